What follows belongs to an exercise in optimizing a design on an open flow for small area, a short achievable clock period and few clock cycles; a production flow would make more cautious choices. RTL that was checked went through simulation tests only; none was proved equivalent to the original. Runs are listed by start time; runs that overlapped did not see each other's results, and the first one shown may already differ from the original design. Not every run is shown, and edits may drop behaviour that the tests do not exercise. For runs 6, 7, 13, 17, 18 and 21, only the layout was checked, not whether the RTL still works. Power is estimated from default activity; no workload was simulated.

$ cat design.v
module dcache_controller (
   input  logic         CLK,
   input  logic         RESET_N,
   input  logic         CPU_READ,
   input  logic         CPU_WRITE,
   input  logic [31:0]  CPU_ADDRESS,
   input  logic [31:0]  CPU_WRITEDATA,
   output logic [31:0]  CPU_READDATA,
   output logic         CPU_BUSYWAIT,
   output logic         MEM_READ,
   output logic         MEM_WRITE,
   output logic [27:0]  MEM_ADDRESS,
   output logic [127:0] MEM_WRITEDATA,
   input  logic [127:0] MEM_READDATA,
   input  logic         MEM_BUSYWAIT
);
   logic [7:0][127:0] data_q;
   logic [7:0][24:0]  tag_q;
   logic [7:0]        valid_q;
   logic [7:0]        dirty_q;
   logic              req_old_q;
   logic [24:0]  addr_tag;
   logic [2:0]   addr_idx;
   logic [1:0]   addr_word;
   logic         access;
   logic [24:0]  line_tag;
   logic [127:0] line_data;
   logic         line_valid;
   logic         line_dirty;
   logic         hit;
   logic         mem_done;
   logic         fill;
   logic         wb_done;
   logic         store_hit;
   logic [127:0] line_in;
   logic         unused_addr_bits;
   assign addr_tag         = CPU_ADDRESS[31:7];
   assign addr_idx         = CPU_ADDRESS[6:4];
   assign addr_word        = CPU_ADDRESS[3:2];
   assign unused_addr_bits = ^CPU_ADDRESS[1:0];
   assign access = CPU_READ ^ CPU_WRITE;
   always_comb begin
      line_tag   = tag_q[addr_idx];
      line_data  = data_q[addr_idx];
      line_valid = valid_q[addr_idx];
      line_dirty = dirty_q[addr_idx];
   end
   assign hit = line_valid && (line_tag == addr_tag);
   assign MEM_WRITE     = access && !hit && line_valid && line_dirty;
   assign MEM_READ      = access && !hit && !(line_valid && line_dirty);
   assign MEM_ADDRESS   = (line_valid && line_dirty) ? {line_tag, addr_idx} : CPU_ADDRESS[31:4];
   assign MEM_WRITEDATA = line_data;
   assign mem_done  = req_old_q && !MEM_BUSYWAIT;
   assign fill      = MEM_READ && mem_done;
   assign wb_done   = MEM_WRITE && mem_done;
   assign store_hit = access && CPU_WRITE && hit;
   assign CPU_BUSYWAIT = access && !hit && !fill;
   always_comb begin
      if (req_old_q) CPU_READDATA = MEM_READDATA[addr_word*32 +: 32];
      else           CPU_READDATA = line_data[addr_word*32 +: 32];
   end
   always_comb begin
      for (int w = 0; w < 4; w++) begin
         if (CPU_WRITE && addr_word == w) line_in[w*32 +: 32] = CPU_WRITEDATA;
         else                             line_in[w*32 +: 32] = MEM_READDATA[w*32 +: 32];
      end
   end
   always_ff @(posedge CLK) begin
      for (int i = 0; i < 8; i++) begin
         if (addr_idx == i) begin
            if (fill) tag_q[i] <= addr_tag;
            for (int w = 0; w < 4; w++) begin
               if (fill || (store_hit && addr_word == w)) data_q[i][w*32 +: 32] <= line_in[w*32 +: 32];
            end
            if (fill || store_hit) dirty_q[i] <= CPU_WRITE;
            else if (wb_done)      dirty_q[i] <= 1'b0;
         end
      end
   end
   always_ff @(posedge CLK or negedge RESET_N) begin
      if (!RESET_N) begin
         req_old_q <= 1'b0;
         valid_q   <= 8'd0;
      end else begin
         req_old_q <= (MEM_READ || MEM_WRITE) && !mem_done;
         if (fill) valid_q[addr_idx] <= 1'b1;
      end
   end
endmodule
$ cat run.sh
#!/bin/bash
# synth_recipe.tcl (not shown) runs the flow's synth.tcl, then flattens the netlist and writes it again
# the make line also repeats each setting of config.mk as NAME=value (left out here)
make -C /OpenROAD-flow-scripts/flow DESIGN_CONFIG=/design/flow/config.mk WORK_HOME=/design/flow/orfs CLKGATE_MAP_FILE= SYNTH_SCRIPT=/design/flow/synth_recipe.tcl finish
$ cat config.mk
export PLATFORM = sky130hd
export DESIGN_NAME = dcache_controller
export DESIGN_NICKNAME = dcache_controller
export VERILOG_FILES = /design/flow/design.v
export SDC_FILE = /design/flow/constraint.sdc
export NUM_CORES = 4
export LEC_CHECK = 0
export CAP_MARGIN = 20
export CORE_MARGIN = 2
export CORE_UTILIZATION = 30
export PLACE_DENSITY = 0.45
export SLEW_MARGIN = 20
$ cat constraint.sdc
create_clock -name core_clock -period 9.0 [get_ports {CLK}]
set_input_delay 1.8000 -clock core_clock [delete_from_list [all_inputs] [get_ports {CLK}]]
set_output_delay 1.8000 -clock core_clock [all_outputs]
set_load 0.01 [all_outputs]
==> summary.txt, run 1 <==
Pwr
  – Pint: 10.28 mW
  – VDD IR max: 0.2128 mV
  – P_sw: 3.213 mW
  – Reg power frac: 47.9%
  – Logic pwr share: 10.2%
  – Sw Share: 23.82%
  – Clock power share: 41.9%
  – LEAKAGE: 20.78 nW
  – PwrDens: 213.8 nW/um^2

Floorplanning
  – FP Rows: 152
  – Die W: 418.7 um
  – Die area: 175300 um^2
  – Die Y-Extent: 418.7 um
  – Core area: 171200 um^2
  – Boundary pin count: 388
  – Initial Util: 30.14%

Routing
  – Vias per std cell: 5.113
  – Routed Antenna Nets: 0
  – Vias: 28578
  – Routed Wire Length: 172300 um
  – DRT iter0 DRCs: 2539
  – Routed len/inst: 30.83 um
  – Remaining DRCs: 0
  – DR pass1 iterations: 5

Placed design
  – Worst slack, placed: 1.550 ns
  – Port-buffer cells: 385
  – Post-DP HPWL: 109800 um
  – RD Place Congestion: 0.8014

Timing
  – Setup Total Neg Slack: 0 ns
  – Slew Viols, Final: 0
  – PnR worst setup slack: 1.549 ns
  – Worst clock skew: 0.05309 ns
  – Final-report hold violation count: 0
  – Peak Freq: 0.1342 GHz
  – Max_slew headroom: 24.42%
  – RSZ-0062 raised after global routing: false
  – Final period utilization: 82.78%
  – Setup-failing EPs final: 0
  – Fin Hold WS: 0.4708 ns
  – Worst slew pin tran: 1.134 ns
  – Fin crit period: 7.451 ns

Clocking
  – Post-CTS sizing: 0
  – H-tree Lvls: 4
  – Sink Count: 1241
  – CTS tree: built
  – Clock latency (worst-skew pair): 0.80 ns
  – Hold-fix buffers at CTS: 0
  – Root Driver: clkbuf_16
  – Postcts setup bufs: 0
  – Cts bufs inserted: 141
  – Clock slew at reported path FFs: 0.06 ns
  – Clock Tree Buf Depth: 3

Synthesis
  – YS warnings: 1
  – Synth Flop Type: edfxtp_1
  – Count leader, synth: edfxtp_1
  – Cell Area, Synth: 51600 um^2
  – Register area share after synthesis: 72.14%
  – Seq cells post-synth: 1241
  – Synth area leader: edfxtp_1
  – EDFF count, synth: 1232
  – Cell variety after synth: 64
  – Syn_nets: 2997
  – Synth top area share: 71.70%
  – Mean post-synth cell area: 18.47 um^2
  – Synth top cells by count: 1232 x edfxtp_1, 410 x nand2_1, 285 x mux4_2
  – Post-Syn Instances: 2793
  – Synth async-reset ratio: 0.7252%
  – Area contributors post-synth: edfxtp_1 72%, mux4_2 12%, mux2_2 3.4%

Worst setup path
  – Max incr delay on CP: 0.60 ns
  – Startpoint Class: primary input
  – R2r endpoint: data_q[927]
  – Crit-path max FO: 80
  – RR Startpoint: tag_q[104]
  – Critical-path top delay cell: mux2i_1
  – Most frequent CP cell: nand2_1
  – Critical Path RT: 7.20 ns
  – Worst path cell trace: buf_8 > buf_12 > buf_4 > mux4_2 > nand2_1 > nand2_1 > mux2i_1 > o22ai_1 > or3_1 > clkdlybuf4s50_1
  – Reg2reg path depth: 9
  – CP endpoint kind: primary output
  – Crit path max-delay family: buffers and inverters
  – WS Path Type: primary input to primary output
  – Worst R2R Setup Slack: 4.46 ns
  – Crit path DAT: 5.65 ns
  – Buf/Inv on CP: 4

GRT
  – GRT Residual Overflow: 0
  – Vias in the first global route: 29494
  – Initial antenna violation count: 17
  – First-pass GRT wire length: 235400 um
  – Pin count of the biggest net entering global routing: 93
  – Gr usage total: 19.46%

Worst hold path
  – WHS Path Cells: 1
  – Hold wc startpoint: valid_q[6]
  – Hold Crit Class: register to register
  – Hold endpoint: valid_q[6]

Cells and area
  – Share of layout cells above drive strength 1: 23.45%
  – Fill count: 15791
  – Fin nets: 3443
  – Layout area overhead: 22.32%
  – Post-layout util: 36.87%

Outcome
  – Outcome: no timing/DRC/antenna violations

Run
  – Max cap viols: 0
-- worst register-to-register path: stages, from the launching register on --
cell	delay [ns]
edfxtp_1	0.36
mux4_2	0.47
nor2_1	0.20
nor3_1	0.11
nor4b_1	0.71
nand4b_2	0.28
nor4_4	0.63
o2bb2a_4	0.30
nor2_4	0.46
buf_4	0.58
-- power groups by stage --
stage,Combinational (mW),Sequential (mW),Clock (mW)
floorplan,0.687,6.58,0
global placement,1.37,6.58,0
detailed placement,1.39,6.59,0
CTS,1.40,6.47,5.78
global route,1.45,6.47,5.99
finish,1.37,6.47,5.65
-- sequential cells by signal, indices dropped and copies added, names as in the netlist --
name       count
tag_q        200
dirty_q        8
valid_q        8
data_q      1024
req_old_q      1
-- cell usage in the layout (no fill, tap or decap), types with 8 or more instances in the layout --
master           synthesis  routed
clkbuf_1                63      25
nor3_1                  13      13
nor2b_4                  0       8
dfrtp_1                  9       9
clkinv_2                 0      16
nand3_1                 10      10
nor2_4                   0      25
a21oi_1                 25      25
nand2_1                410     407
mux4_2                 285     285
buf_12                   0      11
nor2b_1                 19      10
clkinv_1                 0      35
mux2_2                 158     158
o221ai_1                12      12
mux2i_1                137     137
nand2b_1                10       9
clkbuf_16                0     143
edfxtp_1              1232    1232
buf_4                   12      69
o22ai_1                 28      28
o21ai_0                 21      21
clkdlybuf4s50_1          0     382
nor2_1                 114      83
a31oi_1                  8       8
bufinv_16                0      11
clkinvlp_4               0       8
or3_1                   21      21
-- routing by layer --
layer	share of wire, %	up-vias	GRT usage (%)	wire (um)
met5	0.0075	-	0	13
met4	4.0	2	7.899	6842
met3	4.9	265	3.291	8379
met2	50	913	33.42	86790
met1	41	15323	24.34	70310
li1	-	12075	-	-
-- logic make-up after synthesis --
| group | after synthesis | synth area share (%) |
|---|---|---|
| fa+ha+maj | 7 | 0.1697 |
| mux | 585 | 18.68 |
| simple gates | 628 | 5.141 |
| flops | 1241 | 72.14 |
| compound gates | 150 | 2.156 |
| buf+inv | 171 | 1.533 |
| xor+xnor | 11 | 0.1867 |
-- per-stage QoR --
stage | cell area (um^2) | power, mW | std cells
2_1_floorplan | 51600 | 7.269 | 2793
3_3_place_gp | 58510 | 7.957 | 5328
3_5_place_dp | 58510 | 7.982 | 5328
4_1_cts | 63080 | 13.64 | 5584
5_1_grt | 63110 | 13.91 | 5587
6_report | 63110 | 13.49 | 5589
-- worst max-delay path by stage --
stage / from / end / slack [ns] / cells past startpoint
finish: CPU_ADDRESS[5] / CPU_READDATA[31] / 1.55 / 10
global route: CPU_ADDRESS[4] / MEM_WRITE / 1.43 / 11
CTS: CPU_ADDRESS[4] / CPU_READDATA[19] / 1.55 / 9
detailed placement: CPU_ADDRESS[4] / CPU_READDATA[19] / 1.55 / 9
global placement: CPU_ADDRESS[4] / CPU_READDATA[19] / 1.54 / 9
floorplan: CPU_ADDRESS[4] / CPU_READDATA[16] / 2.60 / 12
-- cell type report --
class / count / area [um^2] / share of cell area [%]
diodes: 4 / 10.01 / 0.01586
clock buffers: 168 / 3672 / 5.818
clock inverters: 88 / 900.9 / 1.427
inverters: 9 / 46.29 / 0.07335
multi-input cells: 1381 / 13870 / 21.97
flip-flops and latches: 1241 / 37220 / 58.97
well taps: 2233 / 2794 / 4.427
repair buffers: 465 / 4603 / 7.293
Testbench counts, summed over its fixed seeds: cycles 72,898.
==> run 2, diff against run 1 <==
--- a/config.mk
+++ b/config.mk
@@ -7,6 +7,7 @@
 export LEC_CHECK = 0
 export CAP_MARGIN = 20
 export CORE_MARGIN = 2
-export CORE_UTILIZATION = 30
-export PLACE_DENSITY = 0.45
+export CORE_UTILIZATION = 50
+export PLACE_DENSITY = 0.6
+export SETUP_SLACK_MARGIN = 3.5
 export SLEW_MARGIN = 20
==> run 2 against run 1 <==
- final cell count decreased by 12%
- first-iteration DRC count increased by 44%
- setup slack improved by 1.4 ns
- wire length decreased by 3.2%
- synthesized cell count unchanged
- global-route usage increased by 12 points
- critical endpoint is now CPU_BUSYWAIT
- largest cell class unchanged
==> summary.txt, run 2 <==
Clocking
  – Cts bufs inserted: 132 (was 141)
  – Sink Count: 1241 (unchanged)
  – CTS tree: built (unchanged)
  – Clock Tree Buf Depth: 3 (unchanged)
  – Clock latency (worst-skew pair): 0.74 ns (was 0.80 ns)
  – Hold-fix buffers at CTS: 0 (unchanged)
  – H-tree Lvls: 4 (unchanged)
  – Root Driver: clkbuf_16 (unchanged)
  – Clock slew at reported path FFs: 0.06 ns (about the same)

Placed design
  – Placed Instance Area: 57650 um^2 (was 58510 um^2)
  – Placed cell count: 4453 (was 5328)
  – Port-buffer cells: 385 (unchanged)
  – RD Place Congestion: 0.8429 (was 0.8014)
  – Post-DP HPWL: 95110 um (was 109800 um)

Timing
  – Worst slew pin tran: 1.041 ns (was 1.134 ns)
  – Slew Viols, Final: 0 (unchanged)
  – Final period utilization: 67.32% (was 82.78%)
  – Peak Freq: 0.1651 GHz (was 0.1342 GHz)
  – Worst clock skew: 0.02171 ns (was 0.05309 ns)
  – Setup Total Neg Slack: 0 ns (unchanged)
  – Final-report hold violation count: 0 (unchanged)
  – Setup-failing EPs final: 0 (unchanged)
  – Max_slew headroom: 30.45% (was 24.42%)
  – RSZ-0062 raised after global routing: true (was false)
  – Fin crit period: 6.059 ns (was 7.451 ns)

Cells and area
  – Max reg flops: 1024 (unchanged)
  – Layout area overhead: 28.66% (was 22.32%)
  – Fill count: 7132 (was 15791)
  – Commonest cells after routing, fill and taps aside: 1232 x edfxtp_1, 298 x clkdlybuf4s50_1, 285 x mux4_2, 264 x nand2_1, 157 x buf_4 (was 1232 x edfxtp_1, 407 x nand2_1, 382 x clkdlybuf4s50_1, 285 x mux4_2, 158 x mux2_2)
  – Reg area: 37220 um^2 (unchanged)
  – Fin nets: 3643 (was 3443)
  – Share of layout cells above drive strength 1: 36.97% (was 23.45%)
  – Largest Register: data_q (unchanged)
  – Layout Cells excl Fill: 4910 (was 5589)
  – Most common cell after layout, fill and taps aside: edfxtp_1 (unchanged)
  – Multi-input gate area: 15490 um^2 (was 13870 um^2)
  – Fin area: 66380 um^2 (was 63110 um^2)
  – Biggest regs: data_q x1024, tag_q x200 (unchanged)

Synthesis
  – Synth async-reset ratio: 0.7252% (unchanged)
  – Mean post-synth cell area: 18.47 um^2 (unchanged)
  – Synth area leader: edfxtp_1 (unchanged)
  – Syn_nets: 2997 (unchanged)
  – Register area share after synthesis: 72.14% (unchanged)
  – Synth Flop Type: edfxtp_1 (unchanged)
  – Seq cells post-synth: 1241 (unchanged)
  – Area contributors post-synth: edfxtp_1 72%, mux4_2 12%, mux2_2 3.4% (unchanged)
  – Cell variety after synth: 64 (unchanged)
  – YS warnings: 1 (unchanged)
  – Synth top cells by count: 1232 x edfxtp_1, 410 x nand2_1, 285 x mux4_2 (unchanged)
  – Count leader, synth: edfxtp_1 (unchanged)
  – Cell Area, Synth: 51600 um^2 (unchanged)
  – Synth top area share: 71.70% (unchanged)
  – EDFF count, synth: 1232 (unchanged)
  – Post-Syn Instances: 2793 (unchanged)

Worst hold path
  – Hold wc startpoint: valid_q[2] (was valid_q[6])
  – Hold endpoint: valid_q[2] (was valid_q[6])
  – WHS Path Cells: 1 (unchanged)
  – Hold Crit Class: register to register (unchanged)

GRT
  – Gr usage total: 31.47% (was 19.46%)
  – Pin count of the biggest net entering global routing: 76 (was 93)
  – GRT Residual Overflow: 0 (unchanged)
  – Vias in the first global route: 30647 (was 29494)
  – Initial antenna violation count: 11 (was 17)
  – First-pass GRT wire length: 232400 um (was 235400 um)

Floorplanning
  – Boundary pin count: 388 (unchanged)
  – Die W: 325.2 um (was 418.7 um)
  – Die area: 105800 um^2 (was 175300 um^2)
  – Core area: 102000 um^2 (was 171200 um^2)
  – Initial Util: 50.57% (was 30.14%)
  – FP Rows: 117 (was 152)
  – Die Y-Extent: 325.2 um (was 418.7 um)

Worst setup path
  – Reg2reg path depth: 12 (was 9)
  – Crit path DAT: 4.26 ns (was 5.65 ns)
  – Startpoint Class: primary input (unchanged)
  – R2r endpoint: data_q[832] (was data_q[927])
  – RR Startpoint: tag_q[167] (was tag_q[104])
  – WS Path Type: primary input to primary output (unchanged)
  – Worst R2R Setup Slack: 4.37 ns (was 4.46 ns)
  – Critical Path RT: 7.20 ns (about the same)
  – Crit-path max FO: 34 (was 80)
  – CP endpoint kind: primary output (unchanged)

Routing
  – Met1 wire length: 65130 um (was 70310 um)
  – Max layer used: met5 (unchanged)
  – Vias per std cell: 6.264 (was 5.113)
  – DR WL met3: 15650 um (was 8379 um)
  – Routed Antenna Nets: 0 (unchanged)
  – DRT iter0 DRCs: 3665 (was 2539)
  – Vias: 30755 (was 28578)
  – Routed Wire Length: 166900 um (was 172300 um)
  – Routed len/inst: 33.98 um (was 30.83 um)
  – Met2 WL: 79600 um (was 86790 um)
  – Remaining DRCs: 0 (unchanged)
  – DR pass1 iterations: 6 (was 5)

Pwr
  – PwrDens: 204.4 nW/um^2 (was 213.8 nW/um^2)
  – VDD IR max: 0.1596 mV (was 0.2128 mV)
  – LEAKAGE: 22.64 nW (was 20.78 nW)
  – Power Total: 13.57 mW (was 13.49 mW)

Run
  – Max cap viols: 0 (unchanged)

Outcome
  – Outcome: no timing/DRC/antenna violations (unchanged)
## run 2: worst max-delay path by stage
stage | from | end | slack (ns) | cells after the start
3_5_place_dp | CPU_ADDRESS[5] | MEM_WRITE | 1.49 | 11
3_3_place_gp | CPU_ADDRESS[5] | MEM_WRITE | 1.58 | 11
4_1_cts | CPU_ADDRESS[6] | CPU_BUSYWAIT | 3.06 | 11
6_report | CPU_ADDRESS[6] | CPU_BUSYWAIT | 2.94 | 12
5_1_grt | CPU_ADDRESS[6] | CPU_BUSYWAIT | 2.89 | 12
2_1_floorplan | CPU_ADDRESS[4] | CPU_BUSYWAIT | 3.13 | 11
## run 2: stage by stage
stage	hold WS (ns)	setup WS, ns	utilization, %
after global routing	0.4878	2.885	65.06
after CTS	0.4738	3.057	63.87
after floorplan	0.4227	3.131	-
after detailed placement	0.4604	1.491	56.50
after global placement	0.4409	1.575	56.50
final	0.4755	2.941	65.06
## run 2: report_power, final
group          internal, mW  total [mW]  switching (mW)  leakage [nW]
clock network          3.19        5.37            2.18          2.06
registers              6.45        6.47          0.0212          11.2
logic                 0.792        1.73           0.941          9.38
## run 2: cells by family (layout without fill, tap and decap cells)
family                     after synthesis  after routing  synth area share (%)
AOI/OAI and AO/OA                      150            150                 2.156
xor gates and xnor gates                11             11                0.1867
adders and majority gates                7              7                0.1697
buffers and inverters                  171            910                 1.533
DFF                                   1241           1241                 72.14
muxes                                  585            585                 18.68
other                                    0              4                     0
and+or+nand+nor                        628            634                 5.141
## run 2: worst max-delay path, stage by stage
cell	delay, ns
buf_16	0.15
buf_12	0.19
buf_8	0.32
nand4bb_1	0.19
o211ai_1	0.12
a21oi_2	0.23
xor2_1	0.25
nand4_1	0.24
o41ai_4	0.37
buf_6	0.17
nor2_1	0.05
buf_2	0.16
## run 2: area by class of cell
| type | instances | share of cell area [%] |
|---|---|---|
| Clock inverter | 58 | 0.9217 |
| Multi-Input combinational cell | 1387 | 23.33 |
| Tap cell | 1368 | 2.578 |
| Antenna cell | 4 | 0.01508 |
| Clock buffer | 175 | 5.443 |
| Timing Repair Buffer | 668 | 11.56 |
| Inverter | 9 | 0.08105 |
| Sequential cell | 1241 | 56.07 |
## run 2: metal layers
metal / global-route usage (%) / up-vias
met5: 0 / -
met4: 11.97 / 12
met3: 6.830 / 303
met2: 49.84 / 1654
met1: 43.11 / 16282
li1: - / 12504
## run 2: timing repair
action | in CTS | in global routing
pin swaps | 61 | 69
setup buffers | 110 | 57
resized for setup | 464 | 185
endpoints found under the setup margin | 1151 | 79
gates cloned | 49 | 3
==> run 3, diff against run 2 <==
--- a/design.v
+++ b/design.v
@@ -27,6 +27,7 @@
    logic [127:0] line_data;
    logic         line_valid;
    logic         line_dirty;
+   logic [7:0]   line_hit;
    logic         hit;
    logic         mem_done;
    logic         fill;
@@ -45,7 +46,10 @@
       line_valid = valid_q[addr_idx];
       line_dirty = dirty_q[addr_idx];
    end
-   assign hit = line_valid && (line_tag == addr_tag);
+   always_comb begin
+      for (int i = 0; i < 8; i++) line_hit[i] = valid_q[i] && (tag_q[i] == addr_tag);
+   end
+   assign hit = line_hit[addr_idx];
    assign MEM_WRITE     = access && !hit && line_valid && line_dirty;
    assign MEM_READ      = access && !hit && !(line_valid && line_dirty);
    assign MEM_ADDRESS   = (line_valid && line_dirty) ? {line_tag, addr_idx} : CPU_ADDRESS[31:4];
==> run 3 against run 2 <==
- fmax up 5.7%
- non-clock buffer count decreased by 36
- clock power decreased by 4%
- total power shrank 2.6%
- sequential share of layout area down 0.87 points
- synthesized area grew 2.9%
- still clean
- die area is 2.8% higher
- clock-buffer cell count down 8
- critical path depth shrank 1
==> summary.txt, run 3 <==
Pwr
  – Reg power frac: 48.9% (was 47.7%)
  – PwrDens: 196.0 nW/um^2 (was 204.4 nW/um^2)
  – Clock power share: 39.2% (was 39.5%)
  – LEAKAGE: 22.64 nW (about the same)
  – Logic pwr share: 11.9% (was 12.8%)
  – Sw Share: 23.55% (was 23.14%)
  – VDD IR max: 0.1525 mV (was 0.1596 mV)
  – Power Total: 13.22 mW (was 13.57 mW)
  – P_sw: 3.112 mW (was 3.140 mW)
  – Pint: 10.10 mW (was 10.43 mW)

GRT
  – GRT Residual Overflow: 0 (unchanged)
  – Gr usage total: 32.94% (was 31.47%)
  – Pin count of the biggest net entering global routing: 82 (was 76)
  – Initial antenna violation count: 12 (was 11)
  – First-pass GRT wire length: 245700 um (was 232400 um)
  – Vias in the first global route: 31979 (was 30647)

Clocking
  – Sink Count: 1241 (unchanged)
  – CTS tree: built (unchanged)
  – Hold-fix buffers at CTS: 0 (unchanged)
  – Clock latency (worst-skew pair): 0.74 ns (about the same)
  – H-tree Lvls: 4 (unchanged)
  – Clock slew at reported path FFs: 0.05 ns (was 0.06 ns)
  – Cts bufs inserted: 132 (unchanged)
  – Clock Tree Buf Depth: 3 (unchanged)
  – Root Driver: clkbuf_16 (unchanged)

Synthesis
  – Synth Flop Type: edfxtp_1 (unchanged)
  – YS warnings: 1 (unchanged)
  – Area contributors post-synth: edfxtp_1 70%, mux4_2 13%, nand2_1 3.2% (was edfxtp_1 72%, mux4_2 12%, mux2_2 3.4%)
  – Mean post-synth cell area: 17.81 um^2 (was 18.47 um^2)
  – Synth async-reset ratio: 0.7252% (unchanged)
  – Syn_nets: 3185 (was 2997)
  – Synth top cells by count: 1232 x edfxtp_1, 456 x nand2_1, 309 x mux4_2 (was 1232 x edfxtp_1, 410 x nand2_1, 285 x mux4_2)
  – Count leader, synth: edfxtp_1 (unchanged)
  – Cell variety after synth: 51 (was 64)
  – Synth top area share: 69.70% (was 71.70%)
  – Seq cells post-synth: 1241 (unchanged)
  – Cell Area, Synth: 53080 um^2 (was 51600 um^2)
  – Synth area leader: edfxtp_1 (unchanged)
  – EDFF count, synth: 1232 (unchanged)
  – Post-Syn Instances: 2981 (was 2793)
  – Register area share after synthesis: 70.13% (was 72.14%)

Worst setup path
  – WS Path Type: primary input to primary output (unchanged)
  – Max incr delay on CP: 0.38 ns (was 0.37 ns)
  – Critical Path RT: 7.20 ns (about the same)
  – Most frequent CP cell: buf_6
  – Crit path DAT: 3.93 ns (was 4.26 ns)
  – Worst path cell trace: buf_6 > xor2_1 > nor4_2 > nand3_2 > o41ai_4 > a21oi_2 > nor4_4 > buf_6 > or2_4 > nor2b_1 > buf_2 (was buf_16 > buf_12 > buf_8 > nand4bb_1 > o211ai_1 > a21oi_2 > xor2_1 > nand4_1 > o41ai_4 > buf_6 > nor2_1 > buf_2)
  – Startpoint Class: primary input (unchanged)
  – Buf/Inv on CP: 3 (was 5)
  – Crit-path max FO: 17 (was 34)
  – Critical-path top delay cell: o41ai_4 (unchanged)
  – CP endpoint kind: primary output (unchanged)
  – Crit path max-delay family: simple AND/OR/NAND/NOR gates (was buffers and inverters)

Run
  – Max cap viols: 0 (unchanged)

Placed design
  – Port-buffer cells: 385 (unchanged)
  – Post-DP HPWL: 107200 um (was 95110 um)
  – RD Place Congestion: 0.8807 (was 0.8429)

Cells and area
  – Max reg flops: 1024 (unchanged)
  – Layout area overhead: 27.06% (was 28.66%)
  – Most common cell after layout, fill and taps aside: edfxtp_1 (unchanged)
  – Fill count: 7378 (was 7132)
  – Biggest regs: data_q x1024, tag_q x200 (unchanged)
  – Largest Register: data_q (unchanged)
  – Commonest cells after routing, fill and taps aside: 1232 x edfxtp_1, 338 x nand2_1, 313 x mux4_2, 283 x clkdlybuf4s50_1, 139 x clkbuf_16 (was 1232 x edfxtp_1, 298 x clkdlybuf4s50_1, 285 x mux4_2, 264 x nand2_1, 157 x buf_4)
  – Fin nets: 3775 (was 3643)
  – Share of layout cells above drive strength 1: 34.56% (was 36.97%)

Timing
  – Setup Total Neg Slack: 0 ns (unchanged)
  – Final period utilization: 63.67% (was 67.32%)
  – Final-report hold violation count: 0 (unchanged)
  – Worst clock skew: 0.02071 ns (was 0.02171 ns)
  – Peak Freq: 0.1745 GHz (was 0.1651 GHz)
  – Fin crit period: 5.730 ns (was 6.059 ns)
  – Setup-failing EPs final: 0 (unchanged)
  – Worst slew pin tran: 1.123 ns (was 1.041 ns)
  – RSZ-0062 raised after global routing: true (unchanged)
  – Slew Viols, Final: 0 (unchanged)
  – Max_slew headroom: 24.98% (was 30.45%)

Routing
  – Remaining DRCs: 0 (unchanged)
  – Vias: 32054 (was 30755)
  – DR pass1 iterations: 6 (unchanged)
  – Routed len/inst: 35.21 um (was 33.98 um)
  – Routed Wire Length: 178500 um (was 166900 um)
  – DRT iter0 DRCs: 4152 (was 3665)
  – Vias per std cell: 6.321 (was 6.264)
  – Routed Antenna Nets: 0 (unchanged)

Floorplanning
  – Die W: 329.8 um (was 325.2 um)
  – Core area: 105300 um^2 (was 102000 um^2)
  – Die area: 108800 um^2 (was 105800 um^2)
  – Initial Util: 50.42% (was 50.57%)
  – FP Rows: 119 (was 117)
  – Boundary pin count: 388 (unchanged)
  – Die Y-Extent: 329.8 um (was 325.2 um)

Worst hold path
  – Hold Crit Class: register to register (unchanged)

Outcome
  – Outcome: no timing/DRC/antenna violations (unchanged)
run 3: cells by family (layout without fill, tap and decap cells):
| family | after synthesis | count (layout) | share of synthesized area (%) |
|---|---|---|---|
| xor gates and xnor gates | 200 | 200 | 3.300 |
| adders and majority gates | 7 | 7 | 0.1650 |
| muxes | 531 | 536 | 17.60 |
| DFF | 1241 | 1241 | 70.13 |
| and+or+nand+nor | 668 | 668 | 5.325 |
| buffers and inverters | 188 | 877 | 1.627 |
| AOI/OAI and AO/OA | 146 | 146 | 1.858 |
| other | 0 | 5 | 0 |
run 3: worst paths after layout:
kind,startpoint,endpoint,slack (ns),cells after the start
worst max-delay path,CPU_ADDRESS[19],CPU_BUSYWAIT,3.27,11
worst min-delay path,valid_q[2],valid_q[2],0.47,1
worst max register to register,valid_q[4],data_q[136],4.41,10
worst min register to register,valid_q[2],valid_q[2],0.47,1
max in group asynchronous,RESET_N,req_old_q,7.06,1
min in group asynchronous,RESET_N,valid_q[5],1.48,1
run 3: routing by layer:
layer  up-vias  routed length [um]  global-route usage (%)
met4        12                6726                   11.96
met1     16914               69400                   45.45
li1      13005                   -                       -
met3       306               17000                   6.954
met2      1817               85340                   52.32
met5         -                  79                       0
run 3: final cells by class:
type	instances	area [um^2]	area share [%]
Antenna cell	5	12.51	0.01855
Clock buffer	167	3541	5.251
Clock inverter	71	513.0	0.7607
Inverter	7	50.05	0.07421
Multi-Input combinational cell	1557	17280	25.63
Sequential cell	1241	37220	55.19
Tap cell	1391	1740	2.581
Timing Repair Buffer	632	7074	10.49
run 3: per-stage QoR:
stage | cells | hold slack [ns] | setup WS, ns | cell area, um^2 | utilization [%]
after floorplan | 2981 | 0.4202 | 3.473 | 53100 | -
after global placement | 4652 | 0.4327 | 1.554 | 58850 | 55.91
after detailed placement | 4652 | 0.4366 | 1.532 | 58850 | 55.91
after CTS | 5025 | 0.4494 | 3.277 | 66290 | 62.98
after global routing | 5068 | 0.4785 | 3.190 | 67430 | 64.06
final | 5071 | 0.4664 | 3.270 | 67440 | 64.06
run 3: what timing repair did:
action | 4_1_cts | 5_1_grt
gates cloned | 31 | 2
pin swaps | 76 | 71
endpoints found under the setup margin | 1409 | 52
endpoints found under the hold margin | 0 | 0
resized for setup | 713 | 200
setup buffers | 104 | 36
run 3: power groups by stage:
stage | clock (mW) | sequential [mW] | combinational, mW
2_1_floorplan | 0 | 6.56 | 0.663
3_3_place_gp | 0 | 6.57 | 1.26
3_5_place_dp | 0 | 6.58 | 1.28
4_1_cts | 5.22 | 6.46 | 1.49
5_1_grt | 5.45 | 6.46 | 1.64
6_report | 5.18 | 6.46 | 1.58
Testbench counts for the RTL of run 3, summed over its fixed seeds: cycles 72,898.
==> run 4, diff against run 3 <==
==> flow/run.sh (new file) <==
#!/bin/bash
# Standard layout, with plain buffers on the ports (instead of delay cells) and resizing free to
# change a cell's footprint. Every tool's output goes to a log file in this folder.
set -euo pipefail
export BUFFER_PORTS_ARGS="-buffer_cell sky130_fd_sc_hd__buf_2"
bash standard.sh MATCH_CELL_FOOTPRINT=0 finish > standard.log 2>&1
==> standard.sh (new file) <==
#!/bin/bash
# synth_recipe.tcl (not shown) runs the flow's synth.tcl, then flattens the netlist and writes it again
# the make line also repeats each setting of config.mk as NAME=value (left out here)
make -C /OpenROAD-flow-scripts/flow DESIGN_CONFIG=/design/flow/config.mk WORK_HOME=/design/flow/orfs CLKGATE_MAP_FILE= SYNTH_SCRIPT=/design/flow/synth_recipe.tcl "${@:-finish}"
removed: run.sh
==> run 4 against run 3 <==
- setup slack got worse by 0.0016 ns
- first-iteration DRC count rose by 2.0%
- worst hold slack improved by 0.0064 ns
- largest cell class unchanged
==> summary.txt, run 4 <==
Outcome
  – Outcome: no timing/DRC/antenna violations (unchanged)

GRT
  – Gr usage total: 32.92% (was 32.94%)
  – Initial antenna violation count: 13 (was 12)
  – Pin count of the biggest net entering global routing: 51 (was 82)
  – GRT Residual Overflow: 0 (unchanged)
  – First-pass GRT wire length: 245800 um (was 245700 um)
  – Vias in the first global route: 31789 (was 31979)

Routing
  – Routed len/inst: 35.72 um (was 35.21 um)
  – DR pass1 iterations: 6 (unchanged)
  – Remaining DRCs: 0 (unchanged)
  – Routed Antenna Nets: 0 (unchanged)
  – Vias per std cell: 6.425 (was 6.321)
  – Routed Wire Length: 180000 um (was 178500 um)
  – DRT iter0 DRCs: 4235 (was 4152)
  – Vias: 32377 (was 32054)

Timing
  – Worst slew pin tran: 1.058 ns (was 1.123 ns)
  – Fin crit period: 5.731 ns (was 5.730 ns)
  – Slew Viols, Final: 0 (unchanged)
  – Worst clock skew: 0.03053 ns (was 0.02071 ns)
  – Setup-failing EPs final: 0 (unchanged)
  – Final period utilization: 63.68% (was 63.67%)
  – Final-report hold violation count: 0 (unchanged)
  – Setup Total Neg Slack: 0 ns (unchanged)
  – Max_slew headroom: 29.28% (was 24.98%)
  – Fin Hold WS: 0.4728 ns (was 0.4664 ns)
  – Peak Freq: 0.1745 GHz (about the same)
  – RSZ-0062 raised after global routing: true (unchanged)

Clocking
  – Clock slew at reported path FFs: 0.05 ns (about the same)
  – Root Driver: clkbuf_16 (unchanged)
  – Cts bufs inserted: 132 (unchanged)
  – Clock Tree Buf Depth: 3 (unchanged)
  – Sink Count: 1241 (unchanged)
  – Clock latency (worst-skew pair): 0.75 ns (was 0.74 ns)
  – CTS tree: built (unchanged)
  – H-tree Lvls: 4 (unchanged)

Placed design
  – Placed cell count: 4674 (was 4652)
  – Post-DP HPWL: 110200 um (was 107200 um)
  – Port-buffer cells: 385 (unchanged)
  – RD Place Congestion: 0.9000 (was 0.8807)

Worst setup path
  – Crit-path max FO: 7 (was 17)
  – Max incr delay on CP: 0.39 ns (was 0.38 ns)
  – Crit path DAT: 3.93 ns (about the same)
  – Crit path max-delay family: simple AND/OR/NAND/NOR gates (unchanged)
  – Buf/Inv on CP: 2 (was 3)
  – Critical-path top delay cell: nor4_4 (was o41ai_4)
  – Critical Path RT: 7.20 ns (about the same)
  – Worst path cell trace: buf_16 > xor2_4 > nor4_4 > nand3_2 > nor4_4 > nor4_4 > nor4_4 > or2_4 > nor2b_4 > buf_6 (was buf_6 > xor2_1 > nor4_2 > nand3_2 > o41ai_4 > a21oi_2 > nor4_4 > buf_6 > or2_4 > nor2b_1 > buf_2)
  – WS Path Type: primary input to primary output (unchanged)
  – Startpoint Class: primary input (unchanged)
  – CP endpoint kind: primary output (unchanged)
  – Most frequent CP cell: nor4_4 (was buf_6)

Cells and area
  – Fill count: 7600 (was 7378)
  – Fin nets: 3753 (was 3775)
  – Reg area: 37220 um^2 (unchanged)
  – Largest Register: data_q (unchanged)
  – Layout area overhead: 22.95% (was 27.06%)
  – Share of layout cells above drive strength 1: 41.16% (was 34.56%)
  – Biggest regs: data_q x1024, tag_q x200 (unchanged)
  – Layout Cells excl Fill: 5039 (was 5071)
  – Multi-input gate area: 16720 um^2 (was 17280 um^2)
  – Commonest cells after routing, fill and taps aside: 1232 x edfxtp_1, 378 x nand2_1, 350 x buf_2, 309 x mux4_2, 168 x clkbuf_16 (was 1232 x edfxtp_1, 338 x nand2_1, 313 x mux4_2, 283 x clkdlybuf4s50_1, 139 x clkbuf_16)
  – Max reg flops: 1024 (unchanged)
  – Most common cell after layout, fill and taps aside: edfxtp_1 (unchanged)
  – Post-layout util: 61.99% (was 64.06%)

Floorplanning
  – FP Rows: 119 (unchanged)
  – Core area: 105300 um^2 (unchanged)
  – Initial Util: 50.42% (unchanged)
  – Die W: 329.8 um (unchanged)
  – Boundary pin count: 388 (unchanged)
  – Die Y-Extent: 329.8 um (unchanged)
  – Die area: 108800 um^2 (unchanged)

Synthesis
  – Cell Area, Synth: 53080 um^2 (unchanged)
  – Count leader, synth: edfxtp_1 (unchanged)
  – YS warnings: 1 (unchanged)
  – Mean post-synth cell area: 17.81 um^2 (unchanged)
  – Synth area leader: edfxtp_1 (unchanged)
  – Syn_nets: 3185 (unchanged)
  – Synth top cells by count: 1232 x edfxtp_1, 456 x nand2_1, 309 x mux4_2 (unchanged)
  – EDFF count, synth: 1232 (unchanged)
  – Synth top area share: 69.70% (unchanged)
  – Synth Flop Type: edfxtp_1 (unchanged)
  – Register area share after synthesis: 70.13% (unchanged)
  – Cell variety after synth: 51 (unchanged)
  – Seq cells post-synth: 1241 (unchanged)
  – Post-Syn Instances: 2981 (unchanged)
  – Synth async-reset ratio: 0.7252% (unchanged)
  – Area contributors post-synth: edfxtp_1 70%, mux4_2 13%, nand2_1 3.2% (unchanged)

Pwr
  – VDD IR max: 0.1514 mV (was 0.1525 mV)
  – LEAKAGE: 22.52 nW (was 22.64 nW)
  – PwrDens: 204.0 nW/um^2 (was 196.0 nW/um^2)

Worst hold path
  – Hold Crit Class: register to register (unchanged)

Run
  – Max cap viols: 0 (unchanged)
## run 4: cell types whose count changed in the layout (fill, tap and decap cells not counted), sizes merged, moves of 4 or more
cell	delta
clkbuf	+23
clkdlybuf4s15	-5
clkdlybuf4s50	-283
diode	-4
bufbuf	-6
mux4	-5
bufinv	+6
clkinv	-9
dlygate4sd2	-23
buf	+279
clkinvlp	-4
## run 4: area by class of cell
cell class	count	share of cell area, %
Sequential cell	1241	57.04
Clock buffer	168	5.462
Timing Repair Buffer	613	7.999
Antenna cell	1	0.003835
Inverter	7	0.08820
Clock inverter	64	1.087
Multi-Input combinational cell	1552	25.62
Tap cell	1391	2.667
Timing Repair inverter	2	0.03451
## run 4: report_power, final
group | internal [mW] | switching [mW]
combinational | 0.568 | 0.868
sequential | 6.43 | 0.0276
clock | 3.18 | 2.24
## run 4: kinds of logic (layout without fill, tap and decap cells)
logic type / count (synthesis) / after routing / synth area share, %
buffers and inverters: 188 / 854 / 1.627
DFF: 1241 / 1241 / 70.13
and+or+nand+nor: 668 / 668 / 5.325
other: 0 / 1 / 0
muxes: 531 / 531 / 17.60
AOI/OAI and AO/OA: 146 / 146 / 1.858
xor gates and xnor gates: 200 / 200 / 3.300
adders and majority gates: 7 / 7 / 0.1650
## run 4: metal layers
| metal | part of all wire [%] | GRT usage (%) | routed length (um) | vias up |
|---|---|---|---|---|
| li1 | - | - | - | 12907 |
| met1 | 38 | 45.02 | 67720 | 17133 |
| met2 | 48 | 52.75 | 86830 | 1968 |
| met3 | 10 | 6.510 | 17950 | 349 |
| met4 | 4.1 | 12.54 | 7375 | 20 |
| met5 | 0.072 | 0 | 130 | - |
## run 4: worst paths after layout
kind | from | end | slack (ns) | cells after the start
max in group asynchronous | RESET_N | req_old_q | 7.88 | 1
min | valid_q[4] | valid_q[4] | 0.47 | 1
min reg2reg | valid_q[4] | valid_q[4] | 0.47 | 1
max | CPU_ADDRESS[8] | CPU_BUSYWAIT | 3.27 | 10
max reg2reg | tag_q[176] | data_q[813] | 4.58 | 12
min in group asynchronous | RESET_N | valid_q[3] | 0.91 | 1
## run 4: what timing repair did
item                                    4_1_cts  5_1_grt
resized for setup                           307      183
cloned                                       34        6
endpoints found under the setup margin      765       38
pin swaps                                    48       54
hold buffers                                  0        0
setup buffers                                47       45
## run 4: through the flow
| stage | total power [mW] | cell area, um^2 | setup WS, ns |
|---|---|---|---|
| 6_report | 13.31 | 65260 | 3.269 |
| 5_1_grt | 13.64 | 65260 | 3.245 |
| 4_1_cts | 13.26 | 63880 | 3.317 |
| 3_5_place_dp | 7.743 | 57080 | 2.171 |
| 3_3_place_gp | 7.720 | 57080 | 2.193 |
| 2_1_floorplan | 7.228 | 53110 | 3.473 |
==> run 5, diff against run 4 <==
==> flow/run.sh (replaced) <==
#!/bin/bash
# Standard layout, with plain buffers on the ports (instead of delay cells), resizing free to
# change a cell's footprint, and a clock tree of smaller buffers without dummy loads.
# Every tool's output goes to a log file in this folder.
set -euo pipefail
export BUFFER_PORTS_ARGS="-buffer_cell sky130_fd_sc_hd__buf_2"
export CTS_ARGS="-sink_clustering_enable -repair_clock_nets -dont_use_dummy_load -root_buf sky130_fd_sc_hd__clkbuf_16 -buf_list {sky130_fd_sc_hd__clkbuf_4 sky130_fd_sc_hd__clkbuf_8}"
bash standard.sh MATCH_CELL_FOOTPRINT=0 finish > standard.log 2>&1
==> run 5 against run 4 <==
- wire length down 0.39%
- sequential power about the same
- clock power down 27%
- utilization down 1.6 points
- fmax up 0.25%
- sequential share of layout area up 1.6 points
- critical path depth unchanged
- register-to-register slack better by 0.07 ns
- via count about the same
- sequential cell count unchanged
==> summary.txt, run 5 <==
Outcome
  – Outcome: no timing/DRC/antenna violations (unchanged)

Cells and area
  – Biggest regs: data_q x1024, tag_q x200 (unchanged)
  – Largest Register: data_q (unchanged)
  – Share of layout cells above drive strength 1: 41.49% (was 41.16%)
  – Max reg flops: 1024 (unchanged)
  – Fin nets: 3814 (was 3753)
  – Fin area: 63530 um^2 (was 65260 um^2)
  – Commonest cells after routing, fill and taps aside: 1232 x edfxtp_1, 383 x nand2_1, 354 x buf_2, 309 x mux4_2, 199 x clkbuf_8 (was 1232 x edfxtp_1, 378 x nand2_1, 350 x buf_2, 309 x mux4_2, 168 x clkbuf_16)
  – Layout area overhead: 19.69% (was 22.95%)
  – Fill count: 7777 (was 7600)
  – Most common cell after layout, fill and taps aside: edfxtp_1 (unchanged)

Timing
  – Setup-failing EPs final: 0 (unchanged)
  – Worst slew pin tran: 1.057 ns (was 1.058 ns)
  – Slew Viols, Final: 0 (unchanged)
  – Worst clock skew: 0.07127 ns (was 0.03053 ns)
  – RSZ-0062 raised after global routing: true (unchanged)
  – Setup Total Neg Slack: 0 ns (unchanged)
  – Peak Freq: 0.1749 GHz (was 0.1745 GHz)
  – Max_slew headroom: 29.40% (was 29.28%)
  – Final period utilization: 63.53% (was 63.68%)
  – Fin crit period: 5.717 ns (was 5.731 ns)
  – Final-report hold violation count: 0 (unchanged)

Floorplanning
  – Boundary pin count: 388 (unchanged)
  – Initial Util: 50.42% (unchanged)
  – Die Y-Extent: 329.8 um (unchanged)
  – Die W: 329.8 um (unchanged)
  – FP Rows: 119 (unchanged)
  – Die area: 108800 um^2 (unchanged)
  – Core area: 105300 um^2 (unchanged)

Worst setup path
  – WS Path Type: primary input to primary output (unchanged)
  – Crit path DAT: 3.92 ns (was 3.93 ns)
  – CP endpoint kind: primary output (unchanged)
  – Critical Path RT: 7.20 ns (about the same)
  – Crit-path max FO: 17 (was 7)
  – Startpoint Class: primary input (unchanged)

Routing
  – Routed Antenna Nets: 0 (unchanged)
  – Vias per std cell: 6.467 (was 6.425)
  – Routed len/inst: 35.83 um (was 35.72 um)
  – Vias: 32361 (was 32377)
  – DRT iter0 DRCs: 4156 (was 4235)
  – Remaining DRCs: 0 (unchanged)
  – Routed Wire Length: 179300 um (was 180000 um)
  – DR pass1 iterations: 7 (was 6)

Pwr
  – Sw Share: 24.27% (was 23.54%)
  – Pint: 8.952 mW (was 10.18 mW)
  – Reg power frac: 54.7% (was 48.5%)
  – Clock power share: 33.3% (was 40.7%)
  – LEAKAGE: 21.81 nW (was 22.52 nW)
  – Logic pwr share: 12.0% (was 10.8%)
  – P_sw: 2.869 mW (was 3.134 mW)
  – VDD IR max: 0.1603 mV (was 0.1514 mV)
  – PwrDens: 186.1 nW/um^2 (was 204.0 nW/um^2)

Synthesis
  – Synth area leader: edfxtp_1 (unchanged)
  – Cell Area, Synth: 53080 um^2 (unchanged)
  – Synth top cells by count: 1232 x edfxtp_1, 456 x nand2_1, 309 x mux4_2 (unchanged)
  – Synth top area share: 69.70% (unchanged)
  – Area contributors post-synth: edfxtp_1 70%, mux4_2 13%, nand2_1 3.2% (unchanged)
  – Count leader, synth: edfxtp_1 (unchanged)
  – Mean post-synth cell area: 17.81 um^2 (unchanged)
  – Seq cells post-synth: 1241 (unchanged)
  – EDFF count, synth: 1232 (unchanged)
  – Register area share after synthesis: 70.13% (unchanged)
  – Post-Syn Instances: 2981 (unchanged)
  – Synth async-reset ratio: 0.7252% (unchanged)
  – Synth Flop Type: edfxtp_1 (unchanged)
  – YS warnings: 1 (unchanged)
  – Cell variety after synth: 51 (unchanged)
  – Syn_nets: 3185 (unchanged)

Clocking
  – H-tree Lvls: 4 (unchanged)
  – Cts bufs inserted: 200 (was 132)
  – Sink Count: 1241 (unchanged)
  – Hold-fix buffers at CTS: 0 (unchanged)
  – Clock slew at reported path FFs: 0.05 ns (about the same)
  – Clock latency (worst-skew pair): 0.76 ns (was 0.75 ns)
  – Clock Tree Buf Depth: 3 (unchanged)
  – CTS tree: built (unchanged)
  – Root Driver: clkbuf_16 (unchanged)

GRT
  – Initial antenna violation count: 14 (was 13)
  – GRT Residual Overflow: 0 (unchanged)
  – First-pass GRT wire length: 245900 um (was 245800 um)
  – Pin count of the biggest net entering global routing: 51 (unchanged)
  – Vias in the first global route: 32128 (was 31789)
  – Gr usage total: 32.95% (was 32.92%)

Placed design
  – RD Place Congestion: 0.9000 (unchanged)
  – Port-buffer cells: 385 (unchanged)
  – Post-DP HPWL: 110200 um (unchanged)
  – Placed Instance Area: 57080 um^2 (unchanged)

Worst hold path
  – Hold Crit Class: register to register (unchanged)

Run
  – Max cap viols: 0 (unchanged)
## run 5: cell counts after synthesis
No cell type changed its count.
## run 5: final timing paths
kind                                  from           end  slack, ns  depth (start not counted)
max in group asynchronous          RESET_N     req_old_q       7.85                          1
setup reg to reg                tag_q[106]   data_q[814]       4.65                         12
setup / recovery           CPU_ADDRESS[10]  CPU_BUSYWAIT       3.28                         10
hold reg to reg                 valid_q[2]    valid_q[2]       0.48                          1
hold / removal                  valid_q[2]    valid_q[2]       0.48                          1
min in group asynchronous          RESET_N    valid_q[3]       0.94                          1
## run 5: area by class of cell
class                   count  area [um^2]  share of cell area, %
repair inverters            2        22.52                0.03545
flip-flops and latches   1241        37220                  58.59
inverters                   7        57.56                0.09060
well taps                1391         1740                  2.740
multi-input cells        1552        16560                  26.06
clock buffers             200         2764                  4.351
repair buffers            606         5151                  8.109
diodes                      5        12.51                0.01970
## run 5: worst max-delay path, cell delays in order
cell and delay, ns:
buf_8 0.14, xor2_2 0.17, nor4_2 0.31, nand3_1 0.16, o41ai_2 0.43, a21oi_2 0.08, nor4_4 0.37, or2_4 0.25
nor2b_4 0.08, buf_6 0.12
## run 5: per-layer routing
| metal | wire (um) | vias up | global-route usage, % |
|---|---|---|---|
| met3 | 18620 | 354 | 6.792 |
| met2 | 85720 | 1977 | 52.40 |
| li1 | - | 12907 | - |
| met4 | 7256 | 18 | 12.81 |
| met1 | 67590 | 17105 | 45.14 |
| met5 | 114 | - | 0 |
## run 5: power by group through the flow
stage,logic (mW),registers [mW],clock network (mW)
2_1_floorplan,0.663,6.56,0
3_3_place_gp,1.14,6.58,0
3_5_place_dp,1.16,6.58,0
4_1_cts,1.34,6.46,3.98
5_1_grt,1.48,6.46,4.21
6_report,1.42,6.46,3.94
## run 5: kinds of logic after synthesis
group / share of synthesized area [%]
XOR/XNOR: 3.300
multiplexers: 17.60
AND/OR/NAND/NOR: 5.325
adder cells (fa/ha/maj): 0.1650
AO/OA/AOI/OAI: 1.858
flip-flops: 70.13
buffers and inverters: 1.627
## run 5: per-stage QoR
| step | setup WS (ns) | util (%) | hold slack, ns | cells | power [mW] |
|---|---|---|---|---|---|
| after floorplan | 3.473 | - | 0.4202 | 2981 | 7.228 |
| after global routing | 3.216 | 60.34 | 0.5021 | 5001 | 12.15 |
| final | 3.283 | 60.35 | 0.4768 | 5004 | 11.82 |
| after global placement | 2.193 | 54.23 | 0.4391 | 4674 | 7.720 |
| after CTS | 3.331 | 59.32 | 0.4691 | 4963 | 11.78 |
| after detailed placement | 2.171 | 54.23 | 0.4493 | 4674 | 7.743 |
## run 5: repair_timing
item | 4_1_cts | 5_1_grt
resized for setup | 306 | 143
setup endpoints to repair | 748 | 40
setup buffers | 54 | 28
cloned | 35 | 8
pin swaps | 44 | 48
==> run 6, diff against run 5 <==
--- a/design.v
+++ b/design.v
@@ -1,3 +1,31 @@
+module dcache_hit (
+   input  logic [7:0][24:0] tags,
+   input  logic [7:0]       valid,
+   input  logic [24:0]      addr_tag,
+   input  logic [2:0]       idx,
+   output logic             hit
+);
+   logic [7:0] line_hit;
+   always_comb begin
+      for (int i = 0; i < 8; i++) line_hit[i] = valid[i] && (tags[i] == addr_tag);
+   end
+   assign hit = line_hit[idx];
+endmodule
+module dcache_rdmux (
+   input  logic [7:0][127:0] lines,
+   input  logic [2:0]        idx,
+   input  logic [1:0]        word,
+   input  logic              use_mem,
+   input  logic [127:0]      mem,
+   output logic [127:0]      line,
+   output logic [31:0]       rdata
+);
+   assign line = lines[idx];
+   always_comb begin
+      if (use_mem) rdata = mem[word*32 +: 32];
+      else         rdata = line[word*32 +: 32];
+   end
+endmodule
 module dcache_controller (
    input  logic         CLK,
    input  logic         RESET_N,
@@ -25,9 +53,7 @@
    logic         access;
    logic [24:0]  line_tag;
    logic [127:0] line_data;
-   logic         line_valid;
-   logic         line_dirty;
-   logic [7:0]   line_hit;
+   logic         line_vd;
    logic         hit;
    logic         mem_done;
    logic         fill;
@@ -40,29 +66,24 @@
    assign addr_word        = CPU_ADDRESS[3:2];
    assign unused_addr_bits = ^CPU_ADDRESS[1:0];
    assign access = CPU_READ ^ CPU_WRITE;
-   always_comb begin
-      line_tag   = tag_q[addr_idx];
-      line_data  = data_q[addr_idx];
-      line_valid = valid_q[addr_idx];
-      line_dirty = dirty_q[addr_idx];
-   end
-   always_comb begin
-      for (int i = 0; i < 8; i++) line_hit[i] = valid_q[i] && (tag_q[i] == addr_tag);
-   end
-   assign hit = line_hit[addr_idx];
-   assign MEM_WRITE     = access && !hit && line_valid && line_dirty;
-   assign MEM_READ      = access && !hit && !(line_valid && line_dirty);
-   assign MEM_ADDRESS   = (line_valid && line_dirty) ? {line_tag, addr_idx} : CPU_ADDRESS[31:4];
+   assign line_tag = tag_q[addr_idx];
+   assign line_vd  = valid_q[addr_idx] && dirty_q[addr_idx];
+   dcache_hit u_hit (
+      .tags(tag_q), .valid(valid_q), .addr_tag(addr_tag), .idx(addr_idx), .hit(hit)
+   );
+   dcache_rdmux u_rd (
+      .lines(data_q), .idx(addr_idx), .word(addr_word), .use_mem(req_old_q), .mem(MEM_READDATA),
+      .line(line_data), .rdata(CPU_READDATA)
+   );
+   assign MEM_WRITE     = access && !hit && line_vd;
+   assign MEM_READ      = access && !hit && !line_vd;
+   assign MEM_ADDRESS   = line_vd ? {line_tag, addr_idx} : CPU_ADDRESS[31:4];
    assign MEM_WRITEDATA = line_data;
    assign mem_done  = req_old_q && !MEM_BUSYWAIT;
-   assign fill      = MEM_READ && mem_done;
-   assign wb_done   = MEM_WRITE && mem_done;
+   assign fill      = mem_done && !line_vd;
+   assign wb_done   = mem_done && line_vd;
    assign store_hit = access && CPU_WRITE && hit;
    assign CPU_BUSYWAIT = access && !hit && !fill;
-   always_comb begin
-      if (req_old_q) CPU_READDATA = MEM_READDATA[addr_word*32 +: 32];
-      else           CPU_READDATA = line_data[addr_word*32 +: 32];
-   end
    always_comb begin
       for (int w = 0; w < 4; w++) begin
          if (CPU_WRITE && addr_word == w) line_in[w*32 +: 32] = CPU_WRITEDATA;
--- a/config.mk
+++ b/config.mk
@@ -11,3 +11,5 @@
 export PLACE_DENSITY = 0.6
 export SETUP_SLACK_MARGIN = 3.5
 export SLEW_MARGIN = 20
+export SYNTH_HIERARCHICAL = 1
+export SYNTH_MINIMUM_KEEP_SIZE = 0
==> run 6 against run 5 <==
- clock skew increased by 0.0028 ns
- worst hold slack improved by 0.081 ns
- still clean
- clock-buffer cell count decreased by 2
- register-to-register slack got worse by 0.45 ns
- sequential share of layout area decreased by 1.9 points
- die area increased by 1.5%
- synthesized cell count increased by 2.1%
- global-route usage increased by 1.1 points
- first-iteration DRC count decreased by 0.63%
- final cell count increased by 3.5%
- critical path type unchanged
==> summary.txt, run 6 <==
Pwr
  – Pint: 9.005 mW (was 8.952 mW)
  – PwrDens: 183.3 nW/um^2 (was 186.1 nW/um^2)
  – LEAKAGE: 22.07 nW (was 21.81 nW)
  – Logic pwr share: 13.5% (was 12.0%)
  – Reg power frac: 53.9% (was 54.7%)
  – Sw Share: 25.24% (was 24.27%)
  – Clock power share: 32.6% (was 33.3%)
  – Power Total: 12.04 mW (was 11.82 mW)
  – VDD IR max: 0.1145 mV (was 0.1603 mV)
  – P_sw: 3.040 mW (was 2.869 mW)

Synthesis
  – Synth Flop Type: edfxtp_1 (unchanged)
  – Post-Syn Instances: 3043 (was 2981)
  – Synth area leader: edfxtp_1 (unchanged)
  – Synth top area share: 68.63% (was 69.70%)
  – Register area share after synthesis: 69.05% (was 70.13%)
  – EDFF count, synth: 1232 (unchanged)
  – Cell Area, Synth: 53910 um^2 (was 53080 um^2)
  – Mean post-synth cell area: 17.71 um^2 (was 17.81 um^2)
  – Compound-gate portion of the synthesized area: 5.278% (was 1.858%)
  – Area contributors post-synth: edfxtp_1 69%, mux2_2 9.9%, mux4_2 6.5% (was edfxtp_1 70%, mux4_2 13%, nand2_1 3.2%)
  – Largest family of logic cells by synthesized area: multiplexers (unchanged)
  – Post-synthesis simple-gate area fraction: 2.421% (was 5.325%)
  – Seq cells post-synth: 1241 (unchanged)
  – Mux cell area share after synthesis: 17.85% (was 17.60%)
  – Cell variety after synth: 59 (was 51)
  – YS warnings: 9 (was 1)
  – Synth top cells by count: 1232 x edfxtp_1, 473 x mux2_2, 156 x mux4_2 (was 1232 x edfxtp_1, 456 x nand2_1, 309 x mux4_2)
  – Synth async-reset ratio: 0.7252% (unchanged)
  – Adder-Cell Fraction of Synth Area: 0.1625% (was 0.1650%)
  – Syn_nets: 3247 (was 3185)
  – Count leader, synth: edfxtp_1 (unchanged)
  – XOR/XNOR share of the synthesized area: 3.201% (was 3.300%)

Cells and area
  – Share of layout cells above drive strength 1: 47.90% (was 41.49%)
  – Max reg flops: 1024 (unchanged)
  – Biggest regs: data_q x1024, tag_q x200 (unchanged)
  – Fin nets: 3968 (was 3814)
  – Most common cell after layout, fill and taps aside: edfxtp_1 (unchanged)
  – Commonest cells after routing, fill and taps aside: 1232 x edfxtp_1, 468 x mux2_2, 354 x buf_2, 221 x buf_4, 197 x clkbuf_8 (was 1232 x edfxtp_1, 383 x nand2_1, 354 x buf_2, 309 x mux4_2, 199 x clkbuf_8)
  – Layout area overhead: 21.89% (was 19.69%)
  – Fill count: 7801 (was 7777)
  – Largest Register: data_q (unchanged)
  – Fin area: 65700 um^2 (was 63530 um^2)

GRT
  – Met2 Use GR: 51.23% (was 52.40%)
  – First-pass GRT wire length: 258200 um (was 245900 um)
  – Global-route met1 utilization: 45.83% (was 45.14%)
  – GRT Residual Overflow: 0 (unchanged)
  – Gr usage total: 34.05% (was 32.95%)
  – Vias in the first global route: 33156 (was 32128)
  – GR peak layer: met2 (unchanged)
  – Initial antenna violation count: 20 (was 14)
  – Pin count of the biggest net entering global routing: 63 (was 51)
  – GR Layer Usage met3: 11.29% (was 6.792%)

Clocking
  – Clock slew at reported path FFs: 0.06 ns (was 0.05 ns)
  – H-tree Lvls: 4 (unchanged)
  – Sink Count: 1241 (unchanged)
  – CTS tree: built (unchanged)
  – Clock latency (worst-skew pair): 0.76 ns (about the same)
  – Clock Tree Buf Depth: 3 (unchanged)
  – Cts bufs inserted: 198 (was 200)
  – Hold-fix buffers at CTS: 0 (unchanged)
  – Root Driver: clkbuf_16 (unchanged)

Floorplanning
  – Die W: 332.3 um (was 329.8 um)
  – Initial Util: 50.35% (was 50.42%)
  – Boundary pin count: 388 (unchanged)
  – Die Y-Extent: 332.3 um (was 329.8 um)
  – Core area: 107100 um^2 (was 105300 um^2)
  – Die area: 110500 um^2 (was 108800 um^2)
  – FP Rows: 120 (was 119)

Placed design
  – Post-DP HPWL: 119000 um (was 110200 um)
  – RD Place Congestion: 0.9197 (was 0.9000)
  – Port-buffer cells: 385 (unchanged)
  – Placed Instance Area: 57830 um^2 (was 57080 um^2)

Routing
  – Routed Antenna Nets: 0 (unchanged)
  – Vias per std cell: 6.635 (was 6.467)
  – DRT iter0 DRCs: 4130 (was 4156)
  – Vias: 34350 (was 32361)
  – Routed Wire Length: 194200 um (was 179300 um)
  – Remaining DRCs: 0 (unchanged)
  – Routed len/inst: 37.51 um (was 35.83 um)
  – DR pass1 iterations: 6 (was 7)

Timing
  – Fin crit period: 5.755 ns (was 5.717 ns)
  – Worst slew pin tran: 1.216 ns (was 1.057 ns)
  – Setup-failing EPs final: 0 (unchanged)
  – Slew Viols, Final: 0 (unchanged)
  – Worst clock skew: 0.07408 ns (was 0.07127 ns)
  – Setup Total Neg Slack: 0 ns (unchanged)
  – RSZ-0062 raised after global routing: true (unchanged)
  – Peak Freq: 0.1738 GHz (was 0.1749 GHz)
  – Max_slew headroom: 18.93% (was 29.40%)
  – Final period utilization: 63.94% (was 63.53%)
  – Final-report hold violation count: 0 (unchanged)

Worst setup path
  – WS Path Type: primary input to primary output (unchanged)
  – Startpoint Class: primary input (unchanged)
  – Worst R2R Setup Slack: 4.20 ns (was 4.65 ns)
  – Crit-path max FO: 6 (was 17)
  – Crit path DAT: 3.95 ns (was 3.92 ns)
  – Critical Path RT: 7.20 ns (about the same)
  – CP endpoint kind: primary output (unchanged)

Outcome
  – Outcome: no timing/DRC/antenna violations (unchanged)

Worst hold path
  – Hold Crit Class: register to register (unchanged)

Run
  – Max cap viols: 0 (unchanged)
[run 6: cell count changes after synthesis, moves of 38 or more]
cell | previous run | this run
mux4_2 | 309 | 156
mux2_2 | 128 | 473
nand2_1 | 456 | 46
a21oi_1 | 19 | 77
o22ai_1 | 30 | 148
o31ai_1 | 0 | 38
[run 6: metal layers]
metal | vias up | part of all wire, %
met4 | 26 | 4.3
met5 | - | 0.082
met2 | 2313 | 45
met3 | 431 | 12
li1 | 13641 | -
met1 | 17939 | 38
[run 6: cell type report]
type | instances | area, um^2 | area share, %
sequential | 1241 | 37220 | 56.66
multi-input combinational | 1601 | 17750 | 27.02
clock buffer | 198 | 2736 | 4.165
timing repair buffer | 712 | 6158 | 9.373
inverter | 10 | 43.79 | 0.06665
antenna | 12 | 30.03 | 0.04570
tap | 1403 | 1755 | 2.672
[run 6: worst max-delay path, stage by stage]
cell and delay, ns:
buf_16 0.13, clkbuf_2 0.16, xor2_1 0.22, nor4_2 0.27, nand3_1 0.13, nor4_1 0.39, nor4_1 0.11, nor4_2 0.28
buf_4 0.22, nor3b_4 0.07, buf_2 0.16
[run 6: metrics by stage]
| stage | cells | hold slack, ns | setup slack [ns] | util, % |
|---|---|---|---|---|
| after floorplan | 3043 | 0.4512 | 3.013 | - |
| final | 5177 | 0.5576 | 3.245 | 61.37 |
| after global placement | 4732 | 0.5212 | 1.923 | 54.02 |
| after detailed placement | 4732 | 0.5352 | 1.900 | 54.02 |
| after global routing | 5169 | 0.5776 | 3.283 | 61.36 |
| after CTS | 5033 | 0.5529 | 3.442 | 59.46 |
[run 6: Yosys stat by module (local to each module, per instance)]
| module | copies in the design | flip-flops and latches | area [um^2] | cells |
|---|---|---|---|---|
| dcache_rdmux | 1 | 0 | 10160 | 1081 |
| dcache_hit | 1 | 0 | 2449 | 306 |
| dcache_controller | 1 | 1241 | 41300 | 1656 |
[run 6: timing repair]
item / in CTS / in global routing
gates cloned: 34 / 11
setup buffers: 69 / 119
pin swaps: 63 / 70
setup endpoints to repair: 858 / 286
gates resized for setup: 335 / 118
[run 6: final timing paths]
kind,startpoint,to,cells past startpoint
setup / recovery,CPU_ADDRESS[14],CPU_BUSYWAIT,11
hold / removal,valid_q[7],valid_q[7],1
setup reg to reg,tag_q[33],data_q[695],11
hold reg to reg,valid_q[7],valid_q[7],1
max in group asynchronous,RESET_N,req_old_q,1
min in group asynchronous,RESET_N,valid_q[0],1
[run 6: logic make-up after synthesis]
logic type,count (synthesis)
flip-flops,1241
multiplexers,707
AO/OA/AOI/OAI,421
AND/OR/NAND/NOR,263
buffers and inverters,207
XOR/XNOR,197
adder cells (fa/ha/maj),7
[run 6: power by group through the flow]
stage | clock, mW | combinational [mW] | sequential, mW
finish | 3.93 | 1.63 | 6.49
global route | 4.17 | 1.67 | 6.49
CTS | 3.95 | 1.50 | 6.49
detailed placement | 0 | 1.30 | 6.60
global placement | 0 | 1.28 | 6.60
floorplan | 0 | 0.701 | 6.58
==> run 7, diff against run 6 <==
==> flow/run.sh (replaced) <==
#!/bin/bash
# Standard layout, with plain buffers on the ports (instead of delay cells), resizing free to
# change a cell's footprint, and a clock tree of fewer, smaller buffers without dummy loads.
# Every tool's output goes to a log file in this folder.
set -euo pipefail
export BUFFER_PORTS_ARGS="-buffer_cell sky130_fd_sc_hd__buf_2"
export CTS_ARGS="-sink_clustering_enable -repair_clock_nets -dont_use_dummy_load -root_buf sky130_fd_sc_hd__clkbuf_16 -buf_list {sky130_fd_sc_hd__clkbuf_8} -sink_clustering_size 16 -sink_clustering_max_diameter 60"
bash standard.sh MATCH_CELL_FOOTPRINT=0 finish > standard.log 2>&1
--- a/config.mk
+++ b/config.mk
@@ -7,8 +7,8 @@
 export LEC_CHECK = 0
 export CAP_MARGIN = 20
 export CORE_MARGIN = 2
-export CORE_UTILIZATION = 50
-export PLACE_DENSITY = 0.6
+export CORE_UTILIZATION = 55
+export PLACE_DENSITY = 0.65
 export SETUP_SLACK_MARGIN = 3.5
 export SLEW_MARGIN = 20
 export SYNTH_HIERARCHICAL = 1
==> run 7 against run 6 <==
- synthesized cell count did not move
- sequential cell count did not move
- sequential power barely moved
- wire length fell by 1.4%
- critical endpoint is now MEM_READ
- clock power fell by 28%
- clock-buffer cell count fell by 99
- via count rose by 0.19%
- final cell count fell by 4.6%
- die area fell by 9.0%
- combinational power barely moved
==> summary.txt, run 7 <==
Floorplanning
  – Boundary pin count: 388 (unchanged)
  – Initial Util: 55.66% (was 50.35%)
  – Die Y-Extent: 317.1 um (was 332.3 um)
  – FP Rows: 114 (was 120)
  – Die W: 317.1 um (was 332.3 um)
  – Core area: 96850 um^2 (was 107100 um^2)
  – Die area: 100500 um^2 (was 110500 um^2)

Worst setup path
  – Worst R2R Setup Slack: 4.33 ns (was 4.20 ns)
  – Crit-path max FO: 17 (was 6)
  – Critical Path Source: CPU_ADDRESS[27] (was CPU_ADDRESS[14])
  – Critical Path RT: 7.20 ns (about the same)
  – Critical path destination: MEM_READ (was CPU_BUSYWAIT)
  – RR Startpoint: tag_q[194] (was tag_q[33])
  – Startpoint Class: primary input (unchanged)
  – CP endpoint kind: primary output (unchanged)
  – Crit path DAT: 3.86 ns (was 3.95 ns)
  – WS Path Type: primary input to primary output (unchanged)
  – Reg2reg path depth: 13 (was 11)
  – R2r endpoint: data_q[653] (was data_q[695])

Cells and area
  – Commonest cells after routing, fill and taps aside: 1232 x edfxtp_1, 454 x mux2_2, 348 x buf_2, 189 x buf_4, 156 x mux4_2 (was 1232 x edfxtp_1, 468 x mux2_2, 354 x buf_2, 221 x buf_4, 197 x clkbuf_8)
  – Biggest regs: data_q x1024, tag_q x200 (unchanged)
  – Max reg flops: 1024 (unchanged)
  – Fin nets: 3858 (was 3968)
  – Share of layout cells above drive strength 1: 47.32% (was 47.90%)
  – Layout area overhead: 19.54% (was 21.89%)
  – Fin area: 64440 um^2 (was 65700 um^2)
  – Largest Register: data_q (unchanged)
  – Layout Cells excl Fill: 4938 (was 5177)
  – Most common cell after layout, fill and taps aside: edfxtp_1 (unchanged)

Clocking
  – Hold-fix buffers at CTS: 0 (unchanged)
  – Clock slew at reported path FFs: 0.11 ns (was 0.06 ns)
  – Cts bufs inserted: 99 (was 198)
  – Clock latency (worst-skew pair): 0.68 ns (was 0.76 ns)
  – Clock Tree Buf Depth: 3 (unchanged)
  – Root Driver: clkbuf_16 (unchanged)
  – H-tree Lvls: 3 (was 4)
  – Sink Count: 1241 (unchanged)
  – CTS tree: built (unchanged)

Pwr
  – Reg power frac: 59.1% (was 53.9%)
  – Pint: 8.156 mW (was 9.005 mW)
  – VDD IR max: 0.1293 mV (was 0.1145 mV)
  – Clock power share: 25.8% (was 32.6%)
  – PwrDens: 170.3 nW/um^2 (was 183.3 nW/um^2)
  – P_sw: 2.815 mW (was 3.040 mW)
  – LEAKAGE: 21.41 nW (was 22.07 nW)
  – Sw Share: 25.66% (was 25.24%)
  – Power Total: 10.97 mW (was 12.04 mW)
  – Logic pwr share: 15.2% (was 13.5%)

Routing
  – DR pass1 iterations: 5 (was 6)
  – Vias per std cell: 6.970 (was 6.635)
  – Routed Antenna Nets: 0 (unchanged)
  – Routed len/inst: 38.79 um (was 37.51 um)
  – Routed Wire Length: 191500 um (was 194200 um)
  – Remaining DRCs: 0 (unchanged)
  – DRT iter0 DRCs: 4665 (was 4130)
  – Vias: 34416 (was 34350)

Timing
  – Slew Viols, Final: 0 (unchanged)
  – RSZ-0062 raised after global routing: true (unchanged)
  – Setup-failing EPs final: 0 (unchanged)
  – Final period utilization: 62.93% (was 63.94%)
  – Peak Freq: 0.1766 GHz (was 0.1738 GHz)
  – Worst slew pin tran: 1.153 ns (was 1.216 ns)
  – Fin crit period: 5.664 ns (was 5.755 ns)
  – Max_slew headroom: 22.85% (was 18.93%)
  – Setup Total Neg Slack: 0 ns (unchanged)
  – Worst clock skew: 0.06232 ns (was 0.07408 ns)
  – PnR worst setup slack: 3.336 ns (was 3.245 ns)
  – Final-report hold violation count: 0 (unchanged)

Synthesis
  – Cell Area, Synth: 53910 um^2 (unchanged)
  – Area contributors post-synth: edfxtp_1 69%, mux2_2 9.9%, mux4_2 6.5% (unchanged)
  – Count leader, synth: edfxtp_1 (unchanged)
  – Seq cells post-synth: 1241 (unchanged)
  – Synth async-reset ratio: 0.7252% (unchanged)
  – Register area share after synthesis: 69.05% (unchanged)
  – Mean post-synth cell area: 17.71 um^2 (unchanged)
  – YS warnings: 9 (unchanged)
  – Synth Flop Type: edfxtp_1 (unchanged)
  – Synth top cells by count: 1232 x edfxtp_1, 473 x mux2_2, 156 x mux4_2 (unchanged)
  – Syn_nets: 3247 (unchanged)
  – EDFF count, synth: 1232 (unchanged)
  – Post-Syn Instances: 3043 (unchanged)
  – Synth area leader: edfxtp_1 (unchanged)
  – Synth top area share: 68.63% (unchanged)
  – Cell variety after synth: 59 (unchanged)

Placed design
  – Worst slack, placed: 1.718 ns (was 1.900 ns)
  – Placed cell count: 4594 (was 4732)
  – Post-DP HPWL: 115600 um (was 119000 um)
  – Port-buffer cells: 385 (unchanged)
  – RD Place Congestion: 0.9362 (was 0.9197)
  – Placed Instance Area: 57580 um^2 (was 57830 um^2)

Run
  – Max cap viols: 0 (unchanged)

GRT
  – Vias in the first global route: 32360 (was 33156)
  – Gr usage total: 37.15% (was 34.05%)
  – Initial antenna violation count: 33 (was 20)
  – GRT Residual Overflow: 0 (unchanged)
  – First-pass GRT wire length: 253800 um (was 258200 um)
  – Pin count of the biggest net entering global routing: 57 (was 63)

Outcome
  – Outcome: no timing/DRC/antenna violations (unchanged)

Worst hold path
  – Hold Crit Class: register to register (unchanged)
run 7: changes by cell type in the layout (fill, tap and decap cells not counted), sizes merged:
| cell | change |
|---|---|
| buf | -22 |
| nand2b | +3 |
| clkinvlp | +1 |
| clkbuf | -90 |
| diode | -2 |
| nand2 | -1 |
| inv | -1 |
run 7: per-module statistics from Yosys, one instance, submodules excluded:
| module | copies in the design | flip-flops and latches | cell area [um^2] |
|---|---|---|---|
| dcache_controller | 1 | 1241 | 41300 |
| dcache_rdmux | 1 | 0 | 10160 |
| dcache_hit | 1 | 0 | 2449 |
run 7: how the worst min path moves through the flow:
stage	startpoint	end	slack (ns)	cells past startpoint
floorplan	valid_q[4]	valid_q[4]	0.45	1
global placement	valid_q[7]	valid_q[7]	0.54	1
detailed placement	valid_q[2]	valid_q[2]	0.55	1
CTS	valid_q[7]	valid_q[7]	0.57	1
global route	valid_q[7]	valid_q[7]	0.60	1
finish	valid_q[7]	valid_q[7]	0.58	1
run 7: power groups by stage:
stage | logic, mW | registers (mW) | clock network, mW
finish | 1.66 | 6.48 | 2.83
global route | 1.69 | 6.48 | 3.03
CTS | 1.49 | 6.48 | 2.85
detailed placement | 1.27 | 6.61 | 0
global placement | 1.24 | 6.60 | 0
floorplan | 0.701 | 6.58 | 0
run 7: area by class of cell:
cell class | instances | area (um^2)
inverter | 10 | 47.55
timing repair buffer | 699 | 6055
sequential | 1241 | 37220
multi-input combinational | 1603 | 18020
antenna | 10 | 25.02
clock buffer | 99 | 1464
tap | 1276 | 1597
fill | 6509 | 32410
run 7: stage by stage:
stage / hold WS, ns / util, %
2_1_floorplan: 0.4512 / -
3_3_place_gp: 0.5357 / 59.42
3_5_place_dp: 0.5502 / 59.45
4_1_cts: 0.5748 / 64.52
5_1_grt: 0.5957 / 66.52
6_report: 0.5787 / 66.53
run 7: layer usage:
layer / global-route usage [%] / vias to the layer above / routed length (um) / part of all wire (%)
li1: - / 13441 / - / -
met1: 49.78 / 17831 / 68760 / 36
met2: 55.25 / 2575 / 85770 / 45
met3: 12.98 / 533 / 26090 / 14
met4: 16.57 / 36 / 10630 / 5.6
met5: 0 / - / 287 / 0.15
run 7: cell families (layout without fill, tap and decap cells):
group,Yosys count,in the layout,synth area share (%)
fa+ha+maj,7,7,0.1625
mux,707,707,17.85
other cells,0,10,0
flops,1241,1241,69.05
buf+inv,207,808,2.043
simple gates,263,270,2.421
xor+xnor,197,197,3.201
compound gates,421,422,5.278
run 7: repair_timing:
| action | 4_1_cts | 5_1_grt |
|---|---|---|
| resized for setup | 328 | 205 |
| pin swaps | 94 | 86 |
| setup buffers | 109 | 76 |
| cloned | 42 | 8 |
| endpoints found under the setup margin | 1204 | 199 |
run 7: worst max-delay path, cell delays in order:
cell and delay [ns]:
buf_4 0.18, xor2_1 0.22, nor4_2 0.38, nand3_1 0.15, nor4_2 0.29, nor4_1 0.10
nor4_2 0.24, buf_4 0.19, buf_6 0.11, nor3b_2 0.04, buf_2 0.15
==> run 8, diff against run 7 <==
==> design.v: back to that of run 3 <==
==> flow/run.sh (replaced) <==
#!/bin/bash
# Standard layout, with plain buffers on the ports (instead of delay cells), resizing free to
# change a cell's footprint, and a clock tree of fewer, smaller buffers without dummy loads.
# Every tool's output goes to a log file in this folder.
set -euo pipefail
export BUFFER_PORTS_ARGS="-buffer_cell sky130_fd_sc_hd__buf_1"
export CTS_ARGS="-sink_clustering_enable -repair_clock_nets -dont_use_dummy_load -root_buf sky130_fd_sc_hd__clkbuf_16 -buf_list {sky130_fd_sc_hd__clkbuf_8} -sink_clustering_size 16 -sink_clustering_max_diameter 60"
bash standard.sh MATCH_CELL_FOOTPRINT=0 finish > standard.log 2>&1
--- a/config.mk
+++ b/config.mk
@@ -9,7 +9,6 @@
 export CORE_MARGIN = 2
 export CORE_UTILIZATION = 55
 export PLACE_DENSITY = 0.65
-export SETUP_SLACK_MARGIN = 3.5
+export SETUP_SLACK_MARGIN = 3.4
 export SLEW_MARGIN = 20
-export SYNTH_HIERARCHICAL = 1
-export SYNTH_MINIMUM_KEEP_SIZE = 0
+export TNS_END_PERCENT = 30
==> run 8 against run 7 <==
- clock-buffer cell count up 2
- largest cell class unchanged
- highest routed layer unchanged
- total power down 3.4%
- wire length down 8.3%
- non-clock buffer count down 157
- synthesized area down 1.5%
- clock power about the same
- synthesized cell count down 2.0%
- worst hold slack worse by 0.11 ns
- die area down 1.5%
- via count down 7.3%
==> summary.txt, run 8 <==
Floorplanning
  – Core area: 95290 um^2 (was 96850 um^2)
  – Initial Util: 55.70% (was 55.66%)
  – Boundary pin count: 388 (unchanged)
  – FP Rows: 113 (was 114)
  – Die W: 314.7 um (was 317.1 um)
  – Die area: 99000 um^2 (was 100500 um^2)
  – Die Y-Extent: 314.7 um (was 317.1 um)

Clocking
  – H-tree Lvls: 3 (unchanged)
  – Root Driver: clkbuf_16 (unchanged)
  – Cts bufs inserted: 101 (was 99)
  – Clock latency (worst-skew pair): 0.67 ns (was 0.68 ns)
  – Sink Count: 1241 (unchanged)
  – Clock Tree Buf Depth: 3 (unchanged)
  – Clock slew at reported path FFs: 0.10 ns (was 0.11 ns)
  – CTS tree: built (unchanged)
  – Hold-fix buffers at CTS: 0 (unchanged)

Worst setup path
  – CP endpoint kind: primary output (unchanged)
  – Startpoint Class: primary input (unchanged)
  – Crit path DAT: 4.01 ns (was 3.86 ns)
  – Crit-path max FO: 7 (was 17)
  – Critical Path RT: 7.20 ns (about the same)
  – WS Path Type: primary input to primary output (unchanged)

Outcome
  – Outcome: no timing/DRC/antenna violations (unchanged)

Timing
  – Worst slew pin tran: 1.145 ns (was 1.153 ns)
  – Fin crit period: 5.813 ns (was 5.664 ns)
  – Peak Freq: 0.1720 GHz (was 0.1766 GHz)
  – Worst clock skew: 0.05005 ns (was 0.06232 ns)
  – PnR worst setup slack: 3.187 ns (was 3.336 ns)
  – Setup Total Neg Slack: 0 ns (unchanged)
  – Setup-failing EPs final: 0 (unchanged)
  – Final period utilization: 64.58% (was 62.93%)
  – RSZ-0062 raised after global routing: true (unchanged)
  – Max_slew headroom: 23.50% (was 22.85%)
  – Final-report hold violation count: 0 (unchanged)
  – Slew Viols, Final: 0 (unchanged)

Placed design
  – Post-DP HPWL: 104400 um (was 115600 um)
  – Port-buffer cells: 385 (unchanged)
  – Worst slack, placed: 1.795 ns (was 1.718 ns)
  – RD Place Congestion: 0.9277 (was 0.9362)

Pwr
  – Logic pwr share: 12.3% (was 15.2%)
  – VDD IR max: 0.1587 mV (was 0.1293 mV)
  – LEAKAGE: 19.64 nW (was 21.41 nW)
  – Reg power frac: 60.8% (was 59.1%)
  – P_sw: 2.612 mW (was 2.815 mW)
  – Clock power share: 26.9% (was 25.8%)
  – PwrDens: 175.7 nW/um^2 (was 170.3 nW/um^2)
  – Sw Share: 24.63% (was 25.66%)
  – Pint: 7.991 mW (was 8.156 mW)

Synthesis
  – Synth Flop Type: edfxtp_1 (unchanged)
  – Mux cell area share after synthesis: 17.60% (was 17.85%)
  – Synth top cells by count: 1232 x edfxtp_1, 456 x nand2_1, 309 x mux4_2 (was 1232 x edfxtp_1, 473 x mux2_2, 156 x mux4_2)
  – YS warnings: 1 (was 9)
  – Synth top area share: 69.70% (was 68.63%)
  – Count leader, synth: edfxtp_1 (unchanged)
  – Mean post-synth cell area: 17.81 um^2 (was 17.71 um^2)
  – Syn_nets: 3185 (was 3247)
  – Compound-gate portion of the synthesized area: 1.858% (was 5.278%)
  – Synth async-reset ratio: 0.7252% (unchanged)
  – Adder-Cell Fraction of Synth Area: 0.1650% (was 0.1625%)
  – Cell Area, Synth: 53080 um^2 (was 53910 um^2)
  – XOR/XNOR share of the synthesized area: 3.300% (was 3.201%)
  – Post-synthesis simple-gate area fraction: 5.325% (was 2.421%)
  – Largest family of logic cells by synthesized area: multiplexers (unchanged)
  – Register area share after synthesis: 70.13% (was 69.05%)
  – Area contributors post-synth: edfxtp_1 70%, mux4_2 13%, nand2_1 3.2% (was edfxtp_1 69%, mux2_2 9.9%, mux4_2 6.5%)
  – EDFF count, synth: 1232 (unchanged)
  – Seq cells post-synth: 1241 (unchanged)
  – Post-Syn Instances: 2981 (was 3043)
  – Synth area leader: edfxtp_1 (unchanged)
  – Cell variety after synth: 51 (was 59)

Cells and area
  – Commonest cells after routing, fill and taps aside: 1232 x edfxtp_1, 438 x nand2_1, 355 x buf_1, 311 x mux4_2, 128 x mux2_2 (was 1232 x edfxtp_1, 454 x mux2_2, 348 x buf_2, 189 x buf_4, 156 x mux4_2)
  – Largest Register: data_q (unchanged)
  – Most common cell after layout, fill and taps aside: edfxtp_1 (unchanged)
  – Fin nets: 3654 (was 3858)
  – Biggest regs: data_q x1024, tag_q x200 (unchanged)
  – Fill count: 6870 (was 6509)
  – Share of layout cells above drive strength 1: 26.36% (was 47.32%)
  – Max reg flops: 1024 (unchanged)
  – Layout area overhead: 13.67% (was 19.54%)

GRT
  – Initial antenna violation count: 17 (was 33)
  – Vias in the first global route: 31122 (was 32360)
  – Pin count of the biggest net entering global routing: 68 (was 57)
  – First-pass GRT wire length: 240900 um (was 253800 um)
  – Gr usage total: 35.44% (was 37.15%)
  – GRT Residual Overflow: 0 (unchanged)

Routing
  – DR pass1 iterations: 6 (was 5)
  – Routed len/inst: 37.22 um (was 38.79 um)
  – Vias: 31893 (was 34416)
  – Routed Antenna Nets: 0 (unchanged)
  – Routed Wire Length: 175700 um (was 191500 um)
  – Vias per std cell: 6.756 (was 6.970)
  – DRT iter0 DRCs: 4501 (was 4665)
  – Remaining DRCs: 0 (unchanged)

Run
  – Max cap viols: 0 (unchanged)

Worst hold path
  – Hold Crit Class: register to register (unchanged)
## run 8: cell types whose count changed in the layout (fill, tap and decap cells not counted), sizes merged, moves of 23 or more
cell,change
buf,-160
mux2,-345
nand2,+409
a21oi,-59
xnor2,+23
o21ai,-37
mux4,+156
o22ai,-118
a31oi,+30
o31ai,-38
a221oi,-25
## run 8: worst max-delay path: stages
cell,delay [ns]
buf_6,0.11
buf_8,0.12
buf_4,0.15
xor2_1,0.17
nor4_1,0.29
nand3_1,0.21
nor4_4,0.38
nor4_4,0.08
nor4_4,0.23
or2_4,0.26
nor2b_1,0.07
buf_2,0.13
## run 8: timing repair
| item | 4_1_cts | 5_1_grt |
|---|---|---|
| resized for setup | 272 | 55 |
| pin swaps | 26 | 13 |
| gates cloned | 37 | 4 |
| endpoints found under the setup margin | 1420 | 40 |
| setup buffers | 25 | 18 |
## run 8: final cells by class
class	instances	area [um^2]	area share, %
clock buffers	101	1491	2.472
flip-flops and latches	1241	37220	61.69
inverters	7	65.06	0.1078
diodes	8	20.02	0.03318
multi-input cells	1555	16180	26.82
repair inverters	2	22.52	0.03733
well taps	1265	1583	2.623
repair buffers	542	3751	6.217
## run 8: metal layers
layer	track usage, %	vias up	routed length [um]
met5	0	-	79
met4	15.51	12	9091
met3	8.242	408	19790
met2	56.38	2184	84070
met1	47.33	16696	62680
li1	-	12593	-
## run 8: worst paths after layout
| check | start | to | slack [ns] | cells past startpoint |
|---|---|---|---|---|
| setup / recovery | CPU_ADDRESS[22] | CPU_BUSYWAIT | 3.19 | 12 |
| hold / removal | valid_q[4] | valid_q[4] | 0.47 | 1 |
| setup reg to reg | valid_q[6] | tag_q[128] | 4.35 | 7 |
| hold reg to reg | valid_q[4] | valid_q[4] | 0.47 | 1 |
| max in group asynchronous | RESET_N | valid_q[0] | 7.50 | 1 |
| min in group asynchronous | RESET_N | valid_q[1] | 1.09 | 1 |
## run 8: through the flow
step           utilization (%)  power (mW)  hold slack (ns)  cells  instance area, um^2
2_1_floorplan                -       7.227           0.4202   2981                53100
4_1_cts                  62.79       10.58           0.4685   4690                59830
3_5_place_dp             59.08       7.695           0.4458   4527                56300
6_report                 63.32       10.60           0.4719   4721                60340
5_1_grt                  63.30       10.87           0.4840   4714                60320
3_3_place_gp             59.08       7.673           0.4379   4527                56300
## run 8: cells by family after synthesis
logic type      count (synthesis)
flops                        1241
mux                           531
buf+inv                       188
simple gates                  668
xor+xnor                      200
compound gates                146
fa+ha+maj                       7
## run 8: power groups by stage
| stage | logic [mW] | clock network, mW | registers, mW |
|---|---|---|---|
| 2_1_floorplan | 0.662 | 0 | 6.56 |
| 3_3_place_gp | 1.10 | 0 | 6.57 |
| 3_5_place_dp | 1.12 | 0 | 6.58 |
| 4_1_cts | 1.26 | 2.88 | 6.45 |
| 5_1_grt | 1.36 | 3.07 | 6.45 |
| 6_report | 1.31 | 2.85 | 6.45 |
Testbench counts for the RTL of run 8, summed over its fixed seeds: cycles 72,898.
==> run 9, diff against run 8 <==
--- a/config.mk
+++ b/config.mk
@@ -7,8 +7,8 @@
 export LEC_CHECK = 0
 export CAP_MARGIN = 20
 export CORE_MARGIN = 2
-export CORE_UTILIZATION = 55
-export PLACE_DENSITY = 0.65
+export CORE_UTILIZATION = 65
+export PLACE_DENSITY = 0.75
 export SETUP_SLACK_MARGIN = 3.4
 export SLEW_MARGIN = 20
 export TNS_END_PERCENT = 30
==> run 9 against run 8 <==
- worst hold slack lost 0.013 ns
- total power decreased by 1.9%
- sequential share of layout area up 0.96 points
- global-route usage increased by 3.7 points
- die area fell by 15%
- clock-buffer cell count fell by 10
- first-iteration DRC count grew 5.6%
- critical path depth shrank 2
- via count is 0.34% higher
- setup slack better by 0.017 ns
- clock skew increased by 0.0066 ns
- clock power down 5%
- critical path type unchanged
==> summary.txt, run 9 <==
Synthesis
  – Area contributors post-synth: edfxtp_1 70%, mux4_2 13%, nand2_1 3.2% (unchanged)
  – Synth top area share: 69.70% (unchanged)
  – Post-Syn Instances: 2981 (unchanged)
  – Mean post-synth cell area: 17.81 um^2 (unchanged)
  – YS warnings: 1 (unchanged)
  – Count leader, synth: edfxtp_1 (unchanged)
  – Cell Area, Synth: 53080 um^2 (unchanged)
  – Syn_nets: 3185 (unchanged)
  – Synth async-reset ratio: 0.7252% (unchanged)
  – Synth top cells by count: 1232 x edfxtp_1, 456 x nand2_1, 309 x mux4_2 (unchanged)
  – Seq cells post-synth: 1241 (unchanged)
  – EDFF count, synth: 1232 (unchanged)
  – Cell variety after synth: 51 (unchanged)
  – Synth Flop Type: edfxtp_1 (unchanged)
  – Register area share after synthesis: 70.13% (unchanged)
  – Synth area leader: edfxtp_1 (unchanged)

Floorplanning
  – FP Rows: 104 (was 113)
  – Die area: 83960 um^2 (was 99000 um^2)
  – Die W: 289.8 um (was 314.7 um)
  – Initial Util: 65.79% (was 55.70%)
  – Core area: 80680 um^2 (was 95290 um^2)
  – Boundary pin count: 388 (unchanged)
  – Die Y-Extent: 289.8 um (was 314.7 um)

Worst setup path
  – Startpoint Class: primary input (unchanged)
  – WS Path Type: primary input to primary output (unchanged)
  – Crit path DAT: 4.00 ns (was 4.01 ns)
  – Critical Path RT: 7.20 ns (about the same)
  – CP endpoint kind: primary output (unchanged)
  – Crit-path max FO: 17 (was 7)

Clocking
  – Sink Count: 1241 (unchanged)
  – Root Driver: clkbuf_16 (unchanged)
  – Hold-fix buffers at CTS: 0 (unchanged)
  – Clock latency (worst-skew pair): 0.65 ns (was 0.67 ns)
  – Cts bufs inserted: 91 (was 101)
  – Clock slew at reported path FFs: 0.08 ns (was 0.10 ns)
  – H-tree Lvls: 3 (unchanged)
  – Clock Tree Buf Depth: 3 (unchanged)
  – CTS tree: built (unchanged)

Timing
  – PnR worst setup slack: 3.204 ns (was 3.187 ns)
  – Fin crit period: 5.796 ns (was 5.813 ns)
  – Peak Freq: 0.1725 GHz (was 0.1720 GHz)
  – RSZ-0062 raised after global routing: true (unchanged)
  – Final-report hold violation count: 0 (unchanged)
  – Setup Total Neg Slack: 0 ns (unchanged)
  – Max_slew headroom: 20.14% (was 23.50%)
  – Worst clock skew: 0.05661 ns (was 0.05005 ns)
  – Setup-failing EPs final: 0 (unchanged)
  – Slew Viols, Final: 0 (unchanged)
  – Worst slew pin tran: 1.195 ns (was 1.145 ns)
  – Final period utilization: 64.40% (was 64.58%)

GRT
  – Gr usage total: 39.11% (was 35.44%)
  – GRT Residual Overflow: 0 (unchanged)
  – Vias in the first global route: 30868 (was 31122)
  – First-pass GRT wire length: 224600 um (was 240900 um)
  – Initial antenna violation count: 9 (was 17)
  – Pin count of the biggest net entering global routing: 67 (was 68)

Cells and area
  – Biggest regs: data_q x1024, tag_q x200 (unchanged)
  – Layout area overhead: 11.92% (was 13.67%)
  – Commonest cells after routing, fill and taps aside: 1232 x edfxtp_1, 447 x nand2_1, 354 x buf_1, 310 x mux4_2, 128 x mux2_2 (was 1232 x edfxtp_1, 438 x nand2_1, 355 x buf_1, 311 x mux4_2, 128 x mux2_2)
  – Fill count: 4829 (was 6870)
  – Fin area: 59400 um^2 (was 60340 um^2)
  – Share of layout cells above drive strength 1: 25.02% (was 26.36%)
  – Reg area: 37220 um^2 (about the same)
  – Most common cell after layout, fill and taps aside: edfxtp_1 (unchanged)
  – Multi-input gate area: 15890 um^2 (was 16180 um^2)
  – Layout Cells excl Fill: 4496 (was 4721)
  – Largest Register: data_q (unchanged)
  – Fin nets: 3635 (was 3654)
  – Max reg flops: 1024 (unchanged)

Routing
  – Routed Antenna Nets: 0 (unchanged)
  – DRT iter0 DRCs: 4753 (was 4501)
  – DR pass1 iterations: 5 (was 6)
  – Routed Wire Length: 163600 um (was 175700 um)
  – Remaining DRCs: 0 (unchanged)
  – Routed len/inst: 36.40 um (was 37.22 um)
  – Vias: 32001 (was 31893)
  – Vias per std cell: 7.118 (was 6.756)

Pwr
  – PwrDens: 175.1 nW/um^2 (was 175.7 nW/um^2)
  – VDD IR max: 0.1403 mV (was 0.1587 mV)
  – Power Total: 10.40 mW (was 10.60 mW)
  – LEAKAGE: 19.39 nW (was 19.64 nW)

Placed design
  – Post-DP HPWL: 99540 um (was 104400 um)
  – Worst slack, placed: 1.905 ns (was 1.795 ns)
  – Placed Instance Area: 55970 um^2 (was 56300 um^2)
  – RD Place Congestion: 0.9502 (was 0.9277)
  – Placed cell count: 4318 (was 4527)
  – Port-buffer cells: 385 (unchanged)

Run
  – Max cap viols: 0 (unchanged)

Outcome
  – Outcome: no timing/DRC/antenna violations (unchanged)

Worst hold path
  – Hold Crit Class: register to register (unchanged)
## run 9: cell counts after synthesis
No cell type changed its count.
## run 9: final timing paths
check	start	to	slack, ns	cells past startpoint
setup / recovery	CPU_ADDRESS[13]	MEM_READ	3.20	10
min in group asynchronous	RESET_N	valid_q[3]	1.14	1
max in group asynchronous	RESET_N	valid_q[5]	7.45	1
hold / removal	valid_q[6]	valid_q[6]	0.46	1
hold reg to reg	valid_q[6]	valid_q[6]	0.46	1
setup reg to reg	valid_q[2]	data_q[64]	4.24	8
## run 9: repair_timing
item,in CTS,in global routing
pin swaps,30,12
gates cloned,24,9
setup buffers,27,19
gates resized for setup,230,40
setup endpoints to repair,1412,69
hold endpoints to repair,0,0
## run 9: cell families after synthesis
kind of cell             share of synthesized area (%)
AO/OA/AOI/OAI                                    1.858
flip-flops                                       70.13
buffers and inverters                            1.627
multiplexers                                     17.60
adder cells (fa/ha/maj)                         0.1650
AND/OR/NAND/NOR                                  5.325
XOR/XNOR                                         3.300
## run 9: power breakdown
group	internal [mW]	switching, mW
combinational	0.450	0.796
sequential	6.42	0.0201
clock	1.00	1.71
total	7.88	2.53
## run 9: critical path: stages
cell,delay (ns)
buf_6,0.14
xor2_1,0.16
nor4_2,0.37
nand3_1,0.24
nor4_2,0.35
nor4_2,0.08
nor4_4,0.38
or2_4,0.24
nor2_1,0.05
buf_2,0.17
## run 9: area by class of cell
| type | instances | share of cell area, % |
|---|---|---|
| tap | 1060 | 2.233 |
| timing repair buffer | 536 | 5.975 |
| multi-input combinational | 1554 | 26.75 |
| antenna | 7 | 0.02949 |
| inverter | 7 | 0.08004 |
| clock buffer | 91 | 2.279 |
| sequential | 1241 | 62.66 |
## run 9: layer usage
metal	GRT usage [%]	share of wire [%]	vias to the layer above
li1	-	-	12550
met1	52.26	33	16315
met2	59.83	47	2628
met3	9.623	13	494
met4	22.51	6.7	14
met5	0	0.053	-
## run 9: through the flow
step                util (%)  hold slack [ns]
finish                 73.63           0.4591
global placement       69.38           0.4349
floorplan                  -           0.4202
detailed placement     69.38           0.4412
global route           73.62           0.4726
CTS                    73.01           0.4587
==> run 10, diff against run 9 <==
--- a/design.v
+++ b/design.v
@@ -1,3 +1,31 @@
+module dcache_hit (
+   input  logic [7:0][24:0] tags,
+   input  logic [7:0]       valid,
+   input  logic [24:0]      addr_tag,
+   input  logic [2:0]       idx,
+   output logic             hit
+);
+   logic [7:0] line_hit;
+   always_comb begin
+      for (int i = 0; i < 8; i++) line_hit[i] = valid[i] && (tags[i] == addr_tag);
+   end
+   assign hit = line_hit[idx];
+endmodule
+module dcache_rdmux (
+   input  logic [7:0][127:0] lines,
+   input  logic [2:0]        idx,
+   input  logic [1:0]        word,
+   input  logic              use_mem,
+   input  logic [127:0]      mem,
+   output logic [127:0]      line,
+   output logic [31:0]       rdata
+);
+   assign line = lines[idx];
+   always_comb begin
+      if (use_mem) rdata = mem[word*32 +: 32];
+      else         rdata = line[word*32 +: 32];
+   end
+endmodule
 module dcache_controller (
    input  logic         CLK,
    input  logic         RESET_N,
@@ -25,9 +53,7 @@
    logic         access;
    logic [24:0]  line_tag;
    logic [127:0] line_data;
-   logic         line_valid;
-   logic         line_dirty;
-   logic [7:0]   line_hit;
+   logic         line_vd;
    logic         hit;
    logic         mem_done;
    logic         fill;
@@ -40,29 +66,24 @@
    assign addr_word        = CPU_ADDRESS[3:2];
    assign unused_addr_bits = ^CPU_ADDRESS[1:0];
    assign access = CPU_READ ^ CPU_WRITE;
-   always_comb begin
-      line_tag   = tag_q[addr_idx];
-      line_data  = data_q[addr_idx];
-      line_valid = valid_q[addr_idx];
-      line_dirty = dirty_q[addr_idx];
-   end
-   always_comb begin
-      for (int i = 0; i < 8; i++) line_hit[i] = valid_q[i] && (tag_q[i] == addr_tag);
-   end
-   assign hit = line_hit[addr_idx];
-   assign MEM_WRITE     = access && !hit && line_valid && line_dirty;
-   assign MEM_READ      = access && !hit && !(line_valid && line_dirty);
-   assign MEM_ADDRESS   = (line_valid && line_dirty) ? {line_tag, addr_idx} : CPU_ADDRESS[31:4];
+   assign line_tag = tag_q[addr_idx];
+   assign line_vd  = valid_q[addr_idx] && dirty_q[addr_idx];
+   dcache_hit u_hit (
+      .tags(tag_q), .valid(valid_q), .addr_tag(addr_tag), .idx(addr_idx), .hit(hit)
+   );
+   dcache_rdmux u_rd (
+      .lines(data_q), .idx(addr_idx), .word(addr_word), .use_mem(req_old_q), .mem(MEM_READDATA),
+      .line(line_data), .rdata(CPU_READDATA)
+   );
+   assign MEM_WRITE     = access && !hit && line_vd;
+   assign MEM_READ      = access && !hit && !line_vd;
+   assign MEM_ADDRESS   = line_vd ? {line_tag, addr_idx} : CPU_ADDRESS[31:4];
    assign MEM_WRITEDATA = line_data;
    assign mem_done  = req_old_q && !MEM_BUSYWAIT;
-   assign fill      = MEM_READ && mem_done;
-   assign wb_done   = MEM_WRITE && mem_done;
+   assign fill      = mem_done && !line_vd;
+   assign wb_done   = mem_done && line_vd;
    assign store_hit = access && CPU_WRITE && hit;
-   assign CPU_BUSYWAIT = access && !hit && !fill;
-   always_comb begin
-      if (req_old_q) CPU_READDATA = MEM_READDATA[addr_word*32 +: 32];
-      else           CPU_READDATA = line_data[addr_word*32 +: 32];
-   end
+   assign CPU_BUSYWAIT = !hit && !fill;
    always_comb begin
       for (int w = 0; w < 4; w++) begin
          if (CPU_WRITE && addr_word == w) line_in[w*32 +: 32] = CPU_WRITEDATA;
--- a/config.mk
+++ b/config.mk
@@ -7,8 +7,8 @@
 export LEC_CHECK = 0
 export CAP_MARGIN = 20
 export CORE_MARGIN = 2
-export CORE_UTILIZATION = 65
-export PLACE_DENSITY = 0.75
+export CORE_UTILIZATION = 55
+export PLACE_DENSITY = 0.65
 export SETUP_SLACK_MARGIN = 3.4
 export SLEW_MARGIN = 20
 export TNS_END_PERCENT = 30
==> run 10 against run 9 <==
- still clean
- combinational power rose by 8%
- worst hold slack better by 0.012 ns
- critical path type unchanged
- sequential share of layout area decreased by 0.96 points
- clock-buffer cell count rose by 8
- largest cell class unchanged
- sequential cell count unchanged
- global-route usage is 6.4 points lower
- fmax grew 2.7%
- design area rose by 1.6%
- die area rose by 19%
- non-clock buffer count down 23
- critical path depth decreased by 1
==> summary.txt, run 10 <==
Routing
  – Routed len/inst: 34.71 um (was 36.40 um)
  – Met2 WL: 80450 um (was 76780 um)
  – Routed Wire Length: 163400 um (was 163600 um)
  – Vias per std cell: 6.681 (was 7.118)
  – Max layer used: met5 (unchanged)
  – Remaining DRCs: 0 (unchanged)
  – Met1 wire length: 60660 um (was 54370 um)
  – DR WL met3: 16680 um (was 21440 um)
  – Vias: 31463 (was 32001)
  – Routed Antenna Nets: 0 (unchanged)
  – DRT iter0 DRCs: 4208 (was 4753)
  – DR pass1 iterations: 6 (was 5)

Placed design
  – Worst slack, placed: 2.058 ns (was 1.905 ns)
  – Post-DP HPWL: 100800 um (was 99540 um)
  – RD Place Congestion: 0.9062 (was 0.9502)
  – Placed cell count: 4562 (was 4318)
  – Port-buffer cells: 385 (unchanged)

Cells and area
  – Share of layout cells above drive strength 1: 25.83% (was 25.02%)
  – Fill count: 6921 (was 4829)
  – Layout Cells excl Fill: 4709 (was 4496)
  – Commonest cells after routing, fill and taps aside: 1232 x edfxtp_1, 449 x nand2_1, 355 x buf_1, 309 x mux4_2, 154 x xnor2_1 (was 1232 x edfxtp_1, 447 x nand2_1, 354 x buf_1, 310 x mux4_2, 128 x mux2_2)
  – Largest Register: data_q (unchanged)
  – Most common cell after layout, fill and taps aside: edfxtp_1 (unchanged)
  – Fin nets: 3632 (was 3635)
  – Post-layout util: 62.47% (was 73.63%)
  – Layout area overhead: 12.87% (was 11.92%)
  – Biggest regs: data_q x1024, tag_q x200 (unchanged)
  – Max reg flops: 1024 (unchanged)

Worst setup path
  – Startpoint Class: primary input (unchanged)
  – Crit-path max FO: 11 (was 17)
  – WS Path Type: primary input to primary output (unchanged)
  – Crit path DAT: 3.84 ns (was 4.00 ns)
  – CP endpoint kind: primary output (unchanged)
  – Critical Path RT: 7.20 ns (about the same)

Timing
  – RSZ-0062 raised after global routing: true (unchanged)
  – Slew Viols, Final: 0 (unchanged)
  – Setup Total Neg Slack: 0 ns (unchanged)
  – Final period utilization: 62.69% (was 64.40%)
  – Worst slew pin tran: 1.069 ns (was 1.195 ns)
  – Setup-failing EPs final: 0 (unchanged)
  – PnR worst setup slack: 3.358 ns (was 3.204 ns)
  – Fin crit period: 5.642 ns (was 5.796 ns)
  – Max_slew headroom: 28.72% (was 20.14%)
  – Final-report hold violation count: 0 (unchanged)
  – Peak Freq: 0.1772 GHz (was 0.1725 GHz)
  – Worst clock skew: 0.05800 ns (was 0.05661 ns)

Floorplanning
  – Die W: 315.7 um (was 289.8 um)
  – FP Rows: 114 (was 104)
  – Core area: 96570 um^2 (was 80680 um^2)
  – Initial Util: 55.35% (was 65.79%)
  – Die Y-Extent: 315.7 um (was 289.8 um)
  – Die area: 99690 um^2 (was 83960 um^2)
  – Boundary pin count: 388 (unchanged)

Worst hold path
  – Hold Crit Class: register to register (unchanged)

Outcome
  – Outcome: no timing/DRC/antenna violations (unchanged)

Synthesis
  – Mean post-synth cell area: 17.78 um^2 (was 17.81 um^2)
  – YS warnings: 3 (was 1)
  – Syn_nets: 3210 (was 3185)
  – Synth area leader: edfxtp_1 (unchanged)
  – Seq cells post-synth: 1241 (unchanged)
  – Synth async-reset ratio: 0.7252% (unchanged)
  – Synth top cells by count: 1232 x edfxtp_1, 469 x nand2_1, 309 x mux4_2 (was 1232 x edfxtp_1, 456 x nand2_1, 309 x mux4_2)
  – Count leader, synth: edfxtp_1 (unchanged)
  – Post-Syn Instances: 3006 (was 2981)
  – Cell Area, Synth: 53450 um^2 (was 53080 um^2)
  – Area contributors post-synth: edfxtp_1 69%, mux4_2 13%, nand2_1 3.3% (was edfxtp_1 70%, mux4_2 13%, nand2_1 3.2%)
  – Synth Flop Type: edfxtp_1 (unchanged)
  – Synth top area share: 69.22% (was 69.70%)
  – EDFF count, synth: 1232 (unchanged)
  – Cell variety after synth: 51 (unchanged)
  – Register area share after synthesis: 69.64% (was 70.13%)

Clocking
  – Clock latency (worst-skew pair): 0.65 ns (about the same)
  – CTS tree: built (unchanged)
  – H-tree Lvls: 3 (unchanged)
  – Clock slew at reported path FFs: 0.09 ns (was 0.08 ns)
  – Root Driver: clkbuf_16 (unchanged)
  – Clock Tree Buf Depth: 3 (unchanged)
  – Cts bufs inserted: 99 (was 91)
  – Sink Count: 1241 (unchanged)

Run
  – Max cap viols: 0 (unchanged)

GRT
  – First-pass GRT wire length: 226700 um (was 224600 um)
  – Vias in the first global route: 30823 (was 30868)
  – Gr usage total: 32.67% (was 39.11%)
  – GRT Residual Overflow: 0 (unchanged)
  – Pin count of the biggest net entering global routing: 87 (was 67)
  – Initial antenna violation count: 14 (was 9)

Pwr
  – VDD IR max: 0.1603 mV (was 0.1403 mV)
  – Power Total: 10.68 mW (was 10.40 mW)
  – PwrDens: 177.0 nW/um^2 (was 175.1 nW/um^2)
  – LEAKAGE: 19.51 nW (was 19.39 nW)
-- run 10: cell count changes after synthesis, sizes merged, moves of 6 or more --
cell / change
a21oi: +7
a311oi: +6
buf: +28
clkbuf: -17
inv: +9
nand2: +15
nand4: +25
nor2: -46
nor3: +7
nor4: -30
o31ai: +32
xnor2: +106
xor2: -108
-- run 10: per-stage QoR --
step / hold WS, ns / cell area, um^2
after floorplan: 0.4288 / 53480
after global placement: 0.4428 / 56690
after detailed placement: 0.4544 / 56700
after CTS: 0.4722 / 59880
after global routing: 0.4911 / 60310
final: 0.4708 / 60330
-- run 10: final timing paths --
path	depth (start not counted)	startpoint	slack [ns]	to
max	9	CPU_ADDRESS[4]	3.36	CPU_READDATA[15]
min in group asynchronous	1	RESET_N	1.17	req_old_q
max reg2reg	8	tag_q[94]	4.81	data_q[266]
max in group asynchronous	1	RESET_N	7.36	valid_q[6]
min	1	valid_q[0]	0.47	valid_q[0]
min reg2reg	1	valid_q[0]	0.47	valid_q[0]
-- run 10: power breakdown --
| group | switching [mW] | internal (mW) | total (mW) |
|---|---|---|---|
| registers | 0.0337 | 6.46 | 6.50 |
| clock network | 1.75 | 1.08 | 2.83 |
| logic | 0.858 | 0.494 | 1.35 |
-- run 10: area by class of cell --
type                       instances  area (um^2)  area share [%]
tap                             1276         1597           2.646
inverter                          15        81.33          0.1348
antenna                            7        17.52         0.02904
multi-input combinational       1558        16540           27.42
clock buffer                      99         1464           2.427
sequential                      1241        37220           61.70
timing repair buffer             513         3406           5.646
-- run 10: timing repair --
| action | CTS | global route |
|---|---|---|
| hold buffers | 0 | 0 |
| hold endpoints to repair | 0 | 0 |
| endpoints found under the setup margin | 326 | 34 |
| pin swaps | 9 | 13 |
| resized for setup | 279 | 70 |
| gates cloned | 20 | 6 |
| setup buffers | 9 | 5 |
-- run 10: worst max-delay path, cell delays in order --
cell	delay, ns
buf_16	0.15
buf_16	0.18
mux4_2	0.51
nand2_1	0.08
nand2_1	0.14
mux2i_4	0.27
o22ai_4	0.16
or2_2	0.35
buf_1	0.14
-- run 10: per-layer routing --
| metal | global-route usage [%] | vias to the layer above |
|---|---|---|
| met2 | 53.03 | 1933 |
| met1 | 44.82 | 16587 |
| met3 | 6.034 | 268 |
| li1 | - | 12663 |
| met5 | 0 | - |
| met4 | 11.96 | 12 |
-- run 10: logic make-up after synthesis --
logic type	Yosys count	share of synthesized area (%)
multiplexers	527	17.40
XOR/XNOR	198	3.244
flip-flops	1241	69.64
AO/OA/AOI/OAI	189	2.406
adder cells (fa/ha/maj)	7	0.1639
buffers and inverters	207	2.008
AND/OR/NAND/NOR	637	5.138
Testbench counts for the RTL of run 10, summed over its fixed seeds: cycles 72,898.
==> run 11, diff against run 10 <==
--- a/config.mk
+++ b/config.mk
@@ -7,8 +7,8 @@
 export LEC_CHECK = 0
 export CAP_MARGIN = 20
 export CORE_MARGIN = 2
-export CORE_UTILIZATION = 55
-export PLACE_DENSITY = 0.65
+export CORE_UTILIZATION = 65
+export PLACE_DENSITY = 0.75
 export SETUP_SLACK_MARGIN = 3.4
 export SLEW_MARGIN = 20
 export TNS_END_PERCENT = 30
==> run 11 against run 10 <==
- still clean on timing, DRC and antenna
- die area fell by 15%
- largest cell class unchanged
- global-route usage rose by 4.7 points
- sequential share of layout area rose by 0.31 points
- design area shrank 0.50%
- critical path type unchanged
- clock-buffer cell count fell by 7
- via count grew 1.7%
- largest power group unchanged
- combinational power barely moved
- sequential cell count unchanged
- worst hold slack better by 0.0059 ns
==> summary.txt, run 11 <==
Outcome
  – Outcome: no timing/DRC/antenna violations (unchanged)

Worst setup path
  – Critical Path Source: CPU_ADDRESS[4] (unchanged)
  – Critical-path top delay cell: mux4_2 (unchanged)
  – CP endpoint kind: primary output (unchanged)
  – RR Startpoint: tag_q[59] (was tag_q[94])
  – Crit-path max FO: 8 (was 11)
  – Max incr delay on CP: 0.47 ns (was 0.51 ns)
  – Reg2reg path depth: 8 (unchanged)
  – Crit path DAT: 3.88 ns (was 3.84 ns)
  – Worst R2R Setup Slack: 4.75 ns (was 4.81 ns)
  – WS Path Type: primary input to primary output (unchanged)
  – Worst path cell trace: clkbuf_16 > nor2b_1 > a32o_1 > mux4_2 > nor2_1 > a31oi_1 > buf_1 (was buf_16 > buf_16 > mux4_2 > nand2_1 > nand2_1 > mux2i_4 > o22ai_4 > or2_2 > buf_1)
  – Startpoint Class: primary input (unchanged)
  – Critical Path RT: 7.20 ns (about the same)
  – R2r endpoint: data_q[463] (was data_q[266])

Cells and area
  – Biggest regs: data_q x1024, tag_q x200 (unchanged)
  – Layout area overhead: 12.30% (was 12.87%)
  – Most common cell after layout, fill and taps aside: edfxtp_1 (unchanged)
  – Multi-input gate area: 16520 um^2 (was 16540 um^2)
  – Reg area: 37220 um^2 (unchanged)
  – Share of layout cells above drive strength 1: 25.81% (was 25.83%)
  – Fill count: 4865 (was 6921)
  – Largest Register: data_q (unchanged)
  – Max reg flops: 1024 (unchanged)
  – Fin nets: 3642 (was 3632)
  – Commonest cells after routing, fill and taps aside: 1232 x edfxtp_1, 455 x nand2_1, 348 x buf_1, 312 x mux4_2, 165 x xnor2_1 (was 1232 x edfxtp_1, 449 x nand2_1, 355 x buf_1, 309 x mux4_2, 154 x xnor2_1)

Timing
  – Fin crit period: 5.683 ns (was 5.642 ns)
  – Final period utilization: 63.14% (was 62.69%)
  – Fin Hold WS: 0.4767 ns (was 0.4708 ns)
  – Peak Freq: 0.1760 GHz (was 0.1772 GHz)
  – Worst slew pin tran: 1.106 ns (was 1.069 ns)
  – Slew Viols, Final: 0 (unchanged)
  – RSZ-0062 raised after global routing: true (unchanged)
  – PnR worst setup slack: 3.317 ns (was 3.358 ns)
  – Setup-failing EPs final: 0 (unchanged)
  – Final-report hold violation count: 0 (unchanged)
  – Worst clock skew: 0.06962 ns (was 0.05800 ns)
  – Max_slew headroom: 26.28% (was 28.72%)
  – Setup Total Neg Slack: 0 ns (unchanged)

Routing
  – DRT iter0 DRCs: 4856 (was 4208)
  – DR pass1 iterations: 7 (was 6)
  – Routed len/inst: 35.00 um (was 34.71 um)
  – Vias per std cell: 7.073 (was 6.681)
  – Vias: 31993 (was 31463)
  – Routed Antenna Nets: 0 (unchanged)
  – Remaining DRCs: 0 (unchanged)
  – Routed Wire Length: 158300 um (was 163400 um)

Synthesis
  – Syn_nets: 3210 (unchanged)
  – YS warnings: 3 (unchanged)
  – Mean post-synth cell area: 17.78 um^2 (unchanged)
  – Cell Area, Synth: 53450 um^2 (unchanged)
  – Post-Syn Instances: 3006 (unchanged)
  – Cell variety after synth: 51 (unchanged)
  – Synth async-reset ratio: 0.7252% (unchanged)
  – EDFF count, synth: 1232 (unchanged)
  – Synth top area share: 69.22% (unchanged)
  – Count leader, synth: edfxtp_1 (unchanged)
  – Synth Flop Type: edfxtp_1 (unchanged)
  – Seq cells post-synth: 1241 (unchanged)
  – Area contributors post-synth: edfxtp_1 69%, mux4_2 13%, nand2_1 3.3% (unchanged)
  – Synth area leader: edfxtp_1 (unchanged)
  – Synth top cells by count: 1232 x edfxtp_1, 469 x nand2_1, 309 x mux4_2 (unchanged)
  – Register area share after synthesis: 69.64% (unchanged)

Clocking
  – CTS tree: built (unchanged)
  – Root Driver: clkbuf_16 (unchanged)
  – Sink Count: 1241 (unchanged)
  – Clock latency (worst-skew pair): 0.64 ns (was 0.65 ns)
  – H-tree Lvls: 3 (unchanged)
  – Clock Tree Buf Depth: 3 (unchanged)
  – Clock slew at reported path FFs: 0.10 ns (was 0.09 ns)
  – Cts bufs inserted: 92 (was 99)

Placed design
  – RD Place Congestion: 0.9296 (was 0.9062)
  – Post-DP HPWL: 96420 um (was 100800 um)
  – Worst slack, placed: 2.190 ns (was 2.058 ns)
  – Port-buffer cells: 385 (unchanged)

Floorplanning
  – Initial Util: 65.41% (was 55.35%)
  – Boundary pin count: 388 (unchanged)
  – Die W: 290.8 um (was 315.7 um)
  – Core area: 81720 um^2 (was 96570 um^2)
  – Die area: 84540 um^2 (was 99690 um^2)
  – Die Y-Extent: 290.8 um (was 315.7 um)
  – FP Rows: 105 (was 114)

GRT
  – Initial antenna violation count: 14 (unchanged)
  – GRT Residual Overflow: 0 (unchanged)
  – First-pass GRT wire length: 222400 um (was 226700 um)
  – Gr usage total: 37.33% (was 32.67%)
  – Vias in the first global route: 31269 (was 30823)
  – Pin count of the biggest net entering global routing: 79 (was 87)

Worst hold path
  – WHS Path Cells: 1 (unchanged)
  – Hold wc startpoint: valid_q[6] (was valid_q[0])
  – Hold endpoint: valid_q[6] (was valid_q[0])
  – Hold Crit Class: register to register (unchanged)

Pwr
  – LEAKAGE: 19.47 nW (was 19.51 nW)
  – Power Total: 10.58 mW (was 10.68 mW)
  – VDD IR max: 0.1607 mV (was 0.1603 mV)
  – PwrDens: 176.3 nW/um^2 (was 177.0 nW/um^2)

Run
  – Max cap viols: 0 (unchanged)
-- run 11: cell type report --
type	instances	area share, %
multi-input combinational	1563	27.53
tap	1070	2.230
timing repair buffer	525	5.755
sequential	1241	62.01
antenna	17	0.07087
clock buffer	92	2.278
inverter	15	0.1292
-- run 11: worst max-delay path, delay by kind of cell --
family                 cells  cell delay, ns
buffers and inverters      2            0.38
AOI/OAI and AO/OA          2            0.80
muxes                      1            0.47
and+or+nand+nor            2            0.42
-- run 11: how the worst max path moves through the flow --
stage | end | slack [ns]
after floorplan | data_q[0] | 2.81
after global placement | MEM_WRITE | 2.24
after detailed placement | MEM_WRITE | 2.19
after CTS | CPU_READDATA[13] | 3.34
after global routing | CPU_READDATA[31] | 3.30
final | MEM_ADDRESS[7] | 3.32
-- run 11: kinds of logic (layout without fill, tap and decap cells) --
| group | after synthesis | after routing | share of synthesized area [%] |
|---|---|---|---|
| DFF | 1241 | 1241 | 69.64 |
| and+or+nand+nor | 637 | 638 | 5.138 |
| muxes | 527 | 531 | 17.40 |
| buffers and inverters | 207 | 632 | 2.008 |
| xor gates and xnor gates | 198 | 198 | 3.244 |
| AOI/OAI and AO/OA | 189 | 189 | 2.406 |
| adders and majority gates | 7 | 7 | 0.1639 |
| other | 0 | 17 | 0 |
-- run 11: through the flow --
step | instances | area, um^2 | utilization [%]
2_1_floorplan | 3006 | 53480 | -
3_3_place_gp | 4345 | 56370 | 68.98
3_5_place_dp | 4347 | 56390 | 69.01
4_1_cts | 4492 | 59480 | 72.79
5_1_grt | 4514 | 60000 | 73.43
6_report | 4523 | 60030 | 73.46
-- run 11: repair_timing --
item / in CTS / in global routing
endpoints found under the setup margin: 399 / 42
hold endpoints to repair: 0 / 0
setup buffers: 25 / 7
hold buffers: 0 / 0
cloned: 28 / 4
gates resized for setup: 212 / 84
pin swaps: 11 / 8
-- run 11: power by group --
part | total (mW) | switching (mW) | internal [mW]
Sequential | 6.49 | 0.0317 | 6.46
Clock | 2.71 | 1.70 | 1.01
Combinational | 1.37 | 0.866 | 0.507
-- run 11: routing by layer --
metal,track usage (%),wire length [um]
met3,9.353,20420
met4,16.74,7769
met5,0,29
met2,57.35,74240
met1,51.58,55850
==> run 12, diff against run 11 <==
--- a/config.mk
+++ b/config.mk
@@ -7,8 +7,8 @@
 export LEC_CHECK = 0
 export CAP_MARGIN = 20
 export CORE_MARGIN = 2
-export CORE_UTILIZATION = 65
-export PLACE_DENSITY = 0.75
+export CORE_UTILIZATION = 75
+export PLACE_DENSITY = 0.85
 export SETUP_SLACK_MARGIN = 3.4
 export SLEW_MARGIN = 20
 export TNS_END_PERCENT = 30
==> run 12 against run 11 <==
- total power decreased by 0.14%
- largest cell class unchanged
- synthesized area unchanged
- global-route usage is 6.7 points higher
- register-to-register slack got worse by 0.15 ns
- setup slack got worse by 0.11 ns
- still clean
- combinational power about the same
==> summary.txt, run 12 <==
Routing
  – Vias per std cell: 7.647 (was 7.073)
  – Routed Antenna Nets: 0 (unchanged)
  – DRT iter0 DRCs: 5903 (was 4856)
  – Routed len/inst: 37.52 um (was 35.00 um)
  – Vias: 33569 (was 31993)
  – Routed Wire Length: 164700 um (was 158300 um)
  – Remaining DRCs: 0 (unchanged)
  – DR pass1 iterations: 7 (unchanged)

Worst hold path
  – Hold wc startpoint: valid_q[0] (was valid_q[6])
  – Hold Crit Class: register to register (unchanged)
  – Hold endpoint: valid_q[0] (was valid_q[6])
  – WHS Path Cells: 1 (unchanged)

Timing
  – RSZ-0062 raised after global routing: true (unchanged)
  – PnR worst setup slack: 3.208 ns (was 3.317 ns)
  – Setup Total Neg Slack: 0 ns (unchanged)
  – Final period utilization: 64.36% (was 63.14%)
  – Worst slew pin tran: 1.000 ns (was 1.106 ns)
  – Setup-failing EPs final: 0 (unchanged)
  – Peak Freq: 0.1726 GHz (was 0.1760 GHz)
  – Slew Viols, Final: 0 (unchanged)
  – Fin crit period: 5.792 ns (was 5.683 ns)
  – Max_slew headroom: 33.33% (was 26.28%)
  – Worst clock skew: 0.05448 ns (was 0.06962 ns)
  – Final-report hold violation count: 0 (unchanged)

Synthesis
  – Mean post-synth cell area: 17.78 um^2 (unchanged)
  – Largest family of logic cells by synthesized area: multiplexers (unchanged)
  – Register area share after synthesis: 69.64% (unchanged)
  – Synth Flop Type: edfxtp_1 (unchanged)
  – Synth top area share: 69.22% (unchanged)
  – Compound-gate portion of the synthesized area: 2.406% (unchanged)
  – Seq cells post-synth: 1241 (unchanged)
  – Synth top cells by count: 1232 x edfxtp_1, 469 x nand2_1, 309 x mux4_2 (unchanged)
  – Adder-Cell Fraction of Synth Area: 0.1639% (unchanged)
  – EDFF count, synth: 1232 (unchanged)
  – Area contributors post-synth: edfxtp_1 69%, mux4_2 13%, nand2_1 3.3% (unchanged)
  – Cell Area, Synth: 53450 um^2 (unchanged)
  – Count leader, synth: edfxtp_1 (unchanged)
  – Post-synthesis simple-gate area fraction: 5.138% (unchanged)
  – Post-Syn Instances: 3006 (unchanged)
  – Mux cell area share after synthesis: 17.40% (unchanged)
  – Synth area leader: edfxtp_1 (unchanged)
  – Syn_nets: 3210 (unchanged)
  – XOR/XNOR share of the synthesized area: 3.244% (unchanged)
  – Synth async-reset ratio: 0.7252% (unchanged)
  – YS warnings: 3 (unchanged)
  – Cell variety after synth: 51 (unchanged)

Cells and area
  – Fin area: 59790 um^2 (was 60030 um^2)
  – Layout area overhead: 11.87% (was 12.30%)
  – Most common cell after layout, fill and taps aside: edfxtp_1 (unchanged)
  – Fin nets: 3640 (was 3642)
  – Post-layout util: 85.09% (was 73.46%)
  – Fill count: 2907 (was 4865)
  – Share of layout cells above drive strength 1: 26.21% (was 25.81%)
  – Commonest cells after routing, fill and taps aside: 1232 x edfxtp_1, 451 x nand2_1, 343 x buf_1, 311 x mux4_2, 162 x xnor2_1 (was 1232 x edfxtp_1, 455 x nand2_1, 348 x buf_1, 312 x mux4_2, 165 x xnor2_1)
  – Max reg flops: 1024 (unchanged)
  – Largest Register: data_q (unchanged)
  – Biggest regs: data_q x1024, tag_q x200 (unchanged)

Clocking
  – Clock Tree Buf Depth: 3 (unchanged)
  – Clock slew at reported path FFs: 0.11 ns (was 0.10 ns)
  – CTS tree: built (unchanged)
  – Root Driver: clkbuf_16 (unchanged)
  – H-tree Lvls: 3 (unchanged)
  – Clock latency (worst-skew pair): 0.65 ns (was 0.64 ns)
  – Cts bufs inserted: 88 (was 92)
  – Sink Count: 1241 (unchanged)

Floorplanning
  – Boundary pin count: 388 (unchanged)
  – Initial Util: 76.06% (was 65.41%)
  – Die W: 271.0 um (was 290.8 um)
  – Die Y-Extent: 271.0 um (was 290.8 um)
  – Core area: 70270 um^2 (was 81720 um^2)
  – FP Rows: 97 (was 105)
  – Die area: 73420 um^2 (was 84540 um^2)

Run
  – Max cap viols: 0 (unchanged)

Worst setup path
  – RR Startpoint: tag_q[46] (was tag_q[59])
  – Critical-path top delay cell: mux4_2 (unchanged)
  – Critical Path Source: CPU_ADDRESS[4] (unchanged)
  – Crit-path max FO: 8 (unchanged)
  – Startpoint Class: primary input (unchanged)
  – WS Path Type: primary input to primary output (unchanged)
  – Buf/Inv on CP: 4 (was 2)
  – Crit path max-delay family: multiplexers (was compound AO/OA/AOI/OAI gates)
  – Max incr delay on CP: 0.49 ns (was 0.47 ns)
  – Critical Path RT: 7.20 ns (about the same)
  – Worst R2R Setup Slack: 4.60 ns (was 4.75 ns)
  – Most frequent CP cell: buf_16
  – Worst path cell trace: buf_16 > buf_16 > buf_12 > mux4_2 > nand2_1 > nand2_2 > mux2i_4 > o22ai_1 > or2_2 > buf_1 (was clkbuf_16 > nor2b_1 > a32o_1 > mux4_2 > nor2_1 > a31oi_1 > buf_1)
  – R2r endpoint: data_q[285] (was data_q[463])
  – CP endpoint kind: primary output (unchanged)
  – Reg2reg path depth: 8 (unchanged)
  – Crit path DAT: 3.99 ns (was 3.88 ns)

Pwr
  – Sw Share: 24.82% (was 24.56%)
  – Clock power share: 25.2% (was 25.7%)
  – VDD IR max: 0.1558 mV (was 0.1607 mV)
  – Pint: 7.944 mW (was 7.982 mW)
  – Reg power frac: 61.5% (was 61.4%)
  – Logic pwr share: 13.3% (was 13.0%)
  – PwrDens: 176.7 nW/um^2 (was 176.3 nW/um^2)
  – Power Total: 10.57 mW (was 10.58 mW)
  – LEAKAGE: 19.45 nW (was 19.47 nW)
  – P_sw: 2.622 mW (was 2.598 mW)

GRT
  – Global-route met1 utilization: 56.48% (was 51.58%)
  – GR peak layer: met2 (unchanged)
  – Pin count of the biggest net entering global routing: 70 (was 79)
  – Initial antenna violation count: 12 (was 14)
  – First-pass GRT wire length: 225900 um (was 222400 um)
  – GR Layer Usage met3: 13.58% (was 9.353%)
  – GRT Residual Overflow: 0 (unchanged)
  – Gr usage total: 44.01% (was 37.33%)
  – Vias in the first global route: 32522 (was 31269)
  – Met2 Use GR: 67.45% (was 57.35%)

Outcome
  – Outcome: no timing/DRC/antenna violations (unchanged)

Placed design
  – Port-buffer cells: 385 (unchanged)
  – Post-DP HPWL: 96570 um (was 96420 um)
  – Placed Instance Area: 56190 um^2 (was 56390 um^2)
  – RD Place Congestion: 0.9548 (was 0.9296)
  – Worst slack, placed: 2.199 ns (was 2.190 ns)
## run 12: cell counts after synthesis
No cell type changed its count.
## run 12: worst max path at each step
stage / end / slack [ns] / cells past startpoint
after floorplan: data_q[0] / 2.81 / 8
after global placement: CPU_BUSYWAIT / 2.26 / 6
after detailed placement: CPU_BUSYWAIT / 2.20 / 6
after CTS: CPU_READDATA[10] / 3.27 / 10
after global routing: CPU_READDATA[5] / 3.21 / 10
final: CPU_READDATA[5] / 3.21 / 10
## run 12: logic make-up (layout without fill, tap and decap cells)
kind of cell | after synthesis | in the layout
compound gates | 189 | 189
xor+xnor | 198 | 198
fa+ha+maj | 7 | 7
buf+inv | 207 | 632
flops | 1241 | 1241
mux | 527 | 530
other cells | 0 | 16
simple gates | 637 | 637
## run 12: per-layer routing
layer,wire length (um),up-vias
li1,-,12672
met1,49740,16413
met2,76950,3728
met3,25970,746
met4,11950,10
met5,75,-
## run 12: repair_timing
action | CTS | global route
setup buffers | 17 | 26
hold buffers | 0 | 0
cloned | 21 | 7
setup endpoints to repair | 316 | 58
resized for setup | 190 | 124
pin swaps | 3 | 7
## run 12: metrics by stage
stage | std cells | hold WS, ns
6_report | 4390 | 0.4975
5_1_grt | 4378 | 0.5141
4_1_cts | 4340 | 0.4769
3_5_place_dp | 4214 | 0.4549
3_3_place_gp | 4212 | 0.4412
2_1_floorplan | 3006 | 0.4288
## run 12: final cells by class
cell class,instances,area (um^2),area share (%)
sequential,1241,37220,62.25
multi-input combinational,1561,16550,27.67
timing repair buffer,529,3420,5.719
clock buffer,88,1313,2.195
tap,940,1176,1.967
inverter,15,77.57,0.1297
antenna,16,40.04,0.06696
## run 12: power by group through the flow
stage	logic, mW	clock network, mW	registers [mW]
after floorplan	0.731	0	6.61
after global placement	1.13	0	6.62
after detailed placement	1.17	0	6.63
after CTS	1.27	2.63	6.50
after global routing	1.43	2.82	6.51
final	1.40	2.66	6.50
==> run 13, diff against run 12 <==
--- a/design.v
+++ b/design.v
@@ -5,11 +5,7 @@
    input  logic [2:0]       idx,
    output logic             hit
 );
-   logic [7:0] line_hit;
-   always_comb begin
-      for (int i = 0; i < 8; i++) line_hit[i] = valid[i] && (tags[i] == addr_tag);
-   end
-   assign hit = line_hit[idx];
+   assign hit = valid[idx] && (tags[idx] == addr_tag);
 endmodule
 module dcache_rdmux (
    input  logic [7:0][127:0] lines,
--- a/config.mk
+++ b/config.mk
@@ -7,8 +7,8 @@
 export LEC_CHECK = 0
 export CAP_MARGIN = 20
 export CORE_MARGIN = 2
-export CORE_UTILIZATION = 75
-export PLACE_DENSITY = 0.85
+export CORE_UTILIZATION = 55
+export PLACE_DENSITY = 0.65
 export SETUP_SLACK_MARGIN = 3.4
 export SLEW_MARGIN = 20
 export TNS_END_PERCENT = 30
==> run 13 against run 12 <==
- register-to-register slack worse by 0.16 ns
- first-iteration DRC count is 33% lower
- sequential power hardly changed
- highest routed layer unchanged
- utilization is 20 points lower
==> summary.txt, run 13 <==
Outcome
  – Outcome: no timing/DRC/antenna violations (unchanged)

Synthesis
  – Compound-gate portion of the synthesized area: 3.133% (was 2.406%)
  – EDFF count, synth: 1232 (unchanged)
  – Cell variety after synth: 59 (was 51)
  – Synth area leader: edfxtp_1 (unchanged)
  – Post-Syn Instances: 2876 (was 3006)
  – Area contributors post-synth: edfxtp_1 71%, mux4_2 12%, mux2_2 3.8% (was edfxtp_1 69%, mux4_2 13%, nand2_1 3.3%)
  – Syn_nets: 3080 (was 3210)
  – Synth async-reset ratio: 0.7252% (unchanged)
  – XOR/XNOR share of the synthesized area: 0.2195% (was 3.244%)
  – Synth Flop Type: edfxtp_1 (unchanged)
  – Adder-Cell Fraction of Synth Area: 0.1688% (was 0.1639%)
  – Largest family of logic cells by synthesized area: multiplexers (unchanged)
  – YS warnings: 2 (was 3)
  – Synth top area share: 71.32% (was 69.22%)
  – Seq cells post-synth: 1241 (unchanged)
  – Synth top cells by count: 1232 x edfxtp_1, 441 x nand2_1, 279 x mux4_2 (was 1232 x edfxtp_1, 469 x nand2_1, 309 x mux4_2)
  – Count leader, synth: edfxtp_1 (unchanged)
  – Register area share after synthesis: 71.75% (was 69.64%)
  – Mean post-synth cell area: 18.04 um^2 (was 17.78 um^2)
  – Post-synthesis simple-gate area fraction: 4.957% (was 5.138%)
  – Mux cell area share after synthesis: 17.89% (was 17.40%)
  – Cell Area, Synth: 51870 um^2 (was 53450 um^2)

Worst setup path
  – Most frequent CP cell: buf_16 (unchanged)
  – Max incr delay on CP: 0.57 ns (was 0.49 ns)
  – Startpoint Class: primary input (unchanged)
  – Crit path DAT: 4.19 ns (was 3.99 ns)
  – Crit-path max FO: 8 (unchanged)
  – Worst path cell trace: buf_16 > buf_16 > buf_12 > mux4_2 > mux2i_4 > a2111oi_4 > nand3_2 > or4b_4 > o211a_1 > buf_6 (was buf_16 > buf_16 > buf_12 > mux4_2 > nand2_1 > nand2_2 > mux2i_4 > o22ai_1 > or2_2 > buf_1)
  – Critical Path RT: 7.20 ns (about the same)
  – WS Path Type: primary input to primary output (unchanged)
  – Critical-path top delay cell: or4b_4 (was mux4_2)
  – CP endpoint kind: primary output (unchanged)

Floorplanning
  – Die W: 311.1 um (was 271.0 um)
  – Core area: 93330 um^2 (was 70270 um^2)
  – FP Rows: 112 (was 97)
  – Boundary pin count: 388 (unchanged)
  – Initial Util: 55.58% (was 76.06%)
  – Die area: 96790 um^2 (was 73420 um^2)
  – Die Y-Extent: 311.1 um (was 271.0 um)

Cells and area
  – Fill count: 6518 (was 2907)
  – Biggest regs: data_q x1024, tag_q x200 (unchanged)
  – Fin nets: 3622 (was 3640)
  – Layout area overhead: 16.44% (was 11.87%)
  – Largest Register: data_q (unchanged)
  – Max reg flops: 1024 (unchanged)
  – Commonest cells after routing, fill and taps aside: 1232 x edfxtp_1, 349 x nand2_1, 349 x buf_1, 279 x mux4_2, 174 x mux2_2 (was 1232 x edfxtp_1, 451 x nand2_1, 343 x buf_1, 311 x mux4_2, 162 x xnor2_1)
  – Most common cell after layout, fill and taps aside: edfxtp_1 (unchanged)
  – Share of layout cells above drive strength 1: 31.73% (was 26.21%)

Routing
  – Met1 wire length: 58490 um (was 49740 um)
  – Met2 WL: 76670 um (was 76950 um)
  – DR WL met3: 18700 um (was 25970 um)
  – DR pass1 iterations: 6 (was 7)
  – Vias: 30926 (was 33569)
  – Vias per std cell: 6.610 (was 7.647)
  – Routed Antenna Nets: 0 (unchanged)
  – Routed len/inst: 34.67 um (was 37.52 um)
  – DRT iter0 DRCs: 3927 (was 5903)
  – Routed Wire Length: 162200 um (was 164700 um)
  – Max layer used: met5 (unchanged)
  – Remaining DRCs: 0 (unchanged)

Timing
  – Worst clock skew: 0.07225 ns (was 0.05448 ns)
  – Worst slew pin tran: 1.206 ns (was 1.000 ns)
  – Peak Freq: 0.1669 GHz (was 0.1726 GHz)
  – Slew Viols, Final: 0 (unchanged)
  – Fin Hold WS: 0.4781 ns (was 0.4975 ns)
  – Max_slew headroom: 19.27% (was 33.33%)
  – Setup-failing EPs final: 0 (unchanged)
  – Final period utilization: 66.56% (was 64.36%)
  – Final-report hold violation count: 0 (unchanged)
  – Fin crit period: 5.990 ns (was 5.792 ns)
  – RSZ-0062 raised after global routing: true (unchanged)
  – Setup Total Neg Slack: 0 ns (unchanged)

Pwr
  – LEAKAGE: 19.75 nW (was 19.45 nW)
  – VDD IR max: 0.1390 mV (was 0.1558 mV)
  – PwrDens: 178.4 nW/um^2 (was 176.7 nW/um^2)

Clocking
  – H-tree Lvls: 3 (unchanged)
  – Hold-fix buffers at CTS: 0 (unchanged)
  – Clock slew at reported path FFs: 0.10 ns (was 0.11 ns)
  – Cts bufs inserted: 99 (was 88)
  – Clock latency (worst-skew pair): 0.65 ns (about the same)
  – CTS tree: built (unchanged)
  – Root Driver: clkbuf_16 (unchanged)
  – Sink Count: 1241 (unchanged)
  – Clock Tree Buf Depth: 3 (unchanged)

GRT
  – Vias in the first global route: 30657 (was 32522)
  – Initial antenna violation count: 24 (was 12)
  – First-pass GRT wire length: 227400 um (was 225900 um)
  – Gr usage total: 33.42% (was 44.01%)
  – GRT Residual Overflow: 0 (unchanged)
  – Pin count of the biggest net entering global routing: 66 (was 70)

Placed design
  – Port-buffer cells: 385 (unchanged)
  – RD Place Congestion: 0.8719 (was 0.9548)
  – Post-DP HPWL: 98070 um (was 96570 um)

Worst hold path
  – Hold Crit Class: register to register (unchanged)

Run
  – Max cap viols: 0 (unchanged)
-- run 13: area by class of cell --
cell class	count	area, um^2	share of cell area (%)
clock buffers	99	1464	2.424
inverters	19	88.84	0.1471
well taps	1254	1569	2.598
multi-input cells	1437	15380	25.46
repair buffers	620	4658	7.712
diodes	9	22.52	0.03729
flip-flops and latches	1241	37220	61.62
-- run 13: worst paths after layout --
check,startpoint,to,slack [ns],cells past startpoint
max,CPU_ADDRESS[4],MEM_WRITE,3.01,10
min,valid_q[5],valid_q[5],0.48,1
max reg2reg,tag_q[78],data_q[821],4.44,8
min reg2reg,valid_q[5],valid_q[5],0.48,1
max in group asynchronous,RESET_N,valid_q[3],7.54,1
min in group asynchronous,RESET_N,valid_q[4],1.09,1
-- run 13: routing by layer --
metal | global-route usage (%) | vias to the layer above
met4 | 14.92 | 32
met2 | 52.14 | 1797
met5 | 0 | -
met3 | 9.637 | 408
li1 | - | 12508
met1 | 44.10 | 16181
-- run 13: repair_timing --
action,in CTS,in global routing
pin swaps,59,34
setup buffers,91,27
gates resized for setup,347,85
setup endpoints to repair,1400,81
gates cloned,37,3
-- run 13: per-stage QoR --
| stage | power, mW | instance area [um^2] | setup slack [ns] | std cells | util (%) |
|---|---|---|---|---|---|
| 3_3_place_gp | 7.789 | 55150 | 1.379 | 4411 | 59.09 |
| 6_report | 10.78 | 60400 | 3.010 | 4679 | 64.72 |
| 5_1_grt | 11.07 | 60380 | 2.978 | 4671 | 64.70 |
| 4_1_cts | 10.74 | 59750 | 2.987 | 4640 | 64.02 |
| 3_5_place_dp | 7.820 | 55200 | 1.359 | 4413 | 59.14 |
| 2_1_floorplan | 7.346 | 52320 | 3.261 | 2876 | - |
-- run 13: critical path: cells and delay by family --
| family | cells | cell delay [ns] |
|---|---|---|
| simple gates | 2 | 0.71 |
| compound gates | 2 | 0.62 |
| mux | 2 | 0.48 |
| buf+inv | 4 | 0.56 |
-- run 13: report_power, final --
part	total (mW)	internal (mW)	leakage, nW	switching [mW]
logic	1.48	0.562	7.77	0.920
clock network	2.80	1.08	0.758	1.72
registers	6.50	6.47	11.2	0.0237
total	10.8	8.12	19.7	2.66
-- run 13: kinds of logic after synthesis --
| kind of cell | after synthesis |
|---|---|
| AOI/OAI and AO/OA | 254 |
| xor gates and xnor gates | 13 |
| and+or+nand+nor | 606 |
| adders and majority gates | 7 |
| buffers and inverters | 200 |
| DFF | 1241 |
| muxes | 555 |
==> run 14, diff against run 13 <==
--- a/design.v
+++ b/design.v
@@ -5,7 +5,11 @@
    input  logic [2:0]       idx,
    output logic             hit
 );
-   assign hit = valid[idx] && (tags[idx] == addr_tag);
+   logic [7:0] line_hit;
+   always_comb begin
+      for (int i = 0; i < 8; i++) line_hit[i] = valid[i] && (tags[i] == addr_tag);
+   end
+   assign hit = line_hit[idx];
 endmodule
 module dcache_rdmux (
    input  logic [7:0][127:0] lines,
--- a/config.mk
+++ b/config.mk
@@ -9,6 +9,6 @@
 export CORE_MARGIN = 2
 export CORE_UTILIZATION = 55
 export PLACE_DENSITY = 0.65
-export SETUP_SLACK_MARGIN = 3.4
+export SETUP_SLACK_MARGIN = 3.7
 export SLEW_MARGIN = 20
-export TNS_END_PERCENT = 30
+export TNS_END_PERCENT = 20
==> run 14 against run 13 <==
- register-to-register slack improved by 0.40 ns
- synthesized cell count up 4.5%
- final cell count grew 3.1%
- utilization grew 0.12 points
- critical path depth is 4 lower
- clock skew increased by 0.0079 ns
- sequential share of layout area shrank 2.2 points
- largest cell class unchanged
==> summary.txt, run 14 <==
Synthesis
  – Post-Syn Instances: 3006 (was 2876)
  – Synth async-reset ratio: 0.7252% (unchanged)
  – Area contributors post-synth: edfxtp_1 69%, mux4_2 13%, nand2_1 3.3% (was edfxtp_1 71%, mux4_2 12%, mux2_2 3.8%)
  – Syn_nets: 3210 (was 3080)
  – Mean post-synth cell area: 17.78 um^2 (was 18.04 um^2)
  – Seq cells post-synth: 1241 (unchanged)
  – Cell variety after synth: 51 (was 59)
  – Mux cell area share after synthesis: 17.40% (was 17.89%)
  – Synth top cells by count: 1232 x edfxtp_1, 469 x nand2_1, 309 x mux4_2 (was 1232 x edfxtp_1, 441 x nand2_1, 279 x mux4_2)
  – Synth top area share: 69.22% (was 71.32%)
  – Synth Flop Type: edfxtp_1 (unchanged)
  – Compound-gate portion of the synthesized area: 2.406% (was 3.133%)
  – Cell Area, Synth: 53450 um^2 (was 51870 um^2)
  – Register area share after synthesis: 69.64% (was 71.75%)
  – Post-synthesis simple-gate area fraction: 5.138% (was 4.957%)
  – Synth area leader: edfxtp_1 (unchanged)
  – XOR/XNOR share of the synthesized area: 3.244% (was 0.2195%)
  – Largest family of logic cells by synthesized area: multiplexers (unchanged)
  – Adder-Cell Fraction of Synth Area: 0.1639% (was 0.1688%)
  – Count leader, synth: edfxtp_1 (unchanged)
  – YS warnings: 3 (was 2)
  – EDFF count, synth: 1232 (unchanged)

Clocking
  – Cts bufs inserted: 107 (was 99)
  – Clock latency (worst-skew pair): 0.67 ns (was 0.65 ns)
  – H-tree Lvls: 3 (unchanged)
  – Clock slew at reported path FFs: 0.06 ns (was 0.10 ns)
  – Clock Tree Buf Depth: 3 (unchanged)
  – CTS tree: built (unchanged)
  – Root Driver: clkbuf_16 (unchanged)
  – Sink Count: 1241 (unchanged)

GRT
  – Initial antenna violation count: 15 (was 24)
  – Gr usage total: 34.32% (was 33.42%)
  – Vias in the first global route: 31521 (was 30657)
  – GRT Residual Overflow: 0 (unchanged)
  – Pin count of the biggest net entering global routing: 59 (was 66)
  – First-pass GRT wire length: 236500 um (was 227400 um)

Routing
  – DR pass1 iterations: 6 (unchanged)
  – Vias per std cell: 6.617 (was 6.610)
  – Routed Antenna Nets: 0 (unchanged)
  – Remaining DRCs: 0 (unchanged)
  – Routed Wire Length: 169600 um (was 162200 um)
  – Vias: 31907 (was 30926)
  – DRT iter0 DRCs: 4063 (was 3927)
  – Routed len/inst: 35.17 um (was 34.67 um)

Floorplanning
  – Die area: 99690 um^2 (was 96790 um^2)
  – FP Rows: 114 (was 112)
  – Boundary pin count: 388 (unchanged)
  – Die Y-Extent: 315.7 um (was 311.1 um)
  – Core area: 96570 um^2 (was 93330 um^2)
  – Die W: 315.7 um (was 311.1 um)
  – Initial Util: 55.35% (was 55.58%)

Worst setup path
  – WS Path Type: primary input to primary output (unchanged)
  – Most frequent CP cell: clkbuf_16 (was buf_16)
  – Critical Path RT: 7.20 ns (about the same)
  – Critical-path top delay cell: mux4_4 (was or4b_4)
  – Worst path cell trace: clkbuf_16 > clkbuf_16 > a32o_2 > mux4_4 > a31oi_2 > buf_1 (was buf_16 > buf_16 > buf_12 > mux4_2 > mux2i_4 > a2111oi_4 > nand3_2 > or4b_4 > o211a_1 > buf_6)
  – Crit-path max FO: 7 (was 8)
  – Max incr delay on CP: 0.78 ns (was 0.57 ns)
  – Startpoint Class: primary input (unchanged)
  – Crit path DAT: 3.76 ns (was 4.19 ns)
  – CP endpoint kind: primary output (unchanged)
  – Reg2reg path depth: 8 (unchanged)

Cells and area
  – Biggest regs: data_q x1024, tag_q x200 (unchanged)
  – Commonest cells after routing, fill and taps aside: 1232 x edfxtp_1, 386 x nand2_1, 312 x mux4_2, 308 x buf_1, 151 x xnor2_1 (was 1232 x edfxtp_1, 349 x nand2_1, 349 x buf_1, 279 x mux4_2, 174 x mux2_2)
  – Largest Register: data_q (unchanged)
  – Most common cell after layout, fill and taps aside: edfxtp_1 (unchanged)
  – Post-layout util: 64.84% (was 64.72%)
  – Fin nets: 3742 (was 3622)
  – Share of layout cells above drive strength 1: 32.64% (was 31.73%)
  – Max reg flops: 1024 (unchanged)
  – Fin area: 62620 um^2 (was 60400 um^2)
  – Fill count: 6700 (was 6518)
  – Layout area overhead: 17.15% (was 16.44%)

Worst hold path
  – WHS Path Cells: 1 (unchanged)
  – Hold Crit Class: register to register (unchanged)

Timing
  – Setup Total Neg Slack: 0 ns (unchanged)
  – Final period utilization: 61.81% (was 66.56%)
  – Slew Viols, Final: 0 (unchanged)
  – Final-report hold violation count: 0 (unchanged)
  – Worst slew pin tran: 1.119 ns (was 1.206 ns)
  – Max_slew headroom: 25.42% (was 19.27%)
  – Setup-failing EPs final: 0 (unchanged)
  – Peak Freq: 0.1798 GHz (was 0.1669 GHz)
  – Worst clock skew: 0.08015 ns (was 0.07225 ns)
  – Fin crit period: 5.563 ns (was 5.990 ns)
  – RSZ-0062 raised after global routing: true (unchanged)

Run
  – Max cap viols: 0 (unchanged)

Outcome
  – Outcome: no timing/DRC/antenna violations (unchanged)

Pwr
  – PwrDens: 175.2 nW/um^2 (was 178.4 nW/um^2)
  – LEAKAGE: 20.50 nW (was 19.75 nW)
  – VDD IR max: 0.1463 mV (was 0.1390 mV)

Placed design
  – Placed Instance Area: 56630 um^2 (was 55200 um^2)
  – Port-buffer cells: 385 (unchanged)
  – RD Place Congestion: 0.8991 (was 0.8719)
  – Post-DP HPWL: 100500 um (was 98070 um)
-- run 14: cell types whose count changed after synthesis, moves of 11 or more --
cell | previous run | this run
nor2_1 | 50 | 35
a31oi_1 | 9 | 26
mux2_2 | 176 | 128
o22ai_1 | 50 | 34
nor3_1 | 0 | 11
o31ai_1 | 0 | 32
mux4_2 | 279 | 309
buf_1 | 34 | 45
a21oi_1 | 42 | 26
xnor2_1 | 8 | 197
nand2_1 | 441 | 469
o21ai_1 | 34 | 0
o21ai_0 | 38 | 17
-- run 14: final cells by class --
type	instances	area, um^2	area share [%]
antenna	10	25.02	0.03996
timing repair buffer	608	4715	7.529
sequential	1241	37220	59.44
timing repair inverter	3	33.78	0.05395
multi-input combinational	1562	17360	27.73
clock buffer	107	1574	2.514
tap	1276	1597	2.550
inverter	15	91.34	0.1459
-- run 14: path summary, 6_finish.rpt --
path	endpoint	from	slack, ns
min reg2reg	valid_q[4]	valid_q[4]	0.50
max in group asynchronous	valid_q[6]	RESET_N	7.35
min in group asynchronous	valid_q[5]	RESET_N	1.17
max reg2reg	data_q[424]	tag_q[27]	4.84
max	MEM_ADDRESS[22]	CPU_ADDRESS[4]	3.44
min	valid_q[4]	valid_q[4]	0.50
-- run 14: stage by stage --
step	power (mW)	cells	hold WS, ns	setup slack (ns)
after floorplan	7.345	3006	0.4288	2.813
after global placement	7.796	4555	0.4416	2.114
after detailed placement	7.826	4557	0.4573	2.133
after CTS	10.96	4803	0.4720	3.449
after global routing	11.27	4816	0.5050	3.440
final	10.97	4822	0.5011	3.437
-- run 14: report_power, final --
| part | internal, mW | total (mW) | switching (mW) |
|---|---|---|---|
| Clock | 1.16 | 2.92 | 1.76 |
| Combinational | 0.614 | 1.55 | 0.941 |
| Sequential | 6.46 | 6.50 | 0.0329 |
| Total | 8.23 | 11.0 | 2.74 |
-- run 14: metal layers --
metal  track usage [%]  up-vias  share of wire, %
met3             8.566      280                12
met4             11.86       14               3.6
met5                 0        -             0.052
li1                  -    12902                 -
met1             47.74    16647                37
met2             53.67     2064                47
-- run 14: critical path: cells and delay by family --
kind	cells	cell delay, ns
muxes	1	0.78
AOI/OAI and AO/OA	2	0.59
buffers and inverters	3	0.58
-- run 14: repair_timing --
action | in CTS | in global routing
setup endpoints to repair | 1101 | 65
hold buffers | 0 | 0
cloned | 48 | 1
gates resized for setup | 565 | 72
setup buffers | 91 | 7
pin swaps | 73 | 29
-- run 14: cell families (layout without fill, tap and decap cells) --
| group | after synthesis | after routing |
|---|---|---|
| compound gates | 189 | 189 |
| xor+xnor | 198 | 198 |
| flops | 1241 | 1241 |
| other cells | 0 | 10 |
| buf+inv | 207 | 733 |
| simple gates | 637 | 637 |
| fa+ha+maj | 7 | 7 |
| mux | 527 | 531 |
Testbench counts for the RTL of run 14, summed over its fixed seeds: cycles 72,898.
==> run 15, diff against run 14 <==
==> flow/run.sh (replaced) <==
#!/bin/bash
# Standard layout, with plain buffers on the ports (instead of delay cells), resizing free to
# change a cell's footprint, and a clock tree of fewer, smaller buffers without dummy loads.
# Every tool's output goes to a log file in this folder.
set -euo pipefail
export BUFFER_PORTS_ARGS="-buffer_cell sky130_fd_sc_hd__buf_1"
export CTS_ARGS="-sink_clustering_enable -repair_clock_nets -dont_use_dummy_load -root_buf sky130_fd_sc_hd__clkbuf_16 -buf_list {sky130_fd_sc_hd__clkbuf_4} -sink_clustering_size 10 -sink_clustering_max_diameter 50"
bash standard.sh MATCH_CELL_FOOTPRINT=0 finish > standard.log 2>&1
--- a/config.mk
+++ b/config.mk
@@ -9,6 +9,6 @@
 export CORE_MARGIN = 2
 export CORE_UTILIZATION = 55
 export PLACE_DENSITY = 0.65
-export SETUP_SLACK_MARGIN = 3.7
+export SETUP_SLACK_MARGIN = 3.4
 export SLEW_MARGIN = 20
-export TNS_END_PERCENT = 20
+export TNS_END_PERCENT = 30
==> run 15 against run 14 <==
- still clean
- first-iteration DRC count down 0.22%
- sequential power about the same
- clock-buffer cell count up 41
- worst hold slack worse by 0.021 ns
- utilization down 2.8 points
- largest power group unchanged
==> summary.txt, run 15 <==
Outcome
  – Outcome: no timing/DRC/antenna violations (unchanged)

Cells and area
  – Layout area overhead: 12.12% (was 17.15%)
  – Share of layout cells above drive strength 1: 26.90% (was 32.64%)
  – Fin nets: 3675 (was 3742)
  – Max reg flops: 1024 (unchanged)
  – Most common cell after layout, fill and taps aside: edfxtp_1 (unchanged)
  – Fill count: 7011 (was 6700)
  – Layout Cells excl Fill: 4749 (was 4822)
  – Largest Register: data_q (unchanged)
  – Biggest regs: data_q x1024, tag_q x200 (unchanged)
  – Commonest cells after routing, fill and taps aside: 1232 x edfxtp_1, 448 x nand2_1, 354 x buf_1, 309 x mux4_2, 161 x clkbuf_4 (was 1232 x edfxtp_1, 386 x nand2_1, 312 x mux4_2, 308 x buf_1, 151 x xnor2_1)

Synthesis
  – Area contributors post-synth: edfxtp_1 69%, mux4_2 13%, nand2_1 3.3% (unchanged)
  – Count leader, synth: edfxtp_1 (unchanged)
  – EDFF count, synth: 1232 (unchanged)
  – Syn_nets: 3210 (unchanged)
  – Post-Syn Instances: 3006 (unchanged)
  – Synth top cells by count: 1232 x edfxtp_1, 469 x nand2_1, 309 x mux4_2 (unchanged)
  – Synth top area share: 69.22% (unchanged)
  – Register area share after synthesis: 69.64% (unchanged)
  – Cell variety after synth: 51 (unchanged)
  – Mean post-synth cell area: 17.78 um^2 (unchanged)
  – Cell Area, Synth: 53450 um^2 (unchanged)
  – Synth async-reset ratio: 0.7252% (unchanged)
  – Synth area leader: edfxtp_1 (unchanged)
  – YS warnings: 3 (unchanged)
  – Synth Flop Type: edfxtp_1 (unchanged)
  – Seq cells post-synth: 1241 (unchanged)

GRT
  – Pin count of the biggest net entering global routing: 87 (was 59)
  – Initial antenna violation count: 13 (was 15)
  – First-pass GRT wire length: 228300 um (was 236500 um)
  – GRT Residual Overflow: 0 (unchanged)
  – Vias in the first global route: 31135 (was 31521)
  – Gr usage total: 33.03% (was 34.32%)

Floorplanning
  – Initial Util: 55.35% (unchanged)
  – Die Y-Extent: 315.7 um (unchanged)
  – Die area: 99690 um^2 (unchanged)
  – Boundary pin count: 388 (unchanged)
  – Die W: 315.7 um (unchanged)
  – FP Rows: 114 (unchanged)
  – Core area: 96570 um^2 (unchanged)

Worst setup path
  – Max incr delay on CP: 0.33 ns (was 0.78 ns)
  – Crit-path max FO: 56 (was 7)
  – Buf/Inv on CP: 4 (was 3)
  – Startpoint Class: primary input (unchanged)
  – CP Depth: 9 (was 6)
  – Critical-path top delay cell: mux2i_4 (was mux4_4)
  – Critical Path RT: 7.20 ns (about the same)
  – Crit path DAT: 3.85 ns (was 3.76 ns)
  – Worst path cell trace: buf_8 > inv_16 > buf_6 > nand2_1 > nand2_1 > mux2i_4 > o22ai_2 > or2_2 > buf_1 (was clkbuf_16 > clkbuf_16 > a32o_2 > mux4_4 > a31oi_2 > buf_1)
  – Most frequent CP cell: nand2_1 (was clkbuf_16)
  – Reg2reg path depth: 8 (unchanged)
  – WS Path Type: primary input to primary output (unchanged)
  – Crit path max-delay family: buffers and inverters (was multiplexers)
  – CP endpoint kind: primary output (unchanged)

Routing
  – Routed Wire Length: 163700 um (was 169600 um)
  – Vias: 31459 (was 31907)
  – Remaining DRCs: 0 (unchanged)
  – Routed Antenna Nets: 0 (unchanged)
  – Vias per std cell: 6.624 (was 6.617)
  – DRT iter0 DRCs: 4054 (was 4063)
  – DR pass1 iterations: 7 (was 6)
  – Routed len/inst: 34.47 um (was 35.17 um)

Timing
  – Slew Viols, Final: 0 (unchanged)
  – Worst clock skew: 0.1014 ns (was 0.08015 ns)
  – Fin crit period: 5.652 ns (was 5.563 ns)
  – Max_slew headroom: 27.42% (was 25.42%)
  – Worst slew pin tran: 1.089 ns (was 1.119 ns)
  – Setup Total Neg Slack: 0 ns (unchanged)
  – Peak Freq: 0.1769 GHz (was 0.1798 GHz)
  – Setup-failing EPs final: 0 (unchanged)
  – Final period utilization: 62.80% (was 61.81%)
  – RSZ-0062 raised after global routing: true (unchanged)
  – Final-report hold violation count: 0 (unchanged)

Pwr
  – PwrDens: 173.1 nW/um^2 (was 175.2 nW/um^2)
  – Reg power frac: 62.6% (was 59.2%)
  – Clock power share: 24.3% (was 26.6%)
  – LEAKAGE: 19.36 nW (was 20.50 nW)
  – VDD IR max: 0.1409 mV (was 0.1463 mV)
  – Pint: 7.731 mW (was 8.232 mW)
  – Logic pwr share: 13.0% (was 14.2%)
  – P_sw: 2.641 mW (was 2.738 mW)
  – Sw Share: 25.47% (was 24.96%)

Placed design
  – Post-DP HPWL: 100800 um (was 100500 um)
  – RD Place Congestion: 0.9062 (was 0.8991)
  – Placed cell count: 4562 (was 4557)
  – Port-buffer cells: 385 (unchanged)

Worst hold path
  – Hold Crit Class: register to register (unchanged)
  – WHS Path Cells: 1 (unchanged)

Clocking
  – Clock Tree Buf Depth: 3 (unchanged)
  – Clock slew at reported path FFs: 0.08 ns (was 0.06 ns)
  – H-tree Lvls: 4 (was 3)
  – Clock latency (worst-skew pair): 0.78 ns (was 0.67 ns)
  – Root Driver: clkbuf_16 (unchanged)
  – Cts bufs inserted: 148 (was 107)
  – Sink Count: 1241 (unchanged)
  – CTS tree: built (unchanged)

Run
  – Max cap viols: 0 (unchanged)
## run 15: cells by family (layout without fill, tap and decap cells)
kind of cell	Yosys count	count (layout)	synth area share, %
fa+ha+maj	7	7	0.1639
mux	527	527	17.40
compound gates	189	189	2.406
other cells	0	4	0
buf+inv	207	670	2.008
xor+xnor	198	198	3.244
flops	1241	1241	69.64
simple gates	637	637	5.138
## run 15: cell type report
class | instances | area (um^2) | share of cell area [%]
flip-flops and latches | 1241 | 37220 | 62.11
diodes | 4 | 10.01 | 0.01670
multi-input cells | 1558 | 16560 | 27.64
clock buffers | 148 | 1129 | 1.883
well taps | 1276 | 1597 | 2.664
repair buffers | 507 | 3318 | 5.537
inverters | 15 | 88.84 | 0.1482
## run 15: through the flow
stage	hold slack (ns)	cell area [um^2]	util, %	power (mW)	setup slack [ns]
detailed placement	0.4544	56700	58.72	7.832	2.058
CTS	0.4791	59510	61.63	10.38	3.378
finish	0.4802	59930	62.06	10.37	3.348
global placement	0.4428	56690	58.70	7.800	2.067
floorplan	0.4288	53480	-	7.345	2.813
global route	0.4981	59930	62.06	10.69	3.360
## run 15: power groups by stage
| stage | registers, mW | clock network (mW) | logic [mW] |
|---|---|---|---|
| after floorplan | 6.61 | 0 | 0.731 |
| after CTS | 6.49 | 2.57 | 1.32 |
| after global routing | 6.50 | 2.77 | 1.41 |
| after global placement | 6.62 | 0 | 1.18 |
| after detailed placement | 6.63 | 0 | 1.20 |
| final | 6.50 | 2.52 | 1.35 |
## run 15: final timing paths
| kind | start | slack [ns] | to |
|---|---|---|---|
| setup / recovery | CPU_ADDRESS[6] | 3.35 | CPU_READDATA[5] |
| hold / removal | valid_q[2] | 0.48 | valid_q[2] |
| setup reg to reg | tag_q[59] | 4.81 | data_q[264] |
| hold reg to reg | valid_q[2] | 0.48 | valid_q[2] |
| max in group asynchronous | RESET_N | 7.42 | req_old_q |
| min in group asynchronous | RESET_N | 1.10 | valid_q[0] |
## run 15: worst reg2reg max path: stages (launching register included)
cell	delay (ns)
edfxtp_1	0.44
xnor2_2	0.31
o2111ai_1	0.21
nor4_1	0.32
a22oi_1	0.15
nand2_1	0.12
nand3_2	0.58
o31ai_4	1.15
buf_4	0.56
## run 15: repair_timing
item                       4_1_cts  5_1_grt
cloned                          20        3
pin swaps                        9       14
setup buffers                    9        2
setup endpoints to repair      268       34
hold buffers                     0        0
resized for setup              273       88
## run 15: routing by layer
layer / global-route usage [%] / up-vias / part of all wire (%)
li1: - / 12796 / -
met5: 0 / - / 0.051
met2: 53.21 / 1917 / 49
met4: 11.89 / 14 / 3.6
met1: 45.28 / 16455 / 38
met3: 6.795 / 277 / 9.9
==> run 16, diff against run 15 <==
==> flow/run.sh (replaced) <==
#!/bin/bash
# Standard layout, with plain buffers on the ports (instead of delay cells), resizing free to
# change a cell's footprint, and a clock tree of fewer, smaller buffers without dummy loads.
# Every tool's output goes to a log file in this folder.
set -euo pipefail
export BUFFER_PORTS_ARGS="-buffer_cell sky130_fd_sc_hd__buf_1"
export CTS_ARGS="-sink_clustering_enable -repair_clock_nets -dont_use_dummy_load -root_buf sky130_fd_sc_hd__clkbuf_16 -buf_list {sky130_fd_sc_hd__clkbuf_8} -sink_clustering_size 16 -sink_clustering_max_diameter 60"
bash standard.sh MATCH_CELL_FOOTPRINT=0 finish > standard.log 2>&1
--- a/config.mk
+++ b/config.mk
@@ -9,6 +9,6 @@
 export CORE_MARGIN = 2
 export CORE_UTILIZATION = 55
 export PLACE_DENSITY = 0.65
-export SETUP_SLACK_MARGIN = 3.4
+export SETUP_SLACK_MARGIN = 3.3
 export SLEW_MARGIN = 20
 export TNS_END_PERCENT = 30
==> run 16 against run 15 <==
- first-iteration DRC count is 0.20% lower
- synthesized cell count stayed put
- sequential power hardly changed
- sequential share of layout area is 0.39 points higher
- sequential cell count stayed put
- register-to-register slack worse by 0.02 ns
- via count is 1.1% lower
- critical path depth stayed put
- non-clock buffer count is 10 lower
- worst hold slack worse by 0.0046 ns
- critical path type unchanged
- critical endpoint is now CPU_READDATA[12]
- largest cell class unchanged
==> summary.txt, run 16 <==
Run
  – Max cap viols: 0 (unchanged)

Synthesis
  – Synth area leader: edfxtp_1 (unchanged)
  – Synth top area share: 69.22% (unchanged)
  – Synth async-reset ratio: 0.7252% (unchanged)
  – Area contributors post-synth: edfxtp_1 69%, mux4_2 13%, nand2_1 3.3% (unchanged)
  – Cell variety after synth: 51 (unchanged)
  – Register area share after synthesis: 69.64% (unchanged)
  – Cell Area, Synth: 53450 um^2 (unchanged)
  – YS warnings: 3 (unchanged)
  – Synth top cells by count: 1232 x edfxtp_1, 469 x nand2_1, 309 x mux4_2 (unchanged)
  – Count leader, synth: edfxtp_1 (unchanged)
  – Seq cells post-synth: 1241 (unchanged)
  – Mean post-synth cell area: 17.78 um^2 (unchanged)
  – Syn_nets: 3210 (unchanged)
  – EDFF count, synth: 1232 (unchanged)
  – Post-Syn Instances: 3006 (unchanged)
  – Synth Flop Type: edfxtp_1 (unchanged)

Clocking
  – Clock Tree Buf Depth: 3 (unchanged)
  – Clock latency (worst-skew pair): 0.65 ns (was 0.78 ns)
  – Cts bufs inserted: 99 (was 148)
  – Root Driver: clkbuf_16 (unchanged)
  – H-tree Lvls: 3 (was 4)
  – CTS tree: built (unchanged)
  – Clock slew at reported path FFs: 0.09 ns (was 0.08 ns)
  – Sink Count: 1241 (unchanged)

GRT
  – First-pass GRT wire length: 224600 um (was 228300 um)
  – GR peak layer: met2 (unchanged)
  – Pin count of the biggest net entering global routing: 87 (unchanged)
  – Gr usage total: 32.32% (was 33.03%)
  – Initial antenna violation count: 15 (was 13)
  – Met2 Use GR: 52.61% (was 53.21%)
  – GR Layer Usage met3: 5.575% (was 6.795%)
  – Vias in the first global route: 30615 (was 31135)
  – Global-route met1 utilization: 44.79% (was 45.28%)
  – GRT Residual Overflow: 0 (unchanged)

Routing
  – Routed Antenna Nets: 0 (unchanged)
  – Vias per std cell: 6.627 (was 6.624)
  – DRT iter0 DRCs: 4046 (was 4054)
  – Vias: 31099 (was 31459)
  – DR pass1 iterations: 5 (was 7)
  – Remaining DRCs: 0 (unchanged)
  – Routed len/inst: 34.28 um (was 34.47 um)
  – Routed Wire Length: 160900 um (was 163700 um)

Worst setup path
  – CP Depth: 9 (unchanged)
  – Worst path cell trace: buf_8 > inv_16 > buf_8 > nand2_1 > nand2_1 > mux2i_2 > o22ai_1 > or2_2 > buf_1 (was buf_8 > inv_16 > buf_6 > nand2_1 > nand2_1 > mux2i_4 > o22ai_2 > or2_2 > buf_1)
  – Startpoint Class: primary input (unchanged)
  – CP endpoint kind: primary output (unchanged)
  – Critical Path Source: CPU_ADDRESS[6] (unchanged)
  – Reg2reg path depth: 8 (unchanged)
  – Critical-path top delay cell: mux2i_2 (was mux2i_4)
  – Crit path DAT: 3.95 ns (was 3.85 ns)
  – Buf/Inv on CP: 4 (unchanged)
  – Crit-path max FO: 56 (unchanged)
  – Max incr delay on CP: 0.35 ns (was 0.33 ns)
  – Crit path max-delay family: buffers and inverters (unchanged)
  – WS Path Type: primary input to primary output (unchanged)
  – Critical Path RT: 7.20 ns (about the same)
  – RR Startpoint: tag_q[94] (was tag_q[59])

Pwr
  – VDD IR max: 0.1586 mV (was 0.1409 mV)
  – Pint: 8.005 mW (was 7.731 mW)
  – Clock power share: 26.6% (was 24.3%)
  – LEAKAGE: 19.21 nW (was 19.36 nW)
  – Sw Share: 24.60% (was 25.47%)
  – P_sw: 2.611 mW (was 2.641 mW)
  – Reg power frac: 61.2% (was 62.6%)
  – PwrDens: 178.3 nW/um^2 (was 173.1 nW/um^2)
  – Logic pwr share: 12.2% (was 13.0%)
  – Power Total: 10.62 mW (was 10.37 mW)

Placed design
  – Post-DP HPWL: 100800 um (unchanged)
  – Worst slack, placed: 2.058 ns (unchanged)
  – RD Place Congestion: 0.9062 (unchanged)
  – Placed Instance Area: 56700 um^2 (unchanged)
  – Port-buffer cells: 385 (unchanged)

Floorplanning
  – FP Rows: 114 (unchanged)
  – Die Y-Extent: 315.7 um (unchanged)
  – Core area: 96570 um^2 (unchanged)
  – Initial Util: 55.35% (unchanged)
  – Die area: 99690 um^2 (unchanged)
  – Die W: 315.7 um (unchanged)
  – Boundary pin count: 388 (unchanged)

Timing
  – Slew Viols, Final: 0 (unchanged)
  – Final-report hold violation count: 0 (unchanged)
  – Peak Freq: 0.1739 GHz (was 0.1769 GHz)
  – Setup-failing EPs final: 0 (unchanged)
  – Max_slew headroom: 27.02% (was 27.42%)
  – Worst clock skew: 0.05854 ns (was 0.1014 ns)
  – Worst slew pin tran: 1.095 ns (was 1.089 ns)
  – Setup Total Neg Slack: 0 ns (unchanged)
  – RSZ-0062 raised after global routing: true (unchanged)
  – Fin crit period: 5.750 ns (was 5.652 ns)
  – PnR worst setup slack: 3.250 ns (was 3.348 ns)
  – Final period utilization: 63.89% (was 62.80%)

Cells and area
  – Post-layout util: 61.67% (was 62.06%)
  – Most common cell after layout, fill and taps aside: edfxtp_1 (unchanged)
  – Max reg flops: 1024 (unchanged)
  – Share of layout cells above drive strength 1: 24.16% (was 26.90%)
  – Biggest regs: data_q x1024, tag_q x200 (unchanged)
  – Fin area: 59550 um^2 (was 59930 um^2)
  – Layout area overhead: 11.42% (was 12.12%)
  – Largest Register: data_q (unchanged)
  – Commonest cells after routing, fill and taps aside: 1232 x edfxtp_1, 461 x nand2_1, 355 x buf_1, 309 x mux4_2, 168 x xnor2_1 (was 1232 x edfxtp_1, 448 x nand2_1, 354 x buf_1, 309 x mux4_2, 161 x clkbuf_4)
  – Fin nets: 3616 (was 3675)

Worst hold path
  – Hold wc startpoint: valid_q[0] (was valid_q[2])
  – Hold Crit Class: register to register (unchanged)
  – WHS Path Cells: 1 (unchanged)

Outcome
  – Outcome: no timing/DRC/antenna violations (unchanged)
run 16: cell types whose count changed in the layout (fill, tap and decap cells not counted), moves of 5 or more:
cell,before,now
nand2_2,22,9
xnor2_2,31,22
clkbuf_4,161,10
mux2i_1,68,78
clkbuf_8,0,90
nand2_1,448,461
mux2i_2,13,7
buf_6,18,8
buf_2,0,10
xnor2_1,157,168
o22ai_4,6,1
run 16: path summary, 6_finish.rpt:
path                               endpoint  slack, ns
max in group asynchronous        valid_q[6]       7.35
max                        CPU_READDATA[12]       3.25
min in group asynchronous         req_old_q       1.18
max reg2reg                     data_q[266]       4.79
min reg2reg                      valid_q[0]       0.48
min                              valid_q[0]       0.48
run 16: layout make-up:
type	count	area, um^2
tap	1276	1597
multi-input combinational	1558	16190
antenna	7	17.52
timing repair buffer	497	2984
clock buffer	99	1464
fill	6980	37010
inverter	15	77.57
sequential	1241	37220
run 16: per-stage QoR:
step | cells | hold WS (ns)
4_1_cts | 4677 | 0.4722
2_1_floorplan | 3006 | 0.4288
3_3_place_gp | 4561 | 0.4428
3_5_place_dp | 4562 | 0.4544
5_1_grt | 4688 | 0.4899
6_report | 4693 | 0.4756
run 16: power groups by stage:
| stage | logic (mW) | clock network [mW] | registers [mW] |
|---|---|---|---|
| after global placement | 1.18 | 0 | 6.62 |
| after CTS | 1.28 | 2.87 | 6.50 |
| after detailed placement | 1.20 | 0 | 6.63 |
| final | 1.30 | 2.82 | 6.50 |
| after global routing | 1.36 | 3.04 | 6.50 |
| after floorplan | 0.731 | 0 | 6.61 |
run 16: worst register-to-register path, stage by stage, from the launching register on:
cell and delay, ns:
edfxtp_1 0.42, xnor2_1 0.28, nand4_1 0.29, nor3_1 0.26
a22oi_1 0.14, nand2_1 0.12, nand3_2 0.57, o31ai_4 1.15
buf_4 0.56
run 16: cells by family (layout without fill, tap and decap cells):
logic type      Yosys count  after routing  share of synthesized area (%)
compound gates          189            189                          2.406
xor+xnor                198            198                          3.244
fa+ha+maj                 7              7                         0.1639
buf+inv                 207            611                          2.008
flops                  1241           1241                          69.64
mux                     527            527                          17.40
other cells               0              7                              0
simple gates            637            637                          5.138
run 16: what timing repair did:
| item | in CTS | in global routing |
|---|---|---|
| endpoints found under the setup margin | 276 | 32 |
| setup buffers | 4 | 8 |
| pin swaps | 3 | 6 |
| gates resized for setup | 188 | 57 |
| gates cloned | 12 | 0 |
| hold buffers | 0 | 0 |
run 16: layer usage:
metal  up-vias  wire length, um  part of all wire [%]
met5         -               87                 0.054
met4        14             5718                   3.6
met3       263            15710                   9.8
met2      1841            78510                    49
met1     16385            60850                    38
li1      12596                -                     -
==> run 17, diff against run 16 <==
--- a/design.v
+++ b/design.v
@@ -20,11 +20,10 @@
    output logic [127:0]      line,
    output logic [31:0]       rdata
 );
+   logic [127:0] src;
    assign line = lines[idx];
-   always_comb begin
-      if (use_mem) rdata = mem[word*32 +: 32];
-      else         rdata = line[word*32 +: 32];
-   end
+   assign src  = use_mem ? mem : line;
+   assign rdata = src[word*32 +: 32];
 endmodule
 module dcache_controller (
    input  logic         CLK,
--- a/config.mk
+++ b/config.mk
@@ -9,6 +9,6 @@
 export CORE_MARGIN = 2
 export CORE_UTILIZATION = 55
 export PLACE_DENSITY = 0.65
-export SETUP_SLACK_MARGIN = 3.3
+export SETUP_SLACK_MARGIN = 3.4
 export SLEW_MARGIN = 20
 export TNS_END_PERCENT = 30
==> run 17 against run 16 <==
- still clean on timing, DRC and antenna
- setup slack better by 0.069 ns
- sequential power is essentially flat
- synthesized area decreased by 0.36%
- first-iteration DRC count up 6.2%
- wire length is 4.7% higher
==> summary.txt, run 17 <==
Worst setup path
  – Worst R2R Setup Slack: 4.98 ns (was 4.79 ns)
  – Crit-path max FO: 7 (was 56)
  – RR Startpoint: tag_q[56] (was tag_q[94])
  – Critical Path RT: 7.20 ns (about the same)
  – WS Path Type: primary input to primary output (unchanged)
  – Startpoint Class: primary input (unchanged)
  – Critical path destination: CPU_READDATA[2] (was CPU_READDATA[12])
  – Reg2reg path depth: 8 (unchanged)
  – Crit path DAT: 3.88 ns (was 3.95 ns)
  – CP endpoint kind: primary output (unchanged)
  – R2r endpoint: data_q[476] (was data_q[266])
  – Critical Path Source: CPU_ADDRESS[4] (was CPU_ADDRESS[6])

Pwr
  – VDD IR max: 0.1404 mV (was 0.1586 mV)
  – PwrDens: 178.6 nW/um^2 (was 178.3 nW/um^2)
  – Power Total: 10.82 mW (was 10.62 mW)
  – LEAKAGE: 19.35 nW (was 19.21 nW)

Floorplanning
  – Boundary pin count: 388 (unchanged)
  – Core area: 96280 um^2 (was 96570 um^2)
  – Initial Util: 55.32% (was 55.35%)
  – FP Rows: 114 (unchanged)
  – Die Y-Extent: 315.2 um (was 315.7 um)
  – Die W: 315.2 um (was 315.7 um)
  – Die area: 99340 um^2 (was 99690 um^2)

Clocking
  – Clock latency (worst-skew pair): 0.69 ns (was 0.65 ns)
  – CTS tree: built (unchanged)
  – Clock Tree Buf Depth: 3 (unchanged)
  – Hold-fix buffers at CTS: 0 (unchanged)
  – Cts bufs inserted: 101 (was 99)
  – Clock slew at reported path FFs: 0.07 ns (was 0.09 ns)
  – Root Driver: clkbuf_16 (unchanged)
  – Sink Count: 1241 (unchanged)
  – H-tree Lvls: 3 (unchanged)

GRT
  – Vias in the first global route: 30693 (was 30615)
  – Initial antenna violation count: 16 (was 15)
  – GRT Residual Overflow: 0 (unchanged)
  – Pin count of the biggest net entering global routing: 86 (was 87)
  – Gr usage total: 33.69% (was 32.32%)
  – First-pass GRT wire length: 231000 um (was 224600 um)

Placed design
  – Port-buffer cells: 385 (unchanged)
  – RD Place Congestion: 0.8677 (was 0.9062)
  – Post-DP HPWL: 105200 um (was 100800 um)

Synthesis
  – Synth Flop Type: edfxtp_1 (unchanged)
  – Seq cells post-synth: 1241 (unchanged)
  – Synth async-reset ratio: 0.7252% (unchanged)
  – EDFF count, synth: 1232 (unchanged)
  – Mean post-synth cell area: 17.75 um^2 (was 17.78 um^2)
  – Compound-gate portion of the synthesized area: 2.258% (was 2.406%)
  – Post-synthesis simple-gate area fraction: 5.171% (was 5.138%)
  – Synth area leader: edfxtp_1 (unchanged)
  – Adder-Cell Fraction of Synth Area: 0.1645% (was 0.1639%)
  – Mux cell area share after synthesis: 17.53% (was 17.40%)
  – Count leader, synth: edfxtp_1 (unchanged)
  – Synth top cells by count: 1232 x edfxtp_1, 470 x nand2_1, 309 x mux4_2 (was 1232 x edfxtp_1, 469 x nand2_1, 309 x mux4_2)
  – Largest family of logic cells by synthesized area: multiplexers (unchanged)
  – YS warnings: 2 (was 3)
  – Cell variety after synth: 54 (was 51)
  – Post-Syn Instances: 3000 (was 3006)
  – Register area share after synthesis: 69.89% (was 69.64%)
  – Area contributors post-synth: edfxtp_1 69%, mux4_2 13%, nand2_1 3.3% (unchanged)
  – Cell Area, Synth: 53260 um^2 (was 53450 um^2)
  – XOR/XNOR share of the synthesized area: 3.256% (was 3.244%)
  – Syn_nets: 3204 (was 3210)
  – Synth top area share: 69.47% (was 69.22%)

Timing
  – RSZ-0062 raised after global routing: true (unchanged)
  – Final-report hold violation count: 0 (unchanged)
  – Setup-failing EPs final: 0 (unchanged)
  – Fin crit period: 5.681 ns (was 5.750 ns)
  – Max_slew headroom: 27.42% (was 27.02%)
  – Worst slew pin tran: 1.089 ns (was 1.095 ns)
  – Peak Freq: 0.1760 GHz (was 0.1739 GHz)
  – Setup Total Neg Slack: 0 ns (unchanged)
  – Slew Viols, Final: 0 (unchanged)
  – Worst clock skew: 0.07744 ns (was 0.05854 ns)
  – Final period utilization: 63.12% (was 63.89%)

Worst hold path
  – Hold Crit Class: register to register (unchanged)
  – Hold wc startpoint: valid_q[4] (was valid_q[0])

Cells and area
  – Share of layout cells above drive strength 1: 27.15% (was 24.16%)
  – Fin nets: 3646 (was 3616)
  – Largest Register: data_q (unchanged)
  – Layout area overhead: 13.69% (was 11.42%)
  – Max reg flops: 1024 (unchanged)
  – Commonest cells after routing, fill and taps aside: 1232 x edfxtp_1, 435 x nand2_1, 350 x buf_1, 309 x mux4_2, 166 x xnor2_1 (was 1232 x edfxtp_1, 461 x nand2_1, 355 x buf_1, 309 x mux4_2, 168 x xnor2_1)
  – Reg area: 37220 um^2 (unchanged)
  – Biggest regs: data_q x1024, tag_q x200 (unchanged)
  – Fill count: 6951 (was 6980)
  – Multi-input gate area: 16610 um^2 (was 16190 um^2)
  – Most common cell after layout, fill and taps aside: edfxtp_1 (unchanged)

Routing
  – Routed Wire Length: 168400 um (was 160900 um)
  – Routed Antenna Nets: 0 (unchanged)
  – Vias per std cell: 6.671 (was 6.627)
  – Vias: 31525 (was 31099)
  – DR pass1 iterations: 5 (unchanged)
  – Routed len/inst: 35.64 um (was 34.28 um)
  – Remaining DRCs: 0 (unchanged)
  – DRT iter0 DRCs: 4297 (was 4046)

Run
  – Max cap viols: 0 (unchanged)

Outcome
  – Outcome: no timing/DRC/antenna violations (unchanged)
## run 17: cell types whose count changed in the layout (fill, tap and decap cells not counted), sizes merged, moves of 3 or more
cell    before  now
buf        471  487
xor2         1    4
a21boi       0    9
nand3       16   10
clkbuf     125  140
nor2        37   56
diode        7   10
o31ai       32    0
o21ai       17   26
xnor2      197  194
inv         14   10
## run 17: layout make-up
type                       count  area share [%]
tap                         1276           2.637
sequential                  1241           61.47
timing repair buffer         526           5.856
antenna                       10         0.04133
clock buffer                 101           2.463
multi-input combinational   1561           27.42
inverter                      11          0.1075
## run 17: logic make-up (layout without fill, tap and decap cells)
group                    Yosys count  count (layout)
multiplexers                     530             530
AND/OR/NAND/NOR                  651             651
adder cells (fa/ha/maj)            7               7
flip-flops                      1241            1241
buffers and inverters            198             638
XOR/XNOR                         198             198
AO/OA/AOI/OAI                    175             175
other                              0              10
## run 17: routing by layer
metal  GRT usage, %  part of all wire [%]  up-vias  routed length, um
met3          6.486                    10      314              17470
met5              0                 0.031        -                 53
met1          47.23                    38    16547              63670
met2          51.32                    47     2026              78330
met4          16.52                   5.3        8               8923
li1               -                     -    12630                  -
## run 17: power breakdown
group	internal [mW]	switching, mW	leakage [nW]
Sequential	6.47	0.0310	11.2
Clock	1.10	1.76	0.772
Combinational	0.536	0.922	7.36
## run 17: metrics by stage
stage          hold slack [ns]  cells  area, um^2  setup slack [ns]  utilization [%]
3_3_place_gp            0.4442   4554       56480             2.080            58.66
5_1_grt                 0.4859   4723       60540             3.315            62.88
4_1_cts                 0.4680   4701       60060             3.328            62.38
2_1_floorplan           0.4288   3000       53260             2.995                -
6_report                0.4793   4726       60550             3.319            62.89
3_5_place_dp            0.4492   4554       56480             2.070            58.66
## run 17: what timing repair did
item                                    in CTS  in global routing
setup buffers                               23                 12
pin swaps                                   24                 17
endpoints found under the setup margin     718                 48
gates resized for setup                    290                 88
cloned                                      23                  3
## run 17: worst min path at each step
stage / end / slack [ns] / cells past startpoint
floorplan: valid_q[0] / 0.43 / 1
global placement: valid_q[4] / 0.44 / 1
detailed placement: valid_q[4] / 0.45 / 1
CTS: valid_q[4] / 0.47 / 1
global route: valid_q[6] / 0.49 / 1
finish: valid_q[4] / 0.48 / 1
## run 17: critical path: stages
cell	delay, ns
buf_16	0.12
buf_16	0.21
clkbuf_16	0.19
mux4_2	0.50
nand2_2	0.10
nand2_4	0.07
mux2i_4	0.25
o22ai_4	0.17
or2_4	0.32
buf_6	0.13
==> run 18, diff against run 17 <==
--- a/design.v
+++ b/design.v
@@ -81,7 +81,7 @@
    assign mem_done  = req_old_q && !MEM_BUSYWAIT;
    assign fill      = mem_done && !line_vd;
    assign wb_done   = mem_done && line_vd;
-   assign store_hit = access && CPU_WRITE && hit;
+   assign store_hit = access && CPU_WRITE && valid_q[addr_idx] && (line_tag == addr_tag);
    assign CPU_BUSYWAIT = !hit && !fill;
    always_comb begin
       for (int w = 0; w < 4; w++) begin
==> run 18 against run 17 <==
- wire length up 2.3%
- die area is 0.66% higher
- still clean
- largest power group unchanged
- sequential power hardly changed
==> summary.txt, run 18 <==
GRT
  – Vias in the first global route: 31259 (was 30693)
  – Gr usage total: 34.25% (was 33.69%)
  – GRT Residual Overflow: 0 (unchanged)
  – Initial antenna violation count: 12 (was 16)
  – Pin count of the biggest net entering global routing: 66 (was 86)
  – First-pass GRT wire length: 236600 um (was 231000 um)

Clocking
  – Root Driver: clkbuf_16 (unchanged)
  – Clock latency (worst-skew pair): 0.67 ns (was 0.69 ns)
  – H-tree Lvls: 3 (unchanged)
  – Clock Tree Buf Depth: 3 (unchanged)
  – Hold-fix buffers at CTS: 0 (unchanged)
  – Cts bufs inserted: 100 (was 101)
  – Clock slew at reported path FFs: 0.10 ns (was 0.07 ns)
  – CTS tree: built (unchanged)
  – Sink Count: 1241 (unchanged)

Timing
  – Worst slew pin tran: 1.220 ns (was 1.089 ns)
  – Setup-failing EPs final: 0 (unchanged)
  – Fin Hold WS: 0.4973 ns (was 0.4793 ns)
  – Slew Viols, Final: 0 (unchanged)
  – Worst clock skew: 0.06181 ns (was 0.07744 ns)
  – Final-report hold violation count: 0 (unchanged)
  – Setup Total Neg Slack: 0 ns (unchanged)
  – Fin crit period: 5.643 ns (was 5.681 ns)
  – PnR worst setup slack: 3.357 ns (was 3.319 ns)
  – RSZ-0062 raised after global routing: true (unchanged)
  – Final period utilization: 62.70% (was 63.12%)
  – Peak Freq: 0.1772 GHz (was 0.1760 GHz)
  – Max_slew headroom: 18.68% (was 27.42%)

Placed design
  – Post-DP HPWL: 105200 um (about the same)
  – Worst slack, placed: 2.062 ns (was 2.070 ns)
  – Port-buffer cells: 385 (unchanged)
  – Placed cell count: 4636 (was 4554)
  – RD Place Congestion: 0.9153 (was 0.8677)

Synthesis
  – Syn_nets: 3267 (was 3204)
  – Area contributors post-synth: edfxtp_1 69%, mux4_2 12%, mux2_2 3.3% (was edfxtp_1 69%, mux4_2 13%, nand2_1 3.3%)
  – Cell variety after synth: 56 (was 54)
  – YS warnings: 2 (unchanged)
  – Post-Syn Instances: 3063 (was 3000)
  – Count leader, synth: edfxtp_1 (unchanged)
  – Seq cells post-synth: 1241 (unchanged)
  – Register area share after synthesis: 69.43% (was 69.89%)
  – Synth area leader: edfxtp_1 (unchanged)
  – Mean post-synth cell area: 17.50 um^2 (was 17.75 um^2)
  – Synth top cells by count: 1232 x edfxtp_1, 426 x nand2_1, 289 x mux4_2 (was 1232 x edfxtp_1, 470 x nand2_1, 309 x mux4_2)
  – EDFF count, synth: 1232 (unchanged)
  – Synth top area share: 69.01% (was 69.47%)
  – Cell Area, Synth: 53610 um^2 (was 53260 um^2)
  – Synth async-reset ratio: 0.7252% (unchanged)
  – Synth Flop Type: edfxtp_1 (unchanged)

Floorplanning
  – Boundary pin count: 388 (unchanged)
  – Die area: 99990 um^2 (was 99340 um^2)
  – Core area: 96710 um^2 (was 96280 um^2)
  – Die Y-Extent: 316.2 um (was 315.2 um)
  – FP Rows: 114 (unchanged)
  – Die W: 316.2 um (was 315.2 um)
  – Initial Util: 55.44% (was 55.32%)

Pwr
  – P_sw: 2.725 mW (was 2.710 mW)
  – LEAKAGE: 20.26 nW (was 19.35 nW)
  – Clock power share: 26.1% (was 26.4%)
  – Reg power frac: 60.0% (was 60.1%)
  – Power Total: 10.84 mW (was 10.82 mW)
  – Pint: 8.114 mW (was 8.107 mW)
  – VDD IR max: 0.1283 mV (was 0.1404 mV)
  – PwrDens: 175.5 nW/um^2 (was 178.6 nW/um^2)
  – Logic pwr share: 13.9% (was 13.5%)
  – Sw Share: 25.14% (was 25.05%)

Cells and area
  – Multi-input gate area: 16980 um^2 (was 16610 um^2)
  – Max reg flops: 1024 (unchanged)
  – Reg area: 37220 um^2 (unchanged)
  – Layout Cells excl Fill: 4839 (was 4726)
  – Fin nets: 3762 (was 3646)
  – Largest Register: data_q (unchanged)
  – Commonest cells after routing, fill and taps aside: 1232 x edfxtp_1, 410 x nand2_1, 352 x buf_1, 289 x mux4_2, 156 x mux2_2 (was 1232 x edfxtp_1, 435 x nand2_1, 350 x buf_1, 309 x mux4_2, 166 x xnor2_1)
  – Fill count: 6843 (was 6951)
  – Biggest regs: data_q x1024, tag_q x200 (unchanged)
  – Layout area overhead: 15.21% (was 13.69%)
  – Most common cell after layout, fill and taps aside: edfxtp_1 (unchanged)
  – Share of layout cells above drive strength 1: 27.19% (was 27.15%)

Worst setup path
  – Critical Path RT: 9.24 ns (was 7.20 ns)
  – CP endpoint kind: register (was primary output)
  – Startpoint Class: primary input (unchanged)
  – Crit-path max FO: 32 (was 7)
  – Crit path DAT: 5.88 ns (was 3.88 ns)
  – WS Path Type: primary input to register (was primary input to primary output)

Routing
  – DR pass1 iterations: 6 (was 5)
  – Routed Antenna Nets: 0 (unchanged)
  – Vias per std cell: 6.671 (about the same)
  – Vias: 32283 (was 31525)
  – DRT iter0 DRCs: 4384 (was 4297)
  – Routed len/inst: 35.60 um (was 35.64 um)
  – Routed Wire Length: 172200 um (was 168400 um)
  – Remaining DRCs: 0 (unchanged)

Outcome
  – Outcome: no timing/DRC/antenna violations (unchanged)

Run
  – Max cap viols: 0 (unchanged)

Worst hold path
  – Hold Crit Class: register to register (unchanged)
[run 18: cell types whose count changed after synthesis, moves of 20 or more]
cell,delta
mux4_2,-20
mux2_2,+27
nor4_1,+28
a21oi_1,+41
buf_1,+28
xnor2_1,-136
mux2i_1,+21
a31oi_1,-22
nor2_1,-21
xor2_1,+150
nand4_1,-26
nand2_1,-44
[run 18: repair_timing]
| item | CTS | global route |
|---|---|---|
| endpoints found under the setup margin | 1273 | 513 |
| gates resized for setup | 299 | 73 |
| cloned | 34 | 7 |
| pin swaps | 9 | 16 |
| setup buffers | 29 | 26 |
[run 18: stage by stage]
step | instance area (um^2) | util (%)
detailed placement | 57300 | 59.25
global placement | 57300 | 59.25
finish | 61770 | 63.87
global route | 61760 | 63.86
floorplan | 53820 | -
CTS | 61020 | 63.10
[run 18: area by class of cell]
class | count | share of cell area (%)
multi-input combinational | 1625 | 27.49
antenna | 7 | 0.02836
timing repair inverter | 1 | 0.01215
sequential | 1241 | 60.26
timing repair buffer | 578 | 7.130
inverter | 11 | 0.1074
clock buffer | 100 | 2.392
tap | 1276 | 2.585
[run 18: kinds of logic (layout without fill, tap and decap cells)]
family                     after synthesis  in the layout  synth area share [%]
xor gates and xnor gates               212            212                 3.463
adders and majority gates                7              7                0.1634
DFF                                   1241           1241                 69.43
AOI/OAI and AO/OA                      227            227                 2.728
other                                    0              7                     0
and+or+nand+nor                        621            622                 5.155
muxes                                  557            557                 17.51
buffers and inverters                  198            690                 1.554
[run 18: critical path: stages]
cell,delay [ns]
clkbuf_16,0.23
buf_16,0.22
mux4_2,0.53
mux2i_1,0.35
xor2_1,0.41
nand4_1,0.34
nor4b_4,0.71
nand4_1,0.16
buf_4,0.26
a21oi_4,0.15
buf_4,0.65
[run 18: path summary, 6_finish.rpt]
kind                                start          end  slack, ns  cells after the start
setup reg to reg               tag_q[127]  data_q[177]       4.58                      9
hold / removal                 valid_q[0]   valid_q[0]       0.50                      1
setup / recovery           CPU_ADDRESS[4]  data_q[177]       3.36                     11
min in group asynchronous         RESET_N   valid_q[1]       1.14                      1
hold reg to reg                valid_q[0]   valid_q[0]       0.50                      1
max in group asynchronous         RESET_N    req_old_q       7.45                      1
[run 18: power groups by stage]
stage	Sequential (mW)	Clock [mW]	Combinational, mW
finish	6.51	2.83	1.50
global route	6.51	3.05	1.56
CTS	6.51	2.86	1.44
detailed placement	6.64	0	1.28
global placement	6.63	0	1.25
floorplan	6.63	0	0.759
[run 18: routing by layer]
layer  share of wire (%)  global-route usage (%)
met1                  36                   46.83
met2                  49                   55.18
met3                  11                   6.736
met4                 4.5                   13.14
met5               0.053                       0
==> run 19, diff against run 18 <==
--- a/design.v
+++ b/design.v
@@ -20,10 +20,11 @@
    output logic [127:0]      line,
    output logic [31:0]       rdata
 );
-   logic [127:0] src;
    assign line = lines[idx];
-   assign src  = use_mem ? mem : line;
-   assign rdata = src[word*32 +: 32];
+   always_comb begin
+      if (use_mem) rdata = mem[word*32 +: 32];
+      else         rdata = line[word*32 +: 32];
+   end
 endmodule
 module dcache_controller (
    input  logic         CLK,
@@ -81,7 +82,7 @@
    assign mem_done  = req_old_q && !MEM_BUSYWAIT;
    assign fill      = mem_done && !line_vd;
    assign wb_done   = mem_done && line_vd;
-   assign store_hit = access && CPU_WRITE && valid_q[addr_idx] && (line_tag == addr_tag);
+   assign store_hit = access && CPU_WRITE && hit;
    assign CPU_BUSYWAIT = !hit && !fill;
    always_comb begin
       for (int w = 0; w < 4; w++) begin
--- a/config.mk
+++ b/config.mk
@@ -5,10 +5,10 @@
 export SDC_FILE = /design/flow/constraint.sdc
 export NUM_CORES = 4
 export LEC_CHECK = 0
-export CAP_MARGIN = 20
+export CAP_MARGIN = 10
 export CORE_MARGIN = 2
 export CORE_UTILIZATION = 55
 export PLACE_DENSITY = 0.65
 export SETUP_SLACK_MARGIN = 3.4
-export SLEW_MARGIN = 20
+export SLEW_MARGIN = 10
 export TNS_END_PERCENT = 30
==> run 19 against run 18 <==
- register-to-register slack improved by 0.27 ns
- final cell count decreased by 2.3%
- via count fell by 2.8%
- wire length fell by 5.7%
- first-iteration DRC count down 11%
- sequential share of layout area grew 1.4 points
- sequential power is essentially flat
==> summary.txt, run 19 <==
Synthesis
  – YS warnings: 3 (was 2)
  – Post-Syn Instances: 3006 (was 3063)
  – Area contributors post-synth: edfxtp_1 69%, mux4_2 13%, nand2_1 3.3% (was edfxtp_1 69%, mux4_2 12%, mux2_2 3.3%)
  – Synth top cells by count: 1232 x edfxtp_1, 469 x nand2_1, 309 x mux4_2 (was 1232 x edfxtp_1, 426 x nand2_1, 289 x mux4_2)
  – Cell Area, Synth: 53450 um^2 (was 53610 um^2)
  – Synth area leader: edfxtp_1 (unchanged)
  – Cell variety after synth: 51 (was 56)
  – Register area share after synthesis: 69.64% (was 69.43%)
  – Mean post-synth cell area: 17.78 um^2 (was 17.50 um^2)
  – Synth top area share: 69.22% (was 69.01%)
  – Syn_nets: 3210 (was 3267)
  – Synth async-reset ratio: 0.7252% (unchanged)
  – Synth Flop Type: edfxtp_1 (unchanged)
  – EDFF count, synth: 1232 (unchanged)
  – Seq cells post-synth: 1241 (unchanged)
  – Count leader, synth: edfxtp_1 (unchanged)

Timing
  – Slew Viols, Final: 0 (unchanged)
  – Max_slew headroom: 16.61% (was 18.68%)
  – Fin Hold WS: 0.4750 ns (was 0.4973 ns)
  – Final period utilization: 62.71% (was 62.70%)
  – Setup Total Neg Slack: 0 ns (unchanged)
  – Peak Freq: 0.1772 GHz (about the same)
  – RSZ-0062 raised after global routing: true (unchanged)
  – PnR worst setup slack: 3.357 ns (about the same)
  – Setup-failing EPs final: 0 (unchanged)
  – Final-report hold violation count: 0 (unchanged)
  – Fin crit period: 5.643 ns (about the same)
  – Worst slew pin tran: 1.251 ns (was 1.220 ns)
  – Worst clock skew: 0.05945 ns (was 0.06181 ns)

Placed design
  – Placed Instance Area: 56690 um^2 (was 57300 um^2)
  – Placed cell count: 4561 (was 4636)
  – Post-DP HPWL: 100400 um (was 105200 um)
  – RD Place Congestion: 0.9062 (was 0.9153)
  – Worst slack, placed: 2.061 ns (was 2.062 ns)
  – Port-buffer cells: 385 (unchanged)

Floorplanning
  – Initial Util: 55.35% (was 55.44%)
  – Boundary pin count: 388 (unchanged)
  – Die Y-Extent: 315.7 um (was 316.2 um)
  – Die area: 99690 um^2 (was 99990 um^2)
  – Core area: 96570 um^2 (was 96710 um^2)
  – Die W: 315.7 um (was 316.2 um)
  – FP Rows: 114 (unchanged)

Clocking
  – Clock Tree Buf Depth: 3 (unchanged)
  – CTS tree: built (unchanged)
  – H-tree Lvls: 3 (unchanged)
  – Cts bufs inserted: 99 (was 100)
  – Sink Count: 1241 (unchanged)
  – Clock slew at reported path FFs: 0.10 ns (about the same)
  – Clock latency (worst-skew pair): 0.65 ns (was 0.67 ns)
  – Root Driver: clkbuf_16 (unchanged)

Routing
  – DRT iter0 DRCs: 3884 (was 4384)
  – Routed Antenna Nets: 0 (unchanged)
  – Routed Wire Length: 162400 um (was 172200 um)
  – Vias: 31378 (was 32283)
  – Routed len/inst: 34.34 um (was 35.60 um)
  – Remaining DRCs: 0 (unchanged)
  – Vias per std cell: 6.637 (was 6.671)
  – DR pass1 iterations: 7 (was 6)

Run
  – Max cap viols: 0 (unchanged)

Cells and area
  – Largest Register: data_q (unchanged)
  – Post-layout util: 62.56% (was 63.87%)
  – Share of layout cells above drive strength 1: 26.40% (was 27.19%)
  – Most common cell after layout, fill and taps aside: edfxtp_1 (unchanged)
  – Max reg flops: 1024 (unchanged)
  – Biggest regs: data_q x1024, tag_q x200 (unchanged)
  – Commonest cells after routing, fill and taps aside: 1232 x edfxtp_1, 441 x nand2_1, 351 x buf_1, 309 x mux4_2, 166 x xnor2_1 (was 1232 x edfxtp_1, 410 x nand2_1, 352 x buf_1, 289 x mux4_2, 156 x mux2_2)
  – Layout Cells excl Fill: 4728 (was 4839)
  – Fin nets: 3649 (was 3762)
  – Fin area: 60410 um^2 (was 61770 um^2)
  – Layout area overhead: 13.02% (was 15.21%)

Pwr
  – Power Total: 10.67 mW (was 10.84 mW)
  – Sw Share: 24.64% (was 25.14%)
  – Logic pwr share: 12.7% (was 13.9%)
  – PwrDens: 176.7 nW/um^2 (was 175.5 nW/um^2)
  – P_sw: 2.630 mW (was 2.725 mW)
  – Reg power frac: 60.9% (was 60.0%)
  – Pint: 8.044 mW (was 8.114 mW)
  – Clock power share: 26.4% (was 26.1%)
  – LEAKAGE: 19.52 nW (was 20.26 nW)
  – VDD IR max: 0.1342 mV (was 0.1283 mV)

Worst hold path
  – Hold Crit Class: register to register (unchanged)

Outcome
  – Outcome: no timing/DRC/antenna violations (unchanged)

GRT
  – Gr usage total: 32.35% (was 34.25%)
  – Pin count of the biggest net entering global routing: 87 (was 66)
  – Initial antenna violation count: 18 (was 12)
  – GRT Residual Overflow: 0 (unchanged)
  – Vias in the first global route: 30607 (was 31259)
  – First-pass GRT wire length: 224500 um (was 236600 um)

Worst setup path
  – Worst path cell trace: buf_8 > inv_16 > buf_6 > nand2_1 > nand2_1 > mux2i_4 > o22ai_1 > or2_2 > buf_1 (was clkbuf_16 > buf_16 > mux4_2 > mux2i_1 > xor2_1 > nand4_1 > nor4b_4 > nand4_1 > buf_4 > a21oi_4 > buf_4)
  – Startpoint Class: primary input (unchanged)
  – Crit path max-delay family: buffers and inverters (unchanged)
  – Max incr delay on CP: 0.36 ns (was 0.71 ns)
  – WS Path Type: primary input to primary output (was primary input to register)
  – Crit-path max FO: 56 (was 32)
  – Critical-path top delay cell: or2_2 (was nor4b_4)
  – Crit path DAT: 3.84 ns (was 5.88 ns)
  – Buf/Inv on CP: 4 (unchanged)
  – Most frequent CP cell: nand2_1
  – CP endpoint kind: primary output (was register)
  – Critical Path RT: 7.20 ns (was 9.24 ns)
==> run 19: cell types whose count changed in the layout (fill, tap and decap cells not counted), moves of 24 or more <==
cell | before | now
mux2_2 | 156 | 128
mux2i_1 | 95 | 66
nand2_1 | 410 | 441
nor4_1 | 27 | 3
buf_4 | 109 | 83
xor2_1 | 128 | 1
o31ai_4 | 1 | 32
nand4_1 | 24 | 49
xnor2_1 | 38 | 166
a21oi_4 | 25 | 0
==> run 19: layout make-up <==
class,instances,area (um^2)
Inverter,15,81.33
Timing Repair Buffer,530,3522
Fill cell,6962,36160
Tap cell,1276,1597
Clock buffer,99,1464
Multi-Input combinational cell,1558,16500
Sequential cell,1241,37220
Antenna cell,9,22.52
==> run 19: worst paths after layout <==
kind | slack (ns) | endpoint | startpoint | cells past startpoint
max reg2reg | 4.85 | data_q[263] | tag_q[32] | 8
max in group asynchronous | 7.37 | valid_q[6] | RESET_N | 1
max | 3.36 | CPU_READDATA[5] | CPU_ADDRESS[6] | 9
min reg2reg | 0.47 | valid_q[2] | valid_q[2] | 1
min in group asynchronous | 1.16 | req_old_q | RESET_N | 1
min | 0.47 | valid_q[2] | valid_q[2] | 1
==> run 19: power groups by stage <==
stage,clock network [mW],logic [mW],registers [mW]
after floorplan,0,0.731,6.61
after global placement,0,1.18,6.62
after detailed placement,0,1.20,6.63
after CTS,2.86,1.31,6.50
after global routing,3.04,1.42,6.50
final,2.82,1.36,6.50
==> run 19: worst reg2reg max path: stages (launching register included) <==
cell and delay [ns]:
edfxtp_1 0.42, xnor2_1 0.35, nand4_1 0.16, nor4_2 0.30, a22oi_1 0.17, nand2_1 0.12
nand3_2 0.58, o31ai_4 1.13, buf_4 0.55
==> run 19: timing repair <==
item | in CTS | in global routing
setup buffers | 15 | 23
resized for setup | 274 | 72
gates cloned | 16 | 5
hold buffers | 0 | 0
endpoints found under the setup margin | 356 | 35
pin swaps | 9 | 14
==> run 19: kinds of logic after synthesis <==
logic type	synth area share, %
AOI/OAI and AO/OA	2.406
xor gates and xnor gates	3.244
adders and majority gates	0.1639
buffers and inverters	2.008
DFF	69.64
muxes	17.40
and+or+nand+nor	5.138
==> run 19: layer usage <==
layer	share of wire (%)	GRT usage, %	wire, um	vias up
li1	-	-	-	12683
met1	38	44.93	61410	16447
met2	48	52.28	78620	1922
met3	9.8	5.470	15930	312
met4	3.9	11.90	6301	14
met5	0.055	0	90	-
Testbench counts for the RTL of run 19, summed over its fixed seeds: cycles 72,898.
==> run 20, diff against run 19 <==
--- a/config.mk
+++ b/config.mk
@@ -5,10 +5,11 @@
 export SDC_FILE = /design/flow/constraint.sdc
 export NUM_CORES = 4
 export LEC_CHECK = 0
-export CAP_MARGIN = 10
+export CAP_MARGIN = 20
 export CORE_MARGIN = 2
 export CORE_UTILIZATION = 55
+export GPL_ROUTABILITY_DRIVEN = 0
 export PLACE_DENSITY = 0.65
 export SETUP_SLACK_MARGIN = 3.4
-export SLEW_MARGIN = 10
+export SLEW_MARGIN = 20
 export TNS_END_PERCENT = 30
==> run 20 against run 19 <==
- critical endpoint is now CPU_READDATA[15]
- setup slack better by 0.0014 ns
- critical path type unchanged
- final cell count down 0.40%
- first-iteration DRC count rose by 8.3%
- non-clock buffer count down 17
- still clean on timing, DRC and antenna
==> summary.txt, run 20 <==
Outcome
  – Outcome: no timing/DRC/antenna violations (unchanged)

Clocking
  – Clock slew at reported path FFs: 0.09 ns (was 0.10 ns)
  – Clock latency (worst-skew pair): 0.65 ns (about the same)
  – H-tree Lvls: 3 (unchanged)
  – CTS tree: built (unchanged)
  – Cts bufs inserted: 99 (unchanged)
  – Sink Count: 1241 (unchanged)
  – Clock Tree Buf Depth: 3 (unchanged)
  – Root Driver: clkbuf_16 (unchanged)

Synthesis
  – Count leader, synth: edfxtp_1 (unchanged)
  – Cell variety after synth: 51 (unchanged)
  – Seq cells post-synth: 1241 (unchanged)
  – YS warnings: 3 (unchanged)
  – Register area share after synthesis: 69.64% (unchanged)
  – Syn_nets: 3210 (unchanged)
  – Synth top cells by count: 1232 x edfxtp_1, 469 x nand2_1, 309 x mux4_2 (unchanged)
  – Mean post-synth cell area: 17.78 um^2 (unchanged)
  – Synth Flop Type: edfxtp_1 (unchanged)
  – Post-Syn Instances: 3006 (unchanged)
  – Cell Area, Synth: 53450 um^2 (unchanged)
  – Synth top area share: 69.22% (unchanged)
  – EDFF count, synth: 1232 (unchanged)
  – Synth async-reset ratio: 0.7252% (unchanged)
  – Area contributors post-synth: edfxtp_1 69%, mux4_2 13%, nand2_1 3.3% (unchanged)
  – Synth area leader: edfxtp_1 (unchanged)

Cells and area
  – Reg area: 37220 um^2 (unchanged)
  – Share of layout cells above drive strength 1: 25.83% (was 26.40%)
  – Biggest regs: data_q x1024, tag_q x200 (unchanged)
  – Largest Register: data_q (unchanged)
  – Fill count: 6921 (was 6962)
  – Most common cell after layout, fill and taps aside: edfxtp_1 (unchanged)
  – Max reg flops: 1024 (unchanged)
  – Fin nets: 3632 (was 3649)
  – Commonest cells after routing, fill and taps aside: 1232 x edfxtp_1, 449 x nand2_1, 355 x buf_1, 309 x mux4_2, 154 x xnor2_1 (was 1232 x edfxtp_1, 441 x nand2_1, 351 x buf_1, 309 x mux4_2, 166 x xnor2_1)
  – Layout area overhead: 12.87% (was 13.02%)
  – Post-layout util: 62.47% (was 62.56%)
  – Multi-input gate area: 16540 um^2 (was 16500 um^2)

Routing
  – Vias: 31463 (was 31378)
  – DR pass1 iterations: 6 (was 7)
  – Vias per std cell: 6.681 (was 6.637)
  – Routed Wire Length: 163400 um (was 162400 um)
  – DRT iter0 DRCs: 4208 (was 3884)
  – Routed Antenna Nets: 0 (unchanged)
  – Routed len/inst: 34.71 um (was 34.34 um)
  – Remaining DRCs: 0 (unchanged)

Floorplanning
  – Die Y-Extent: 315.7 um (unchanged)
  – Core area: 96570 um^2 (unchanged)
  – FP Rows: 114 (unchanged)
  – Boundary pin count: 388 (unchanged)
  – Die W: 315.7 um (unchanged)
  – Die area: 99690 um^2 (unchanged)
  – Initial Util: 55.35% (unchanged)

Timing
  – RSZ-0062 raised after global routing: true (unchanged)
  – Worst slew pin tran: 1.069 ns (was 1.251 ns)
  – Max_slew headroom: 28.72% (was 16.61%)
  – Peak Freq: 0.1772 GHz (about the same)
  – Setup Total Neg Slack: 0 ns (unchanged)
  – Final period utilization: 62.69% (was 62.71%)
  – Worst clock skew: 0.05800 ns (was 0.05945 ns)
  – Slew Viols, Final: 0 (unchanged)
  – Setup-failing EPs final: 0 (unchanged)
  – Fin crit period: 5.642 ns (was 5.643 ns)
  – Final-report hold violation count: 0 (unchanged)
  – Fin Hold WS: 0.4708 ns (was 0.4750 ns)

Worst setup path
  – Critical Path RT: 7.20 ns (about the same)
  – WS Path Type: primary input to primary output (unchanged)
  – Crit-path max FO: 11 (was 56)
  – Crit path DAT: 3.84 ns (about the same)
  – Startpoint Class: primary input (unchanged)
  – CP endpoint kind: primary output (unchanged)

Placed design
  – Post-DP HPWL: 100800 um (was 100400 um)
  – Port-buffer cells: 385 (unchanged)

Run
  – Max cap viols: 0 (unchanged)

Pwr
  – LEAKAGE: 19.51 nW (was 19.52 nW)
  – VDD IR max: 0.1603 mV (was 0.1342 mV)
  – PwrDens: 177.0 nW/um^2 (was 176.7 nW/um^2)

GRT
  – Initial antenna violation count: 14 (was 18)
  – Gr usage total: 32.67% (was 32.35%)
  – GRT Residual Overflow: 0 (unchanged)
  – First-pass GRT wire length: 226700 um (was 224500 um)
  – Vias in the first global route: 30823 (was 30607)
  – Pin count of the biggest net entering global routing: 87 (unchanged)

Worst hold path
  – Hold Crit Class: register to register (unchanged)
==> run 20: timing repair <==
item                                    CTS  global route
gates cloned                             20             6
hold endpoints to repair                  0             0
setup buffers                             9             5
pin swaps                                 9            13
endpoints found under the setup margin  326            34
hold buffers                              0             0
resized for setup                       279            70
==> run 20: power by group <==
| group | total [mW] | switching (mW) | internal (mW) | leakage, nW |
|---|---|---|---|---|
| Sequential | 6.50 | 0.0337 | 6.46 | 11.2 |
| Clock | 2.83 | 1.75 | 1.08 | 0.758 |
| Combinational | 1.35 | 0.858 | 0.494 | 7.53 |
| Total | 10.7 | 2.64 | 8.04 | 19.5 |
==> run 20: kinds of logic (layout without fill, tap and decap cells) <==
kind of cell	Yosys count	in the layout	synth area share (%)
AO/OA/AOI/OAI	189	189	2.406
XOR/XNOR	198	198	3.244
adder cells (fa/ha/maj)	7	7	0.1639
buffers and inverters	207	627	2.008
flip-flops	1241	1241	69.64
multiplexers	527	527	17.40
other	0	7	0
AND/OR/NAND/NOR	637	637	5.138
==> run 20: cell type report <==
cell class | count | area share (%)
Inverter | 15 | 0.1348
Tap cell | 1276 | 2.646
Timing Repair Buffer | 513 | 5.646
Multi-Input combinational cell | 1558 | 27.42
Clock buffer | 99 | 2.427
Antenna cell | 7 | 0.02904
Sequential cell | 1241 | 61.70
==> run 20: final timing paths <==
check                                    start                to  slack (ns)  cells after the start
worst max-delay path            CPU_ADDRESS[4]  CPU_READDATA[15]        3.36                      9
worst min register to register      valid_q[0]        valid_q[0]        0.47                      1
worst min-delay path                valid_q[0]        valid_q[0]        0.47                      1
min in group asynchronous              RESET_N         req_old_q        1.17                      1
max in group asynchronous              RESET_N        valid_q[6]        7.36                      1
worst max register to register       tag_q[94]       data_q[266]        4.81                      8
==> run 20: worst max-delay path, stage by stage <==
cell and delay, ns:
buf_16 0.15, buf_16 0.18, mux4_2 0.51, nand2_1 0.08, nand2_1 0.14, mux2i_4 0.27, o22ai_4 0.16, or2_2 0.35
buf_1 0.14
==> run 20: per-layer routing <==
layer,wire length [um],vias up,global-route usage (%)
met1,60660,16587,44.82
met4,5566,12,11.96
met3,16680,268,6.034
met2,80450,1933,53.03
met5,74,-,0
li1,-,12663,-
==> run 20: per-stage QoR <==
stage                     worst slack, ns  std cells  instance area [um^2]  power [mW]
after global routing                3.342       4704                 60310       10.95
final                               3.358       4709                 60330       10.68
after detailed placement            2.058       4562                 56700       7.832
after global placement              2.067       4561                 56690       7.800
after CTS                           3.375       4690                 59880       10.68
after floorplan                     2.813       3006                 53480       7.345
==> run 21, diff against run 20 <==
--- a/design.v
+++ b/design.v
@@ -20,11 +20,8 @@
    output logic [127:0]      line,
    output logic [31:0]       rdata
 );
-   assign line = lines[idx];
-   always_comb begin
-      if (use_mem) rdata = mem[word*32 +: 32];
-      else         rdata = line[word*32 +: 32];
-   end
+   assign line  = use_mem ? mem : lines[idx];
+   assign rdata = line[word*32 +: 32];
 endmodule
 module dcache_controller (
    input  logic         CLK,
@@ -47,6 +44,7 @@
    logic [7:0]        valid_q;
    logic [7:0]        dirty_q;
    logic              req_old_q;
+   logic              reading_q;
    logic [24:0]  addr_tag;
    logic [2:0]   addr_idx;
    logic [1:0]   addr_word;
@@ -72,7 +70,7 @@
       .tags(tag_q), .valid(valid_q), .addr_tag(addr_tag), .idx(addr_idx), .hit(hit)
    );
    dcache_rdmux u_rd (
-      .lines(data_q), .idx(addr_idx), .word(addr_word), .use_mem(req_old_q), .mem(MEM_READDATA),
+      .lines(data_q), .idx(addr_idx), .word(addr_word), .use_mem(reading_q), .mem(MEM_READDATA),
       .line(line_data), .rdata(CPU_READDATA)
    );
    assign MEM_WRITE     = access && !hit && line_vd;
@@ -105,9 +103,11 @@
    always_ff @(posedge CLK or negedge RESET_N) begin
       if (!RESET_N) begin
          req_old_q <= 1'b0;
+         reading_q <= 1'b0;
          valid_q   <= 8'd0;
       end else begin
          req_old_q <= (MEM_READ || MEM_WRITE) && !mem_done;
+         reading_q <= MEM_READ && !mem_done;
          if (fill) valid_q[addr_idx] <= 1'b1;
       end
    end
--- a/config.mk
+++ b/config.mk
@@ -8,7 +8,6 @@
 export CAP_MARGIN = 20
 export CORE_MARGIN = 2
 export CORE_UTILIZATION = 55
-export GPL_ROUTABILITY_DRIVEN = 0
 export PLACE_DENSITY = 0.65
 export SETUP_SLACK_MARGIN = 3.4
 export SLEW_MARGIN = 20
==> run 21 against run 20 <==
- non-clock buffer count up 35
- die area is 0.56% lower
- fmax shrank 1.8%
- wire length is 3.3% higher
- clock-buffer cell count decreased by 1
- highest routed layer unchanged
==> summary.txt, run 21 <==
Timing
  – Peak Freq: 0.1740 GHz (was 0.1772 GHz)
  – Worst clock skew: 0.06161 ns (was 0.05800 ns)
  – Max_slew headroom: 22.58% (was 28.72%)
  – Setup Total Neg Slack: 0 ns (unchanged)
  – Setup-failing EPs final: 0 (unchanged)
  – Final-report hold violation count: 0 (unchanged)
  – Fin Hold WS: 0.4840 ns (was 0.4708 ns)
  – Fin crit period: 5.748 ns (was 5.642 ns)
  – Worst slew pin tran: 1.161 ns (was 1.069 ns)
  – Slew Viols, Final: 0 (unchanged)
  – RSZ-0062 raised after global routing: true (unchanged)
  – Final period utilization: 63.86% (was 62.69%)

Worst setup path
  – WS Path Type: primary input to primary output (unchanged)
  – Crit path DAT: 3.95 ns (was 3.84 ns)
  – Startpoint Class: primary input (unchanged)
  – Crit-path max FO: 13 (was 11)
  – Max incr delay on CP: 0.45 ns (was 0.51 ns)
  – Buf/Inv on CP: 3 (unchanged)
  – Critical Path RT: 7.20 ns (about the same)
  – Critical-path top delay cell: a32o_1 (was mux4_2)
  – Crit path max-delay family: compound AO/OA/AOI/OAI gates (was multiplexers)
  – Worst path cell trace: clkbuf_16 > nor2b_1 > a32o_1 > mux4_2 > buf_4 > nor2_1 > a31oi_1 > buf_1 (was buf_16 > buf_16 > mux4_2 > nand2_1 > nand2_1 > mux2i_4 > o22ai_4 > or2_2 > buf_1)
  – CP endpoint kind: primary output (unchanged)

Placed design
  – RD Place Congestion: 0.9283
  – Port-buffer cells: 385 (unchanged)
  – Post-DP HPWL: 103000 um (was 100800 um)

Cells and area
  – Biggest regs: data_q x1024, tag_q x200 (unchanged)
  – Layout area overhead: 14.13% (was 12.87%)
  – Max reg flops: 1024 (unchanged)
  – Most common cell after layout, fill and taps aside: edfxtp_1 (unchanged)
  – Fin nets: 3457 (was 3632)
  – Largest Register: data_q (unchanged)
  – Fill count: 6841 (was 6921)
  – Post-layout util: 63.00% (was 62.47%)
  – Commonest cells after routing, fill and taps aside: 1232 x edfxtp_1, 351 x buf_1, 342 x mux4_2, 199 x nand2_1, 127 x mux2_2 (was 1232 x edfxtp_1, 449 x nand2_1, 355 x buf_1, 309 x mux4_2, 154 x xnor2_1)
  – Share of layout cells above drive strength 1: 29.07% (was 25.83%)

Clocking
  – Root Driver: clkbuf_16 (unchanged)
  – Sink Count: 1242 (was 1241)
  – H-tree Lvls: 3 (unchanged)
  – Clock latency (worst-skew pair): 0.67 ns (was 0.65 ns)
  – CTS tree: built (unchanged)
  – Clock slew at reported path FFs: 0.10 ns (was 0.09 ns)
  – Cts bufs inserted: 98 (was 99)
  – Clock Tree Buf Depth: 3 (unchanged)

Pwr
  – Pint: 8.091 mW (was 8.036 mW)
  – Power Total: 10.95 mW (was 10.68 mW)
  – Logic pwr share: 14.7% (was 12.7%)
  – Clock power share: 25.9% (was 26.5%)
  – P_sw: 2.856 mW (was 2.639 mW)
  – PwrDens: 180.5 nW/um^2 (was 177.0 nW/um^2)
  – VDD IR max: 0.1250 mV (was 0.1603 mV)
  – Sw Share: 26.09% (was 24.72%)
  – LEAKAGE: 19.08 nW (was 19.51 nW)
  – Reg power frac: 59.3% (was 60.8%)

Routing
  – Routed Antenna Nets: 0 (unchanged)
  – DR pass1 iterations: 5 (was 6)
  – Routed Wire Length: 168700 um (was 163400 um)
  – Vias: 30646 (was 31463)
  – Vias per std cell: 6.749 (was 6.681)
  – Remaining DRCs: 0 (unchanged)
  – DRT iter0 DRCs: 4213 (was 4208)
  – Routed len/inst: 37.16 um (was 34.71 um)

Synthesis
  – Post-Syn Instances: 2785 (was 3006)
  – Cell variety after synth: 46 (was 51)
  – Seq cells post-synth: 1242 (was 1241)
  – Area contributors post-synth: edfxtp_1 70%, mux4_2 14%, mux2_2 2.7% (was edfxtp_1 69%, mux4_2 13%, nand2_1 3.3%)
  – Synth area leader: edfxtp_1 (unchanged)
  – Register area share after synthesis: 70.08% (was 69.64%)
  – Synth top area share: 69.61% (was 69.22%)
  – EDFF count, synth: 1232 (unchanged)
  – Synth top cells by count: 1232 x edfxtp_1, 339 x mux4_2, 199 x nand2_1 (was 1232 x edfxtp_1, 469 x nand2_1, 309 x mux4_2)
  – Syn_nets: 2989 (was 3210)
  – Mean post-synth cell area: 19.08 um^2 (was 17.78 um^2)
  – Synth Flop Type: edfxtp_1 (unchanged)
  – Count leader, synth: edfxtp_1 (unchanged)
  – Cell Area, Synth: 53150 um^2 (was 53450 um^2)
  – Synth async-reset ratio: 0.8052% (was 0.7252%)
  – YS warnings: 2 (was 3)

Run
  – Max cap viols: 0 (unchanged)

Floorplanning
  – Core area: 96280 um^2 (was 96570 um^2)
  – Boundary pin count: 388 (unchanged)
  – Die Y-Extent: 314.9 um (was 315.7 um)
  – Die W: 314.9 um (was 315.7 um)
  – Initial Util: 55.20% (was 55.35%)
  – FP Rows: 114 (unchanged)
  – Die area: 99140 um^2 (was 99690 um^2)

GRT
  – Gr usage total: 34.02% (was 32.67%)
  – GRT Residual Overflow: 0 (unchanged)
  – Pin count of the biggest net entering global routing: 159 (was 87)
  – Initial antenna violation count: 28 (was 14)
  – First-pass GRT wire length: 230800 um (was 226700 um)
  – Vias in the first global route: 29656 (was 30823)

Worst hold path
  – Hold Crit Class: register to register (unchanged)

Outcome
  – Outcome: no timing/DRC/antenna violations (unchanged)
==> run 21: cell types whose count changed after synthesis, moves of 30 or more <==
cell and delta:
buf_1 -38, xnor2_1 -61, o22ai_1 -34, clkbuf_1 +33, nand2_1 -270, o21ai_1 +55, mux4_2 +30, mux2i_1 +39
o21ai_0 +56, xor2_1 +63
==> run 21: cell type report <==
class                      count  area, um^2  share of cell area (%)
antenna                       14       35.03                 0.05775
clock buffer                  98        1450                   2.391
inverter                      17       90.09                  0.1485
multi-input combinational   1344       16400                   27.04
sequential                  1242       37250                   61.41
tap                         1276        1597                   2.632
timing repair buffer         548        3815                   6.289
timing repair inverter         2       22.52                 0.03713
==> run 21: layer usage <==
metal | vias to the layer above | routed length (um) | global-route usage [%]
met3 | 316 | 19380 | 9.301
met1 | 16237 | 62700 | 46.58
li1 | 12162 | - | -
met4 | 20 | 7831 | 15.52
met2 | 1911 | 78710 | 51.54
met5 | - | 127 | 0
==> run 21: cells by family after synthesis <==
group	synth area share, %
DFF	70.08
muxes	19.53
and+or+nand+nor	2.752
AOI/OAI and AO/OA	2.324
buffers and inverters	1.857
xor gates and xnor gates	3.296
adders and majority gates	0.1648
==> run 21: path summary, 6_finish.rpt <==
| kind | from | end | slack, ns | depth (start not counted) |
|---|---|---|---|---|
| setup / recovery | CPU_ADDRESS[4] | MEM_ADDRESS[5] | 3.25 | 8 |
| hold / removal | valid_q[4] | valid_q[4] | 0.48 | 1 |
| setup reg to reg | tag_q[130] | data_q[934] | 4.44 | 8 |
| hold reg to reg | valid_q[4] | valid_q[4] | 0.48 | 1 |
| max in group asynchronous | RESET_N | reading_q | 7.19 | 1 |
| min in group asynchronous | RESET_N | valid_q[1] | 1.18 | 1 |
==> run 21: per-stage QoR <==
step	cells	cell area [um^2]	worst slack, ns
3_3_place_gp	4344	56520	2.115
4_1_cts	4509	60110	3.343
5_1_grt	4534	60640	3.291
6_report	4541	60660	3.252
3_5_place_dp	4344	56520	2.125
2_1_floorplan	2785	53150	2.779
==> run 21: worst register-to-register path: stages (launching register included) <==
cell and delay (ns):
edfxtp_1 0.48, xnor2_4 0.29, nand4_1 0.21, nor3_2 0.32
a22oi_1 0.18, mux2i_2 0.29, nand3_2 0.80, o31ai_4 1.12
buf_4 0.51
==> run 21: power by group through the flow <==
stage | Clock [mW] | Combinational [mW] | Sequential (mW)
floorplan | 0 | 0.761 | 6.61
global placement | 0 | 1.35 | 6.62
detailed placement | 0 | 1.38 | 6.63
CTS | 2.86 | 1.55 | 6.50
global route | 3.05 | 1.67 | 6.50
finish | 2.84 | 1.61 | 6.50
==> run 21: repair_timing <==
action | 4_1_cts | 5_1_grt
setup buffers | 20 | 13
hold buffers | 0 | 0
gates cloned | 47 | 5
resized for setup | 280 | 70
setup endpoints to repair | 639 | 138
pin swaps | 5 | 11
==> run 22, diff against run 21 <==
--- a/design.v
+++ b/design.v
@@ -20,8 +20,11 @@
    output logic [127:0]      line,
    output logic [31:0]       rdata
 );
-   assign line  = use_mem ? mem : lines[idx];
-   assign rdata = line[word*32 +: 32];
+   assign line = lines[idx];
+   always_comb begin
+      if (use_mem) rdata = mem[word*32 +: 32];
+      else         rdata = line[word*32 +: 32];
+   end
 endmodule
 module dcache_controller (
    input  logic         CLK,
@@ -44,7 +47,6 @@
    logic [7:0]        valid_q;
    logic [7:0]        dirty_q;
    logic              req_old_q;
-   logic              reading_q;
    logic [24:0]  addr_tag;
    logic [2:0]   addr_idx;
    logic [1:0]   addr_word;
@@ -70,7 +72,7 @@
       .tags(tag_q), .valid(valid_q), .addr_tag(addr_tag), .idx(addr_idx), .hit(hit)
    );
    dcache_rdmux u_rd (
-      .lines(data_q), .idx(addr_idx), .word(addr_word), .use_mem(reading_q), .mem(MEM_READDATA),
+      .lines(data_q), .idx(addr_idx), .word(addr_word), .use_mem(req_old_q), .mem(MEM_READDATA),
       .line(line_data), .rdata(CPU_READDATA)
    );
    assign MEM_WRITE     = access && !hit && line_vd;
@@ -103,11 +105,9 @@
    always_ff @(posedge CLK or negedge RESET_N) begin
       if (!RESET_N) begin
          req_old_q <= 1'b0;
-         reading_q <= 1'b0;
          valid_q   <= 8'd0;
       end else begin
          req_old_q <= (MEM_READ || MEM_WRITE) && !mem_done;
-         reading_q <= MEM_READ && !mem_done;
          if (fill) valid_q[addr_idx] <= 1'b1;
       end
    end
--- a/config.mk
+++ b/config.mk
@@ -9,6 +9,6 @@
 export CORE_MARGIN = 2
 export CORE_UTILIZATION = 55
 export PLACE_DENSITY = 0.65
-export SETUP_SLACK_MARGIN = 3.4
+export SETUP_SLACK_MARGIN = 3.5
 export SLEW_MARGIN = 20
 export TNS_END_PERCENT = 30
==> run 22 against run 21 <==
- fmax rose by 2.4%
- sequential power barely moved
- sequential cell count fell by 1
- utilization rose by 0.28 points
- clock power barely moved
- clock-buffer cell count rose by 1
- combinational power fell by 13%
- wire length fell by 2.7%
- largest cell class unchanged
- highest routed layer unchanged
==> summary.txt, run 22 <==
Synthesis
  – Mean post-synth cell area: 17.78 um^2 (was 19.08 um^2)
  – Cell Area, Synth: 53450 um^2 (was 53150 um^2)
  – Compound-gate portion of the synthesized area: 2.406% (was 2.324%)
  – Area contributors post-synth: edfxtp_1 69%, mux4_2 13%, nand2_1 3.3% (was edfxtp_1 70%, mux4_2 14%, mux2_2 2.7%)
  – EDFF count, synth: 1232 (unchanged)
  – Cell variety after synth: 51 (was 46)
  – XOR/XNOR share of the synthesized area: 3.244% (was 3.296%)
  – Mux cell area share after synthesis: 17.40% (was 19.53%)
  – Register area share after synthesis: 69.64% (was 70.08%)
  – Synth top cells by count: 1232 x edfxtp_1, 469 x nand2_1, 309 x mux4_2 (was 1232 x edfxtp_1, 339 x mux4_2, 199 x nand2_1)
  – Adder-Cell Fraction of Synth Area: 0.1639% (was 0.1648%)
  – YS warnings: 3 (was 2)
  – Post-synthesis simple-gate area fraction: 5.138% (was 2.752%)
  – Synth async-reset ratio: 0.7252% (was 0.8052%)
  – Syn_nets: 3210 (was 2989)
  – Seq cells post-synth: 1241 (was 1242)
  – Post-Syn Instances: 3006 (was 2785)
  – Synth top area share: 69.22% (was 69.61%)
  – Synth area leader: edfxtp_1 (unchanged)
  – Largest family of logic cells by synthesized area: multiplexers (unchanged)
  – Synth Flop Type: edfxtp_1 (unchanged)
  – Count leader, synth: edfxtp_1 (unchanged)

Routing
  – Routed Wire Length: 164100 um (was 168700 um)
  – DRT iter0 DRCs: 4398 (was 4213)
  – Routed Antenna Nets: 0 (unchanged)
  – DR pass1 iterations: 5 (unchanged)
  – Vias: 31530 (was 30646)
  – Routed len/inst: 34.70 um (was 37.16 um)
  – Vias per std cell: 6.667 (was 6.749)
  – Remaining DRCs: 0 (unchanged)

Worst setup path
  – Crit path DAT: 3.81 ns (was 3.95 ns)
  – Crit-path max FO: 6 (was 13)
  – WS Path Type: primary input to primary output (unchanged)
  – Critical Path RT: 7.20 ns (about the same)
  – Worst R2R Setup Slack: 4.75 ns (was 4.44 ns)
  – CP endpoint kind: primary output (unchanged)
  – Startpoint Class: primary input (unchanged)

Timing
  – Final-report hold violation count: 0 (unchanged)
  – Max_slew headroom: 25.79% (was 22.58%)
  – Peak Freq: 0.1782 GHz (was 0.1740 GHz)
  – Final period utilization: 62.36% (was 63.86%)
  – Slew Viols, Final: 0 (unchanged)
  – Fin crit period: 5.613 ns (was 5.748 ns)
  – Setup-failing EPs final: 0 (unchanged)
  – Worst slew pin tran: 1.113 ns (was 1.161 ns)
  – Setup Total Neg Slack: 0 ns (unchanged)
  – Worst clock skew: 0.06603 ns (was 0.06161 ns)
  – RSZ-0062 raised after global routing: true (unchanged)
  – Fin Hold WS: 0.4741 ns (was 0.4840 ns)

GRT
  – Pin count of the biggest net entering global routing: 87 (was 159)
  – Initial antenna violation count: 14 (was 28)
  – First-pass GRT wire length: 228400 um (was 230800 um)
  – Vias in the first global route: 30879 (was 29656)
  – GRT Residual Overflow: 0 (unchanged)
  – Gr usage total: 32.92% (was 34.02%)

Pwr
  – PwrDens: 175.5 nW/um^2 (was 180.5 nW/um^2)
  – Pint: 8.072 mW (was 8.091 mW)
  – Sw Share: 24.75% (was 26.09%)
  – Logic pwr share: 13.1% (was 14.7%)
  – LEAKAGE: 19.81 nW (was 19.08 nW)
  – Clock power share: 26.3% (was 25.9%)
  – Reg power frac: 60.6% (was 59.3%)
  – P_sw: 2.655 mW (was 2.856 mW)
  – VDD IR max: 0.1617 mV (was 0.1250 mV)

Cells and area
  – Layout area overhead: 14.34% (was 14.13%)
  – Reg area: 37220 um^2 (was 37250 um^2)
  – Most common cell after layout, fill and taps aside: edfxtp_1 (unchanged)
  – Fin nets: 3654 (was 3457)
  – Fill count: 6858 (was 6841)
  – Biggest regs: data_q x1024, tag_q x200 (unchanged)
  – Commonest cells after routing, fill and taps aside: 1232 x edfxtp_1, 418 x nand2_1, 346 x buf_1, 309 x mux4_2, 143 x xnor2_1 (was 1232 x edfxtp_1, 351 x buf_1, 342 x mux4_2, 199 x nand2_1, 127 x mux2_2)
  – Layout Cells excl Fill: 4729 (was 4541)
  – Max reg flops: 1024 (unchanged)
  – Share of layout cells above drive strength 1: 28.25% (was 29.07%)
  – Largest Register: data_q (unchanged)
  – Multi-input gate area: 16920 um^2 (was 16400 um^2)
  – Post-layout util: 63.29% (was 63.00%)

Floorplanning
  – Die area: 99690 um^2 (was 99140 um^2)
  – Die W: 315.7 um (was 314.9 um)
  – FP Rows: 114 (unchanged)
  – Initial Util: 55.35% (was 55.20%)
  – Die Y-Extent: 315.7 um (was 314.9 um)
  – Boundary pin count: 388 (unchanged)
  – Core area: 96570 um^2 (was 96280 um^2)

Worst hold path
  – Hold Crit Class: register to register (unchanged)

Clocking
  – H-tree Lvls: 3 (unchanged)
  – Cts bufs inserted: 99 (was 98)
  – Clock Tree Buf Depth: 3 (unchanged)
  – Sink Count: 1241 (was 1242)
  – Clock latency (worst-skew pair): 0.66 ns (was 0.67 ns)
  – Clock slew at reported path FFs: 0.09 ns (was 0.10 ns)
  – CTS tree: built (unchanged)
  – Root Driver: clkbuf_16 (unchanged)

Placed design
  – Port-buffer cells: 385 (unchanged)
  – Placed cell count: 4562 (was 4344)
  – Post-DP HPWL: 100800 um (was 103000 um)
  – RD Place Congestion: 0.9062 (was 0.9283)

Run
  – Max cap viols: 0 (unchanged)

Outcome
  – Outcome: no timing/DRC/antenna violations (unchanged)
run 22: changes by cell type in the layout (fill, tap and decap cells not counted), sizes merged, moves of 16 or more:
cell / before / now
nand2: 199 / 471
o21ai: 128 / 17
xor2: 64 / 1
xnor2: 136 / 197
mux2i: 129 / 90
mux4: 343 / 309
o22ai: 0 / 34
a21oi: 1 / 26
nand4: 34 / 50
run 22: final timing paths:
check,start,end,cells after the start
worst max register to register,tag_q[20],data_q[266],8
min in group asynchronous,RESET_N,valid_q[7],1
worst min-delay path,valid_q[0],valid_q[0],1
worst min register to register,valid_q[0],valid_q[0],1
worst max-delay path,CPU_ADDRESS[4],CPU_READDATA[14],10
max in group asynchronous,RESET_N,valid_q[6],1
run 22: power by group through the flow:
| stage | Sequential, mW | Combinational, mW | Clock (mW) |
|---|---|---|---|
| 6_report | 6.50 | 1.40 | 2.83 |
| 5_1_grt | 6.50 | 1.47 | 3.04 |
| 4_1_cts | 6.50 | 1.36 | 2.87 |
| 3_5_place_dp | 6.63 | 1.20 | 0 |
| 3_3_place_gp | 6.62 | 1.18 | 0 |
| 2_1_floorplan | 6.61 | 0.731 | 0 |
run 22: repair_timing:
item	CTS	global route
gates resized for setup	390	86
setup buffers	15	15
gates cloned	27	5
hold buffers	0	0
endpoints found under the setup margin	373	37
pin swaps	38	28
run 22: kinds of logic (layout without fill, tap and decap cells):
group | Yosys count | count (layout)
XOR/XNOR | 198 | 198
buffers and inverters | 207 | 649
other | 0 | 5
multiplexers | 527 | 527
adder cells (fa/ha/maj) | 7 | 7
AO/OA/AOI/OAI | 189 | 189
flip-flops | 1241 | 1241
AND/OR/NAND/NOR | 637 | 637
run 22: cell type report:
class	count	share of cell area [%]
Timing Repair Buffer	535	6.251
Tap cell	1276	2.612
Clock buffer	99	2.395
Sequential cell	1241	60.91
Inverter	15	0.1331
Antenna cell	5	0.02047
Multi-Input combinational cell	1558	27.68
run 22: per-layer routing:
layer / share of wire, % / GRT usage, %
met2: 49 / 53.49
met1: 38 / 45.60
met4: 3.3 / 11.37
met5: 0.045 / 0
met3: 9.9 / 5.798
run 22: critical path, cell delays in order:
cell       delay [ns]
clkbuf_16        0.20
clkbuf_16        0.20
buf_6            0.11
buf_6            0.10
mux4_2           0.50
nand2_2          0.12
a21oi_4          0.07
a311oi_4         0.35
o221ai_1         0.17
buf_2            0.17
run 22: metrics by stage:
step / worst slack (ns) / area, um^2 / power [mW]
final: 3.387 / 61110 / 10.73
after floorplan: 2.813 / 53480 / 7.345
after detailed placement: 2.058 / 56700 / 7.832
after global routing: 3.378 / 61100 / 11.01
after CTS: 3.432 / 60450 / 10.72
after global placement: 2.067 / 56690 / 7.800
Testbench counts for the RTL of run 22, summed over its fixed seeds: cycles 72,898.
==> run 23, diff against run 22 <==
--- a/config.mk
+++ b/config.mk
@@ -7,8 +7,8 @@
 export LEC_CHECK = 0
 export CAP_MARGIN = 20
 export CORE_MARGIN = 2
-export CORE_UTILIZATION = 55
-export PLACE_DENSITY = 0.65
-export SETUP_SLACK_MARGIN = 3.5
+export CORE_UTILIZATION = 60
+export PLACE_DENSITY = 0.7
+export SETUP_SLACK_MARGIN = 3.4
 export SLEW_MARGIN = 20
 export TNS_END_PERCENT = 30
==> run 23 against run 22 <==
- final cell count decreased by 2.3%
- global-route usage increased by 2.6 points
- utilization increased by 4.9 points
- critical path type unchanged
- register-to-register slack improved by 0.08 ns
- still clean on timing, DRC and antenna
- clock-buffer cell count decreased by 3
- clock skew decreased by 0.0036 ns
- clock power decreased by 2%
- combinational power about the same
- critical endpoint is now CPU_READDATA[23]
- sequential cell count unchanged
- fmax decreased by 0.37%
- highest routed layer unchanged
==> summary.txt, run 23 <==
Outcome
  – Outcome: no timing/DRC/antenna violations (unchanged)

Cells and area
  – Biggest regs: data_q x1024, tag_q x200 (unchanged)
  – Most common cell after layout, fill and taps aside: edfxtp_1 (unchanged)
  – Fin area: 60300 um^2 (was 61110 um^2)
  – Largest Register: data_q (unchanged)
  – Commonest cells after routing, fill and taps aside: 1232 x edfxtp_1, 452 x nand2_1, 355 x buf_1, 311 x mux4_2, 168 x xnor2_1 (was 1232 x edfxtp_1, 418 x nand2_1, 346 x buf_1, 309 x mux4_2, 143 x xnor2_1)
  – Fin nets: 3655 (was 3654)
  – Share of layout cells above drive strength 1: 26.04% (was 28.25%)
  – Layout area overhead: 12.81% (was 14.34%)
  – Max reg flops: 1024 (unchanged)
  – Layout Cells excl Fill: 4619 (was 4729)

Clocking
  – Hold-fix buffers at CTS: 0 (unchanged)
  – Clock latency (worst-skew pair): 0.65 ns (was 0.66 ns)
  – Clock slew at reported path FFs: 0.08 ns (was 0.09 ns)
  – H-tree Lvls: 3 (unchanged)
  – Clock Tree Buf Depth: 3 (unchanged)
  – Cts bufs inserted: 96 (was 99)
  – CTS tree: built (unchanged)
  – Root Driver: clkbuf_16 (unchanged)
  – Sink Count: 1241 (unchanged)

Worst setup path
  – RR Startpoint: tag_q[92] (was tag_q[20])
  – WS Path Type: primary input to primary output (unchanged)
  – Critical Path RT: 7.20 ns (about the same)
  – Reg2reg path depth: 8 (unchanged)
  – Most frequent CP cell: nand2_1
  – R2r endpoint: data_q[407] (was data_q[266])
  – Worst R2R Setup Slack: 4.83 ns (was 4.75 ns)
  – Startpoint Class: primary input (unchanged)
  – Crit path DAT: 3.83 ns (was 3.81 ns)
  – Crit-path max FO: 7 (was 6)
  – CP endpoint kind: primary output (unchanged)
  – Worst path cell trace: clkbuf_16 > buf_12 > buf_4 > mux4_2 > nand2_1 > nand2_1 > mux2i_4 > o22ai_4 > or2_2 > buf_1 (was clkbuf_16 > clkbuf_16 > buf_6 > buf_6 > mux4_2 > nand2_2 > a21oi_4 > a311oi_4 > o221ai_1 > buf_2)
  – Critical-path top delay cell: mux4_2 (unchanged)
  – Max incr delay on CP: 0.49 ns (was 0.50 ns)

Placed design
  – Post-DP HPWL: 100100 um (was 100800 um)
  – RD Place Congestion: 0.9106 (was 0.9062)
  – Placed cell count: 4452 (was 4562)
  – Placed Instance Area: 56590 um^2 (was 56700 um^2)
  – Port-buffer cells: 385 (unchanged)

Worst hold path
  – Hold wc startpoint: valid_q[0] (unchanged)
  – WHS Path Cells: 1 (unchanged)
  – Hold endpoint: valid_q[0] (unchanged)
  – Hold Crit Class: register to register (unchanged)

Pwr
  – PwrDens: 176.5 nW/um^2 (was 175.5 nW/um^2)
  – VDD IR max: 0.1720 mV (was 0.1617 mV)
  – LEAKAGE: 19.50 nW (was 19.81 nW)

Synthesis
  – Seq cells post-synth: 1241 (unchanged)
  – Count leader, synth: edfxtp_1 (unchanged)
  – Synth top cells by count: 1232 x edfxtp_1, 469 x nand2_1, 309 x mux4_2 (unchanged)
  – Compound-gate portion of the synthesized area: 2.406% (unchanged)
  – Mux cell area share after synthesis: 17.40% (unchanged)
  – Adder-Cell Fraction of Synth Area: 0.1639% (unchanged)
  – Synth top area share: 69.22% (unchanged)
  – YS warnings: 3 (unchanged)
  – Synth Flop Type: edfxtp_1 (unchanged)
  – Area contributors post-synth: edfxtp_1 69%, mux4_2 13%, nand2_1 3.3% (unchanged)
  – Register area share after synthesis: 69.64% (unchanged)
  – Post-Syn Instances: 3006 (unchanged)
  – EDFF count, synth: 1232 (unchanged)
  – Mean post-synth cell area: 17.78 um^2 (unchanged)
  – XOR/XNOR share of the synthesized area: 3.244% (unchanged)
  – Cell Area, Synth: 53450 um^2 (unchanged)
  – Synth area leader: edfxtp_1 (unchanged)
  – Largest family of logic cells by synthesized area: multiplexers (unchanged)
  – Syn_nets: 3210 (unchanged)
  – Cell variety after synth: 51 (unchanged)
  – Synth async-reset ratio: 0.7252% (unchanged)
  – Post-synthesis simple-gate area fraction: 5.138% (unchanged)

Timing
  – Setup-failing EPs final: 0 (unchanged)
  – Fin crit period: 5.633 ns (was 5.613 ns)
  – Final period utilization: 62.59% (was 62.36%)
  – Worst clock skew: 0.06247 ns (was 0.06603 ns)
  – RSZ-0062 raised after global routing: true (unchanged)
  – Fin Hold WS: 0.4792 ns (was 0.4741 ns)
  – Worst slew pin tran: 1.102 ns (was 1.113 ns)
  – Max_slew headroom: 26.53% (was 25.79%)
  – Setup Total Neg Slack: 0 ns (unchanged)
  – Final-report hold violation count: 0 (unchanged)
  – Peak Freq: 0.1775 GHz (was 0.1782 GHz)
  – Slew Viols, Final: 0 (unchanged)

Floorplanning
  – Die W: 302.5 um (was 315.7 um)
  – Initial Util: 60.48% (was 55.35%)
  – FP Rows: 109 (was 114)
  – Die area: 91490 um^2 (was 99690 um^2)
  – Die Y-Extent: 302.5 um (was 315.7 um)
  – Boundary pin count: 388 (unchanged)
  – Core area: 88370 um^2 (was 96570 um^2)

Routing
  – Routed Antenna Nets: 0 (unchanged)
  – Routed Wire Length: 161900 um (was 164100 um)
  – DR pass1 iterations: 6 (was 5)
  – DRT iter0 DRCs: 4329 (was 4398)
  – Vias: 31602 (was 31530)
  – Remaining DRCs: 0 (unchanged)
  – Vias per std cell: 6.842 (was 6.667)
  – Routed len/inst: 35.06 um (was 34.70 um)

GRT
  – Pin count of the biggest net entering global routing: 70 (was 87)
  – Initial antenna violation count: 7 (was 14)
  – Vias in the first global route: 31003 (was 30879)
  – First-pass GRT wire length: 225400 um (was 228400 um)
  – Gr usage total: 35.54% (was 32.92%)
  – GRT Residual Overflow: 0 (unchanged)

Run
  – Max cap viols: 0 (unchanged)
[run 23: cell counts after synthesis]
No cell type changed its count.
[run 23: kinds of logic after synthesis]
kind of cell | after synthesis
flops | 1241
compound gates | 189
fa+ha+maj | 7
simple gates | 637
buf+inv | 207
xor+xnor | 198
mux | 527
[run 23: how the worst max path moves through the flow]
stage	cells past startpoint	slack [ns]	start	endpoint
after floorplan	8	2.81	CPU_ADDRESS[6]	data_q[0]
after global placement	10	2.06	CPU_ADDRESS[4]	CPU_READDATA[16]
after detailed placement	10	2.02	CPU_ADDRESS[4]	CPU_READDATA[16]
after CTS	8	3.19	CPU_ADDRESS[2]	CPU_READDATA[21]
after global routing	10	3.35	CPU_ADDRESS[4]	CPU_READDATA[25]
final	10	3.37	CPU_ADDRESS[4]	CPU_READDATA[23]
[run 23: through the flow]
stage	setup slack [ns]	power, mW	util, %
2_1_floorplan	2.813	7.345	-
3_3_place_gp	2.062	7.790	63.95
3_5_place_dp	2.025	7.821	64.04
4_1_cts	3.190	10.61	67.54
5_1_grt	3.347	10.92	68.22
6_report	3.367	10.64	68.23
[run 23: report_power, final]
part | internal [mW] | total (mW) | leakage [nW] | switching, mW
clock network | 1.05 | 2.77 | 0.736 | 1.72
registers | 6.46 | 6.49 | 11.2 | 0.0310
logic | 0.509 | 1.38 | 7.54 | 0.875
total | 8.02 | 10.6 | 19.5 | 2.62
[run 23: metal layers]
metal	up-vias	share of wire [%]	GRT usage, %
met5	-	0.025	0
met2	2173	47	54.99
met1	16407	36	49.66
met4	6	4.6	14.86
met3	333	12	8.185
li1	12683	-	-
[run 23: worst max-delay path: cells and delay by family]
kind / cells / cell delay (ns)
multiplexers: 2 / 0.76
buffers and inverters: 4 / 0.55
AND/OR/NAND/NOR: 3 / 0.54
AO/OA/AOI/OAI: 1 / 0.16
[run 23: what timing repair did]
| item | CTS | global route |
|---|---|---|
| gates cloned | 27 | 2 |
| setup endpoints to repair | 530 | 33 |
| gates resized for setup | 196 | 101 |
| setup buffers | 22 | 11 |
| pin swaps | 8 | 10 |
[run 23: cell type report]
cell class                 count  area [um^2]
antenna                        5        12.51
clock buffer                  96         1423
fill                        5858        28080
inverter                      15        81.33
multi-input combinational   1561        16530
sequential                  1241        37220
tap                         1165         1458
timing repair buffer         536         3576

-- separate check: timing with driven ports --
No port has a modelled driver above. Below, the same layouts with a new extraction and two added sets of constraints. Step 1 sets driving cells, clkbuf_16 on the clock port and buf_2 on the other inputs (assumed; they add their load-dependent delay and slew). Step 2 times the ports against the registers' clock, not the clock port: input delays grow and output delays shrink by t, the midpoint of the rising clock arrivals with the driver on. Slacks: ideal / step 1 / step 2; pairs: ideal / step 1.
| run | t, ns | slack for setup (ns) | latest minus earliest clock arrival (ns) | worst data-port slew with drivers (ns) |
|---|---|---|---|---|
| run 1 | 0.861 | 1.549 / 1.501 / 1.501 | 0.053 / 0.053 | 0.22 |
| run 2 | 0.802 | 2.941 / 2.409 / 2.194 | 0.025 / 0.025 | 0.81 |
| run 3 | 0.809 | 3.270 / 2.842 / 2.397 | 0.023 / 0.022 | 0.62 |
| run 4 | 0.814 | 3.269 / 2.860 / 2.564 | 0.032 / 0.032 | 0.59 |
| run 5 | 0.791 | 3.283 / 2.872 / 2.543 | 0.086 / 0.086 | 0.66 |
| run 6 | 0.797 | 3.245 / 2.995 / 2.388 | 0.079 / 0.079 | 0.47 |
| run 7 | 0.715 | 3.336 / 2.948 / 2.699 | 0.071 / 0.071 | 0.45 |
| run 8 | 0.721 | 3.187 / 2.848 / 2.356 | 0.050 / 0.050 | 0.47 |
| run 9 | 0.693 | 3.204 / 2.933 / 2.328 | 0.057 / 0.056 | 0.37 |
| run 10 | 0.699 | 3.358 / 2.981 / 2.908 | 0.059 / 0.059 | 0.41 |
| run 11 | 0.674 | 3.317 / 2.997 / 2.997 | 0.069 / 0.070 | 0.35 |
| run 12 | 0.689 | 3.208 / 2.957 / 2.875 | 0.055 / 0.054 | 0.26 |
| run 13 | 0.696 | 3.010 / 2.734 / 2.415 | 0.094 / 0.094 | 0.31 |
| run 14 | 0.705 | 3.437 / 3.017 / 2.918 | 0.081 / 0.080 | 0.47 |
| run 15 | 0.804 | 3.348 / 2.996 / 2.895 | 0.101 / 0.101 | 0.41 |
| run 16 | 0.695 | 3.250 / 2.931 / 2.931 | 0.059 / 0.059 | 0.36 |
| run 17 | 0.711 | 3.319 / 2.998 / 2.998 | 0.098 / 0.099 | 0.39 |
| run 18 | 0.713 | 3.357 / 3.024 / 2.359 | 0.072 / 0.072 | 0.36 |
| run 19 | 0.694 | 3.356 / 2.961 / 2.941 | 0.064 / 0.064 | 0.46 |
| run 20 | 0.699 | 3.358 / 2.981 / 2.908 | 0.059 / 0.059 | 0.41 |
| run 21 | 0.704 | 3.252 / 2.864 / 2.729 | 0.061 / 0.061 | 0.44 |
| run 22 | 0.702 | 3.387 / 2.960 / 2.681 | 0.066 / 0.066 | 0.44 |
| run 23 | 0.692 | 3.367 / 2.954 / 2.796 | 0.063 / 0.063 | 0.43 |
After both steps every run listed still meets setup and hold. The setup slack of run 18, which loses most, moves by -0.333 ns with the drivers and by -0.998 ns with both steps.
